From an optimization exercise on the open Yosys and OpenROAD flow, aimed at small area, a short achievable clock period and few clock cycles per item; shortcuts taken in it are not production practice. At most, simulation tests tie the RTL to the original design; equivalence was not proved. Order is by start time. A run may have started before the one above it ended, and the first run may already hold edits. The series may have gaps, and a smaller design here may also do less where the tests do not look. For runs 2 and 5, only the layout was checked, not whether the RTL still works. Power and IR drop assume default switching activity.

$ cat flow/design.v
`default_nettype none
package q16alu_pkg;
	localparam int DATA_W = 32;
	localparam int CMD_W  = 3;
	localparam int DIV_BPS = 2;	 
	typedef enum logic [CMD_W-1:0] {
		CMD_MUL   = 3'd0,
		CMD_DIV   = 3'd1,
		CMD_SIGN  = 3'd2,
		CMD_FLOOR = 3'd3,
		CMD_CEIL  = 3'd4,
		CMD_ROUND = 3'd5,
		CMD_ABS   = 3'd6
	} cmd_t;
endpackage
`default_nettype wire
`default_nettype none
module q16_16_fixed_point_alu #(
	parameter int FRAC_BITS = 16
) (
	input  wire logic                            clk,
	input  wire logic                            arst_n,
	input  wire logic                            in_valid,
	output logic                                 in_ready,
	input  wire logic [q16alu_pkg::CMD_W-1:0]    cmd,
	input  wire logic signed [q16alu_pkg::DATA_W-1:0] operand_a,
	input  wire logic signed [q16alu_pkg::DATA_W-1:0] operand_b,
	output logic                                 out_valid,
	input  wire logic                            out_ready,
	output logic signed [q16alu_pkg::DATA_W-1:0] result,
	output logic                                 divide_by_zero
);
	localparam logic [2:0] CMD_MUL   = 3'd0;
	localparam logic [2:0] CMD_DIV   = 3'd1;
	localparam logic [2:0] CMD_SIGN  = 3'd2;
	localparam logic [2:0] CMD_FLOOR = 3'd3;
	localparam logic [2:0] CMD_CEIL  = 3'd4;
	localparam logic [2:0] CMD_ROUND = 3'd5;
	localparam logic [2:0] CMD_ABS   = 3'd6;
	localparam logic [2:0] S_IDLE = 3'd0;
	localparam logic [2:0] S_PREP = 3'd1;	 
	localparam logic [2:0] S_ABSB = 3'd2;	 
	localparam logic [2:0] S_MUL  = 3'd3;
	localparam logic [2:0] S_DIV  = 3'd4;
	localparam logic [2:0] S_FIN  = 3'd5;	 
	localparam logic [2:0] S_DONE = 3'd6;	 
	logic [2:0]  st;
	logic [5:0]  cnt;
	logic [2:0]  op;
	logic        neg, dz_w, qb;
	logic [33:0] R;
	logic [31:0] Q, D;
	logic [31:0] res;
	logic        dz, ov;
	logic [33:0] X, Y, S;
	logic        sub, cin;
	assign S = X + (Y ^ {34{sub}}) + {33'd0, cin};
	logic        bit_in;
	logic [2:0]  bd;
	logic [33:0] dsx;
	logic [15:0] fr;
	logic        up, nz;
	logic        out_free;
	logic [31:0] wres;
	logic        wdone;
	assign out_free = !ov || out_ready;
	assign bit_in   = (cnt < 6'd32) ? Q[31] : 1'b0;
	assign bd       = {Q[1], Q[0], qb};
	assign dsx      = {{2{D[31]}}, D};
	assign fr       = Q[15:0];
	assign nz       = fr != 16'd0;
	assign up       = Q[31] ? (fr > 16'h8000) : (fr >= 16'h8000);
	always_comb begin
		X = '0; Y = '0; sub = 1'b0; cin = 1'b0;
		case (st)
			S_PREP: begin
				case (op)
					CMD_CEIL:  begin X = {{2{Q[31]}}, Q[31:16], {16{nz}}}; cin = nz; end
					CMD_ROUND: begin X = {{2{Q[31]}}, Q[31:16], {16{up}}}; cin = up; end
					default:   begin Y = {2'b0, Q}; sub = Q[31]; cin = Q[31]; end	 
				endcase
			end
			S_ABSB: begin Y = {2'b0, D}; sub = D[31]; cin = D[31]; end
			S_FIN:  begin Y = {2'b0, Q}; sub = neg; cin = neg; end
			S_DIV:  begin X = {1'b0, R[31:0], bit_in}; Y = {2'b0, D}; sub = 1'b1; cin = 1'b1; end
			default: begin	 
				X = R;
				case (bd)
					3'b001, 3'b010, 3'b101, 3'b110: Y = dsx;
					3'b011, 3'b100:                 Y = {dsx[32:0], 1'b0};
					default:                        Y = '0;
				endcase
				sub = Q[1];
				cin = Q[1];
			end
		endcase
	end
	always_comb begin
		case (op)
			CMD_SIGN:  wres = (Q == '0) ? '0 : (Q[31] ? '1 : 32'd1);
			CMD_FLOOR: wres = {Q[31:16], 16'd0};
			CMD_CEIL, CMD_ROUND, CMD_ABS: wres = S[31:0];
			default:   wres = '0;
		endcase
	end
	assign in_ready = (st == S_IDLE);
	always_ff @(posedge clk or negedge arst_n) begin
		if (!arst_n) begin
			st <= S_IDLE;
			ov <= 1'b0;
		end else begin
			if (ov && out_ready)
				ov <= 1'b0;
			case (st)
				S_IDLE: if (in_valid) st <= (cmd == CMD_MUL) ? S_MUL : S_PREP;
				S_PREP: begin
					if (op == CMD_MUL) st <= S_MUL;
					else if (op == CMD_DIV) st <= dz_w ? S_DONE : S_ABSB;
					else st <= S_DONE;
				end
				S_ABSB: st <= S_DIV;
				S_MUL:  if (cnt == 6'd15) st <= S_DONE;
				S_DIV:  if (cnt == 6'd47) st <= S_FIN;
				S_FIN:  st <= S_DONE;
				default: if (out_free) begin st <= S_IDLE; ov <= 1'b1; end
			endcase
		end
	end
	always_ff @(posedge clk) begin
		case (st)
			S_IDLE: begin
				op   <= cmd;
				Q    <= operand_a;
				D    <= operand_b;
				neg  <= operand_a[31] ^ operand_b[31];
				dz_w <= (operand_b == '0);
				R    <= '0;
				cnt  <= '0;
				qb   <= 1'b0;
			end
			S_PREP: begin
				if (op == CMD_DIV)
					Q <= S[31:0];
				R <= {2'b0, wres};
			end
			S_ABSB: D <= S[31:0];
			S_MUL: begin
				R   <= {{2{S[33]}}, S[33:2]};
				Q   <= {S[1:0], Q[31:2]};
				qb  <= Q[1];
				cnt <= cnt + 6'd1;
				if (cnt == 6'd15) R <= {2'b0, S[17:2], S[1:0], Q[31:18]};
			end
			S_DIV: begin
				if (!S[33]) R <= {2'b0, S[31:0]};
				else        R <= {2'b0, R[30:0], bit_in};
				Q   <= {Q[30:0], !S[33]};
				cnt <= cnt + 6'd1;
			end
			S_FIN: R <= S;
			S_DONE: if (out_free) begin
				res <= R[31:0];
				dz  <= (op == CMD_DIV) && dz_w;
			end
			default: ;
		endcase
	end
	assign out_valid      = ov;
	assign result         = res;
	assign divide_by_zero = dz;
endmodule
`default_nettype wire
$ cat flow/run.sh
#!/bin/bash
# synth_recipe.tcl (not shown) runs the flow's synth.tcl, then flattens the netlist and writes it again
# the make line also repeats each setting of config.mk as NAME=value (left out here)
make -C /OpenROAD-flow-scripts/flow DESIGN_CONFIG=/design/flow/config.mk WORK_HOME=/design/flow/orfs CLKGATE_MAP_FILE= SYNTH_SCRIPT=/design/flow/synth_recipe.tcl finish
$ cat flow/config.mk
export PLATFORM = sky130hd
export DESIGN_NAME = q16_16_fixed_point_alu
export DESIGN_NICKNAME = q16_16_fixed_point_alu
export VERILOG_FILES = /design/flow/design.v
export SDC_FILE = /design/flow/constraint.sdc
export NUM_CORES = 4
export LEC_CHECK = 0
export CAP_MARGIN = 20
export CORE_MARGIN = 2
export CORE_UTILIZATION = 40
export SLEW_MARGIN = 20
$ cat flow/constraint.sdc
create_clock -name core_clock -period 10.0 [get_ports {clk}]
set_input_delay 2.0000 -clock core_clock [delete_from_list [all_inputs] [get_ports {clk}]]
set_output_delay 2.0000 -clock core_clock [all_outputs]
set_load 0.01 [all_outputs]
==> results of run 1 <==
critical path: cells and delay by family, from the launching register on:
family          cells  cell delay, ns
buf+inv             2            0.49
fa+ha+maj           1            0.49
mux                 1            0.52
simple gates        7            2.95
xor+xnor            1            0.22
compound gates      5            1.45
flops               1            0.72
final timing paths:
| check | cells past startpoint | slack (ns) | end |
|---|---|---|---|
| setup reg to reg | 17 | 2.87 | R[10] |
| min in group asynchronous | 1 | 1.73 | ov |
| setup / recovery | 17 | 2.87 | R[10] |
| hold / removal | 0 | 0.52 | res[3] |
| hold reg to reg | 0 | 0.52 | res[3] |
| max in group asynchronous | 1 | 8.10 | st[1] |
metal layers:
layer	up-vias	global-route usage [%]	part of all wire, %
met5	-	0	0
met2	836	43.7	43
met4	0	12.1	3.4
met1	5615	42.8	43
met3	105	5.93	11
li1	5254	-	-
cells by family (layout without fill, tap and decap cells):
| group | count (synthesis) | count (layout) | share of synthesized area [%] |
|---|---|---|---|
| AOI/OAI and AO/OA | 463 | 463 | 27.6 |
| and+or+nand+nor | 454 | 454 | 18.4 |
| DFF | 147 | 147 | 37.3 |
| buffers and inverters | 126 | 181 | 4.32 |
| xor gates and xnor gates | 58 | 58 | 4.64 |
| muxes | 43 | 43 | 3.80 |
| adders and majority gates | 35 | 35 | 3.85 |
layout by cell type (no fill, tap or decap), types with 19 or more instances in the layout:
| cell type | instances |
|---|---|
| sky130_fd_sc_hd__a21o_1 | 23 |
| sky130_fd_sc_hd__a21oi_1 | 82 |
| sky130_fd_sc_hd__a222oi_1 | 33 |
| sky130_fd_sc_hd__a22oi_1 | 20 |
| sky130_fd_sc_hd__buf_4 | 19 |
| sky130_fd_sc_hd__clkdlybuf4s50_1 | 105 |
| sky130_fd_sc_hd__edfxtp_1 | 143 |
| sky130_fd_sc_hd__ha_1 | 33 |
| sky130_fd_sc_hd__inv_1 | 23 |
| sky130_fd_sc_hd__mux2i_1 | 30 |
| sky130_fd_sc_hd__nand2_1 | 172 |
| sky130_fd_sc_hd__nand3_1 | 50 |
| sky130_fd_sc_hd__nor2_1 | 84 |
| sky130_fd_sc_hd__nor3_1 | 24 |
| sky130_fd_sc_hd__nor4_1 | 19 |
| sky130_fd_sc_hd__o211ai_1 | 27 |
| sky130_fd_sc_hd__o21ai_0 | 99 |
| sky130_fd_sc_hd__o22ai_1 | 24 |
| sky130_fd_sc_hd__xnor2_1 | 43 |
through the flow:
stage	area (µm²)	hold slack, ns
CTS	13600	0.513
global route	13700	0.523
global placement	13100	0.501
detailed placement	13100	0.498
floorplan	11800	0.442
finish	13700	0.515
state kept, by name, summed over array words and instances (netlist names), 3 cells and up:
register  cells
res          32
cnt           6
st            3
D            32
R            34
Q            32
op            3
final cells by class:
| class | instances | area (µm²) |
|---|---|---|
| fill | 2848 | 15200 |
| multi-input combinational | 1053 | 6910 |
| sequential | 147 | 4400 |
| timing repair buffer | 126 | 1240 |
| tap | 384 | 480 |
| clock buffer | 18 | 429 |
| clock inverter | 14 | 130 |
| inverter | 23 | 86.3 |
==> impl_metrics.toml, run 1 <==
[cts]
cts_resized = 0
number_of_clock_buffers_inserted_by_tritoncts = 17
clk_latency_ns = 0.46
cts_htree_levels = 4
tritoncts = "built"
clock_transition_at_the_registers_of_the_reported_paths_ns = 0.07
postCtsSetupRepairBufs = 0
cts_root_buffer = "sky130_fd_sc_hd__clkbuf_16"
post_cts_hold_buffer_count = 0
cts_sinks = 147
cts-root-to-sink-buffers = 2

[worst_setup_path]
timing.critical_path.cells = "nor3_2 > or2_1 > buf_4 > and2_1 > a22oi_1 > nand2_1 > xor2_1 > inv_1 > fa_1 > and2b_1 > o2111ai_2 > a311oi_1 > or4b_2 > nand4_1 > mux2_2 > a222oi_1 > o311ai_0"
timing.critical_path.slowest_stage_cell = "sky130_fd_sc_hd__and2_1"
worstReg2RegStart = "st[2]"
worst_setup_path_end_kind = "register"
cpPeakStageDelay_ns = 0.94
worst-setup-path-type = "reg -> reg"
critical_path_peak_fanout = 36
setup.worst_path.start_class = "register"
critical_path.startpoint = "st[2]"
cp_data_required_time_ns = 10.18
critical_path_arrival_ns = 7.31

[synthesis]
async_flop_share_pct = 2.72
syn_avg_cell_area_um2 = 8.87
syn-instance-count = 1326
synth.yosys.seq_area_share_pct = 37.3
synth_area_leaders = "sky130_fd_sc_hd__edfxtp_1, sky130_fd_sc_hd__nand2_1, sky130_fd_sc_hd__o21ai_0, sky130_fd_sc_hd__ha_1, sky130_fd_sc_hd__a21oi_1"
area_share_of_the_leading_cell_type_in_the_synthesized_netlist_pct = 36.5
most_used_standard_cell_by_instance_count_after_synthesis = "sky130_fd_sc_hd__nand2_1"
synthesis.nets = 1432
yosysWarnings = 1
synthesis.area_um2 = 11800
synth_flop_cell = "sky130_fd_sc_hd__edfxtp_1"
synth_seq_cells = 147
top_cells_by_count_synth = "sky130_fd_sc_hd__nand2_1, sky130_fd_sc_hd__edfxtp_1, sky130_fd_sc_hd__o21ai_0"
yosysUniqueCellTypes = 87
area_leader_netlist = "sky130_fd_sc_hd__edfxtp_1"
synth_enable_flop_cells = 143

[die]
die_w_um = 176
ios = 106
rows = 62
design.core.area_um2 = 28900
vertical_extent_of_the_die_um = 176
initial_core_utilization_pct = 40.8
total_die_area_um2 = 30800

[placed_design]
portBuffers = 105
dp_cells = 1731
place.gp.congestion = 0.965
dp_slack_ns = 2.93
dp.final_hpwl_mm = 33.5

[timing]
slew_headroom_pct = 26.2
setup_viol_count_final = 0
timing.final.crit_period_ns = 7.13
timing_worst_slew_pin_value_ns = 1.11
slew_violations = 0
timing.final.crit_share_pct = 71.3
hold_viol_final = 0
final.setup.worst_slack_ns = 2.87
unrepaired_setup_endpoints_after_global_routing = "false"
max_freq_mhz = 140
final_sum_of_negative_setup_slack_ns = 0
skew_ns = 0.0144

[route]
drt-wirelength-per-cell_um = 26.4
drt.antenna.violating_nets = 0
drc_errors = 0
finalWirelength_mm = 46.5
first_pass_iters = 7
drtIter0Drc = 2045
viasPerCell = 6.69
detailroute.via_count = 11810

[hold_path]
hp-class = "reg -> reg"
hp-start = "R[3]"

[layout]
antenna_cells_inserted = 0
final_nets = 1474
layoutNonFillerInstCount = 1765
syn_to_final_growth_pct = 16.2
fraction_of_layout_cells_with_a_size_suffix_above_1_pct = 7.02
utilization_after_layout_pct = 47.4

[flow_run]
maxCapViolCount = 0

[grt]
globalRoute.totalOverflow = 0
track_usage_pct = 29.8
maximum_number_of_pins_on_one_net_before_global_route_repair = 62
first_global_vias = 10732
global_route_wire_length_before_repair_mm = 68.6
antenna_found_initial = 0

[outcome]
run_status = "complete, no violations"
Testbench counts, summed over its fixed seeds: cycles 288,213, items 24,000.
Power of run 1 is left out: the tool's default activity adds up to more than one toggle a clock period on the data nets, which glitch-free logic cannot reach.
==> run 2, diff against run 1 <==
==> flow/design.v (replaced) <==
`default_nettype none
package q16alu_pkg;
	localparam int DATA_W = 32;
	localparam int CMD_W  = 3;
	localparam int DIV_BPS = 2;	 
	typedef enum logic [CMD_W-1:0] {
		CMD_MUL   = 3'd0,
		CMD_DIV   = 3'd1,
		CMD_SIGN  = 3'd2,
		CMD_FLOOR = 3'd3,
		CMD_CEIL  = 3'd4,
		CMD_ROUND = 3'd5,
		CMD_ABS   = 3'd6
	} cmd_t;
endpackage
`default_nettype wire
`default_nettype none
module q16_16_fixed_point_alu #(
	parameter int FRAC_BITS = 16
) (
	input  wire logic                            clk,
	input  wire logic                            arst_n,
	input  wire logic                            in_valid,
	output logic                                 in_ready,
	input  wire logic [q16alu_pkg::CMD_W-1:0]    cmd,
	input  wire logic signed [q16alu_pkg::DATA_W-1:0] operand_a,
	input  wire logic signed [q16alu_pkg::DATA_W-1:0] operand_b,
	output logic                                 out_valid,
	input  wire logic                            out_ready,
	output logic signed [q16alu_pkg::DATA_W-1:0] result,
	output logic                                 divide_by_zero
);
	localparam logic [2:0] CMD_MUL   = 3'd0;
	localparam logic [2:0] CMD_DIV   = 3'd1;
	localparam logic [2:0] CMD_SIGN  = 3'd2;
	localparam logic [2:0] CMD_FLOOR = 3'd3;
	localparam logic [2:0] CMD_CEIL  = 3'd4;
	localparam logic [2:0] CMD_ROUND = 3'd5;
	localparam logic [2:0] CMD_ABS   = 3'd6;
	localparam logic [2:0] S_IDLE = 3'd0;
	localparam logic [2:0] S_ABS  = 3'd1;	 
	localparam logic [2:0] S_DIVA = 3'd2;	 
	localparam logic [2:0] S_DIV  = 3'd3;
	localparam logic [2:0] S_FIN  = 3'd4;	 
	localparam logic [2:0] S_MUL  = 3'd5;
	localparam logic [2:0] S_DONE = 3'd6;	 
	logic [2:0]  st;
	logic [5:0]  cnt;
	logic        neg, qb, dzp, bneg;
	logic [33:0] R;
	logic [31:0] Q, D;
	logic [31:0] res;
	logic        dz, ov;
	logic [33:0] X, Y, S;
	logic        sub;
	assign S = X + (Y ^ {34{sub}}) + {33'd0, sub};
	logic        bit_in, dsub;
	logic [2:0]  bd;
	logic [33:0] dsx;
	assign bit_in = !cnt[5] && Q[31];
	assign bd     = {Q[1], Q[0], qb};
	assign dsx    = {{2{D[31]}}, D};
	always_comb begin
		case (st)
			S_DIV:   X = {1'b0, R[31:0], bit_in};
			S_MUL:   X = (cnt <= 6'd8) ? {{2{R[33]}}, R[33:2]} : R;
			default: X = R;
		endcase
		Y = '0; sub = 1'b0;
		case (st)
			S_ABS, S_DIVA: begin Y = {2'b0, Q}; sub = Q[31]; end
			S_FIN:         begin Y = {2'b0, Q}; sub = neg; end
			S_DIV:         begin Y = dsx; sub = !bneg; end
			S_MUL: begin
				case (bd)
					3'b001, 3'b010, 3'b101, 3'b110: Y = dsx;
					3'b011, 3'b100:                 Y = {dsx[32:0], 1'b0};
					default:                        Y = '0;
				endcase
				sub = Q[1];
			end
			default: ;
		endcase
	end
	assign dsub = S[33];	 
	logic [15:0] fr, inc;
	logic        a_zero, b_zero, fr_nz, up, triv, dz_in, mskip;
	logic [31:0] tv;
	always_comb begin
		fr     = operand_a[15:0];
		inc    = operand_a[31:16] + 16'd1;
		a_zero = operand_a == '0;
		b_zero = operand_b == '0;
		fr_nz  = fr != '0;
		up     = fr[15] && (!operand_a[31] || fr[14:0] != '0);
		dz_in  = (cmd == CMD_DIV) && b_zero;
		triv   = !(cmd == CMD_ABS || (cmd[2:1] == 2'b00 && !a_zero && !b_zero));
		mskip  = !fr_nz;
		case (cmd)
			CMD_SIGN:  tv = a_zero ? '0 : (operand_a[31] ? '1 : 32'd1);
			CMD_FLOOR: tv = {operand_a[31:16], 16'd0};
			CMD_CEIL:  tv = fr_nz ? {inc, 16'd0} : operand_a;
			CMD_ROUND: tv = up ? {inc, 16'd0} : {operand_a[31:16], 16'd0};
			default:   tv = '0;
		endcase
	end
	logic [31:0] am, bm;
	logic [32:0] ta;	 
	logic [31:0] tb;	 
	logic        k32, k16;
	always_comb begin
		am = Q ^ {32{Q[31]}};
		bm = D ^ {32{D[31]}};
		ta[0] = 1'b1;
		for (int i = 0; i < 32; i++) begin
			ta[i+1] = |(am >> i);
			tb[i]   = |(bm >> i);
		end
		k32 = |(tb & ~ta[31:0]);
		k16 = k32 || !(&ta[15:0]) || |(tb[16:0] & ~ta[32:16]);
	end
	logic out_free, fin_st, take, mlast;
	assign out_free = !ov || out_ready;
	assign fin_st   = (st == S_DONE) || (st == S_FIN) || (st == S_ABS);
	assign in_ready = (st == S_IDLE) || (fin_st && !ov);
	assign take     = in_valid && in_ready;
	assign mlast    = (cnt == 6'd15) || (cnt[3] && (Q[31:1] == '0 || Q[31:1] == '1));
	always_ff @(posedge clk or negedge arst_n) begin
		if (!arst_n) begin
			st <= S_IDLE;
			ov <= 1'b0;
		end else begin
			if (ov && out_ready)
				ov <= 1'b0;
			case (st)
				S_DIVA: st <= S_DIV;
				S_DIV:  if (cnt == 6'd47) st <= S_FIN;
				S_MUL:  if (mlast) st <= S_DONE;
				default: ;
			endcase
			if (fin_st) begin
				if (out_free) begin
					ov <= 1'b1;
					st <= S_IDLE;
				end else begin
					st <= S_DONE;
				end
			end
			if (take) begin
				if (triv) begin
					if (st == S_IDLE && out_free)
						ov <= 1'b1;
					else
						st <= S_DONE;
				end else if (cmd == CMD_ABS) st <= S_ABS;
				else if (cmd == CMD_DIV)     st <= S_DIVA;
				else                         st <= S_MUL;
			end
		end
	end
	always_ff @(posedge clk) begin
		case (st)
			S_DIVA: begin
				if (k32) begin
					R <= {2'b0, S[31:0]};
					Q <= '0;
					cnt <= 6'd32;
				end else if (k16) begin
					R <= {18'd0, S[31:16]};
					Q <= {S[15:0], 16'd0};
					cnt <= 6'd16;
				end else begin
					R <= '0;
					Q <= S[31:0];
					cnt <= 6'd0;
				end
			end
			S_DIV: begin
				if (cnt == 6'd47)   R <= '0;
				else if (dsub)      R <= X;
				else                R <= S;
				Q   <= {Q[30:0], !dsub};
				cnt <= cnt + 6'd1;
			end
			S_MUL: begin
				R   <= S;
				Q   <= {{2{Q[31]}}, Q[31:2]};
				qb  <= Q[1];
				if (cnt[3])
					D <= {D[29:0], 2'b0};
				cnt <= cnt + 6'd1;
			end
			default: ;
		endcase
		if (fin_st) begin
			if (out_free) begin
				res <= S[31:0];
				dz  <= (st == S_DONE) && dzp;
			end else begin
				R <= S;
			end
		end
		if (st == S_FIN || st == S_ABS || st == S_MUL)
			dzp <= 1'b0;
		if (take) begin
			neg  <= operand_a[31] ^ operand_b[31];
			bneg <= operand_b[31];
			D    <= operand_b;
			qb   <= 1'b0;
			if (cmd == CMD_MUL && mskip) begin
				Q   <= {{16{operand_a[31]}}, operand_a[31:16]};
				cnt <= 6'd8;
			end else begin
				Q   <= operand_a;
				cnt <= 6'd0;
			end
			if (triv) begin
				if (st == S_IDLE && out_free) begin
					res <= tv;
					dz  <= dz_in;
				end else begin
					R   <= {2'b0, tv};
					dzp <= dz_in;
				end
			end else begin
				R <= '0;
			end
		end
	end
	assign out_valid      = ov;
	assign result         = res;
	assign divide_by_zero = dz;
endmodule
`default_nettype wire
--- a/flow/config.mk
+++ b/flow/config.mk
@@ -5,7 +5,9 @@
 export SDC_FILE = /design/flow/constraint.sdc
 export NUM_CORES = 4
 export LEC_CHECK = 0
+export ABC_CLOCK_PERIOD_IN_PS = 3000
 export CAP_MARGIN = 20
 export CORE_MARGIN = 2
 export CORE_UTILIZATION = 40
+export SETUP_SLACK_MARGIN = 5
 export SLEW_MARGIN = 20
==> impl_metrics.toml, run 2 <==
[outcome]
run_status = "complete, no violations"

[die]
ios = 106
total_die_area_um2 = 35500
initial_core_utilization_pct = 40.6
design.core.area_um2 = 33500
vertical_extent_of_the_die_um = 188
die_w_um = 188
rows = 67

[timing]
final_sum_of_negative_setup_slack_ns = 0
skew_ns = 0.0208
timing_worst_slew_pin_value_ns = 1.17
timing.final.crit_share_pct = 50.5
setup_viol_count_final = 0
unrepaired_setup_endpoints_after_global_routing = "true"
max_freq_mhz = 198
slew_violations = 0
final.setup.worst_slack_ns = 4.95
hold_viol_final = 0
slew_headroom_pct = 21.9
timing.final.crit_period_ns = 5.05

[synthesis]
post_synth_xor_area_fraction_pct = 3.28
synth_flop_cell = "sky130_fd_sc_hd__edfxtp_1"
synth_area_leaders = "sky130_fd_sc_hd__edfxtp_1, sky130_fd_sc_hd__dfxtp_1, sky130_fd_sc_hd__nand2_1, sky130_fd_sc_hd__a21oi_1, sky130_fd_sc_hd__o21ai_0"
syn-instance-count = 1833
most_used_standard_cell_by_instance_count_after_synthesis = "sky130_fd_sc_hd__nand2_1"
synthesis.nets = 1943
area_leader_netlist = "sky130_fd_sc_hd__edfxtp_1"
synth-adder-area-share_pct = 3.64
synth.yosys.seq_area_share_pct = 26.8
synth_seq_cells = 145
synth-simple-area-share_pct = 26.3
synth_compound_area_share_pct = 29.9
area_share_of_the_leading_cell_type_in_the_synthesized_netlist_pct = 15.9
syn_avg_cell_area_um2 = 7.42
yosysWarnings = 1
top_cells_by_count_synth = "sky130_fd_sc_hd__nand2_1, sky130_fd_sc_hd__a21oi_1, sky130_fd_sc_hd__o21ai_0"
synth.area.mux_share_pct = 4.86
synth_enable_flop_cells = 72
synthesis.area_um2 = 13600
yosysUniqueCellTypes = 85
synth_comb_area_leader = "compound AO/OA/AOI/OAI gates"
async_flop_share_pct = 2.76

[route]
drtIter0Drc = 2553
viasPerCell = 6.74
drt-wirelength-per-cell_um = 26.6
drt.antenna.violating_nets = 0
finalWirelength_mm = 63.0
drc_errors = 0
detailroute.via_count = 15962
first_pass_iters = 14

[worst_setup_path]
cp_data_required_time_ns = 10.33
setup.worst_path.start_class = "register"
critical_path_peak_fanout = 24
timing.critical_path.cells = "clkinvlp_4 > nand3_4 > buf_4 > o21ai_4 > a222oi_1 > mux2i_1 > ha_1 > and3_1 > a221oi_2 > o21ai_0 > a21oi_1 > o21ai_2 > buf_4 > xnor2_2 > buf_12 > nor2_2 > buf_4 > a221oi_1 > a21oi_1"
rrSetupSlack_ns = 4.95
cpPeakStageDelay_ns = 0.57
critical-path-top-delay-family = "compound AO/OA/AOI/OAI gates"
worst-setup-path-type = "reg -> reg"
critical_path_arrival_ns = 5.38
timing.critical_path.slowest_stage_cell = "sky130_fd_sc_hd__mux2i_1"
critPathBufInv = 5
worst_setup_path_end_kind = "register"
most_numerous_cell_on_the_critical_path = "sky130_fd_sc_hd__buf_4"

[placed_design]
portBuffers = 105
dp.final_hpwl_mm = 44.6
placement.cell_area_um2 = 14900
dp_slack_ns = 2.79
place.gp.congestion = 0.996

[cts]
clk_latency_ns = 0.47
number_of_clock_buffers_inserted_by_tritoncts = 17
cts-root-to-sink-buffers = 2
tritoncts = "built"
cts_root_buffer = "sky130_fd_sc_hd__clkbuf_16"
cts_htree_levels = 4
post_cts_hold_buffer_count = 0
clock_transition_at_the_registers_of_the_reported_paths_ns = 0.07
cts_sinks = 145

[layout]
antenna_cells_inserted = 0
fraction_of_layout_cells_with_a_size_suffix_above_1_pct = 14.5
final_standard_cell_area_without_fillers_um2 = 16800
syn_to_final_growth_pct = 23.3
max_ffs_per_register = 34
final_common_cell = "sky130_fd_sc_hd__nand2_1"
leading_cell_types_in_the_layout_fill_and_taps_excluded = "sky130_fd_sc_hd__nand2_1, sky130_fd_sc_hd__a21oi_1, sky130_fd_sc_hd__o21ai_0"
register_bank_with_the_most_flops = "R"
final_nets = 2017

[grt]
antenna_found_initial = 1
track_usage_pct = 34.4
global_route_wire_length_before_repair_mm = 93.0
maximum_number_of_pins_on_one_net_before_global_route_repair = 68
globalRoute.totalOverflow = 0
first_global_vias = 14526

[hold_path]
hp-class = "reg -> reg"

[flow_run]
maxCapViolCount = 0
## run 2: kinds of logic (layout without fill, tap and decap cells)
group / Yosys count / count (layout)
buf+inv: 178 / 260
flops: 145 / 145
compound gates: 598 / 602
fa+ha+maj: 39 / 39
xor+xnor: 51 / 51
mux: 63 / 63
simple gates: 759 / 760
## run 2: per-stage QoR
step	cells	utilization (%)	hold slack, ns
6_report	2368	50.0	0.478
5_1_grt	2368	50.0	0.497
4_1_cts	2340	47.9	0.482
3_5_place_dp	2274	44.5	0.470
3_3_place_gp	2274	44.5	0.469
2_1_floorplan	1833	-	0.453
## run 2: routing by layer
| layer | track usage [%] | part of all wire (%) | vias to the layer above | wire [µm] |
|---|---|---|---|---|
| li1 | - | - | 7087 | - |
| met1 | 44.6 | 39 | 7512 | 24400 |
| met2 | 52.4 | 43 | 1141 | 27300 |
| met3 | 7.95 | 11 | 222 | 7070 |
| met4 | 20.3 | 6.5 | 0 | 4110 |
| met5 | 0 | 0 | - | 0 |
## run 2: repair_timing
item | in CTS | in global routing
cloned | 5 | 1
setup endpoints to repair | 93 | 83
setup buffers | 29 | 27
pin swaps | 15 | 24
gates resized for setup | 64 | 88
## run 2: worst paths after layout
path	start	end	depth (start not counted)
setup / recovery	st[1]	R[31]	19
hold / removal	res[14]	res[14]	2
setup reg to reg	st[1]	R[31]	19
hold reg to reg	res[14]	res[14]	2
max in group asynchronous	arst_n	st[2]	1
min in group asynchronous	arst_n	st[0]	1
## run 2: cell type report
cell class                      count  area [µm²]
Fill cell                        3261       16800
Multi-Input combinational cell   1515       10000
Sequential cell                   145        3650
Timing Repair Buffer              196        1850
Tap cell                          448         561
Clock buffer                       20         450
Inverter                           32         124
Clock inverter                     12         104
## run 2: worst reg2reg max path: stages (launching register included)
cell and delay, ns:
sky130_fd_sc_hd__dfrtp_2 0.45, sky130_fd_sc_hd__clkinvlp_4 0.26, sky130_fd_sc_hd__nand3_4 0.22, sky130_fd_sc_hd__buf_4 0.18, sky130_fd_sc_hd__o21ai_4 0.13, sky130_fd_sc_hd__a222oi_1 0.43
sky130_fd_sc_hd__mux2i_1 0.57, sky130_fd_sc_hd__ha_1 0.41, sky130_fd_sc_hd__and3_1 0.26, sky130_fd_sc_hd__a221oi_2 0.26, sky130_fd_sc_hd__o21ai_0 0.13, sky130_fd_sc_hd__a21oi_1 0.24
sky130_fd_sc_hd__o21ai_2 0.08, sky130_fd_sc_hd__buf_4 0.17, sky130_fd_sc_hd__xnor2_2 0.18, sky130_fd_sc_hd__buf_12 0.21, sky130_fd_sc_hd__nor2_2 0.10, sky130_fd_sc_hd__buf_4 0.20
sky130_fd_sc_hd__a221oi_1 0.34, sky130_fd_sc_hd__a21oi_1 0.10
Power of run 2 is left out for the same reason.
==> run 3, diff against run 2 <==
==> flow/design.v (replaced) <==
`default_nettype none
package q16alu_pkg;
	localparam int DATA_W = 32;
	localparam int CMD_W  = 3;
	localparam int DIV_BPS = 2;	 
	typedef enum logic [CMD_W-1:0] {
		CMD_MUL   = 3'd0,
		CMD_DIV   = 3'd1,
		CMD_SIGN  = 3'd2,
		CMD_FLOOR = 3'd3,
		CMD_CEIL  = 3'd4,
		CMD_ROUND = 3'd5,
		CMD_ABS   = 3'd6
	} cmd_t;
endpackage
`default_nettype wire
`default_nettype none
module q16_16_fixed_point_alu #(
	parameter int FRAC_BITS = 16
) (
	input  wire logic                            clk,
	input  wire logic                            arst_n,
	input  wire logic                            in_valid,
	output logic                                 in_ready,
	input  wire logic [q16alu_pkg::CMD_W-1:0]    cmd,
	input  wire logic signed [q16alu_pkg::DATA_W-1:0] operand_a,
	input  wire logic signed [q16alu_pkg::DATA_W-1:0] operand_b,
	output logic                                 out_valid,
	input  wire logic                            out_ready,
	output logic signed [q16alu_pkg::DATA_W-1:0] result,
	output logic                                 divide_by_zero
);
	localparam logic [2:0] CMD_MUL   = 3'd0;
	localparam logic [2:0] CMD_DIV   = 3'd1;
	localparam logic [2:0] CMD_SIGN  = 3'd2;
	localparam logic [2:0] CMD_FLOOR = 3'd3;
	localparam logic [2:0] CMD_CEIL  = 3'd4;
	localparam logic [2:0] CMD_ROUND = 3'd5;
	localparam logic [2:0] CMD_ABS   = 3'd6;
	localparam int G = 8;	 
	logic        s_div, s_fin, s_mul;	 
	logic [5:0]  cnt;
	logic        neg, qb, bneg;
	logic [33:0] R;
	logic [31:0] Q, D;
	logic        dz, ov;
	logic [33:0] X, Y, S;
	logic        sub;
	q16_bk_add #(.W(34)) u_add (.a(X), .b(Y ^ {34{sub}}), .ci(sub), .s(S));
	logic        bit_in, dsub;
	logic [2:0]  bd;
	logic [33:0] dsx;
	assign bit_in = !cnt[5] && Q[31];
	assign bd     = {Q[1], Q[0], qb};
	assign dsx    = {{2{D[31]}}, D};
	always_comb begin
		if (s_div)
			X = {1'b0, R[31:0], bit_in};
		else if (s_mul && cnt <= 6'd8)
			X = {{2{R[33]}}, R[33:2]};
		else
			X = R;
		if (s_fin) begin
			Y = {2'b0, Q}; sub = neg;
		end else if (s_div) begin
			Y = dsx; sub = !bneg;
		end else begin
			case (bd)
				3'b001, 3'b010, 3'b101, 3'b110: Y = dsx;
				3'b011, 3'b100:                 Y = {dsx[32:0], 1'b0};
				default:                        Y = '0;
			endcase
			sub = Q[1];
		end
	end
	assign dsub = S[33];	 
	logic [15:0] fr, inc;
	logic [31:0] am;
	logic        lo;
	logic        a_zero, b_zero, fr_nz, up, triv, dz_in, mskip;
	logic [31:0] tv;
	always_comb begin
		am[0] = operand_a[0];
		lo    = operand_a[0];
		for (int i = 1; i < 32; i++) begin
			am[i] = operand_a[i] ^ (operand_a[31] && lo);
			lo    = lo | operand_a[i];
		end
		fr     = operand_a[15:0];
		inc    = operand_a[31:16] + 16'd1;
		a_zero = operand_a == '0;
		b_zero = operand_b == '0;
		fr_nz  = fr != '0;
		up     = fr[15] && (!operand_a[31] || fr[14:0] != '0);
		dz_in  = (cmd == CMD_DIV) && b_zero;
		triv   = !(cmd[2:1] == 2'b00 && !a_zero && !b_zero);
		mskip  = !fr_nz;
		case (cmd)
			CMD_SIGN:  tv = a_zero ? '0 : (operand_a[31] ? '1 : 32'd1);
			CMD_FLOOR: tv = {operand_a[31:16], 16'd0};
			CMD_CEIL:  tv = fr_nz ? {inc, 16'd0} : operand_a;
			CMD_ROUND: tv = up ? {inc, 16'd0} : {operand_a[31:16], 16'd0};
			CMD_ABS:   tv = am;
			default:   tv = '0;
		endcase
	end
	logic [31:0] xa, xb, ta;
	logic [5:0]  la, lb;
	logic [6:0]  kd;
	logic [5:0]  ks;	 
	logic [63:0] nsh;
	always_comb begin
		xa = operand_a ^ {32{operand_a[31]}};
		xb = operand_b ^ {32{operand_b[31]}};
		ta[31] = xa[31];
		for (int i = 30; i >= 0; i--)
			ta[i] = ta[i+1] | xa[i];
		la = 6'd0;
		lb = 6'd0;
		for (int i = 0; i < 32; i++) begin
			if (xa[i]) la = 6'(i + 1);
			if (xb[i]) lb = 6'(i + 1);
		end
		if (operand_a[31] && ta == xa)
			la = la + 6'd1;
		kd = 7'd31 + {1'b0, lb} - {1'b0, la};
		if (kd[6])
			ks = '0;
		else if (kd[5:0] >= 6'd40)
			ks = 6'd40;
		else
			ks = kd[5:0] & 6'(~(G - 1));
		nsh = {32'd0, am} << ks;
	end
	logic take, mlast, dlast, done;
	assign in_ready = !(s_div || s_fin || s_mul) && (!ov || out_ready);
	assign take     = in_valid && in_ready;
	assign mlast    = (cnt == 6'd15) || (cnt[3] && (Q[31:1] == '0 || Q[31:1] == '1));
	assign dlast    = cnt == 6'd47;
	assign done     = s_fin || (s_mul && mlast);
	always_ff @(posedge clk or negedge arst_n) begin
		if (!arst_n) begin
			s_div <= 1'b0;
			s_fin <= 1'b0;
			s_mul <= 1'b0;
			ov    <= 1'b0;
		end else begin
			if (ov && out_ready)
				ov <= 1'b0;
			if (done) begin
				ov    <= 1'b1;
				s_fin <= 1'b0;
				s_mul <= 1'b0;
			end
			if (s_div && dlast) begin
				s_div <= 1'b0;
				s_fin <= 1'b1;
			end
			if (take) begin
				if (triv)
					ov <= 1'b1;
				else if (cmd[0])
					s_div <= 1'b1;
				else
					s_mul <= 1'b1;
			end
		end
	end
	always_ff @(posedge clk) begin
		if (s_div) begin
			if (dlast)     R <= '0;
			else if (dsub) R <= X;
			else           R <= S;
			Q   <= {Q[30:0], !dsub};
			cnt <= cnt + 6'd1;
		end
		if (s_mul) begin
			R   <= S;
			Q   <= {{2{Q[31]}}, Q[31:2]};
			qb  <= Q[1];
			if (cnt[3])
				D <= {D[29:0], 2'b0};
			cnt <= cnt + 6'd1;
		end
		if (s_fin)
			R <= S;
		if (take) begin
			neg  <= operand_a[31] ^ operand_b[31];
			bneg <= operand_b[31];
			D    <= operand_b;
			qb   <= 1'b0;
			dz   <= dz_in;
			if (triv) begin
				R <= {2'b0, tv};
			end else if (cmd[0]) begin
				R   <= {2'b0, nsh[63:32]};
				Q   <= nsh[31:0];
				cnt <= ks;
			end else begin
				R <= '0;
				if (mskip) begin
					Q   <= {{16{operand_a[31]}}, operand_a[31:16]};
					cnt <= 6'd8;
				end else begin
					Q   <= operand_a;
					cnt <= 6'd0;
				end
			end
		end
	end
	assign out_valid      = ov;
	assign result         = R[31:0];
	assign divide_by_zero = dz;
endmodule
`default_nettype wire
module q16_bk_add #(
	parameter int W = 34
) (
	input  wire logic [W-1:0] a,
	input  wire logic [W-1:0] b,
	input  wire logic         ci,
	output logic      [W-1:0] s
);
	logic [W-1:0] p, g, G, P;
	always_comb begin
		p = a ^ b;
		g = a & b;
		G = g;
		P = p;
		G[0] = g[0] | (p[0] & ci);
		for (int d = 1; d < W; d = d * 2)
			for (int i = 2 * d - 1; i < W; i = i + 2 * d) begin
				G[i] = G[i] | (P[i] & G[i-d]);
				P[i] = P[i] & P[i-d];
			end
		for (int d = 32; d >= 1; d = d / 2)
			for (int i = 3 * d - 1; i < W; i = i + 2 * d) begin
				G[i] = G[i] | (P[i] & G[i-d]);
				P[i] = P[i] & P[i-d];
			end
		s = p ^ {G[W-2:0], ci};
	end
endmodule
--- a/flow/config.mk
+++ b/flow/config.mk
@@ -5,7 +5,6 @@
 export SDC_FILE = /design/flow/constraint.sdc
 export NUM_CORES = 4
 export LEC_CHECK = 0
-export ABC_CLOCK_PERIOD_IN_PS = 3000
 export CAP_MARGIN = 20
 export CORE_MARGIN = 2
 export CORE_UTILIZATION = 40
==> impl_metrics.toml, run 3 <==
[route]
first_pass_iters = 6
viasPerCell = 6.39
drc_errors = 0
drt.antenna.violating_nets = 0
detailroute.via_count = 15856
finalWirelength_mm = 61.6
drt-wirelength-per-cell_um = 24.8
drtIter0Drc = 1902

[worst_setup_path]
path_depth = 28
critical_path.startpoint = "operand_b[1]"
r2r_end = "R[14]"
cp_data_required_time_ns = 10.17
rrSetupSlack_ns = 3.82
worst_setup_path_end_kind = "register"
critical_path_peak_fanout = 12
worstReg2RegStart = "Q[1]"
timing.critical_path.slowest_stage_cell = "sky130_fd_sc_hd__a2111o_1"
critical_path_arrival_ns = 6.96
critical-path-top-delay-family = "compound AO/OA/AOI/OAI gates"
critPathCapture = "R[18]"
worst-setup-path-type = "in -> reg"
setup.worst_path.start_class = "input port"
cpPeakStageDelay_ns = 0.43
critPathBufInv = 3
cell_depth_of_the_worst_flop_to_flop_path = 28

[cts]
cts_root_buffer = "sky130_fd_sc_hd__clkbuf_16"
cts-root-to-sink-buffers = 2
cts_htree_levels = 3
cts_sinks = 112
tritoncts = "built"
number_of_clock_buffers_inserted_by_tritoncts = 9
clock_transition_at_the_registers_of_the_reported_paths_ns = 0.09
clk_latency_ns = 0.38

[timing]
hold_viol_final = 0
setup_viol_count_final = 0
max_freq_mhz = 147
slew_headroom_pct = 24.1
slew_violations = 0
hold_ws_ns = 0.540
skew_ns = 0.0173
unrepaired_setup_endpoints_after_global_routing = "true"
timing_worst_slew_pin_value_ns = 1.13
final_sum_of_negative_setup_slack_ns = 0
timing.final.crit_share_pct = 67.9
timing.final.crit_period_ns = 6.79

[synthesis]
yosysWarnings = 2
synth.area.mux_share_pct = 8.88
synth_area_leaders = "sky130_fd_sc_hd__edfxtp_1, sky130_fd_sc_hd__nand2_1, sky130_fd_sc_hd__mux2i_1, sky130_fd_sc_hd__a21oi_1, sky130_fd_sc_hd__dfxtp_1"
most_used_standard_cell_by_instance_count_after_synthesis = "sky130_fd_sc_hd__nand2_1"
synthesis.area_um2 = 14000
synth_comb_area_leader = "compound AO/OA/AOI/OAI gates"
syn-instance-count = 1916
synthesis.nets = 2048
synth_seq_cells = 112
post_synth_xor_area_fraction_pct = 7.34
area_leader_netlist = "sky130_fd_sc_hd__edfxtp_1"
synth_enable_flop_cells = 69
synth_flop_cell = "sky130_fd_sc_hd__edfxtp_1"
top_cells_by_count_synth = "sky130_fd_sc_hd__nand2_1, sky130_fd_sc_hd__a21oi_1, sky130_fd_sc_hd__nor2_1"
area_share_of_the_leading_cell_type_in_the_synthesized_netlist_pct = 14.8
synth.yosys.seq_area_share_pct = 21.1
synth-simple-area-share_pct = 20.8
async_flop_share_pct = 3.57
yosysUniqueCellTypes = 92
syn_avg_cell_area_um2 = 7.29
synth_compound_area_share_pct = 27.7
synth-adder-area-share_pct = 6.43

[layout]
final_nets = 2152
fraction_of_layout_cells_with_a_size_suffix_above_1_pct = 22.9
layoutNonFillerInstCount = 2480
register_bank_with_the_most_flops = "R"
biggestRegsByFlops = "R: 34 flops, D: 32 flops, Q: 32 flops"
final_standard_cell_area_without_fillers_um2 = 18100
final_common_cell = "sky130_fd_sc_hd__nand2_1"
max_ffs_per_register = 34
antenna_cells_inserted = 0
syn_to_final_growth_pct = 29.8
leading_cell_types_in_the_layout_fill_and_taps_excluded = "sky130_fd_sc_hd__nand2_1, sky130_fd_sc_hd__a21oi_1, sky130_fd_sc_hd__nor2_1"

[outcome]
run_status = "complete, no violations"

[die]
total_die_area_um2 = 36400
initial_core_utilization_pct = 40.5
ios = 106
rows = 68
vertical_extent_of_the_die_um = 191
design.core.area_um2 = 34500
die_w_um = 191

[placed_design]
place.gp.congestion = 0.977
dp_cells = 2329
dp.final_hpwl_mm = 44.8
placement.cell_area_um2 = 15200
portBuffers = 105

[flow_run]
maxCapViolCount = 0

[hold_path]
hp-class = "reg -> reg"

[grt]
track_usage_pct = 33.2
antenna_found_initial = 1
globalRoute.totalOverflow = 0
first_global_vias = 14537
global_route_wire_length_before_repair_mm = 91.5
maximum_number_of_pins_on_one_net_before_global_route_repair = 83
[run 3: how the worst min path moves through the flow]
stage	endpoint	from	depth (start not counted)	slack, ns
finish	cnt[1]	cnt[1]	2	0.54
global route	cnt[1]	cnt[1]	2	0.59
CTS	cnt[1]	cnt[1]	2	0.55
detailed placement	cnt[1]	cnt[1]	2	0.53
global placement	cnt[1]	cnt[1]	2	0.51
floorplan	cnt[1]	cnt[1]	2	0.49
[run 3: final cells by class]
cell class	instances	area (µm²)
clock inverter	6	70.1
timing repair buffer	258	2530
clock buffer	10	239
multi-input combinational	1564	11500
tap	455	569
fill	3293	16300
inverter	75	290
sequential	112	2970
[run 3: per-stage QoR]
stage,utilization (%),setup WS [ns]
after floorplan,-,3.53
after global placement,44.1,1.44
after detailed placement,44.1,1.33
after CTS,50.0,3.34
after global routing,52.6,3.08
final,52.6,3.21
[run 3: logic make-up (layout without fill, tap and decap cells)]
| group | count (synthesis) | after routing |
|---|---|---|
| adder cells (fa/ha/maj) | 61 | 61 |
| multiplexers | 118 | 118 |
| XOR/XNOR | 117 | 117 |
| flip-flops | 112 | 112 |
| AND/OR/NAND/NOR | 648 | 651 |
| AO/OA/AOI/OAI | 615 | 617 |
| buffers and inverters | 245 | 349 |
[run 3: repair_timing]
action | in CTS | in global routing
setup buffers | 86 | 41
pin swaps | 83 | 99
gates resized for setup | 321 | 115
endpoints found under the hold margin | 0 | 0
endpoints found under the setup margin | 105 | 104
gates cloned | 8 | 0
hold buffers | 0 | 0
[run 3: tightest hold or removal path: cells and delay by family, from the launching register on]
kind | cells | cell delay [ns]
AND/OR/NAND/NOR | 1 | 0.08
flip-flops | 1 | 0.36
multiplexers | 1 | 0.07
[run 3: routing by layer]
layer | global-route usage (%) | part of all wire (%)
met5 | 0 | 0.018
met2 | 49.8 | 43
met3 | 5.54 | 9.5
met4 | 14.6 | 5.0
met1 | 46.7 | 43
Testbench counts for the RTL of run 3, summed over its fixed seeds: cycles 130,293, items 24,000.
Power of run 3 is not shown: the default activity estimate is doubtful for this run.
==> run 4, diff against run 3 <==
==> flow/design.v (replaced) <==
`default_nettype none
package q16alu_pkg;
	localparam int DATA_W = 32;
	localparam int CMD_W  = 3;
	localparam int DIV_BPS = 2;	 
	typedef enum logic [CMD_W-1:0] {
		CMD_MUL   = 3'd0,
		CMD_DIV   = 3'd1,
		CMD_SIGN  = 3'd2,
		CMD_FLOOR = 3'd3,
		CMD_CEIL  = 3'd4,
		CMD_ROUND = 3'd5,
		CMD_ABS   = 3'd6
	} cmd_t;
endpackage
`default_nettype wire
`default_nettype none
module q16_16_fixed_point_alu #(
	parameter int FRAC_BITS = 16
) (
	input  wire logic                            clk,
	input  wire logic                            arst_n,
	input  wire logic                            in_valid,
	output logic                                 in_ready,
	input  wire logic [q16alu_pkg::CMD_W-1:0]    cmd,
	input  wire logic signed [q16alu_pkg::DATA_W-1:0] operand_a,
	input  wire logic signed [q16alu_pkg::DATA_W-1:0] operand_b,
	output logic                                 out_valid,
	input  wire logic                            out_ready,
	output logic signed [q16alu_pkg::DATA_W-1:0] result,
	output logic                                 divide_by_zero
);
	localparam logic [2:0] CMD_MUL   = 3'd0;
	localparam logic [2:0] CMD_DIV   = 3'd1;
	localparam logic [2:0] CMD_SIGN  = 3'd2;
	localparam logic [2:0] CMD_FLOOR = 3'd3;
	localparam logic [2:0] CMD_CEIL  = 3'd4;
	localparam logic [2:0] CMD_ROUND = 3'd5;
	localparam logic [2:0] CMD_ABS   = 3'd6;
	logic        s_pre, s_div, s_fin, s_mul;	 
	logic [5:0]  cnt;
	logic        neg, bneg;
	logic        c_one, c_two, c_neg;	 
	logic [33:0] R;
	logic [31:0] Q, D;
	logic        dz, ov;
	logic [33:0] X, Y, S;
	logic        sub, bit_in;
	logic [33:0] dsx;
	assign bit_in = !cnt[5] && Q[31];
	assign dsx    = {{2{D[31]}}, D};
	assign S      = X + (Y ^ {34{sub}}) + {33'd0, sub};
	always_comb begin
		if (s_div)
			X = {R[32:0], bit_in};
		else if (s_mul && cnt <= 6'd8)
			X = {{2{R[33]}}, R[33:2]};
		else if (s_fin)
			X = '0;
		else
			X = R;
		if (s_fin || s_pre) begin
			Y = {2'b0, Q}; sub = s_pre ? Q[31] : neg;
		end else if (s_div) begin
			Y = dsx; sub = !R[33] ^ bneg;
		end else begin
			Y = ({34{c_one}} & dsx) | ({34{c_two}} & {dsx[32:0], 1'b0});
			sub = c_neg;
		end
	end
	logic [15:0] fr, inc;
	logic [31:0] am;
	logic        lo;
	logic        a_zero, b_zero, fr_nz, up, triv, dz_in, mskip;
	logic [31:0] tv;
	always_comb begin
		am[0] = operand_a[0];
		lo    = operand_a[0];
		for (int i = 1; i < 32; i++) begin
			am[i] = operand_a[i] ^ (operand_a[31] && lo);
			lo    = lo | operand_a[i];
		end
		fr     = operand_a[15:0];
		inc    = operand_a[31:16] + 16'd1;
		a_zero = operand_a == '0;
		b_zero = operand_b == '0;
		fr_nz  = fr != '0;
		up     = fr[15] && (!operand_a[31] || fr[14:0] != '0);
		dz_in  = (cmd == CMD_DIV) && b_zero;
		triv   = !(cmd[2:1] == 2'b00 && !a_zero && !b_zero);
		mskip  = !fr_nz;
		case (cmd)
			CMD_SIGN:  tv = a_zero ? '0 : (operand_a[31] ? '1 : 32'd1);
			CMD_FLOOR: tv = {operand_a[31:16], 16'd0};
			CMD_CEIL:  tv = fr_nz ? {inc, 16'd0} : operand_a;
			CMD_ROUND: tv = up ? {inc, 16'd0} : {operand_a[31:16], 16'd0};
			CMD_ABS:   tv = am;
			default:   tv = '0;
		endcase
	end
	function automatic logic [2:0] booth(input logic [2:0] b);	 
		case (b)
			3'b001, 3'b010: booth = 3'b100;
			3'b101, 3'b110: booth = 3'b101;
			3'b011:         booth = 3'b010;
			3'b100:         booth = 3'b011;
			default:        booth = {2'b00, b[2]};
		endcase
	endfunction
	logic [31:0] xb, tb, tbs;
	logic        skip;
	always_comb begin
		xb = D ^ {32{D[31]}};
		tb[31] = xb[31];
		for (int i = 30; i >= 0; i--)
			tb[i] = tb[i+1] | xb[i];
		tbs = {9'd0, tb[31:9]};
		skip = tb[9] && !R[33] && (R[31:0] & ~tbs) == '0 && (cnt <= 6'd24 || (cnt >= 6'd32 && cnt <= 6'd40));
	end
	logic take, mlast, dlast, done;
	assign in_ready = !(s_pre || s_div || s_fin || s_mul) && (!ov || out_ready);
	assign take     = in_valid && in_ready;
	assign mlast    = (cnt == 6'd15) || (cnt[3] && (Q[31:1] == '0 || Q[31:1] == '1));
	assign dlast    = skip ? cnt == 6'd40 : cnt == 6'd47;
	assign done     = s_fin || (s_mul && mlast);
	always_ff @(posedge clk or negedge arst_n) begin
		if (!arst_n) begin
			s_pre <= 1'b0;
			s_div <= 1'b0;
			s_fin <= 1'b0;
			s_mul <= 1'b0;
			ov    <= 1'b0;
		end else begin
			if (ov && out_ready)
				ov <= 1'b0;
			if (done) begin
				ov    <= 1'b1;
				s_fin <= 1'b0;
				s_mul <= 1'b0;
			end
			if (s_pre) begin
				s_pre <= 1'b0;
				s_div <= 1'b1;
			end
			if (s_div && dlast) begin
				s_div <= 1'b0;
				s_fin <= 1'b1;
			end
			if (take) begin
				if (triv)
					ov <= 1'b1;
				else if (cmd[0])
					s_pre <= 1'b1;
				else
					s_mul <= 1'b1;
			end
		end
	end
	always_ff @(posedge clk) begin
		if (s_pre)
			Q <= S[31:0];
		if (s_div) begin
			if (skip) begin
				R   <= {2'b0, R[23:0], cnt[5] ? 8'd0 : Q[31:24]};
				Q   <= {Q[23:0], 8'd0};
				cnt <= cnt + 6'd8;
			end else begin
				R   <= S;
				Q   <= {Q[30:0], !S[33]};
				cnt <= cnt + 6'd1;
			end
		end
		if (s_mul) begin
			R   <= S;
			Q   <= {{2{Q[31]}}, Q[31:2]};
			{c_one, c_two, c_neg} <= booth(Q[3:1]);
			if (cnt[3])
				D <= {D[29:0], 2'b0};
			cnt <= cnt + 6'd1;
		end
		if (s_fin)
			R <= S;
		if (take) begin
			neg  <= operand_a[31] ^ operand_b[31];
			bneg <= operand_b[31];
			D    <= operand_b;
			dz   <= dz_in;
			R    <= triv ? {2'b0, tv} : '0;
			if (cmd == CMD_MUL && mskip) begin
				Q   <= {{16{operand_a[31]}}, operand_a[31:16]};
				cnt <= 6'd8;
				{c_one, c_two, c_neg} <= booth({operand_a[17:16], 1'b0});
			end else begin
				Q   <= operand_a;
				cnt <= 6'd0;
				{c_one, c_two, c_neg} <= booth({operand_a[1:0], 1'b0});
			end
		end
	end
	assign out_valid      = ov;
	assign result         = R[31:0];
	assign divide_by_zero = dz;
endmodule
`default_nettype wire
==> impl_metrics.toml, run 4 <==
[timing]
final.setup.worst_slack_ns = 5.07
skew_ns = 0.0113
final_sum_of_negative_setup_slack_ns = 0
hold_viol_final = 0
timing.final.crit_share_pct = 49.3
slew_violations = 0
max_freq_mhz = 203
timing_worst_slew_pin_value_ns = 0.909
slew_headroom_pct = 38.9
setup_viol_count_final = 0
timing.final.crit_period_ns = 4.93
unrepaired_setup_endpoints_after_global_routing = "false"

[cts]
cts_sinks = 115
tritoncts = "built"
cts_root_buffer = "sky130_fd_sc_hd__clkbuf_16"
clock_transition_at_the_registers_of_the_reported_paths_ns = 0.07
number_of_clock_buffers_inserted_by_tritoncts = 17
cts-root-to-sink-buffers = 2
cts_htree_levels = 4
post_cts_hold_buffer_count = 0
clk_latency_ns = 0.44

[route]
drtIter0Drc = 1440
drt.antenna.violating_nets = 0
drc_errors = 0
drt-wirelength-per-cell_um = 24.1
viasPerCell = 6.44
first_pass_iters = 5
detailroute.via_count = 12739
finalWirelength_mm = 47.6

[hold_path]
hp-class = "reg -> reg"
hold-path-cell-count = 2

[synthesis]
yosysUniqueCellTypes = 76
synth.yosys.seq_area_share_pct = 28.5
synth-simple-area-share_pct = 22.7
synthesis.nets = 1687
synth_comb_area_leader = "compound AO/OA/AOI/OAI gates"
synth_enable_flop_cells = 110
area_leader_netlist = "sky130_fd_sc_hd__edfxtp_1"
synthesis.area_um2 = 12000
top_cells_by_count_synth = "sky130_fd_sc_hd__nand2_1, sky130_fd_sc_hd__a21oi_1, sky130_fd_sc_hd__o21ai_0"
syn_avg_cell_area_um2 = 7.65
yosysWarnings = 1
synth_compound_area_share_pct = 28.6
async_flop_share_pct = 4.35
most_used_standard_cell_by_instance_count_after_synthesis = "sky130_fd_sc_hd__nand2_1"
synth_area_leaders = "sky130_fd_sc_hd__edfxtp_1, sky130_fd_sc_hd__a21oi_1, sky130_fd_sc_hd__nand2_1, sky130_fd_sc_hd__o21ai_0, sky130_fd_sc_hd__ha_1"
synth.area.mux_share_pct = 3.14
syn-instance-count = 1573
post_synth_xor_area_fraction_pct = 5.60
synth-adder-area-share_pct = 4.53
area_share_of_the_leading_cell_type_in_the_synthesized_netlist_pct = 27.4
synth_seq_cells = 115
synth_flop_cell = "sky130_fd_sc_hd__edfxtp_1"

[die]
ios = 106
total_die_area_um2 = 31500
vertical_extent_of_the_die_um = 177
die_w_um = 177
initial_core_utilization_pct = 40.6
design.core.area_um2 = 29600
rows = 63

[grt]
grt.met2_usage_pct = 44.3
global_route_wire_length_before_repair_mm = 70.0
met3_usage_pct = 4.86
globalRoute.totalOverflow = 0
maximum_number_of_pins_on_one_net_before_global_route_repair = 81
antenna_found_initial = 0
first_global_vias = 11418
top_usage_layer = "met2"
track_usage_pct = 29.3
globalRouteMet1Util_pct = 42.4

[layout]
area_of_the_multi_input_gates_um2 = 7950
max_ffs_per_register = 34
register_bank_with_the_most_flops = "R"
leading_cell_types_in_the_layout_fill_and_taps_excluded = "sky130_fd_sc_hd__nand2_1, sky130_fd_sc_hd__a21oi_1, sky130_fd_sc_hd__o21ai_0"
syn_to_final_growth_pct = 16.0
biggestRegsByFlops = "R: 34 flops, D: 32 flops, Q: 32 flops"
final_nets = 1688
fraction_of_layout_cells_with_a_size_suffix_above_1_pct = 7.81
antenna_cells_inserted = 0
layoutNonFillerInstCount = 1977
final_common_cell = "sky130_fd_sc_hd__nand2_1"
final-seq-area_um2 = 3430
n_fill_cell = 2953

[worst_setup_path]
critical_path_peak_fanout = 2
cell_depth_of_the_worst_flop_to_flop_path = 17
cp_data_required_time_ns = 8.00
worst-setup-path-type = "in -> out"
setup.worst_path.start_class = "input port"
critical_path_arrival_ns = 2.93
worst_setup_path_end_kind = "primary output"

[outcome]
run_status = "complete, no violations"

[placed_design]
dp.final_hpwl_mm = 33.7
place.gp.congestion = 0.931
dp_slack_ns = 3.69
portBuffers = 105
dp_cells = 1933

[flow_run]
maxCapViolCount = 0
==> run 4: kinds of logic (layout without fill, tap and decap cells) <==
family                     count (synthesis)  after routing
and+or+nand+nor                          568            569
DFF                                      115            115
muxes                                     36             36
xor gates and xnor gates                  77             77
AOI/OAI and AO/OA                        551            551
buffers and inverters                    183            196
adders and majority gates                 43             43
==> run 4: per-layer routing <==
metal  vias to the layer above  share of wire [%]
li1                       5846                  -
met1                      6087                 43
met2                       733                 44
met3                        73                 10
met4                         0                3.1
met5                         -                  0
==> run 4: area by class of cell <==
cell class                 count  share of cell area [%]
timing repair inverter         1                  0.0359
clock buffer                  17                    3.05
multi-input combinational   1276                    56.9
sequential                   115                    24.6
timing repair buffer         134                    9.81
inverter                      29                   0.807
tap                          390                    3.50
clock inverter                15                    1.32
==> run 4: repair_timing <==
| action | in CTS | in global routing |
|---|---|---|
| resized for setup | 26 | 30 |
| gates cloned | 1 | 3 |
| setup endpoints to repair | 85 | 74 |
| setup buffers | 1 | 6 |
| pin swaps | 1 | 1 |
==> run 4: path summary, 6_finish.rpt <==
kind	from	endpoint	slack, ns
setup reg to reg	s_mul	R[21]	5.22
setup / recovery	out_ready	in_ready	5.07
min in group asynchronous	arst_n	s_mul	1.79
hold reg to reg	D[1]	D[3]	0.59
max in group asynchronous	arst_n	s_div	7.99
hold / removal	D[1]	D[3]	0.59
==> run 4: through the flow <==
stage / utilization, % / area [µm²] / hold WS (ns)
floorplan: - / 12000 / 0.538
detailed placement: 43.9 / 13000 / 0.570
global placement: 43.9 / 13000 / 0.570
CTS: 46.3 / 13700 / 0.590
global route: 47.1 / 14000 / 0.620
finish: 47.1 / 14000 / 0.592
==> run 4: worst max-delay path, stage by stage <==
cell	delay [ns]
sky130_fd_sc_hd__clkdlybuf4s50_1	0.46
sky130_fd_sc_hd__nor2b_1	0.07
sky130_fd_sc_hd__nor4_4	0.22
sky130_fd_sc_hd__buf_2	0.17
Testbench counts for the RTL of run 4, summed over its fixed seeds: cycles 142,946, items 24,000.
Power of run 4 is not shown: default switching activity piles up to over one toggle a cycle in this logic, so the estimate is an artifact.
==> run 5, diff against run 4 <==
--- a/flow/design.v
+++ b/flow/design.v
@@ -107,8 +107,8 @@
 			default:        booth = {2'b00, b[2]};
 		endcase
 	endfunction
-	logic [31:0] xb, tb, tbs;
-	logic        skip;
+	logic [31:0] xb, tb, tbs, tbs2;
+	logic        skip, skip2;
 	always_comb begin
 		xb = D ^ {32{D[31]}};
 		tb[31] = xb[31];
@@ -116,12 +116,14 @@
 			tb[i] = tb[i+1] | xb[i];
 		tbs = {9'd0, tb[31:9]};
 		skip = tb[9] && !R[33] && (R[31:0] & ~tbs) == '0 && (cnt <= 6'd24 || (cnt >= 6'd32 && cnt <= 6'd40));
+		tbs2 = {3'd0, tb[31:3]};
+		skip2 = tb[3] && !R[33] && (R[31:0] & ~tbs2) == '0 && (cnt <= 6'd30 || (cnt >= 6'd32 && cnt <= 6'd46));
 	end
 	logic take, mlast, dlast, done;
 	assign in_ready = !(s_pre || s_div || s_fin || s_mul) && (!ov || out_ready);
 	assign take     = in_valid && in_ready;
 	assign mlast    = (cnt == 6'd15) || (cnt[3] && (Q[31:1] == '0 || Q[31:1] == '1));
-	assign dlast    = skip ? cnt == 6'd40 : cnt == 6'd47;
+	assign dlast    = skip ? cnt == 6'd40 : skip2 ? cnt == 6'd46 : cnt == 6'd47;
 	assign done     = s_fin || (s_mul && mlast);
 	always_ff @(posedge clk or negedge arst_n) begin
 		if (!arst_n) begin
@@ -164,6 +166,10 @@
 				R   <= {2'b0, R[23:0], cnt[5] ? 8'd0 : Q[31:24]};
 				Q   <= {Q[23:0], 8'd0};
 				cnt <= cnt + 6'd8;
+			end else if (skip2) begin
+				R   <= {2'b0, R[29:0], cnt[5] ? 2'd0 : Q[31:30]};
+				Q   <= {Q[29:0], 2'd0};
+				cnt <= cnt + 6'd2;
 			end else begin
 				R   <= S;
 				Q   <= {Q[30:0], !S[33]};
==> impl_metrics.toml, run 5 <==
[cts]
cts_htree_levels = 4
cts-root-to-sink-buffers = 2
cts_sinks = 115
cts_root_buffer = "sky130_fd_sc_hd__clkbuf_16"
clock_transition_at_the_registers_of_the_reported_paths_ns = 0.07
tritoncts = "built"
clk_latency_ns = 0.45
number_of_clock_buffers_inserted_by_tritoncts = 17

[synthesis]
synth_area_leaders = "sky130_fd_sc_hd__edfxtp_1, sky130_fd_sc_hd__a21oi_1, sky130_fd_sc_hd__nand2_1, sky130_fd_sc_hd__nor2_1, sky130_fd_sc_hd__ha_1"
async_flop_share_pct = 4.35
most_used_standard_cell_by_instance_count_after_synthesis = "sky130_fd_sc_hd__a21oi_1"
area_share_of_the_leading_cell_type_in_the_synthesized_netlist_pct = 24.2
synth.yosys.seq_area_share_pct = 25.1
synth_flop_cell = "sky130_fd_sc_hd__edfxtp_1"
synth_seq_cells = 115
syn-instance-count = 1835
yosysWarnings = 1
top_cells_by_count_synth = "sky130_fd_sc_hd__a21oi_1, sky130_fd_sc_hd__nand2_1, sky130_fd_sc_hd__nor2_1"
synth_enable_flop_cells = 110
synthesis.nets = 1951
yosysUniqueCellTypes = 93
area_leader_netlist = "sky130_fd_sc_hd__edfxtp_1"
synthesis.area_um2 = 13700
syn_avg_cell_area_um2 = 7.45

[layout]
biggestRegsByFlops = "R: 34 flops, D: 32 flops, Q: 32 flops"
n_fill_cell = 3312
final_nets = 1921
antenna_cells_inserted = 0
syn_to_final_growth_pct = 13.3
final-seq-area_um2 = 3430
area_of_the_multi_input_gates_um2 = 9320
final_common_cell = "sky130_fd_sc_hd__a21oi_1"
max_ffs_per_register = 34
leading_cell_types_in_the_layout_fill_and_taps_excluded = "sky130_fd_sc_hd__a21oi_1, sky130_fd_sc_hd__nand2_1, sky130_fd_sc_hd__nor2_1"
fraction_of_layout_cells_with_a_size_suffix_above_1_pct = 7.04
register_bank_with_the_most_flops = "R"

[timing]
timing.final.crit_period_ns = 5.01
skew_ns = 0.0131
unrepaired_setup_endpoints_after_global_routing = "false"
hold_ws_ns = 0.541
max_freq_mhz = 200
timing.final.crit_share_pct = 50.1
setup_viol_count_final = 0
hold_viol_final = 0
final_sum_of_negative_setup_slack_ns = 0
slew_headroom_pct = 40.7
timing_worst_slew_pin_value_ns = 0.886
final.setup.worst_slack_ns = 4.99
slew_violations = 0

[flow_run]
maxCapViolCount = 0

[die]
initial_core_utilization_pct = 40.7
design.core.area_um2 = 33600
vertical_extent_of_the_die_um = 189
total_die_area_um2 = 35700
die_w_um = 189
rows = 67
ios = 106

[grt]
global_route_wire_length_before_repair_mm = 85.7
maximum_number_of_pins_on_one_net_before_global_route_repair = 74
first_global_vias = 13640
track_usage_pct = 31.4
globalRoute.totalOverflow = 0
antenna_found_initial = 0

[placed_design]
portBuffers = 105
dp_slack_ns = 4.08
dp.final_hpwl_mm = 41.1
place.gp.congestion = 0.978

[worst_setup_path]
worst-setup-path-type = "in -> reg"
setup.worst_path.start_class = "input port"
critical_path_arrival_ns = 5.18
critical_path_peak_fanout = 9
worst_setup_path_end_kind = "register"
cp_data_required_time_ns = 10.17

[route]
drtIter0Drc = 1672
first_pass_iters = 6
drt.antenna.violating_nets = 0
drc_errors = 0
drt-wirelength-per-cell_um = 25.5
finalWirelength_mm = 57.7
detailroute.via_count = 14892
viasPerCell = 6.57

[hold_path]
hp-class = "reg -> reg"

[outcome]
run_status = "complete, no violations"
-- run 5: cell types whose count changed after synthesis, sizes merged, moves of 11 or more --
cell    before  now
a21oi      184  223
nor2       115  177
o21a         4   20
xnor2       59   27
o31ai        9   23
clkbuf      97  123
nand4       18   29
inv         29   52
o21ai      140  109
xor2        18   48
mux2i       25   42
-- run 5: worst max-delay path, cell delays in order --
cell and delay, ns:
sky130_fd_sc_hd__clkdlybuf4s50_1 0.56, sky130_fd_sc_hd__or3_4 0.49, sky130_fd_sc_hd__or3_1 0.51, sky130_fd_sc_hd__or2_2 0.40
sky130_fd_sc_hd__o31ai_1 0.26, sky130_fd_sc_hd__xor2_1 0.16, sky130_fd_sc_hd__o21ai_0 0.09, sky130_fd_sc_hd__o31ai_1 0.53
sky130_fd_sc_hd__o211ai_1 0.17
-- run 5: cell families after synthesis --
| group | share of synthesized area (%) |
|---|---|
| XOR/XNOR | 4.81 |
| AO/OA/AOI/OAI | 31.3 |
| buffers and inverters | 7.87 |
| multiplexers | 4.48 |
| adder cells (fa/ha/maj) | 4.17 |
| flip-flops | 25.1 |
| AND/OR/NAND/NOR | 22.3 |
-- run 5: layer usage --
| metal | vias to the layer above | part of all wire [%] | global-route usage, % |
|---|---|---|---|
| li1 | 6794 | - | - |
| met1 | 7001 | 42 | 44.5 |
| met2 | 948 | 42 | 46.7 |
| met3 | 149 | 11 | 5.81 |
| met4 | 0 | 4.7 | 13.0 |
| met5 | - | 0 | 0 |
-- run 5: final timing paths --
kind | slack, ns | from | to | cells after the start
setup reg to reg | 5.04 | cnt[4] | R[5] | 12
min in group asynchronous | 1.82 | arst_n | ov | 1
hold reg to reg | 0.54 | ov | ov | 2
max in group asynchronous | 7.90 | arst_n | s_div | 1
hold / removal | 0.54 | ov | ov | 2
setup / recovery | 4.99 | operand_a[0] | R[20] | 9
-- run 5: through the flow --
step                std cells  util [%]  area [µm²]
finish                   2266      46.1       15500
global route             2266      46.1       15500
CTS                      2258      45.6       15300
detailed placement       2221      43.4       14600
global placement         2221      43.4       14600
floorplan                1835         -       13700
-- run 5: layout make-up --
type | count | share of cell area [%]
Multi-Input combinational cell | 1479 | 60.2
Tap cell | 448 | 3.62
Timing Repair Buffer | 139 | 8.86
Inverter | 53 | 1.33
Sequential cell | 115 | 22.2
Clock buffer | 17 | 2.75
Clock inverter | 15 | 1.12
-- run 5: repair_timing --
action / 4_1_cts / 5_1_grt
pin swaps: 0 / 3
hold buffers: 0 / 0
resized for setup: 28 / 22
gates cloned: 1 / 2
endpoints found under the setup margin: 68 / 36
setup buffers: 4 / 6
Power of run 5 is left out for the same reason.
==> run 6, diff against run 5 <==
--- a/flow/design.v
+++ b/flow/design.v
@@ -39,7 +39,7 @@
 	localparam logic [2:0] CMD_ABS   = 3'd6;
 	logic        s_pre, s_div, s_fin, s_mul;	 
 	logic [5:0]  cnt;
-	logic        neg, bneg;
+	logic        neg, bneg, mjump;
 	logic        c_one, c_two, c_neg;	 
 	logic [33:0] R;
 	logic [31:0] Q, D;
@@ -107,8 +107,8 @@
 			default:        booth = {2'b00, b[2]};
 		endcase
 	endfunction
-	logic [31:0] xb, tb, tbs, tbs2;
-	logic        skip, skip2;
+	logic [31:0] xb, tb, tbs;
+	logic        skip;
 	always_comb begin
 		xb = D ^ {32{D[31]}};
 		tb[31] = xb[31];
@@ -116,14 +116,12 @@
 			tb[i] = tb[i+1] | xb[i];
 		tbs = {9'd0, tb[31:9]};
 		skip = tb[9] && !R[33] && (R[31:0] & ~tbs) == '0 && (cnt <= 6'd24 || (cnt >= 6'd32 && cnt <= 6'd40));
-		tbs2 = {3'd0, tb[31:3]};
-		skip2 = tb[3] && !R[33] && (R[31:0] & ~tbs2) == '0 && (cnt <= 6'd30 || (cnt >= 6'd32 && cnt <= 6'd46));
 	end
 	logic take, mlast, dlast, done;
 	assign in_ready = !(s_pre || s_div || s_fin || s_mul) && (!ov || out_ready);
 	assign take     = in_valid && in_ready;
-	assign mlast    = (cnt == 6'd15) || (cnt[3] && (Q[31:1] == '0 || Q[31:1] == '1));
-	assign dlast    = skip ? cnt == 6'd40 : skip2 ? cnt == 6'd46 : cnt == 6'd47;
+	assign mlast    = !mjump && (cnt == 6'd15) || (cnt[3] && (Q[31:1] == '0 || Q[31:1] == '1));
+	assign dlast    = skip ? cnt == 6'd40 : cnt == 6'd47;
 	assign done     = s_fin || (s_mul && mlast);
 	always_ff @(posedge clk or negedge arst_n) begin
 		if (!arst_n) begin
@@ -158,49 +156,55 @@
 			end
 		end
 	end
+	logic        d_sk8, d_one, m_jmp, m_one, r_en, q_en;
+	logic [33:0] r_n;
+	logic [31:0] q_n;
+	logic [7:0]  nb8;
+	always_comb begin
+		d_sk8 = s_div && skip;
+		d_one = s_div && !skip;
+		m_jmp = s_mul && mjump;
+		m_one = s_mul && !mjump;
+		nb8 = cnt[5] ? 8'd0 : Q[31:24];
+		r_n = ({34{take}} & {2'b0, tv})
+		    | ({34{d_one || m_one || s_fin}} & S)
+		    | ({34{d_sk8}} & {2'b0, R[23:0], nb8});
+		r_en = take || s_div || m_one || s_fin;
+		q_n = ({32{take}} & operand_a)
+		    | ({32{s_pre}} & S[31:0])
+		    | ({32{d_one}} & {Q[30:0], !S[33]})
+		    | ({32{d_sk8}} & {Q[23:0], 8'd0})
+		    | ({32{m_jmp}} & {{16{Q[31]}}, Q[31:16]})
+		    | ({32{m_one}} & {{2{Q[31]}}, Q[31:2]});
+		q_en = take || s_pre || s_div || s_mul;
+	end
 	always_ff @(posedge clk) begin
-		if (s_pre)
-			Q <= S[31:0];
-		if (s_div) begin
-			if (skip) begin
-				R   <= {2'b0, R[23:0], cnt[5] ? 8'd0 : Q[31:24]};
-				Q   <= {Q[23:0], 8'd0};
-				cnt <= cnt + 6'd8;
-			end else if (skip2) begin
-				R   <= {2'b0, R[29:0], cnt[5] ? 2'd0 : Q[31:30]};
-				Q   <= {Q[29:0], 2'd0};
-				cnt <= cnt + 6'd2;
+		if (r_en)
+			R <= r_n;
+		if (q_en)
+			Q <= q_n;
+		if (s_div)
+			cnt <= cnt + (skip ? 6'd8 : 6'd1);
+		if (s_mul) begin
+			if (mjump) begin
+				{c_one, c_two, c_neg} <= booth(Q[17:15]);
+				cnt <= 6'd8;
 			end else begin
-				R   <= S;
-				Q   <= {Q[30:0], !S[33]};
+				{c_one, c_two, c_neg} <= booth(Q[3:1]);
+				if (cnt[3])
+					D <= {D[29:0], 2'b0};
 				cnt <= cnt + 6'd1;
 			end
-		end
-		if (s_mul) begin
-			R   <= S;
-			Q   <= {{2{Q[31]}}, Q[31:2]};
-			{c_one, c_two, c_neg} <= booth(Q[3:1]);
-			if (cnt[3])
-				D <= {D[29:0], 2'b0};
-			cnt <= cnt + 6'd1;
-		end
-		if (s_fin)
-			R <= S;
+			mjump <= 1'b0;
+		end
 		if (take) begin
 			neg  <= operand_a[31] ^ operand_b[31];
 			bneg <= operand_b[31];
 			D    <= operand_b;
 			dz   <= dz_in;
-			R    <= triv ? {2'b0, tv} : '0;
-			if (cmd == CMD_MUL && mskip) begin
-				Q   <= {{16{operand_a[31]}}, operand_a[31:16]};
-				cnt <= 6'd8;
-				{c_one, c_two, c_neg} <= booth({operand_a[17:16], 1'b0});
-			end else begin
-				Q   <= operand_a;
-				cnt <= 6'd0;
-				{c_one, c_two, c_neg} <= booth({operand_a[1:0], 1'b0});
-			end
+			cnt  <= 6'd0;
+			mjump <= mskip;
+			{c_one, c_two, c_neg} <= booth({operand_a[1:0], 1'b0});
 		end
 	end
 	assign out_valid      = ov;
==> impl_metrics.toml, run 6 <==
[cts]
clk_latency_ns = 0.42
cts_htree_levels = 4
cts-root-to-sink-buffers = 2
cts_root_buffer = "sky130_fd_sc_hd__clkbuf_16"
post_cts_hold_buffer_count = 0
clock_transition_at_the_registers_of_the_reported_paths_ns = 0.07
number_of_clock_buffers_inserted_by_tritoncts = 17
cts_sinks = 116
tritoncts = "built"

[layout]
antenna_cells_inserted = 0
final_nets = 1622
fraction_of_layout_cells_with_a_size_suffix_above_1_pct = 8.99
utilization_after_layout_pct = 46.7
syn_to_final_growth_pct = 15.8
register_bank_with_the_most_flops = "R"
biggestRegsByFlops = "R: 34 flops, D: 32 flops, Q: 32 flops"
max_ffs_per_register = 34
final_common_cell = "sky130_fd_sc_hd__nand2_1"
leading_cell_types_in_the_layout_fill_and_taps_excluded = "sky130_fd_sc_hd__nand2_1, sky130_fd_sc_hd__o21ai_0, sky130_fd_sc_hd__edfxtp_1, sky130_fd_sc_hd__a21oi_1, sky130_fd_sc_hd__clkdlybuf4s50_1"

[timing]
timing_worst_slew_pin_value_ns = 1.18
final_sum_of_negative_setup_slack_ns = 0
max_freq_mhz = 204
timing.final.crit_period_ns = 4.90
timing.final.crit_share_pct = 49.0
slew_headroom_pct = 21.4
setup_viol_count_final = 0
slew_violations = 0
skew_ns = 0.0138
unrepaired_setup_endpoints_after_global_routing = "false"
hold_viol_final = 0

[hold_path]
hp-start = "ov"
min_to = "ov"
hp-class = "reg -> reg"
hold-path-cell-count = 2

[synthesis]
synth.yosys.seq_area_share_pct = 28.6
syn-instance-count = 1493
yosysWarnings = 1
synthesis.area_um2 = 11900
top_cells_by_count_synth = "sky130_fd_sc_hd__nand2_1, sky130_fd_sc_hd__o21ai_0, sky130_fd_sc_hd__a21oi_1"
syn_avg_cell_area_um2 = 7.95
most_used_standard_cell_by_instance_count_after_synthesis = "sky130_fd_sc_hd__nand2_1"
area_leader_netlist = "sky130_fd_sc_hd__edfxtp_1"
synth_seq_cells = 116
area_share_of_the_leading_cell_type_in_the_synthesized_netlist_pct = 26.6
synthesis.nets = 1604
async_flop_share_pct = 4.31
synth_enable_flop_cells = 105
synth_flop_cell = "sky130_fd_sc_hd__edfxtp_1"
synth_area_leaders = "sky130_fd_sc_hd__edfxtp_1, sky130_fd_sc_hd__nand2_1, sky130_fd_sc_hd__o21ai_0, sky130_fd_sc_hd__xnor2_1, sky130_fd_sc_hd__a221o_1"
yosysUniqueCellTypes = 71

[placed_design]
dp.final_hpwl_mm = 36.0
portBuffers = 105
place.gp.congestion = 0.946

[grt]
global_route_wire_length_before_repair_mm = 72.4
globalRoute.totalOverflow = 0
track_usage_pct = 30.9
antenna_found_initial = 1
first_global_vias = 11553
maximum_number_of_pins_on_one_net_before_global_route_repair = 93

[route]
first_pass_iters = 7
drt-wirelength-per-cell_um = 25.6
detailroute.via_count = 12378
drtIter0Drc = 1824
met1_length_mm = 20.5
drc_errors = 0
met2RoutedLength_mm = 21.8
finalWirelength_mm = 48.9
top_signal_layer_used = "met4"
detailroute.wirelength.met3_mm = 4.78
viasPerCell = 6.47
drt.antenna.violating_nets = 0

[worst_setup_path]
critical_path_arrival_ns = 2.90
worst-setup-path-type = "in -> out"
critical_path_peak_fanout = 4
cell_depth_of_the_worst_flop_to_flop_path = 15
setup.worst_path.start_class = "input port"
r2r_end = "Q[28]"
worst_setup_path_end_kind = "primary output"
worstReg2RegStart = "s_fin"
cp_data_required_time_ns = 8.00
rrSetupSlack_ns = 5.11

[flow_run]
maxCapViolCount = 0

[die]
initial_core_utilization_pct = 40.3
rows = 63
vertical_extent_of_the_die_um = 176
design.core.area_um2 = 29400
die_w_um = 176
ios = 106
total_die_area_um2 = 31100

[outcome]
run_status = "complete, no violations"
==> run 6: cell count changes after synthesis, moves of 22 or more <==
cell,previous run,this run
sky130_fd_sc_hd__and3_1,19,49
sky130_fd_sc_hd__mux2i_1,42,20
sky130_fd_sc_hd__a21oi_1,223,107
sky130_fd_sc_hd__nor2_1,177,63
sky130_fd_sc_hd__a22oi_1,39,6
sky130_fd_sc_hd__nand2_1,202,233
sky130_fd_sc_hd__inv_1,50,25
sky130_fd_sc_hd__clkbuf_1,123,97
sky130_fd_sc_hd__mux2_2,5,27
sky130_fd_sc_hd__xnor2_1,27,69
sky130_fd_sc_hd__a221o_1,6,58
sky130_fd_sc_hd__xor2_1,48,26
sky130_fd_sc_hd__o21ai_0,90,158
==> run 6: cells by family (layout without fill, tap and decap cells) <==
| family | Yosys count | in the layout | share of synthesized area (%) |
|---|---|---|---|
| DFF | 116 | 116 | 28.6 |
| AOI/OAI and AO/OA | 489 | 489 | 27.4 |
| and+or+nand+nor | 534 | 536 | 21.8 |
| xor gates and xnor gates | 95 | 95 | 7.01 |
| muxes | 47 | 47 | 4.25 |
| adders and majority gates | 40 | 40 | 4.28 |
| buffers and inverters | 172 | 201 | 6.57 |
==> run 6: stage by stage <==
step | std cells | worst slack (ns) | hold slack [ns] | cell area, µm²
final | 1914 | 5.10 | 0.569 | 13700
after global routing | 1914 | 4.98 | 0.601 | 13700
after CTS | 1899 | 4.98 | 0.569 | 13600
after detailed placement | 1863 | 4.33 | 0.542 | 12900
after global placement | 1863 | 4.42 | 0.525 | 12900
after floorplan | 1493 | 5.30 | 0.488 | 11900
==> run 6: worst max path at each step <==
stage | startpoint | to | slack (ns) | cells past startpoint
after floorplan | out_ready | R[0] | 5.30 | 6
after global placement | operand_a[1] | R[21] | 4.42 | 10
after detailed placement | operand_a[1] | R[30] | 4.33 | 9
after CTS | s_div | Q[28] | 4.98 | 15
after global routing | s_fin | Q[13] | 4.98 | 14
final | out_ready | in_ready | 5.10 | 4
==> run 6: metal layers <==
| metal | track usage (%) | up-vias |
|---|---|---|
| met4 | 11.2 | 0 |
| met3 | 7.95 | 111 |
| li1 | - | 5657 |
| met1 | 41.4 | 5907 |
| met2 | 48.3 | 703 |
| met5 | 0 | - |
==> run 6: area by class of cell <==
| class | count | area, µm² |
|---|---|---|
| fillers | 2921 | 15700 |
| multi-input cells | 1207 | 7800 |
| flip-flops and latches | 116 | 3400 |
| repair buffers | 141 | 1350 |
| well taps | 390 | 488 |
| clock buffers | 18 | 450 |
| clock inverters | 14 | 131 |
| inverters | 26 | 106 |
| repair inverters | 2 | 12.5 |
==> run 6: worst max-delay path, stage by stage <==
cell	delay, ns
sky130_fd_sc_hd__clkdlybuf4s50_1	0.46
sky130_fd_sc_hd__nand2b_4	0.12
sky130_fd_sc_hd__and3_4	0.19
sky130_fd_sc_hd__buf_2	0.13
==> run 6: what timing repair did <==
item	4_1_cts	5_1_grt
setup buffers	2	13
pin swaps	2	2
gates resized for setup	15	16
gates cloned	2	2
setup endpoints to repair	45	32
Testbench counts for the RTL of run 6, summed over its fixed seeds: cycles 143,300, items 24,000.
Power of run 6 is left out for the same reason.
==> run 7, diff against run 6 <==
--- a/flow/design.v
+++ b/flow/design.v
@@ -37,9 +37,9 @@
 	localparam logic [2:0] CMD_CEIL  = 3'd4;
 	localparam logic [2:0] CMD_ROUND = 3'd5;
 	localparam logic [2:0] CMD_ABS   = 3'd6;
-	logic        s_pre, s_div, s_fin, s_mul;	 
+	logic        s_pre, s_div, s_mul;	 
 	logic [5:0]  cnt;
-	logic        neg, bneg, mjump;
+	logic        rneg, bneg, mjump;
 	logic        c_one, c_two, c_neg;	 
 	logic [33:0] R;
 	logic [31:0] Q, D;
@@ -55,12 +55,10 @@
 			X = {R[32:0], bit_in};
 		else if (s_mul && cnt <= 6'd8)
 			X = {{2{R[33]}}, R[33:2]};
-		else if (s_fin)
-			X = '0;
 		else
 			X = R;
-		if (s_fin || s_pre) begin
-			Y = {2'b0, Q}; sub = s_pre ? Q[31] : neg;
+		if (s_pre) begin
+			Y = {2'b0, Q}; sub = Q[31];
 		end else if (s_div) begin
 			Y = dsx; sub = !R[33] ^ bneg;
 		end else begin
@@ -69,17 +67,9 @@
 		end
 	end
 	logic [15:0] fr, inc;
-	logic [31:0] am;
-	logic        lo;
 	logic        a_zero, b_zero, fr_nz, up, triv, dz_in, mskip;
 	logic [31:0] tv;
 	always_comb begin
-		am[0] = operand_a[0];
-		lo    = operand_a[0];
-		for (int i = 1; i < 32; i++) begin
-			am[i] = operand_a[i] ^ (operand_a[31] && lo);
-			lo    = lo | operand_a[i];
-		end
 		fr     = operand_a[15:0];
 		inc    = operand_a[31:16] + 16'd1;
 		a_zero = operand_a == '0;
@@ -94,7 +84,7 @@
 			CMD_FLOOR: tv = {operand_a[31:16], 16'd0};
 			CMD_CEIL:  tv = fr_nz ? {inc, 16'd0} : operand_a;
 			CMD_ROUND: tv = up ? {inc, 16'd0} : {operand_a[31:16], 16'd0};
-			CMD_ABS:   tv = am;
+			CMD_ABS:   tv = operand_a;	 
 			default:   tv = '0;
 		endcase
 	end
@@ -118,16 +108,15 @@
 		skip = tb[9] && !R[33] && (R[31:0] & ~tbs) == '0 && (cnt <= 6'd24 || (cnt >= 6'd32 && cnt <= 6'd40));
 	end
 	logic take, mlast, dlast, done;
-	assign in_ready = !(s_pre || s_div || s_fin || s_mul) && (!ov || out_ready);
+	assign in_ready = !(s_pre || s_div || s_mul) && (!ov || out_ready);
 	assign take     = in_valid && in_ready;
 	assign mlast    = !mjump && (cnt == 6'd15) || (cnt[3] && (Q[31:1] == '0 || Q[31:1] == '1));
 	assign dlast    = skip ? cnt == 6'd40 : cnt == 6'd47;
-	assign done     = s_fin || (s_mul && mlast);
+	assign done     = (s_div && dlast) || (s_mul && mlast);
 	always_ff @(posedge clk or negedge arst_n) begin
 		if (!arst_n) begin
 			s_pre <= 1'b0;
 			s_div <= 1'b0;
-			s_fin <= 1'b0;
 			s_mul <= 1'b0;
 			ov    <= 1'b0;
 		end else begin
@@ -135,16 +124,12 @@
 				ov <= 1'b0;
 			if (done) begin
 				ov    <= 1'b1;
-				s_fin <= 1'b0;
+				s_div <= 1'b0;
 				s_mul <= 1'b0;
 			end
 			if (s_pre) begin
 				s_pre <= 1'b0;
 				s_div <= 1'b1;
-			end
-			if (s_div && dlast) begin
-				s_div <= 1'b0;
-				s_fin <= 1'b1;
 			end
 			if (take) begin
 				if (triv)
@@ -167,9 +152,11 @@
 		m_one = s_mul && !mjump;
 		nb8 = cnt[5] ? 8'd0 : Q[31:24];
 		r_n = ({34{take}} & {2'b0, tv})
-		    | ({34{d_one || m_one || s_fin}} & S)
-		    | ({34{d_sk8}} & {2'b0, R[23:0], nb8});
-		r_en = take || s_div || m_one || s_fin;
+		    | ({34{(d_one && !dlast) || m_one}} & S)
+		    | ({34{d_one && dlast}} & {2'b0, Q[30:0], !S[33]})
+		    | ({34{d_sk8 && !dlast}} & {2'b0, R[23:0], nb8})
+		    | ({34{d_sk8 && dlast}} & {2'b0, Q[23:0], 8'd0});
+		r_en = take || s_div || m_one;
 		q_n = ({32{take}} & operand_a)
 		    | ({32{s_pre}} & S[31:0])
 		    | ({32{d_one}} & {Q[30:0], !S[33]})
@@ -198,7 +185,7 @@
 			mjump <= 1'b0;
 		end
 		if (take) begin
-			neg  <= operand_a[31] ^ operand_b[31];
+			rneg <= (cmd == CMD_ABS && operand_a[31]) || (cmd == CMD_DIV && operand_a[31] ^ operand_b[31]);
 			bneg <= operand_b[31];
 			D    <= operand_b;
 			dz   <= dz_in;
@@ -208,7 +195,13 @@
 		end
 	end
 	assign out_valid      = ov;
-	assign result         = R[31:0];
+	logic [31:0] rlo;
+	always_comb begin
+		rlo[0] = 1'b0;
+		for (int i = 1; i < 32; i++)
+			rlo[i] = rlo[i-1] | R[i-1];
+	end
+	assign result         = R[31:0] ^ ({32{rneg}} & rlo);
 	assign divide_by_zero = dz;
 endmodule
 `default_nettype wire
==> impl_metrics.toml, run 7 <==
[outcome]
run_status = "complete, no violations"

[grt]
maximum_number_of_pins_on_one_net_before_global_route_repair = 77
globalRoute.totalOverflow = 0
first_global_vias = 11675
global_route_wire_length_before_repair_mm = 71.3
antenna_found_initial = 3
track_usage_pct = 29.9

[synthesis]
synthesis.nets = 1645
synth_area_leaders = "sky130_fd_sc_hd__edfxtp_1, sky130_fd_sc_hd__nand2_1, sky130_fd_sc_hd__o21ai_0, sky130_fd_sc_hd__xnor2_1, sky130_fd_sc_hd__mux2i_1"
synth.yosys.seq_area_share_pct = 28.1
top_cells_by_count_synth = "sky130_fd_sc_hd__nand2_1, sky130_fd_sc_hd__o21ai_0, sky130_fd_sc_hd__clkbuf_1"
synthesis.area_um2 = 12000
area_leader_netlist = "sky130_fd_sc_hd__edfxtp_1"
async_flop_share_pct = 3.48
yosysUniqueCellTypes = 72
yosysWarnings = 1
synth_enable_flop_cells = 105
synth_seq_cells = 115
synth_flop_cell = "sky130_fd_sc_hd__edfxtp_1"
syn-instance-count = 1534
area_share_of_the_leading_cell_type_in_the_synthesized_netlist_pct = 26.3
most_used_standard_cell_by_instance_count_after_synthesis = "sky130_fd_sc_hd__nand2_1"
syn_avg_cell_area_um2 = 7.81

[layout]
final_common_cell = "sky130_fd_sc_hd__nand2_1"
max_ffs_per_register = 34
syn_to_final_growth_pct = 18.5
leading_cell_types_in_the_layout_fill_and_taps_excluded = "sky130_fd_sc_hd__nand2_1, sky130_fd_sc_hd__o21ai_0, sky130_fd_sc_hd__edfxtp_1"
layoutNonFillerInstCount = 1957
utilization_after_layout_pct = 48.1
biggestRegsByFlops = "R: 34 flops, D: 32 flops, Q: 32 flops"
fraction_of_layout_cells_with_a_size_suffix_above_1_pct = 11.4
n_fill_cell = 2882
final_nets = 1663
register_bank_with_the_most_flops = "R"

[timing]
setup_viol_count_final = 0
unrepaired_setup_endpoints_after_global_routing = "true"
final.setup.worst_slack_ns = 3.22
timing.final.crit_share_pct = 67.8
final_sum_of_negative_setup_slack_ns = 0
max_freq_mhz = 148
timing_worst_slew_pin_value_ns = 0.993
slew_headroom_pct = 33.8
skew_ns = 0.0185
timing.final.crit_period_ns = 6.78
slew_violations = 0
hold_viol_final = 0

[route]
drt.antenna.violating_nets = 0
drtIter0Drc = 1902
viasPerCell = 6.41
drt-wirelength-per-cell_um = 24.4
finalWirelength_mm = 47.8
met2RoutedLength_mm = 21.8
detailroute.via_count = 12543
met1_length_mm = 19.6
drc_errors = 0
first_pass_iters = 8
top_signal_layer_used = "met5"
detailroute.wirelength.met3_mm = 4.28

[cts]
post_cts_hold_buffer_count = 0
number_of_clock_buffers_inserted_by_tritoncts = 17
clk_latency_ns = 0.44
cts-root-to-sink-buffers = 2
cts_htree_levels = 4
clock_transition_at_the_registers_of_the_reported_paths_ns = 0.07
cts_root_buffer = "sky130_fd_sc_hd__clkbuf_16"
tritoncts = "built"
cts_sinks = 115

[flow_run]
maxCapViolCount = 0

[worst_setup_path]
critical_path_arrival_ns = 4.78
timing.critical_path.slowest_stage_cell = "sky130_fd_sc_hd__or4_4"
critical_path_peak_fanout = 4
setup.worst_path.start_class = "register"
cpPeakStageDelay_ns = 0.54
critPathBufInv = 2
critical-path-top-delay-family = "simple AND/OR/NAND/NOR gates"
most_numerous_cell_on_the_critical_path = "sky130_fd_sc_hd__or4_4"
worst-setup-path-type = "reg -> out"
worst_setup_path_end_kind = "primary output"
cp_data_required_time_ns = 8.00
timing.critical_path.cells = "or4_4 > nor4b_4 > or4b_4 > or4_4 > or4_4 > or4_4 > or4_4 > buf_6 > o41ai_4 > xnor2_1 > buf_2"

[die]
die_w_um = 177
initial_core_utilization_pct = 40.5
design.core.area_um2 = 29600
ios = 106
rows = 63
vertical_extent_of_the_die_um = 177
total_die_area_um2 = 31400

[placed_design]
place.gp.congestion = 0.958
dp_cells = 1891
dp_slack_ns = 3.16
dp.final_hpwl_mm = 33.1
portBuffers = 105

[hold_path]
hp-class = "reg -> reg"
-- run 7: changes by cell type after synthesis, moves of 11 or more --
cell                       delta
sky130_fd_sc_hd__a21o_1      +12
sky130_fd_sc_hd__a21oi_1     -27
sky130_fd_sc_hd__a221o_1     -32
sky130_fd_sc_hd__a22oi_1     +27
sky130_fd_sc_hd__and3_1      -32
sky130_fd_sc_hd__buf_4       -32
sky130_fd_sc_hd__clkbuf_1    +41
sky130_fd_sc_hd__mux2i_1     +43
sky130_fd_sc_hd__nand2_1     +56
sky130_fd_sc_hd__nor3_1      -11
sky130_fd_sc_hd__xnor2_1     +22
-- run 7: per-stage QoR --
stage                     hold WS, ns  instance area [µm²]
after global placement          0.571                13100
after CTS                       0.580                13900
final                           0.582                14200
after global routing            0.623                14200
after detailed placement        0.576                13100
after floorplan                 0.534                12000
-- run 7: metal layers --
metal / GRT usage, % / vias to the layer above
met2: 47.9 / 677
met5: 0 / -
met4: 13.1 / 2
met1: 39.6 / 6003
li1: - / 5732
met3: 4.90 / 129
-- run 7: final timing paths --
check | start | endpoint | slack (ns) | cells past startpoint
hold / removal | D[2] | D[4] | 0.58 | 2
max in group asynchronous | arst_n | s_pre | 8.05 | 1
setup reg to reg | s_pre | R[28] | 5.16 | 15
hold reg to reg | D[2] | D[4] | 0.58 | 2
setup / recovery | R[2] | result[30] | 3.22 | 11
min in group asynchronous | arst_n | ov | 1.76 | 1
-- run 7: kinds of logic (layout without fill, tap and decap cells) --
family	after synthesis	in the layout	synth area share [%]
muxes	86	86	7.42
buffers and inverters	190	221	6.05
AOI/OAI and AO/OA	478	478	26.2
xor gates and xnor gates	107	107	7.82
adders and majority gates	40	40	4.24
other	0	2	0
DFF	115	115	28.1
and+or+nand+nor	518	518	20.1
-- run 7: area by class of cell --
cell class | count | area, µm² | share of cell area (%)
inverter | 33 | 129 | 0.907
tap | 390 | 488 | 3.43
sequential | 115 | 3380 | 23.8
multi-input combinational | 1229 | 8180 | 57.6
timing repair buffer | 156 | 1450 | 10.2
antenna | 2 | 5.00 | 0.0352
clock inverter | 8 | 45.0 | 0.317
clock buffer | 24 | 526 | 3.70
-- run 7: worst min-delay path, cell delays in order, from the launching register on --
cell and delay (ns):
sky130_fd_sc_hd__edfxtp_1 0.37, sky130_fd_sc_hd__nand2_1 0.06, sky130_fd_sc_hd__nand2_1 0.06
-- run 7: repair_timing --
item                                    CTS  global route
endpoints found under the setup margin   65            48
endpoints found under the hold margin     0             0
pin swaps                                 7            13
resized for setup                        81            71
setup buffers                            13            17
gates cloned                              0             1
Testbench counts for the RTL of run 7, summed over its fixed seeds: cycles 140,261, items 24,000.
Power of run 7 is left out for the same reason.
==> run 8, diff against run 7 <==
==> flow/design.v: back to that of run 6 <==
==> flow/flow/run.sh (new file) <==
#!/bin/bash
set -euo pipefail
bash standard.sh SETUP_SLACK_MARGIN=5.5 finish > flow_make.log 2>&1
==> flow/standard.sh (new file) <==
#!/bin/bash
# synth_recipe.tcl (not shown) runs the flow's synth.tcl, then flattens the netlist and writes it again
# the make line also repeats each setting of config.mk as NAME=value (left out here)
make -C /OpenROAD-flow-scripts/flow DESIGN_CONFIG=/design/flow/config.mk WORK_HOME=/design/flow/orfs CLKGATE_MAP_FILE= SYNTH_SCRIPT=/design/flow/synth_recipe.tcl "${@:-finish}"
removed: flow/run.sh
==> impl_metrics.toml, run 8 <==
[outcome]
run_status = "complete, no violations"

[timing]
max_freq_mhz = 223
timing.final.crit_period_ns = 4.49
hold_viol_final = 0
timing.final.crit_share_pct = 44.9
setup_viol_count_final = 0
final_sum_of_negative_setup_slack_ns = 0
skew_ns = 0.0167
slew_violations = 0
unrepaired_setup_endpoints_after_global_routing = "true"
timing_worst_slew_pin_value_ns = 0.894
slew_headroom_pct = 40.2

[worst_setup_path]
timing.critical_path.cells = "buf_6 > nand2b_4 > and3_4 > buf_6"
critical-path-top-delay-family = "simple AND/OR/NAND/NOR gates"
setup.worst_path.start_class = "input port"
cell_depth_of_the_worst_flop_to_flop_path = 10
worst-setup-path-type = "in -> out"
critical_path_arrival_ns = 2.49
critPathBufInv = 2
timing.critical_path.slowest_stage_cell = "sky130_fd_sc_hd__and3_4"
cpPeakStageDelay_ns = 0.16
worstReg2RegStart = "R[23]"
critical_path_peak_fanout = 2
critical_path.startpoint = "out_ready"
cp_data_required_time_ns = 8.00
path_depth = 4
worst_setup_path_end_kind = "primary output"
most_numerous_cell_on_the_critical_path = "sky130_fd_sc_hd__buf_6"

[die]
vertical_extent_of_the_die_um = 176
initial_core_utilization_pct = 40.3
rows = 63
die_w_um = 176
ios = 106
design.core.area_um2 = 29400
total_die_area_um2 = 31100

[grt]
first_global_vias = 11920
globalRoute.totalOverflow = 0
maximum_number_of_pins_on_one_net_before_global_route_repair = 91
track_usage_pct = 32.0
global_route_wire_length_before_repair_mm = 74.7
antenna_found_initial = 2

[layout]
leading_cell_types_in_the_layout_fill_and_taps_excluded = "sky130_fd_sc_hd__nand2_1, sky130_fd_sc_hd__o21ai_0, sky130_fd_sc_hd__edfxtp_1"
biggestRegsByFlops = "R: 34 flops, D: 32 flops, Q: 32 flops"
layoutNonFillerInstCount = 1943
final_common_cell = "sky130_fd_sc_hd__nand2_1"
final_nets = 1650
n_fill_cell = 2916
area_of_the_multi_input_gates_um2 = 8010
max_ffs_per_register = 34
utilization_after_layout_pct = 48.3
fraction_of_layout_cells_with_a_size_suffix_above_1_pct = 13.2
syn_to_final_growth_pct = 19.6
register_bank_with_the_most_flops = "R"
final-seq-area_um2 = 3410

[hold_path]
hp-class = "reg -> reg"
hp-start = "cnt[5]"
hold-path-cell-count = 2

[route]
drtIter0Drc = 1877
drt.antenna.violating_nets = 0
viasPerCell = 6.58
drt-wirelength-per-cell_um = 26.0
finalWirelength_mm = 50.6
detailroute.via_count = 12777
drc_errors = 0
first_pass_iters = 10

[synthesis]
yosysWarnings = 1
most_used_standard_cell_by_instance_count_after_synthesis = "sky130_fd_sc_hd__nand2_1"
area_leader_netlist = "sky130_fd_sc_hd__edfxtp_1"
synthesis.nets = 1604
synth_enable_flop_cells = 105
area_share_of_the_leading_cell_type_in_the_synthesized_netlist_pct = 26.6
synth_flop_cell = "sky130_fd_sc_hd__edfxtp_1"
yosysUniqueCellTypes = 71
async_flop_share_pct = 4.31
synth.yosys.seq_area_share_pct = 28.6
synth_seq_cells = 116
synth_area_leaders = "sky130_fd_sc_hd__edfxtp_1, sky130_fd_sc_hd__nand2_1, sky130_fd_sc_hd__o21ai_0, sky130_fd_sc_hd__xnor2_1, sky130_fd_sc_hd__a221o_1"
synthesis.area_um2 = 11900
syn_avg_cell_area_um2 = 7.95
top_cells_by_count_synth = "sky130_fd_sc_hd__nand2_1, sky130_fd_sc_hd__o21ai_0, sky130_fd_sc_hd__a21oi_1"
syn-instance-count = 1493

[cts]
cts_sinks = 116
clock_transition_at_the_registers_of_the_reported_paths_ns = 0.06
number_of_clock_buffers_inserted_by_tritoncts = 17
cts_htree_levels = 4
cts_root_buffer = "sky130_fd_sc_hd__clkbuf_16"
post_cts_hold_buffer_count = 0
cts-root-to-sink-buffers = 2
tritoncts = "built"
clk_latency_ns = 0.43

[placed_design]
portBuffers = 105
dp_cells = 1863
place.gp.congestion = 0.997
dp.final_hpwl_mm = 35.9

[flow_run]
maxCapViolCount = 0
## run 8: path summary, 6_finish.rpt
| path | endpoint | slack [ns] |
|---|---|---|
| max in group asynchronous | s_fin | 7.96 |
| min in group asynchronous | ov | 1.80 |
| worst max register to register | R[12] | 5.62 |
| worst min register to register | s_fin | 0.58 |
| worst max-delay path | in_ready | 5.51 |
| worst min-delay path | s_fin | 0.58 |
## run 8: through the flow
stage               hold WS (ns)  instance area (µm²)  worst slack, ns
global route               0.618                14200             5.50
finish                     0.581                14200             5.51
global placement           0.529                12900             4.38
detailed placement         0.538                12900             4.28
floorplan                  0.488                11900             5.40
CTS                        0.569                13800             5.47
## run 8: kinds of logic (layout without fill, tap and decap cells)
logic type | Yosys count | after routing | synth area share [%]
other cells | 0 | 1 | 0
simple gates | 534 | 538 | 21.8
buf+inv | 172 | 227 | 6.57
fa+ha+maj | 40 | 40 | 4.28
flops | 116 | 116 | 28.6
compound gates | 489 | 489 | 27.4
xor+xnor | 95 | 95 | 7.01
mux | 47 | 47 | 4.25
## run 8: what timing repair did
| action | 4_1_cts | 5_1_grt |
|---|---|---|
| gates resized for setup | 54 | 80 |
| pin swaps | 8 | 19 |
| setup endpoints to repair | 59 | 48 |
| cloned | 6 | 1 |
| setup buffers | 15 | 25 |
## run 8: per-layer routing
| metal | GRT usage [%] | vias to the layer above | wire [µm] |
|---|---|---|---|
| li1 | - | 5716 | - |
| met5 | 0 | - | 0 |
| met2 | 50.2 | 764 | 22600 |
| met3 | 7.86 | 127 | 5220 |
| met4 | 12.2 | 0 | 2050 |
| met1 | 42.5 | 6170 | 20600 |
## run 8: cell type report
class                   instances  area share, %
well taps                     390           3.44
diodes                          1         0.0176
multi-input cells            1209           56.4
flip-flops and latches        116           24.0
repair buffers                168           11.3
inverters                      26          0.776
clock inverters                15          0.935
repair inverters                1         0.0529
clock buffers                  17           3.00
## run 8: worst register-to-register path, cell delays in order, from the launching register on
cell	delay (ns)
sky130_fd_sc_hd__edfxtp_1	0.51
sky130_fd_sc_hd__nor4_1	0.37
sky130_fd_sc_hd__nand4_1	0.35
sky130_fd_sc_hd__a31oi_1	0.58
sky130_fd_sc_hd__o221a_2	0.31
sky130_fd_sc_hd__o21a_1	0.11
sky130_fd_sc_hd__buf_4	0.45
sky130_fd_sc_hd__nor2_4	0.14
sky130_fd_sc_hd__or3_2	0.75
sky130_fd_sc_hd__a32oi_1	0.40
sky130_fd_sc_hd__o21ai_0	0.13
Testbench counts for the RTL of run 8, summed over its fixed seeds: cycles 143,300, items 24,000.
Power of run 8 is left out for the same reason.
==> run 9, diff against run 8 <==
--- a/flow/design.v
+++ b/flow/design.v
@@ -39,7 +39,7 @@
 	localparam logic [2:0] CMD_ABS   = 3'd6;
 	logic        s_pre, s_div, s_fin, s_mul;	 
 	logic [5:0]  cnt;
-	logic        neg, bneg, mjump;
+	logic        neg;
 	logic        c_one, c_two, c_neg;	 
 	logic [33:0] R;
 	logic [31:0] Q, D;
@@ -50,36 +50,26 @@
 	assign bit_in = !cnt[5] && Q[31];
 	assign dsx    = {{2{D[31]}}, D};
 	assign S      = X + (Y ^ {34{sub}}) + {33'd0, sub};
+	logic x_div, x_sh, x_r, y_q, y_d, y_2d;
 	always_comb begin
-		if (s_div)
-			X = {R[32:0], bit_in};
-		else if (s_mul && cnt <= 6'd8)
-			X = {{2{R[33]}}, R[33:2]};
-		else if (s_fin)
-			X = '0;
-		else
-			X = R;
-		if (s_fin || s_pre) begin
-			Y = {2'b0, Q}; sub = s_pre ? Q[31] : neg;
-		end else if (s_div) begin
-			Y = dsx; sub = !R[33] ^ bneg;
-		end else begin
-			Y = ({34{c_one}} & dsx) | ({34{c_two}} & {dsx[32:0], 1'b0});
-			sub = c_neg;
-		end
+		x_div = s_div;
+		x_sh  = s_mul && cnt <= 6'd8;
+		x_r   = !(s_div || x_sh || s_fin);
+		X = ({34{x_div}} & {R[32:0], bit_in})
+		  | ({34{x_sh}}  & {{2{R[33]}}, R[33:2]})
+		  | ({34{x_r}}   & R);
+		y_q  = s_pre || s_fin;
+		y_d  = s_div || (s_mul && c_one);
+		y_2d = s_mul && c_two;
+		Y = ({34{y_q}}  & {2'b0, Q})
+		  | ({34{y_d}}  & dsx)
+		  | ({34{y_2d}} & {dsx[32:0], 1'b0});
+		sub = (s_pre && Q[31]) || (s_fin && neg) || (s_div && (!R[33] ^ D[31])) || (s_mul && c_neg);
 	end
 	logic [15:0] fr, inc;
-	logic [31:0] am;
-	logic        lo;
-	logic        a_zero, b_zero, fr_nz, up, triv, dz_in, mskip;
+	logic        a_zero, b_zero, fr_nz, up, triv, dz_in;
 	logic [31:0] tv;
 	always_comb begin
-		am[0] = operand_a[0];
-		lo    = operand_a[0];
-		for (int i = 1; i < 32; i++) begin
-			am[i] = operand_a[i] ^ (operand_a[31] && lo);
-			lo    = lo | operand_a[i];
-		end
 		fr     = operand_a[15:0];
 		inc    = operand_a[31:16] + 16'd1;
 		a_zero = operand_a == '0;
@@ -87,14 +77,12 @@
 		fr_nz  = fr != '0;
 		up     = fr[15] && (!operand_a[31] || fr[14:0] != '0);
 		dz_in  = (cmd == CMD_DIV) && b_zero;
-		triv   = !(cmd[2:1] == 2'b00 && !a_zero && !b_zero);
-		mskip  = !fr_nz;
+		triv   = !(cmd == CMD_ABS || (cmd[2:1] == 2'b00 && !a_zero && !b_zero));
 		case (cmd)
 			CMD_SIGN:  tv = a_zero ? '0 : (operand_a[31] ? '1 : 32'd1);
 			CMD_FLOOR: tv = {operand_a[31:16], 16'd0};
 			CMD_CEIL:  tv = fr_nz ? {inc, 16'd0} : operand_a;
 			CMD_ROUND: tv = up ? {inc, 16'd0} : {operand_a[31:16], 16'd0};
-			CMD_ABS:   tv = am;
 			default:   tv = '0;
 		endcase
 	end
@@ -120,7 +108,7 @@
 	logic take, mlast, dlast, done;
 	assign in_ready = !(s_pre || s_div || s_fin || s_mul) && (!ov || out_ready);
 	assign take     = in_valid && in_ready;
-	assign mlast    = !mjump && (cnt == 6'd15) || (cnt[3] && (Q[31:1] == '0 || Q[31:1] == '1));
+	assign mlast    = (cnt == 6'd15) || (cnt[3] && (Q[31:1] == '0 || Q[31:1] == '1));
 	assign dlast    = skip ? cnt == 6'd40 : cnt == 6'd47;
 	assign done     = s_fin || (s_mul && mlast);
 	always_ff @(posedge clk or negedge arst_n) begin
@@ -149,22 +137,25 @@
 			if (take) begin
 				if (triv)
 					ov <= 1'b1;
+				else if (cmd == CMD_ABS)
+					s_fin <= 1'b1;
+				else if (cmd[0] && operand_a[31])
+					s_pre <= 1'b1;
 				else if (cmd[0])
-					s_pre <= 1'b1;
+					s_div <= 1'b1;
 				else
 					s_mul <= 1'b1;
 			end
 		end
 	end
-	logic        d_sk8, d_one, m_jmp, m_one, r_en, q_en;
+	logic        d_sk8, d_one, m_one, r_en, q_en;
 	logic [33:0] r_n;
 	logic [31:0] q_n;
 	logic [7:0]  nb8;
 	always_comb begin
 		d_sk8 = s_div && skip;
 		d_one = s_div && !skip;
-		m_jmp = s_mul && mjump;
-		m_one = s_mul && !mjump;
+		m_one = s_mul;
 		nb8 = cnt[5] ? 8'd0 : Q[31:24];
 		r_n = ({34{take}} & {2'b0, tv})
 		    | ({34{d_one || m_one || s_fin}} & S)
@@ -174,7 +165,6 @@
 		    | ({32{s_pre}} & S[31:0])
 		    | ({32{d_one}} & {Q[30:0], !S[33]})
 		    | ({32{d_sk8}} & {Q[23:0], 8'd0})
-		    | ({32{m_jmp}} & {{16{Q[31]}}, Q[31:16]})
 		    | ({32{m_one}} & {{2{Q[31]}}, Q[31:2]});
 		q_en = take || s_pre || s_div || s_mul;
 	end
@@ -186,24 +176,16 @@
 		if (s_div)
 			cnt <= cnt + (skip ? 6'd8 : 6'd1);
 		if (s_mul) begin
-			if (mjump) begin
-				{c_one, c_two, c_neg} <= booth(Q[17:15]);
-				cnt <= 6'd8;
-			end else begin
-				{c_one, c_two, c_neg} <= booth(Q[3:1]);
-				if (cnt[3])
-					D <= {D[29:0], 2'b0};
-				cnt <= cnt + 6'd1;
-			end
-			mjump <= 1'b0;
+			{c_one, c_two, c_neg} <= booth(Q[3:1]);
+			if (cnt[3])
+				D <= {D[29:0], 2'b0};
+			cnt <= cnt + 6'd1;
 		end
 		if (take) begin
-			neg  <= operand_a[31] ^ operand_b[31];
-			bneg <= operand_b[31];
+			neg  <= operand_a[31] ^ (operand_b[31] && cmd != CMD_ABS);
 			D    <= operand_b;
 			dz   <= dz_in;
 			cnt  <= 6'd0;
-			mjump <= mskip;
 			{c_one, c_two, c_neg} <= booth({operand_a[1:0], 1'b0});
 		end
 	end
==> impl_metrics.toml, run 9 <==
[timing]
skew_ns = 0.0137
final_sum_of_negative_setup_slack_ns = 0
unrepaired_setup_endpoints_after_global_routing = "true"
timing.final.crit_period_ns = 4.53
hold_viol_final = 0
slew_violations = 0
max_freq_mhz = 221
hold_ws_ns = 0.513
final.setup.worst_slack_ns = 5.47
timing_worst_slew_pin_value_ns = 1.19
timing.final.crit_share_pct = 45.3
slew_headroom_pct = 20.4
setup_viol_count_final = 0

[layout]
syn_to_final_growth_pct = 17.8
leading_cell_types_in_the_layout_fill_and_taps_excluded = "sky130_fd_sc_hd__nand2_1, sky130_fd_sc_hd__edfxtp_1, sky130_fd_sc_hd__clkdlybuf4s50_1"
final_common_cell = "sky130_fd_sc_hd__nand2_1"
antenna_cells_inserted = 0
final_standard_cell_area_without_fillers_um2 = 12200
max_ffs_per_register = 34
fraction_of_layout_cells_with_a_size_suffix_above_1_pct = 8.21
biggestRegsByFlops = "R: 34 flops, D: 32 flops, Q: 32 flops"
register_bank_with_the_most_flops = "R"
n_fill_cell = 2492
final_nets = 1400

[worst_setup_path]
timing.critical_path.slowest_stage_cell = "sky130_fd_sc_hd__buf_2"
cpPeakStageDelay_ns = 0.16
critical_path_peak_fanout = 2
critical-path-top-delay-family = "simple AND/OR/NAND/NOR gates"
timing.critical_path.cells = "buf_6 > nand2b_4 > nand2_4 > nor3_4 > buf_2"
worst_setup_path_end_kind = "primary output"
setup.worst_path.start_class = "input port"
critical_path_arrival_ns = 2.53
worst-setup-path-type = "in -> out"
critPathBufInv = 2
cp_data_required_time_ns = 8.00

[route]
drt-wirelength-per-cell_um = 24.6
drc_errors = 0
finalWirelength_mm = 40.3
viasPerCell = 6.55
detailroute.via_count = 10730
drtIter0Drc = 1980
first_pass_iters = 13
drt.antenna.violating_nets = 0

[flow_run]
maxCapViolCount = 0

[placed_design]
place.gp.congestion = 0.936
placement.cell_area_um2 = 11500
dp_slack_ns = 4.43
dp.final_hpwl_mm = 29.0
portBuffers = 105

[synthesis]
top_cells_by_count_synth = "sky130_fd_sc_hd__nand2_1, sky130_fd_sc_hd__edfxtp_1, sky130_fd_sc_hd__o21ai_0"
area_leader_netlist = "sky130_fd_sc_hd__edfxtp_1"
yosysUniqueCellTypes = 74
most_used_standard_cell_by_instance_count_after_synthesis = "sky130_fd_sc_hd__nand2_1"
syn-instance-count = 1255
synth_flop_cell = "sky130_fd_sc_hd__edfxtp_1"
synth_area_leaders = "sky130_fd_sc_hd__edfxtp_1, sky130_fd_sc_hd__nand2_1, sky130_fd_sc_hd__a222oi_1, sky130_fd_sc_hd__o21ai_0, sky130_fd_sc_hd__ha_1"
synth_enable_flop_cells = 103
yosysWarnings = 1
syn_avg_cell_area_um2 = 8.28
synthesis.area_um2 = 10400
synthesis.nets = 1364
area_share_of_the_leading_cell_type_in_the_synthesized_netlist_pct = 29.7
synth.yosys.seq_area_share_pct = 32.1
synth_seq_cells = 114
async_flop_share_pct = 4.39

[die]
rows = 59
total_die_area_um2 = 27300
ios = 106
design.core.area_um2 = 25800
vertical_extent_of_the_die_um = 165
die_w_um = 165
initial_core_utilization_pct = 40.4

[cts]
tritoncts = "built"
clk_latency_ns = 0.43
cts_sinks = 114
post_cts_hold_buffer_count = 0
cts-root-to-sink-buffers = 2
clock_transition_at_the_registers_of_the_reported_paths_ns = 0.07
cts_root_buffer = "sky130_fd_sc_hd__clkbuf_16"
number_of_clock_buffers_inserted_by_tritoncts = 17
cts_htree_levels = 4

[grt]
global_route_wire_length_before_repair_mm = 60.4
antenna_found_initial = 0
globalRoute.totalOverflow = 0
first_global_vias = 9878
track_usage_pct = 29.4
maximum_number_of_pins_on_one_net_before_global_route_repair = 83

[outcome]
run_status = "complete, no violations"

[hold_path]
hp-class = "reg -> reg"
run 9: metal layers:
| layer | up-vias | track usage (%) | routed length [µm] |
|---|---|---|---|
| met5 | - | 0 | 0 |
| met1 | 5115 | 42.4 | 17400 |
| met2 | 671 | 45.1 | 17500 |
| met3 | 69 | 4.97 | 4360 |
| met4 | 0 | 8.89 | 1030 |
| li1 | 4875 | - | - |
run 9: cell families after synthesis:
group / after synthesis / share of synthesized area (%)
muxes: 24 / 2.45
AOI/OAI and AO/OA: 403 / 27.1
xor gates and xnor gates: 72 / 6.06
and+or+nand+nor: 459 / 20.9
adders and majority gates: 39 / 4.74
buffers and inverters: 144 / 6.61
DFF: 114 / 32.1
run 9: per-stage QoR:
stage	instances	utilization, %
2_1_floorplan	1255	-
3_3_place_gp	1596	44.5
3_5_place_dp	1596	44.5
4_1_cts	1635	47.1
5_1_grt	1639	47.5
6_report	1639	47.5
run 9: layout make-up:
| cell class | count | area, µm² | share of cell area (%) |
|---|---|---|---|
| multi-input cells | 998 | 6520 | 53.3 |
| flip-flops and latches | 114 | 3340 | 27.3 |
| repair buffers | 134 | 1310 | 10.7 |
| clock buffers | 19 | 454 | 3.71 |
| well taps | 335 | 419 | 3.42 |
| clock inverters | 13 | 101 | 0.827 |
| inverters | 26 | 97.6 | 0.797 |
run 9: path summary, 6_finish.rpt:
path	start	to	slack (ns)	cells after the start
setup / recovery	out_ready	in_ready	5.47	5
hold / removal	cnt[0]	cnt[0]	0.51	2
setup reg to reg	s_mul	R[26]	5.66	14
hold reg to reg	cnt[0]	cnt[0]	0.51	2
max in group asynchronous	arst_n	s_div	7.98	1
min in group asynchronous	arst_n	ov	1.79	1
run 9: timing repair:
action                                  CTS  global route
cloned                                    1             1
pin swaps                                 2             4
setup buffers                             6             3
gates resized for setup                  23            14
endpoints found under the hold margin     0             0
endpoints found under the setup margin   77            28
run 9: worst reg2reg max path, delay by kind of cell (launching register included):
kind,cells,cell delay (ns)
flip-flops,1,0.45
buffers and inverters,2,0.46
adder cells (fa/ha/maj),1,0.32
XOR/XNOR,2,0.35
AO/OA/AOI/OAI,6,1.89
AND/OR/NAND/NOR,3,0.62
Testbench counts for the RTL of run 9, summed over its fixed seeds: cycles 147,640, items 24,000.
Power of run 9 is left out for the same reason.
==> run 10, diff against run 9 <==
--- a/flow/design.v
+++ b/flow/design.v
@@ -95,15 +95,19 @@
 			default:        booth = {2'b00, b[2]};
 		endcase
 	endfunction
-	logic [31:0] xb, tb, tbs;
-	logic        skip;
+	localparam int G = 4;
+	logic [31:0] xb, tb;
+	logic        skip, rsmall;
 	always_comb begin
 		xb = D ^ {32{D[31]}};
 		tb[31] = xb[31];
 		for (int i = 30; i >= 0; i--)
 			tb[i] = tb[i+1] | xb[i];
-		tbs = {9'd0, tb[31:9]};
-		skip = tb[9] && !R[33] && (R[31:0] & ~tbs) == '0 && (cnt <= 6'd24 || (cnt >= 6'd32 && cnt <= 6'd40));
+		rsmall = !R[33];
+		for (int k = 0; k < 32 / G; k++)
+			if (G * k + G + 8 > 31 || !tb[(G * k + G + 8) & 31])
+				if (R[G * k +: G] != '0) rsmall = 1'b0;
+		skip = tb[8] && rsmall && (cnt <= 6'd24 || (cnt >= 6'd32 && cnt <= 6'd40));
 	end
 	logic take, mlast, dlast, done;
 	assign in_ready = !(s_pre || s_div || s_fin || s_mul) && (!ov || out_ready);
==> impl_metrics.toml, run 10 <==
[power]
cellLeakagePower_nw = 4.78
power.share.sequential_pct = 43.3
power.share.clock_pct = 51.4
share_of_total_power_consumed_by_net_switching_pct = 21.4
vdd_ir_drop_max_uv = 120
power_switching_mw = 0.253
comb_power_share_pct = 5.2
power_per_cell_area_nw_per_um2 = 97.4
p_int_mw = 0.928

[synthesis]
synth_enable_flop_cells = 103
yosysWarnings = 1
synth_seq_cells = 114
syn_avg_cell_area_um2 = 8.59
async_flop_share_pct = 4.39
synthesis.area_um2 = 9920
most_used_standard_cell_by_instance_count_after_synthesis = "sky130_fd_sc_hd__nand2_1"
synth.yosys.seq_area_share_pct = 33.7
synth_flop_cell = "sky130_fd_sc_hd__edfxtp_1"
area_share_of_the_leading_cell_type_in_the_synthesized_netlist_pct = 31.2
yosysUniqueCellTypes = 80
synthesis.nets = 1264
syn-instance-count = 1155
area_leader_netlist = "sky130_fd_sc_hd__edfxtp_1"
synth_area_leaders = "sky130_fd_sc_hd__edfxtp_1, sky130_fd_sc_hd__a222oi_1, sky130_fd_sc_hd__nand2_1, sky130_fd_sc_hd__ha_1, sky130_fd_sc_hd__xor2_1"
top_cells_by_count_synth = "sky130_fd_sc_hd__nand2_1, sky130_fd_sc_hd__edfxtp_1, sky130_fd_sc_hd__a222oi_1"

[layout]
syn_to_final_growth_pct = 22.3
register_bank_with_the_most_flops = "R"
layoutNonFillerInstCount = 1547
max_ffs_per_register = 34
final_common_cell = "sky130_fd_sc_hd__nand2_1"
leading_cell_types_in_the_layout_fill_and_taps_excluded = "sky130_fd_sc_hd__nand2_1, sky130_fd_sc_hd__edfxtp_1, sky130_fd_sc_hd__clkdlybuf4s50_1"
final_nets = 1322
fraction_of_layout_cells_with_a_size_suffix_above_1_pct = 13.0
antenna_cells_inserted = 0
biggestRegsByFlops = "R: 34 flops, D: 32 flops, Q: 32 flops"

[die]
design.core.area_um2 = 24300
rows = 57
die_w_um = 161
total_die_area_um2 = 26100
vertical_extent_of_the_die_um = 161
ios = 106
initial_core_utilization_pct = 40.8

[cts]
post_cts_hold_buffer_count = 0
number_of_clock_buffers_inserted_by_tritoncts = 17
clock_transition_at_the_registers_of_the_reported_paths_ns = 0.05
tritoncts = "built"
cts_htree_levels = 4
clk_latency_ns = 0.43
cts_root_buffer = "sky130_fd_sc_hd__clkbuf_16"
cts-root-to-sink-buffers = 2
cts_sinks = 114

[route]
drt-wirelength-per-cell_um = 24.6
detailroute.via_count = 10260
first_pass_iters = 10
drtIter0Drc = 2043
drt.antenna.violating_nets = 0
drc_errors = 0
finalWirelength_mm = 38.1
viasPerCell = 6.63

[grt]
antenna_found_initial = 0
track_usage_pct = 28.5
maximum_number_of_pins_on_one_net_before_global_route_repair = 79
globalRoute.totalOverflow = 0
global_route_wire_length_before_repair_mm = 56.8
first_global_vias = 9500

[worst_setup_path]
rrSetupSlack_ns = 5.56
cp_data_required_time_ns = 8.00
cell_depth_of_the_worst_flop_to_flop_path = 17
critical_path_peak_fanout = 2
worst_setup_path_end_kind = "primary output"
worst-setup-path-type = "in -> out"
critical_path_arrival_ns = 2.44
setup.worst_path.start_class = "input port"

[timing]
final_sum_of_negative_setup_slack_ns = 0
hold_viol_final = 0
hold_ws_ns = 0.534
skew_ns = 0.0119
slew_headroom_pct = 39.0
max_freq_mhz = 225
slew_violations = 0
timing.final.crit_share_pct = 44.4
timing.final.crit_period_ns = 4.44
timing_worst_slew_pin_value_ns = 0.906
unrepaired_setup_endpoints_after_global_routing = "false"
setup_viol_count_final = 0

[hold_path]
hold-path-cell-count = 2
hp-class = "reg -> reg"

[placed_design]
place.gp.congestion = 0.953
dp_cells = 1483
portBuffers = 105
dp.final_hpwl_mm = 26.9

[outcome]
run_status = "complete, no violations"

[flow_run]
maxCapViolCount = 0
-- run 10: changes by cell type after synthesis, moves of 7 or more --
cell,change
sky130_fd_sc_hd__a211oi_1,-7
sky130_fd_sc_hd__a21oi_1,-17
sky130_fd_sc_hd__a222oi_1,+31
sky130_fd_sc_hd__a31oi_1,-10
sky130_fd_sc_hd__inv_1,+23
sky130_fd_sc_hd__nand2_1,+16
sky130_fd_sc_hd__nand3_1,-14
sky130_fd_sc_hd__nor2_1,-20
sky130_fd_sc_hd__o211ai_1,-7
sky130_fd_sc_hd__o21ai_0,-58
sky130_fd_sc_hd__or3_1,-10
sky130_fd_sc_hd__xor2_1,-7
-- run 10: cell type report --
cell class	count	area [µm²]
Clock buffer	17	425
Clock inverter	12	144
Fill cell	2301	12200
Inverter	49	184
Multi-Input combinational cell	879	6140
Sequential cell	114	3350
Tap cell	324	405
Timing Repair Buffer	152	1480
-- run 10: what timing repair did --
action,in CTS,in global routing
setup buffers,11,20
setup endpoints to repair,122,97
gates cloned,3,1
pin swaps,12,17
resized for setup,43,50
hold endpoints to repair,0,0
-- run 10: through the flow --
step	cell area [µm²]	setup slack, ns	total power [mW]	util (%)
2_1_floorplan	9920	5.57	0.536	-
3_3_place_gp	10900	4.47	0.580	44.9
3_5_place_dp	10900	4.43	0.580	44.9
4_1_cts	11800	5.32	1.18	48.4
5_1_grt	12100	5.47	1.20	49.9
6_report	12100	5.56	1.18	49.9
-- run 10: layer usage --
| layer | vias up | GRT usage (%) | share of wire [%] |
|---|---|---|---|
| met3 | 62 | 6.19 | 13 |
| met1 | 4915 | 40.1 | 40 |
| met2 | 715 | 43.7 | 44 |
| met4 | 0 | 9.21 | 2.7 |
| met5 | - | 0 | 0 |
| li1 | 4568 | - | - |
-- run 10: worst paths after layout --
path                                start        to
worst max-delay path            out_ready  in_ready
worst min-delay path               cnt[0]    cnt[0]
worst max register to register      s_pre      Q[0]
worst min register to register     cnt[0]    cnt[0]
max in group asynchronous          arst_n     s_mul
min in group asynchronous          arst_n        ov
-- run 10: kinds of logic after synthesis --
| group | count (synthesis) | share of synthesized area [%] |
|---|---|---|
| buffers and inverters | 163 | 7.56 |
| adders and majority gates | 38 | 4.87 |
| muxes | 14 | 1.50 |
| DFF | 114 | 33.7 |
| and+or+nand+nor | 421 | 19.9 |
| xor gates and xnor gates | 68 | 6.01 |
| AOI/OAI and AO/OA | 337 | 26.5 |
-- run 10: worst max-delay path, stage by stage --
cell and delay, ns:
sky130_fd_sc_hd__buf_6 0.07, sky130_fd_sc_hd__o21ai_2 0.05, sky130_fd_sc_hd__nor3_2 0.16, sky130_fd_sc_hd__buf_2 0.16
-- run 10: power groups by stage --
stage                     logic, mW  registers (mW)  clock network (mW)
final                        0.0619           0.512               0.608
after global routing         0.0653           0.512               0.626
after CTS                    0.0586           0.512               0.608
after detailed placement     0.0580           0.522                   0
after global placement       0.0583           0.522                   0
after floorplan              0.0145           0.522                   0
Testbench counts for the RTL of run 10, summed over its fixed seeds: cycles 151,301, items 24,000.
==> run 11, diff against run 10 <==
==> flow/run.sh (new file) <==
#!/bin/bash
# synth_recipe.tcl (not shown) runs the flow's synth.tcl, then flattens the netlist and writes it again
# the make line also repeats each setting of config.mk as NAME=value (left out here)
make -C /OpenROAD-flow-scripts/flow DESIGN_CONFIG=/design/flow/config.mk WORK_HOME=/design/flow/orfs CLKGATE_MAP_FILE= SYNTH_SCRIPT=/design/flow/synth_recipe.tcl finish
removed: flow/flow/run.sh
removed: flow/standard.sh
==> impl_metrics.toml, run 11 <==
[placed_design]
dp_slack_ns = 4.43
portBuffers = 105
dp.final_hpwl_mm = 26.9
place.gp.congestion = 0.953

[worst_setup_path]
critPathBufInv = 2
timing.critical_path.cells = "clkdlybuf4s50_1 > o21ai_1 > nor3_2 > buf_2"
cp_data_required_time_ns = 8.00
critical_path_peak_fanout = 2
timing.critical_path.slowest_stage_cell = "sky130_fd_sc_hd__clkdlybuf4s50_1"
critical-path-top-delay-family = "buffers and inverters"
cpPeakStageDelay_ns = 0.48
worst_setup_path_end_kind = "primary output"
worst-setup-path-type = "in -> out"
setup.worst_path.start_class = "input port"
critical_path_arrival_ns = 2.89

[synthesis]
syn_avg_cell_area_um2 = 8.59
synth_enable_flop_cells = 103
syn-instance-count = 1155
top_cells_by_count_synth = "sky130_fd_sc_hd__nand2_1, sky130_fd_sc_hd__edfxtp_1, sky130_fd_sc_hd__a222oi_1"
area_leader_netlist = "sky130_fd_sc_hd__edfxtp_1"
yosysWarnings = 1
synth_area_leaders = "sky130_fd_sc_hd__edfxtp_1, sky130_fd_sc_hd__a222oi_1, sky130_fd_sc_hd__nand2_1, sky130_fd_sc_hd__ha_1, sky130_fd_sc_hd__xor2_1"
synthesis.area_um2 = 9920
area_share_of_the_leading_cell_type_in_the_synthesized_netlist_pct = 31.2
most_used_standard_cell_by_instance_count_after_synthesis = "sky130_fd_sc_hd__nand2_1"
yosysUniqueCellTypes = 80
synth_flop_cell = "sky130_fd_sc_hd__edfxtp_1"
synth_seq_cells = 114
synth.yosys.seq_area_share_pct = 33.7
async_flop_share_pct = 4.39
synthesis.nets = 1264

[grt]
global_route_wire_length_before_repair_mm = 55.9
track_usage_pct = 28.1
globalRoute.totalOverflow = 0
antenna_found_initial = 0
first_global_vias = 9351
maximum_number_of_pins_on_one_net_before_global_route_repair = 79

[route]
finalWirelength_mm = 37.4
drt.antenna.violating_nets = 0
first_pass_iters = 14
drc_errors = 0
drtIter0Drc = 1980
drt-wirelength-per-cell_um = 24.6
viasPerCell = 6.69
detailroute.via_count = 10172

[timing]
timing_worst_slew_pin_value_ns = 0.953
slew_violations = 0
max_freq_mhz = 205
skew_ns = 0.0115
final_sum_of_negative_setup_slack_ns = 0
setup_viol_count_final = 0
unrepaired_setup_endpoints_after_global_routing = "true"
hold_viol_final = 0
slew_headroom_pct = 35.9
timing.final.crit_period_ns = 4.89
timing.final.crit_share_pct = 48.9
final.setup.worst_slack_ns = 5.11

[layout]
fraction_of_layout_cells_with_a_size_suffix_above_1_pct = 7.94
final_nets = 1296
leading_cell_types_in_the_layout_fill_and_taps_excluded = "sky130_fd_sc_hd__nand2_1, sky130_fd_sc_hd__clkdlybuf4s50_1, sky130_fd_sc_hd__edfxtp_1"
max_ffs_per_register = 34
register_bank_with_the_most_flops = "R"
n_fill_cell = 2341
area_of_the_multi_input_gates_um2 = 5900
final_common_cell = "sky130_fd_sc_hd__nand2_1"
biggestRegsByFlops = "R: 34 flops, D: 32 flops, Q: 32 flops"
antenna_cells_inserted = 0
final-seq-area_um2 = 3340
syn_to_final_growth_pct = 17.5

[outcome]
run_status = "complete, no violations"

[die]
vertical_extent_of_the_die_um = 161
ios = 106
initial_core_utilization_pct = 40.8
rows = 57
total_die_area_um2 = 26100
die_w_um = 161
design.core.area_um2 = 24300

[cts]
cts_sinks = 114
clk_latency_ns = 0.43
number_of_clock_buffers_inserted_by_tritoncts = 17
cts-root-to-sink-buffers = 2
clock_transition_at_the_registers_of_the_reported_paths_ns = 0.05
tritoncts = "built"
cts_root_buffer = "sky130_fd_sc_hd__clkbuf_16"
cts_htree_levels = 4

[power]
power_per_cell_area_nw_per_um2 = 101
vdd_ir_drop_max_uv = 122
cellLeakagePower_nw = 4.57

[flow_run]
maxCapViolCount = 0

[hold_path]
hp-class = "reg -> reg"
## run 11: cell counts after synthesis
No cell type changed its count.
## run 11: per-stage QoR
stage | utilization, % | std cells | total power, mW | area (µm²) | hold WS, ns
2_1_floorplan | - | 1155 | 0.536 | 9920 | 0.483
3_3_place_gp | 44.9 | 1483 | 0.580 | 10900 | 0.506
3_5_place_dp | 44.9 | 1483 | 0.580 | 10900 | 0.519
4_1_cts | 47.4 | 1513 | 1.18 | 11500 | 0.539
5_1_grt | 47.9 | 1521 | 1.20 | 11700 | 0.575
6_report | 47.9 | 1521 | 1.18 | 11700 | 0.541
## run 11: cells by family after synthesis
kind of cell    share of synthesized area, %
compound gates                          26.5
xor+xnor                                6.01
fa+ha+maj                               4.87
buf+inv                                 7.56
flops                                   33.7
mux                                     1.50
simple gates                            19.9
## run 11: final cells by class
| type | instances | share of cell area, % |
|---|---|---|
| Clock buffer | 17 | 3.65 |
| Clock inverter | 12 | 1.23 |
| Inverter | 49 | 1.58 |
| Multi-Input combinational cell | 878 | 50.6 |
| Sequential cell | 114 | 28.7 |
| Tap cell | 324 | 3.48 |
| Timing Repair Buffer | 127 | 10.7 |
## run 11: what timing repair did
action,4_1_cts,5_1_grt
gates cloned,0,1
hold buffers,0,0
gates resized for setup,13,13
setup buffers,1,6
pin swaps,1,7
endpoints found under the setup margin,29,19
## run 11: worst min-delay path, delay by kind of cell (launching register included)
kind,cells,cell delay (ns)
AOI/OAI and AO/OA,1,0.06
DFF,1,0.35
and+or+nand+nor,1,0.07
## run 11: routing by layer
| metal | vias up | GRT usage (%) | share of wire (%) |
|---|---|---|---|
| met5 | - | 0 | 0 |
| met4 | 0 | 8.97 | 2.5 |
| met3 | 60 | 5.86 | 13 |
| met2 | 722 | 42.5 | 44 |
| met1 | 4866 | 40.0 | 41 |
| li1 | 4524 | - | - |
## run 11: path summary, 6_finish.rpt
kind / slack, ns / to / from / cells past startpoint
max in group asynchronous: 7.94 / s_mul / arst_n / 1
hold reg to reg: 0.54 / cnt[0] / cnt[0] / 2
setup / recovery: 5.11 / in_ready / out_ready / 4
min in group asynchronous: 1.82 / s_mul / arst_n / 1
setup reg to reg: 5.14 / R[27] / s_mul / 17
hold / removal: 0.54 / cnt[0] / cnt[0] / 2
## run 11: where the power goes
group | switching, mW | internal [mW] | leakage, nW
sequential | 0.0000000000000000221 | 0.512 | 0.939
clock | 0.226 | 0.383 | 0.273
combinational | 0.0284 | 0.0314 | 3.36
==> run 12, diff against run 11 <==
--- a/flow/design.v
+++ b/flow/design.v
@@ -38,6 +38,7 @@
 	localparam logic [2:0] CMD_ROUND = 3'd5;
 	localparam logic [2:0] CMD_ABS   = 3'd6;
 	logic        s_pre, s_div, s_fin, s_mul;	 
+	logic        busy;	 
 	logic [5:0]  cnt;
 	logic        neg;
 	logic        c_one, c_two, c_neg;	 
@@ -110,7 +111,7 @@
 		skip = tb[8] && rsmall && (cnt <= 6'd24 || (cnt >= 6'd32 && cnt <= 6'd40));
 	end
 	logic take, mlast, dlast, done;
-	assign in_ready = !(s_pre || s_div || s_fin || s_mul) && (!ov || out_ready);
+	assign in_ready = !busy && (!ov || out_ready);
 	assign take     = in_valid && in_ready;
 	assign mlast    = (cnt == 6'd15) || (cnt[3] && (Q[31:1] == '0 || Q[31:1] == '1));
 	assign dlast    = skip ? cnt == 6'd40 : cnt == 6'd47;
@@ -121,6 +122,7 @@
 			s_div <= 1'b0;
 			s_fin <= 1'b0;
 			s_mul <= 1'b0;
+			busy  <= 1'b0;
 			ov    <= 1'b0;
 		end else begin
 			if (ov && out_ready)
@@ -129,6 +131,7 @@
 				ov    <= 1'b1;
 				s_fin <= 1'b0;
 				s_mul <= 1'b0;
+				busy  <= 1'b0;
 			end
 			if (s_pre) begin
 				s_pre <= 1'b0;
@@ -139,6 +142,7 @@
 				s_fin <= 1'b1;
 			end
 			if (take) begin
+				busy <= !triv;
 				if (triv)
 					ov <= 1'b1;
 				else if (cmd == CMD_ABS)
==> flow/flow/run.sh (new file) <==
#!/bin/bash
set -euo pipefail
bash standard.sh SETUP_SLACK_MARGIN=5.7 finish > flow_make.log 2>&1
==> flow/standard.sh (new file) <==
#!/bin/bash
# synth_recipe.tcl (not shown) runs the flow's synth.tcl, then flattens the netlist and writes it again
# the make line also repeats each setting of config.mk as NAME=value (left out here)
make -C /OpenROAD-flow-scripts/flow DESIGN_CONFIG=/design/flow/config.mk WORK_HOME=/design/flow/orfs CLKGATE_MAP_FILE= SYNTH_SCRIPT=/design/flow/synth_recipe.tcl "${@:-finish}"
removed: flow/run.sh
==> impl_metrics.toml, run 12 <==
[grt]
antenna_found_initial = 0
global_route_wire_length_before_repair_mm = 61.5
first_global_vias = 9522
track_usage_pct = 30.7
maximum_number_of_pins_on_one_net_before_global_route_repair = 77
globalRoute.totalOverflow = 0

[die]
design.core.area_um2 = 25100
total_die_area_um2 = 26800
die_w_um = 164
initial_core_utilization_pct = 40.6
vertical_extent_of_the_die_um = 164
rows = 58
ios = 106

[route]
finalWirelength_mm = 42.3
drt-wirelength-per-cell_um = 27.0
viasPerCell = 6.86
first_pass_iters = 15
drtIter0Drc = 2241
drc_errors = 0
detailroute.via_count = 10751
drt.antenna.violating_nets = 0

[layout]
final_nets = 1334
n_fill_cell = 2401
final_common_cell = "sky130_fd_sc_hd__nand2_1"
fraction_of_layout_cells_with_a_size_suffix_above_1_pct = 18.3
antenna_cells_inserted = 0
biggestRegsByFlops = "R: 34 flops, D: 32 flops, Q: 32 flops"
syn_to_final_growth_pct = 25.1
leading_cell_types_in_the_layout_fill_and_taps_excluded = "sky130_fd_sc_hd__nand2_1, sky130_fd_sc_hd__edfxtp_1, sky130_fd_sc_hd__clkdlybuf4s50_1"
max_ffs_per_register = 34
utilization_after_layout_pct = 50.8
register_bank_with_the_most_flops = "R"

[timing]
timing.final.crit_share_pct = 43.8
slew_headroom_pct = 21.1
timing.final.crit_period_ns = 4.38
unrepaired_setup_endpoints_after_global_routing = "true"
slew_violations = 0
timing_worst_slew_pin_value_ns = 1.18
final_sum_of_negative_setup_slack_ns = 0
skew_ns = 0.00754
final.setup.worst_slack_ns = 5.62
hold_viol_final = 0
max_freq_mhz = 229
setup_viol_count_final = 0

[placed_design]
dp_slack_ns = 4.62
dp.final_hpwl_mm = 29.7
place.gp.congestion = 0.937
portBuffers = 105

[worst_setup_path]
worst_setup_path_end_kind = "primary output"
cp_data_required_time_ns = 8.00
most_numerous_cell_on_the_critical_path = "sky130_fd_sc_hd__buf_6"
critical_path_peak_fanout = 2
setup.worst_path.start_class = "input port"
worst-setup-path-type = "in -> out"
timing.critical_path.slowest_stage_cell = "sky130_fd_sc_hd__a21oi_4"
cpPeakStageDelay_ns = 0.15
critical_path_arrival_ns = 2.38
timing.critical_path.cells = "buf_6 > inv_4 > a21oi_4 > buf_6"

[outcome]
run_status = "complete, no violations"

[synthesis]
yosysUniqueCellTypes = 74
most_used_standard_cell_by_instance_count_after_synthesis = "sky130_fd_sc_hd__nand2_1"
async_flop_share_pct = 5.22
area_leader_netlist = "sky130_fd_sc_hd__edfxtp_1"
yosysWarnings = 1
top_cells_by_count_synth = "sky130_fd_sc_hd__nand2_1, sky130_fd_sc_hd__edfxtp_1, sky130_fd_sc_hd__a21oi_1"
synth_flop_cell = "sky130_fd_sc_hd__edfxtp_1"
synth_enable_flop_cells = 103
syn_avg_cell_area_um2 = 8.80
synth.yosys.seq_area_share_pct = 33.0
area_share_of_the_leading_cell_type_in_the_synthesized_netlist_pct = 30.3
synthesis.nets = 1267
synth_area_leaders = "sky130_fd_sc_hd__edfxtp_1, sky130_fd_sc_hd__a222oi_1, sky130_fd_sc_hd__nand2_1, sky130_fd_sc_hd__a221o_1, sky130_fd_sc_hd__ha_1"
synth_seq_cells = 115
syn-instance-count = 1158
synthesis.area_um2 = 10200

[cts]
tritoncts = "built"
cts_htree_levels = 4
number_of_clock_buffers_inserted_by_tritoncts = 17
post_cts_hold_buffer_count = 0
cts_sinks = 115
cts_root_buffer = "sky130_fd_sc_hd__clkbuf_16"
clock_transition_at_the_registers_of_the_reported_paths_ns = 0.05
cts-root-to-sink-buffers = 2
clk_latency_ns = 0.42

[hold_path]
hp-class = "reg -> reg"

[flow_run]
maxCapViolCount = 0
run 12: changes by cell type in the layout (fill, tap and decap cells not counted), moves of 14 or more:
cell	delta
sky130_fd_sc_hd__buf_4	+32
sky130_fd_sc_hd__a221o_1	+19
sky130_fd_sc_hd__a222oi_1	-27
sky130_fd_sc_hd__o21ai_0	+26
sky130_fd_sc_hd__nand2_1	-80
sky130_fd_sc_hd__ha_1	-14
sky130_fd_sc_hd__inv_1	-24
sky130_fd_sc_hd__mux2_2	+27
run 12: area by class of cell:
| cell class | count | area (µm²) | share of cell area (%) |
|---|---|---|---|
| Multi-Input combinational cell | 904 | 6710 | 52.6 |
| Inverter | 26 | 100 | 0.785 |
| Clock inverter | 13 | 183 | 1.43 |
| Sequential cell | 115 | 3380 | 26.5 |
| Timing Repair Buffer | 161 | 1530 | 12.0 |
| Tap cell | 330 | 413 | 3.24 |
| Clock buffer | 19 | 433 | 3.40 |
run 12: repair_timing:
| item | in CTS | in global routing |
|---|---|---|
| cloned | 2 | 3 |
| setup endpoints to repair | 61 | 54 |
| resized for setup | 66 | 70 |
| pin swaps | 18 | 46 |
| setup buffers | 13 | 30 |
run 12: routing by layer:
metal  vias up  GRT usage (%)  wire length (µm)
li1       4691              -                 -
met1      5108           43.8             16900
met2       841           47.8             19000
met3       111           5.82              5180
met4         0           7.34              1170
met5         -              0                 0
run 12: worst paths after layout:
| kind | from | cells after the start | end | slack (ns) |
|---|---|---|---|---|
| min reg2reg | cnt[0] | 2 | cnt[0] | 0.54 |
| max | out_ready | 4 | in_ready | 5.62 |
| min in group asynchronous | arst_n | 1 | ov | 1.82 |
| min | cnt[0] | 2 | cnt[0] | 0.54 |
| max in group asynchronous | arst_n | 1 | s_pre | 7.92 |
| max reg2reg | s_pre | 13 | R[31] | 5.67 |
run 12: cells by family after synthesis:
family / after synthesis / share of synthesized area, %
simple gates: 395 / 19.3
compound gates: 356 / 25.9
buf+inv: 144 / 6.70
flops: 115 / 33.0
xor+xnor: 67 / 5.76
mux: 43 / 4.65
fa+ha+maj: 38 / 4.74
run 12: worst max-delay path, delay by kind of cell:
kind                   cells  cell delay (ns)
AO/OA/AOI/OAI              1             0.15
buffers and inverters      3             0.22
run 12: metrics by stage:
| step | instance area (µm²) | hold slack, ns | cells |
|---|---|---|---|
| final | 12700 | 0.543 | 1568 |
| after global routing | 12700 | 0.580 | 1568 |
| after CTS | 12200 | 0.521 | 1535 |
| after detailed placement | 11200 | 0.500 | 1488 |
| after global placement | 11200 | 0.489 | 1488 |
| after floorplan | 10200 | 0.468 | 1158 |
Testbench counts for the RTL of run 12, summed over its fixed seeds: cycles 151,301, items 24,000.
Power of run 12 is not shown: default switching activity piles up to over one toggle a cycle in this logic, so the estimate is an artifact.
==> run 13, diff against run 12 <==
--- a/flow/design.v
+++ b/flow/design.v
@@ -78,12 +78,13 @@
 		fr_nz  = fr != '0;
 		up     = fr[15] && (!operand_a[31] || fr[14:0] != '0);
 		dz_in  = (cmd == CMD_DIV) && b_zero;
-		triv   = !(cmd == CMD_ABS || (cmd[2:1] == 2'b00 && !a_zero && !b_zero));
+		triv   = !((cmd == CMD_ABS && operand_a[31]) || (cmd[2:1] == 2'b00 && !a_zero && !b_zero));
 		case (cmd)
 			CMD_SIGN:  tv = a_zero ? '0 : (operand_a[31] ? '1 : 32'd1);
 			CMD_FLOOR: tv = {operand_a[31:16], 16'd0};
 			CMD_CEIL:  tv = fr_nz ? {inc, 16'd0} : operand_a;
 			CMD_ROUND: tv = up ? {inc, 16'd0} : {operand_a[31:16], 16'd0};
+			CMD_ABS:   tv = operand_a;	 
 			default:   tv = '0;
 		endcase
 	end
@@ -96,19 +97,15 @@
 			default:        booth = {2'b00, b[2]};
 		endcase
 	endfunction
-	localparam int G = 4;
-	logic [31:0] xb, tb;
-	logic        skip, rsmall;
+	logic [31:0] xb, tb, tbs;
+	logic        skip;
 	always_comb begin
 		xb = D ^ {32{D[31]}};
 		tb[31] = xb[31];
 		for (int i = 30; i >= 0; i--)
 			tb[i] = tb[i+1] | xb[i];
-		rsmall = !R[33];
-		for (int k = 0; k < 32 / G; k++)
-			if (G * k + G + 8 > 31 || !tb[(G * k + G + 8) & 31])
-				if (R[G * k +: G] != '0) rsmall = 1'b0;
-		skip = tb[8] && rsmall && (cnt <= 6'd24 || (cnt >= 6'd32 && cnt <= 6'd40));
+		tbs = {9'd0, tb[31:9]};
+		skip = tb[9] && !R[33] && (R[31:0] & ~tbs) == '0 && (cnt <= 6'd24 || (cnt >= 6'd32 && cnt <= 6'd40));
 	end
 	logic take, mlast, dlast, done;
 	assign in_ready = !busy && (!ov || out_ready);
==> impl_metrics.toml, run 13 <==
[timing]
timing.final.crit_share_pct = 44.1
unrepaired_setup_endpoints_after_global_routing = "true"
max_freq_mhz = 227
setup_viol_count_final = 0
slew_violations = 0
timing.final.crit_period_ns = 4.41
hold_viol_final = 0
timing_worst_slew_pin_value_ns = 1.20
skew_ns = 0.0118
final_sum_of_negative_setup_slack_ns = 0
slew_headroom_pct = 19.3

[grt]
antenna_found_initial = 0
maximum_number_of_pins_on_one_net_before_global_route_repair = 79
global_route_wire_length_before_repair_mm = 63.5
first_global_vias = 10095
globalRoute.totalOverflow = 0
track_usage_pct = 31.4

[placed_design]
placement.cell_area_um2 = 11300
dp.final_hpwl_mm = 29.3
portBuffers = 105
dp_cells = 1542
place.gp.congestion = 0.997

[synthesis]
area_share_of_the_leading_cell_type_in_the_synthesized_netlist_pct = 30.2
most_used_standard_cell_by_instance_count_after_synthesis = "sky130_fd_sc_hd__nand2_1"
yosysWarnings = 1
synthesis.area_um2 = 10200
synth_area_leaders = "sky130_fd_sc_hd__edfxtp_1, sky130_fd_sc_hd__a222oi_1, sky130_fd_sc_hd__nand2_1, sky130_fd_sc_hd__ha_1, sky130_fd_sc_hd__xor2_1"
synth_seq_cells = 115
async_flop_share_pct = 5.22
yosysUniqueCellTypes = 68
synthesis.nets = 1316
top_cells_by_count_synth = "sky130_fd_sc_hd__nand2_1, sky130_fd_sc_hd__edfxtp_1, sky130_fd_sc_hd__a222oi_1"
synth_flop_cell = "sky130_fd_sc_hd__edfxtp_1"
syn_avg_cell_area_um2 = 8.48
syn-instance-count = 1207
area_leader_netlist = "sky130_fd_sc_hd__edfxtp_1"
synth_enable_flop_cells = 103
synth.yosys.seq_area_share_pct = 32.9

[cts]
post_cts_hold_buffer_count = 0
number_of_clock_buffers_inserted_by_tritoncts = 17
clock_transition_at_the_registers_of_the_reported_paths_ns = 0.06
cts-root-to-sink-buffers = 2
clk_latency_ns = 0.44
cts_root_buffer = "sky130_fd_sc_hd__clkbuf_16"
cts_sinks = 115
tritoncts = "built"
cts_htree_levels = 4

[worst_setup_path]
setup.worst_path.start_class = "register"
worst_setup_path_end_kind = "register"
worst-setup-path-type = "reg -> reg"
timing.critical_path.cells = "or3b_4 > nor2_4 > nor3_4 > buf_6 > buf_4 > a222oi_1 > inv_1 > ha_4 > nand3_1 > nor4_2 > o211ai_1 > o31ai_4 > nor4_4 > o31ai_4 > buf_4 > a41oi_2 > nor2b_1 > a221o_1"
cpPeakStageDelay_ns = 0.41
critical_path_peak_fanout = 8
cp_data_required_time_ns = 10.18
critical_path_arrival_ns = 4.59
timing.critical_path.slowest_stage_cell = "sky130_fd_sc_hd__or3b_4"

[layout]
antenna_cells_inserted = 0
leading_cell_types_in_the_layout_fill_and_taps_excluded = "sky130_fd_sc_hd__nand2_1, sky130_fd_sc_hd__edfxtp_1, sky130_fd_sc_hd__a222oi_1"
biggestRegsByFlops = "R: 34 flops, D: 32 flops, Q: 32 flops"
fraction_of_layout_cells_with_a_size_suffix_above_1_pct = 15.4
final_standard_cell_area_without_fillers_um2 = 13000
layoutNonFillerInstCount = 1626
final_nets = 1392
syn_to_final_growth_pct = 26.8
register_bank_with_the_most_flops = "R"
final_common_cell = "sky130_fd_sc_hd__nand2_1"
n_fill_cell = 2310
max_ffs_per_register = 34

[route]
first_pass_iters = 16
drt-wirelength-per-cell_um = 27.0
detailroute.via_count = 11109
drc_errors = 0
drtIter0Drc = 2077
drt.antenna.violating_nets = 0
finalWirelength_mm = 44.0
viasPerCell = 6.83

[outcome]
run_status = "complete, no violations"

[die]
initial_core_utilization_pct = 40.6
total_die_area_um2 = 26900
design.core.area_um2 = 25200
vertical_extent_of_the_die_um = 164
rows = 58
die_w_um = 164
ios = 106

[hold_path]
hp-class = "reg -> reg"

[flow_run]
maxCapViolCount = 0
==> run 13: routing by layer <==
layer | track usage [%] | vias up | wire length (µm)
met1 | 43.1 | 5271 | 16900
met2 | 47.8 | 867 | 19300
met4 | 11.1 | 0 | 1750
met5 | 0 | - | 0
met3 | 8.23 | 152 | 6010
li1 | - | 4819 | -
==> run 13: logic make-up (layout without fill, tap and decap cells) <==
group                    count (synthesis)  after routing  synth area share (%)
AO/OA/AOI/OAI                          370            370                  27.6
XOR/XNOR                                68             68                  5.82
adder cells (fa/ha/maj)                 38             38                  4.72
buffers and inverters                  174            262                  7.71
flip-flops                             115            115                  32.9
multiplexers                            17             17                  1.78
AND/OR/NAND/NOR                        425            426                  19.5
==> run 13: worst max-delay path: cells and delay by family (launching register included) <==
kind                     cells  cell delay [ns]
buffers and inverters        4             0.64
AO/OA/AOI/OAI                6             1.38
adder cells (fa/ha/maj)      1             0.33
flip-flops                   1             0.40
AND/OR/NAND/NOR              7             1.39
==> run 13: stage by stage <==
stage	hold WS, ns	util [%]	worst slack, ns
3_3_place_gp	0.487	44.8	4.70
3_5_place_dp	0.512	44.8	4.67
2_1_floorplan	0.468	-	5.76
5_1_grt	0.581	51.5	5.44
6_report	0.544	51.5	5.59
4_1_cts	0.529	48.8	5.61
==> run 13: worst paths after layout <==
kind                         from  endpoint  slack, ns  cells after the start
setup / recovery            s_mul     Q[30]       5.59                     18
hold / removal             cnt[0]    cnt[0]       0.54                      2
setup reg to reg            s_mul     Q[30]       5.59                     18
hold reg to reg            cnt[0]    cnt[0]       0.54                      2
max in group asynchronous  arst_n     s_div       7.93                      1
min in group asynchronous  arst_n        ov       1.82                      1
==> run 13: cell type report <==
cell class	count	area, µm²	area share, %
Clock buffer	18	429	3.31
Clock inverter	14	139	1.07
Tap cell	330	413	3.18
Timing Repair Buffer	176	1830	14.1
Multi-Input combinational cell	919	6590	50.8
Inverter	54	205	1.58
Sequential cell	115	3370	26.0
==> run 13: timing repair <==
action	in CTS	in global routing
gates resized for setup	69	87
endpoints found under the setup margin	59	45
gates cloned	5	4
setup buffers	15	28
pin swaps	12	40
Testbench counts for the RTL of run 13, summed over its fixed seeds: cycles 145,842, items 24,000.
Power of run 13 is left out for the same reason.
==> run 14, diff against run 13 <==
==> flow/flow/run.sh (replaced) <==
#!/bin/bash
set -euo pipefail
bash standard.sh SETUP_SLACK_MARGIN=5.5 finish > flow_make.log 2>&1
==> impl_metrics.toml, run 14 <==
[outcome]
run_status = "complete, no violations"

[placed_design]
place.gp.congestion = 0.958
dp.final_hpwl_mm = 29.0
portBuffers = 105

[layout]
utilization_after_layout_pct = 51.5
biggestRegsByFlops = "R: 34 flops, D: 32 flops, Q: 32 flops"
final_nets = 1390
register_bank_with_the_most_flops = "R"
syn_to_final_growth_pct = 26.6
fraction_of_layout_cells_with_a_size_suffix_above_1_pct = 15.0
leading_cell_types_in_the_layout_fill_and_taps_excluded = "sky130_fd_sc_hd__nand2_1, sky130_fd_sc_hd__edfxtp_1, sky130_fd_sc_hd__clkdlybuf4s50_1"
antenna_cells_inserted = 0
final_common_cell = "sky130_fd_sc_hd__nand2_1"
max_ffs_per_register = 34
n_fill_cell = 2313

[grt]
global_route_wire_length_before_repair_mm = 62.8
track_usage_pct = 31.2
maximum_number_of_pins_on_one_net_before_global_route_repair = 79
first_global_vias = 10296
antenna_found_initial = 0
globalRoute.totalOverflow = 0

[die]
total_die_area_um2 = 26900
die_w_um = 164
design.core.area_um2 = 25200
rows = 58
ios = 106
initial_core_utilization_pct = 40.6
vertical_extent_of_the_die_um = 164

[synthesis]
synth_flop_cell = "sky130_fd_sc_hd__edfxtp_1"
synth_compound_area_share_pct = 27.6
most_used_standard_cell_by_instance_count_after_synthesis = "sky130_fd_sc_hd__nand2_1"
area_leader_netlist = "sky130_fd_sc_hd__edfxtp_1"
synth-simple-area-share_pct = 19.5
synth_enable_flop_cells = 103
synthesis.nets = 1316
synth.yosys.seq_area_share_pct = 32.9
syn-instance-count = 1207
post_synth_xor_area_fraction_pct = 5.82
syn_avg_cell_area_um2 = 8.48
synth-adder-area-share_pct = 4.72
yosysUniqueCellTypes = 68
yosysWarnings = 1
synthesis.area_um2 = 10200
synth_area_leaders = "sky130_fd_sc_hd__edfxtp_1, sky130_fd_sc_hd__a222oi_1, sky130_fd_sc_hd__nand2_1, sky130_fd_sc_hd__ha_1, sky130_fd_sc_hd__xor2_1"
async_flop_share_pct = 5.22
synth.area.mux_share_pct = 1.78
synth_comb_area_leader = "compound AO/OA/AOI/OAI gates"
synth_seq_cells = 115
top_cells_by_count_synth = "sky130_fd_sc_hd__nand2_1, sky130_fd_sc_hd__edfxtp_1, sky130_fd_sc_hd__a222oi_1"
area_share_of_the_leading_cell_type_in_the_synthesized_netlist_pct = 30.2

[timing]
timing_worst_slew_pin_value_ns = 1.15
setup_viol_count_final = 0
skew_ns = 0.0110
timing.final.crit_share_pct = 45.6
max_freq_mhz = 219
unrepaired_setup_endpoints_after_global_routing = "true"
slew_violations = 0
hold_ws_ns = 0.519
hold_viol_final = 0
timing.final.crit_period_ns = 4.56
final_sum_of_negative_setup_slack_ns = 0
slew_headroom_pct = 22.5

[worst_setup_path]
cell_depth_of_the_worst_flop_to_flop_path = 18
setup.worst_path.start_class = "register"
worstReg2RegStart = "s_mul"
critical_path_peak_fanout = 23
cp_data_required_time_ns = 10.18
worst-setup-path-type = "reg -> reg"
worst_setup_path_end_kind = "register"
rrSetupSlack_ns = 5.44
critical_path_arrival_ns = 4.74
r2r_end = "Q[30]"

[route]
drt.antenna.violating_nets = 0
drt-wirelength-per-cell_um = 26.9
drc_errors = 0
viasPerCell = 6.79
detailroute.via_count = 11024
finalWirelength_mm = 43.7
drtIter0Drc = 2101
first_pass_iters = 10

[cts]
cts-root-to-sink-buffers = 2
tritoncts = "built"
cts_root_buffer = "sky130_fd_sc_hd__clkbuf_16"
number_of_clock_buffers_inserted_by_tritoncts = 17
cts_sinks = 115
clock_transition_at_the_registers_of_the_reported_paths_ns = 0.06
cts_htree_levels = 4
clk_latency_ns = 0.44

[hold_path]
min_to = "cnt[0]"
hold-path-cell-count = 2
hp-class = "reg -> reg"
hp-start = "cnt[0]"

[flow_run]
maxCapViolCount = 0
-- run 14: cell counts after synthesis --
Identical to the previous run, type by type.
-- run 14: cell type report --
class / instances / area (µm²) / share of cell area [%]
multi-input combinational: 919 / 6610 / 51.0
sequential: 115 / 3370 / 26.0
timing repair buffer: 174 / 1750 / 13.5
clock buffer: 24 / 492 / 3.79
tap: 330 / 413 / 3.19
inverter: 54 / 203 / 1.56
clock inverter: 8 / 124 / 0.956
-- run 14: timing repair --
item | CTS | global route
setup buffers | 7 | 36
pin swaps | 11 | 29
endpoints found under the setup margin | 45 | 44
hold buffers | 0 | 0
endpoints found under the hold margin | 0 | 0
cloned | 4 | 4
resized for setup | 61 | 65
-- run 14: cell families after synthesis --
family | Yosys count
XOR/XNOR | 68
buffers and inverters | 174
adder cells (fa/ha/maj) | 38
AO/OA/AOI/OAI | 370
AND/OR/NAND/NOR | 425
multiplexers | 17
flip-flops | 115
-- run 14: worst max-delay path by stage --
stage,startpoint,to
6_report,s_mul,Q[30]
5_1_grt,s_mul,Q[30]
4_1_cts,operand_a[22],R[26]
3_5_place_dp,out_ready,in_ready
3_3_place_gp,operand_a[7],R[26]
2_1_floorplan,D[31],Q[0]
-- run 14: routing by layer --
layer	global-route usage, %	wire length [µm]
met5	0	0
met4	12.7	1780
met3	6.39	5710
met2	48.3	19300
met1	42.5	16900
-- run 14: per-stage QoR --
step | cells | instance area [µm²] | setup slack [ns]
finish | 1624 | 13000 | 5.44
global route | 1624 | 13000 | 5.35
CTS | 1584 | 12300 | 5.50
detailed placement | 1541 | 11300 | 4.63
global placement | 1541 | 11300 | 4.47
floorplan | 1207 | 10200 | 5.65
-- run 14: worst max-delay path: stages, from the launching register on --
cell and delay (ns):
sky130_fd_sc_hd__dfrtp_2 0.43, sky130_fd_sc_hd__buf_12 0.17, sky130_fd_sc_hd__a222oi_1 0.38, sky130_fd_sc_hd__a21boi_4 0.29
sky130_fd_sc_hd__buf_4 0.15, sky130_fd_sc_hd__buf_12 0.16, sky130_fd_sc_hd__buf_12 0.12, sky130_fd_sc_hd__xor2_1 0.27
sky130_fd_sc_hd__ha_4 0.22, sky130_fd_sc_hd__nand2_1 0.12, sky130_fd_sc_hd__nor4_4 0.30, sky130_fd_sc_hd__o211ai_1 0.22
sky130_fd_sc_hd__o31ai_4 0.14, sky130_fd_sc_hd__nor4_2 0.09, sky130_fd_sc_hd__buf_4 0.17, sky130_fd_sc_hd__o31ai_4 0.34
sky130_fd_sc_hd__a41oi_2 0.18, sky130_fd_sc_hd__nor2b_2 0.21, sky130_fd_sc_hd__a221o_1 0.33
Power of run 14 is left out for the same reason.

[what the ideal ports hide]
The flow's constraints put no driver on any port. The routed layouts listed below were extracted and timed again, unchanged, in two steps. Step 1: set_driving_cell puts a clkbuf_16 on clk and a buf_2 on each other input, an assumption about the parent block. Step 2, shift: input delay + t, output delay - t, t = (earliest + latest rising clock arrival at the registers) / 2. This alone moves slack from input paths to output paths. Three values: no drivers, after step 1, after step 2; two values: the first two.
run	t (ns)	slack for setup (ns)	clock arrival spread, ns	pins driven straight from the clock port
run 1	0.506	2.872 / 2.872 / 2.872	0.014 / 0.015	1
run 2	0.516	4.948 / 4.948 / 4.639	0.021 / 0.021	1
run 3	0.426	3.208 / 3.194 / 2.768	0.017 / 0.018	1
run 4	0.482	5.073 / 5.051 / 4.747	0.012 / 0.011	1
run 5	0.492	4.990 / 5.020 / 4.528	0.013 / 0.013	1
run 6	0.461	5.104 / 5.078 / 4.747	0.014 / 0.013	1
run 7	0.482	3.224 / 3.175 / 3.657	0.018 / 0.019	1
run 8	0.472	5.511 / 5.481 / 5.138	0.017 / 0.017	1
run 9	0.480	5.473 / 5.435 / 5.188	0.014 / 0.014	1
run 10	0.471	5.556 / 5.513 / 5.110	0.012 / 0.012	1
run 11	0.471	5.112 / 5.083 / 4.701	0.012 / 0.012	1
run 12	0.464	5.624 / 5.587 / 5.292	0.007 / 0.007	1
run 13	0.477	5.594 / 5.585 / 5.247	0.012 / 0.011	1
run 14	0.479	5.441 / 5.441 / 5.142	0.011 / 0.011	1
After both steps every run listed still meets setup and hold. For run 5, which loses most, drivers alone change the setup slack by +0.030 ns; drivers and shift together by -0.462 ns.
